From an optimization exercise on the open Yosys and OpenROAD flow, aimed at small area, a short achievable clock period and few clock cycles per item; shortcuts taken in it are not production practice. At most, simulation tests tie the RTL to the original design; equivalence was not proved. Runs are listed by start time; runs that overlapped did not see each other's results, and the first one shown may already differ from the original design. Not every run is shown, and edits may drop behaviour that the tests do not exercise. No functional check of the RTL was part of runs 1 to 12, 18, 24 and 25.

**flow/config.mk**
```make
export PLATFORM = sky130hd
export DESIGN_NAME = ascon_perm_engine
export DESIGN_NICKNAME = ascon_perm_engine
export VERILOG_FILES = /design/flow/design.v
export SDC_FILE = /design/flow/constraint.sdc
export NUM_CORES = 4
export LEC_CHECK = 0
export CAP_MARGIN = 20
export CORE_MARGIN = 2
export CORE_UTILIZATION = 40
export SLEW_MARGIN = 20
```
**flow/constraint.sdc**
```tcl
create_clock -name core_clock -period 5.0 [get_ports {clk}]
set_input_delay 1.0000 -clock core_clock [delete_from_list [all_inputs] [get_ports {clk}]]
set_output_delay 1.0000 -clock core_clock [all_outputs]
set_load 0.01 [all_outputs]
```
**flow/design.v**
```verilog
`default_nettype none
module ascon_perm_engine #(
    parameter int UNROLL  = 1,
    parameter int SLICE_W = 64
) (
    input  logic         clk,
    input  logic         rst,
    input  logic         in_valid_i,
    output logic         in_ready_o,
    input  logic [3:0]   rounds_i,
    input  logic [319:0] state_i,
    output logic         out_valid_o,
    input  logic         out_ready_i,
    output logic [319:0] state_o,
    output logic         busy_o
);
    localparam int W = 64;
    logic [319:0] st_q;        
    logic [3:0]   r_q;         
    logic         busy_q;      
    logic         valid_q;     
    function automatic logic [W-1:0] ror(input logic [W-1:0] x, input int n);
        ror = (x >> n) | (x << (W - n));
    endfunction
    function automatic logic [319:0] half_a(input logic [319:0] s, input logic [7:0] c);
        logic [W-1:0] x0, x1, x2, x3, x4;
        x0 = s[4*W +: W];
        x1 = s[3*W +: W];
        x2 = s[2*W +: W];
        x3 = s[1*W +: W];
        x4 = s[0*W +: W];
        x2 = x2 ^ {{(W-8){1'b0}}, c};
        x0 = x0 ^ x4;
        x4 = x4 ^ x3;
        x2 = x2 ^ x1;
        half_a = {x0 ^ (~x1 & x2),
                  x1 ^ (~x2 & x3),
                  x2 ^ (~x3 & x4),
                  x3 ^ (~x4 & x0),
                  x4 ^ (~x0 & x1)};
    endfunction
    function automatic logic [319:0] half_b(input logic [319:0] s);
        logic [W-1:0] x0, x1, x2, x3, x4;
        x0 = s[4*W +: W];
        x1 = s[3*W +: W];
        x2 = s[2*W +: W];
        x3 = s[1*W +: W];
        x4 = s[0*W +: W];
        x1 = x1 ^ x0;
        x0 = x0 ^ x4;
        x3 = x3 ^ x2;
        x2 = ~x2;
        x0 = x0 ^ ror(x0, 19) ^ ror(x0, 28);
        x1 = x1 ^ ror(x1, 61) ^ ror(x1, 39);
        x2 = x2 ^ ror(x2, 1)  ^ ror(x2, 6);
        x3 = x3 ^ ror(x3, 10) ^ ror(x3, 17);
        x4 = x4 ^ ror(x4, 7)  ^ ror(x4, 41);
        half_b = {x0, x1, x2, x3, x4};
    endfunction
    logic [319:0] b_q;         
    logic         run;         
    logic         dlv;         
    logic         acc;         
    logic [3:0]   r0;          
    logic [3:0]   r_d;
    logic [7:0]   c_d;
    logic [319:0] a_in;
    always_comb begin
        b_q  = half_b(st_q);
        run  = busy_q & ~valid_q;
        dlv  = valid_q & out_ready_i;
        in_ready_o = ~busy_q | dlv;
        acc  = in_valid_i & in_ready_o;
        r0   = ((rounds_i == 4'd0) || (rounds_i > 4'd12)) ? 4'd0 : 4'd12 - rounds_i;
        r_d  = run ? r_q + 4'd1 : r0;
        c_d  = {~r_d, r_d};
        a_in = run ? b_q : state_i;
    end
    always_ff @(posedge clk) begin
        if (rst) begin
            busy_q  <= 1'b0;
            valid_q <= 1'b0;
        end else if (acc) begin
            busy_q  <= 1'b1;
            valid_q <= (r0 == 4'd11);
        end else if (dlv) begin
            busy_q  <= 1'b0;
            valid_q <= 1'b0;
        end else if (run) begin
            valid_q <= (r_q == 4'd10);
        end
    end
    always_ff @(posedge clk) begin
        if (~valid_q | out_ready_i) begin
            st_q <= half_a(a_in, c_d);
            r_q  <= r_d;
        end
    end
    assign out_valid_o = valid_q;
    assign busy_o      = busy_q;
    assign state_o     = b_q;
endmodule
`default_nettype wire
```
**flow/run.sh**
```bash
#!/bin/bash
# synth_recipe.tcl (not shown) runs the flow's synth.tcl, then flattens the netlist and writes it again
# the make line also repeats each setting of config.mk as NAME=value (left out here)
make -C /OpenROAD-flow-scripts/flow DESIGN_CONFIG=/design/flow/config.mk WORK_HOME=/design/flow/orfs CLKGATE_MAP_FILE= SYNTH_SCRIPT=/design/flow/synth_recipe.tcl finish
```
==> metrics.md, run 1 <==
| Metric | Value |
|---|---|
| Status | complete, no violations |
| Post-DR vias/cell | 5.45 |
| Hold path cells | 2 |
| Share of layout cells above drive strength 1 | 0.0922 |
| CTS clk-pin slew, worst paths | around 0.060 ns |
| Post-CTS setup buffers | 0 |
| Clock Skew | 0.0230 ns |
| WP data required | 4.00 ns |
| Leading area contributor after synthesis | edfxtp_1 |
| Final nets | 3,610 |
| Most frequent cell after synthesis | xnor2_1 |
| Routed length per instance | about 35 um |
| Max_slew headroom | 0.165 |
| Placer congestion estimate | 1.07 |
| Die height | 281 um |
| Yosys reg bits | about 330 |
| Final count of hold timing violations | 0 |
| Row count | 101 |
| DP HPWL | 125 mm |
| Hold WC Path Type | flip-flop to flip-flop |
| Initial DRC Count | 2,238 |
| # diodes | 0 |
| Synth top area share | 0.316 |
| Total of max-cap violations | 0 |
| Internal reg-to-reg setup slack | 1.30 ns |
| R2R depth | 5 |
| Slew at the pin closest to its max-slew limit | about 1.2 ns |
| Max frequency | 229 MHz |
| Main combinational cell family by area after synthesis | XOR/XNOR gates |
| Seq. cell area | ~10000 sq um |
| Worst Setup Path Type | flip-flop to output port |
| Port buffer count | 650 |
| Adder-cell share of the synthesized area | 0.0533 |
| Routed vias | 22,900 |
| Area share of and/or/nand/nor cells after synthesis | 0.0963 |
| Post-synthesis sequential area ratio | 0.318 |
| CTS HTree Levels | 2 |
| Most area-consuming cells after synthesis | edfxtp_1 (32%), xnor3_1 (13%), xnor2_1 (11%) |
| FF-to-FF Start | st_q[161]$_DFFE_PP_ |
| CP Launch Type | flip-flop |
| Clock sink count | 326 |
| DRC viols | 0 |
| Mux share of post-synthesis cell area | 0.0749 |
| Core footprint | 76,100 sq um |
| Commonest cells in the netlist | xnor2_1 (399), edfxtp_1 (324), xor2_1 (274) |
| Grt total ovfl | 0 |
| CTS hold repair buffers | 0 |
| Fill cell count | 6,767 |
| Area share of xor/xnor cells in the synthesized design | 0.402 |
| Hold Crit Start | busy_q$_SDFFE_PP0P_ |
| DRT Pass-1 Iters | 5 |
| Post-synthesis compound-gate area fraction | 0.0359 |
| Chip width | around 280 um |
| YS warnings | 1 |
| CP peak stage delay | roughly 0.84 ns |
| Total global-route track usage | 0.364 |
| Cell area after synthesis | 30,800 sq um |
| Async set-or-reset flop fraction in the synthesized netlist | 0 |
| Area grow syn2layout | 29.9% |
| Slowest stage cell on the critical path | xor2_1 |
| Slew Limit Fails | 0 |
| IO Pins | 651 |
| Syn avg cell area | between 10 and 15 sq um |
| Worst Hold End | busy_q$_SDFFE_PP0P_ |
| Initial antenna violation count | 5 |
| Main synth FF type | edfxtp_1 |
| Crit-path cells | xor2_1 > xnor3_1 > inv_1 > clkdlybuf4s50_1 |
| Setup-failing EPs final | 0 |
| CTS root buffer | clkbuf_16 |
| Remaining antenna violation count | 0 |
| Gate Count Post-Synth | 2,483 |
| Fin Setup TNS | 0 ns |
| Worst skew pair latency | 0.58 ns |
| Period utilization | 0.875 |
| Crit path DAT | 3.38 ns |
| Routed wire length | around 150 mm |
| Vias in the first global route | 23,200 |
| Syn_nets | slightly below 3,000 |
| RSZ-0062 raised after global routing | no |
| Crit. End Element | output port |
| Die area | 79,100 sq um |
| CTS tree | done |
| Largest net degree at the start of global routing | 151 |
| Post-CTS Resized | 0 |
| Min cycle time layout | 4.38 ns |
| Total CTS buffers | 41 |
| Max Buffers Root-to-Sink | 3 |
| Starting Density | 0.404 |
| Critical Path Fanout Max | 4 |
| Number of synthesized flops with an enable pin | 324 |
| First-pass GRT wire length | 194 mm |
| Multi-input gate area | 20,500 sq um |
| Reg2reg end | st_q[33]$_DFFE_PP_ |
| Post-synth cell types | 46 |
-- state kept, by name, summed over array words and instances (netlist names) --
signal and flops:
busy_q 1, st_q 320, r_q 4, valid_q 1
-- final cells by class --
class / count / area share
clock buffer: 51 / 0.0266
multi-input combinational: 2014 / 0.512
tap: 1030 / 0.0323
sequential: 326 / 0.244
timing repair buffer: 698 / 0.175
clock inverter: 19 / 0.00313
inverter: 70 / 0.00658
-- worst max-delay path by stage --
stage,slack (ns),to,from,cells past startpoint
floorplan,1.15,valid_q$_SDFFE_PP0P_,out_ready_i,4
global placement,1.00,state_o[271],st_q[43]$_DFFE_PP_,4
detailed placement,1.26,state_o[67],st_q[131]$_DFFE_PP_,4
CTS,0.62,state_o[67],st_q[131]$_DFFE_PP_,4
global route,0.63,state_o[297],st_q[60]$_DFFE_PP_,4
finish,0.62,state_o[316],st_q[60]$_DFFE_PP_,4
-- cells in the final DEF, fill, tap and decap left out, types with 9 or more instances in the layout --
| master | instances |
|---|---|
| and2_1 | 63 |
| nand2_1 | 173 |
| nor3b_2 | 61 |
| xnor2_1 | 392 |
| a21o_1 | 63 |
| mux2_4 | 32 |
| xor2_2 | 18 |
| nor2b_1 | 56 |
| mux2_2 | 31 |
| buf_4 | 38 |
| xnor2_2 | 40 |
| clkinv_1 | 9 |
| xor3_1 | 66 |
| mux2i_1 | 145 |
| clkbuf_16 | 41 |
| buf_12 | 10 |
| o21bai_1 | 59 |
| clkbuf_1 | 10 |
| inv_1 | 70 |
| ha_1 | 131 |
| xor2_1 | 274 |
| clkdlybuf4s50_1 | 650 |
| xnor3_1 | 179 |
| edfxtp_1 | 324 |
| nor2_1 | 191 |
-- stage by stage --
| step | hold slack (ns) | setup slack [ns] | instances | area [sq um] | utilization |
|---|---|---|---|---|---|
| floorplan | 0.556 | 1.15 | 2483 | 30800 | - |
| global placement | 0.579 | 1.00 | 4137 | 38700 | 0.509 |
| detailed placement | 0.619 | 1.26 | 4138 | 38800 | 0.510 |
| CTS | 0.634 | 0.624 | 4208 | 40000 | 0.525 |
| global route | 0.686 | 0.628 | 4208 | 40000 | 0.525 |
| finish | 0.622 | 0.624 | 4208 | 40000 | 0.525 |
-- per-layer routing --
metal | vias to the layer above | wire length (um) | track usage
met1 | 11700 | 60500 | 0.476
met5 | - | 27 | 0
li1 | 9855 | - | -
met4 | 4 | 6700 | 0.145
met2 | 1123 | 69600 | 0.603
met3 | 226 | 10100 | 0.0584
-- cells by family (layout without fill, tap and decap cells) --
logic type,Yosys count,count (layout)
multiplexers,209,209
AO/OA/AOI/OAI,146,146
flip-flops,326,326
adder cells (fa/ha/maj),131,131
AND/OR/NAND/NOR,557,557
buffers and inverters,143,838
XOR/XNOR,971,971
-- critical path, delay by kind of cell, from the launching register on --
| kind | cells | cell delay [ns] |
|---|---|---|
| xor gates and xnor gates | 2 | 1.55 |
| DFF | 1 | 0.57 |
| buffers and inverters | 2 | 0.66 |
Power of run 1 is left out: the tool's default activity adds up to more than one toggle a clock period on the data nets, which glitch-free logic cannot reach.
==> inputs of run 2 (changes only) <==
--- a/flow/config.mk
+++ b/flow/config.mk
@@ -8,4 +8,5 @@
 export CAP_MARGIN = 20
 export CORE_MARGIN = 2
 export CORE_UTILIZATION = 40
+export SETUP_SLACK_MARGIN = 2.0
 export SLEW_MARGIN = 20
==> run 2 against run 1 <==
  * Still clean on timing, DRC and antenna
  * Maximum frequency grew 32%
  * Sequential share of layout area is 6.0 points lower
  * Design area increased by 32%
  * Die area stayed put
  * Synthesized cell count unchanged
  * Sequential cell count is the same
  * Critical endpoint is now state_o[200]
  * Highest routed layer unchanged
==> metrics.md, run 2 <==
| Metric | Value |
|---|---|
| CTS HTree Levels | 2 (unchanged) |
| Yosys reg bits | 326 (unchanged) |
| Row count | 101 (unchanged) |
| Slew at the pin closest to its max-slew limit | 0.777 ns (-0.466 ns) |
| Synth top area share | 0.316 (unchanged) |
| Grt total ovfl | 0 (unchanged) |
| Leading area contributor after synthesis | edfxtp_1 |
| CTS root buffer | clkbuf_16 |
| Worst skew pair latency | 0.59 ns (about the same) |
| DP HPWL | 126 mm (+0.57%) |
| Die height | 281 um (unchanged) |
| Async set-or-reset flop fraction in the synthesized netlist | 0 (unchanged) |
| CP Launch Type | flip-flop |
| Syn_nets | 2,942 (unchanged) |
| Worst Setup SP | st_q[303]$_DFFE_PP_ |
| Most flop-heavy register | st_q |
| Area grow syn2layout | 71.9% |
| Initial DRC Count | 2,202 (-1.6%) |
| Routed wire length | 161 mm (+9.6%) |
| Crit-path cells | buf_6 > xnor2_4 > buf_6 > xnor3_2 > buf_6 |
| IO Pins | 651 (unchanged) |
| CTS hold repair buffers | 0 (unchanged) |
| Most frequent cells in the layout | buf_4 (500), buf_6 (467), clkdlybuf4s50_1 (329), edfxtp_1 (324), xnor2_1 (247) |
| Post-synthesis sequential area ratio | 0.318 (unchanged) |
| Hold Crit Start | busy_q$_SDFFE_PP0P_ |
| Routed length per instance | 31.5 um (-9.9%) |
| Cell area after synthesis | 30,800 sq um (unchanged) |
| Setup-failing EPs final | 0 (unchanged) |
| Most Crowded Layer GR | met2 |
| Remaining antenna violation count | 0 (unchanged) |
| FF-to-FF Start | st_q[283]$_DFFE_PP_ |
| Critical Path Fanout Max | 3 (-1) |
| CTS tree | done |
| Largest net degree at the start of global routing | 109 (-28%) |
| Period utilization | 0.664 (-0.211) |
| # diodes | 0 (unchanged) |
| Post-synth cell types | 46 (unchanged) |
| Total CTS buffers | 43 (+4.9%) |
| Starting Density | 0.404 (unchanged) |
| DRC viols | 0 (unchanged) |
| Gate Count Post-Synth | 2,483 (unchanged) |
| Status | complete, no violations |
| Slew Limit Fails | 0 (unchanged) |
| Final count of hold timing violations | 0 (unchanged) |
| Die area | 79,100 sq um (unchanged) |
| Max Buffers Root-to-Sink | 3 (unchanged) |
| Worst Setup Path Type | flip-flop to output port |
| Min cycle time layout | 3.32 ns (-1.06 ns) |
| CTS clk-pin slew, worst paths | 0.06 ns (about the same) |
| Chip width | 281 um (unchanged) |
| Routed vias | 26,900 (+17%) |
| Number of synthesized flops with an enable pin | 324 (unchanged) |
| Initial antenna violation count | 7 (+2) |
| First-pass GRT wire length | 214 mm (+10%) |
| Slowest stage cell on the critical path | xnor3_2 |
| Clock Skew | 0.0287 ns (+0.00578 ns) |
| Largest regs | st_q: 320 flops, r_q: 4 flops |
| Most used cell, CP | buf_6 |
| Met2 Use GR | 0.645 (+0.0416) |
| Post-DR vias/cell | 5.25 (-3.7%) |
| WP data required | 4.00 ns (about the same) |
| Final nets | 4,516 (+25%) |
| Crit path DAT | 2.32 ns (-1.06 ns) |
| Total global-route track usage | 0.398 (+0.0336) |
| Share of layout cells above drive strength 1 | 0.464 (+0.372) |
| Max frequency | 301 MHz (+32%) |
| Most common cell after layout, fill and taps aside | buf_4 |
| Max_slew headroom | 0.482 (+0.316) |
| Delay-heaviest family, CP | XOR/XNOR gates |
| CP peak stage delay | 0.54 ns (-0.30 ns) |
| Placer congestion estimate | 1.08 (+1.4%) |
| Commonest cells in the netlist | xnor2_1 (399), edfxtp_1 (324), xor2_1 (274) |
| Main synth FF type | edfxtp_1 |
| DRT Pass-1 Iters | 5 (unchanged) |
| Crit. End Element | output port |
| RSZ-0062 raised after global routing | yes |
| Buf/Inv on CP | 3 (+1) |
| Core footprint | 76,100 sq um (unchanged) |
| YS warnings | 1 (unchanged) |
| M3 GR Usage | 0.0826 (+0.0243) |
| Max FFs per register | 320 (unchanged) |
| Fin Setup TNS | 0 ns (unchanged) |
| Most frequent cell after synthesis | xnor2_1 |
| Hold WC Path Type | flip-flop to flip-flop |
| Port buffer count | 650 (unchanged) |
| Vias in the first global route | 27,400 (+18%) |
| Most area-consuming cells after synthesis | edfxtp_1 (32%), xnor3_1 (13%), xnor2_1 (11%) |
| Clock sink count | 326 (unchanged) |
| Total of max-cap violations | 0 (unchanged) |
| GR Util met1 | 0.502 (+0.0255) |
| Syn avg cell area | 12.4 sq um (unchanged) |
run 2: cell counts after synthesis:
No cell type changed its count.
run 2: routing by layer:
layer,wire length (um),part of all wire
met4,10300,0.064
met3,14100,0.088
met5,50,0.00031
met2,74800,0.46
met1,61700,0.38
run 2: stage by stage:
| step | utilization | instances | instance area, sq um | hold WS (ns) | worst slack (ns) |
|---|---|---|---|---|---|
| finish | 0.695 | 5120 | 52900 | 0.605 | 1.68 |
| global route | 0.695 | 5120 | 52900 | 0.665 | 1.70 |
| CTS | 0.668 | 4985 | 50800 | 0.618 | 1.69 |
| global placement | 0.509 | 4144 | 38700 | 0.583 | 0.701 |
| detailed placement | 0.510 | 4146 | 38800 | 0.607 | 1.29 |
| floorplan | - | 2483 | 30800 | 0.556 | 1.15 |
run 2: final cells by class:
type / instances / area, sq um
clock buffers: 51 / 1170
repair buffers: 1602 / 15900
clock inverters: 27 / 302
multi-input cells: 2014 / 24100
well taps: 1030 / 1290
fillers: 5475 / 23200
inverters: 70 / 263
flip-flops and latches: 326 / 9770
run 2: kinds of logic (layout without fill, tap and decap cells):
| logic type | count (synthesis) | after routing | synth area share |
|---|---|---|---|
| xor gates and xnor gates | 971 | 971 | 0.402 |
| adders and majority gates | 131 | 131 | 0.0533 |
| muxes | 209 | 209 | 0.0749 |
| DFF | 326 | 326 | 0.318 |
| and+or+nand+nor | 557 | 557 | 0.0963 |
| AOI/OAI and AO/OA | 146 | 146 | 0.0359 |
| buffers and inverters | 143 | 1750 | 0.0194 |
run 2: worst min-delay path, delay by kind of cell, from the launching register on:
| kind | cells | cell delay [ns] |
|---|---|---|
| and+or+nand+nor | 1 | 0.05 |
| DFF | 1 | 0.37 |
| AOI/OAI and AO/OA | 1 | 0.14 |
run 2: worst paths after layout:
check | to | slack [ns] | depth (start not counted)
max | state_o[200] | 1.68 | 5
min | busy_q$_SDFFE_PP0P_ | 0.60 | 2
max reg2reg | st_q[219]$_DFFE_PP_ | 2.06 | 9
min reg2reg | busy_q$_SDFFE_PP0P_ | 0.60 | 2
run 2: repair_timing:
item / CTS / global route
setup buffers: 761 / 135
pin swaps: 412 / 229
gates resized for setup: 1845 / 290
endpoints found under the setup margin: 472 / 246
Power of run 2 is left out for the same reason.
==> inputs of run 3 (changes only) <==
--- a/flow/design.v
+++ b/flow/design.v
@@ -22,8 +22,9 @@
     function automatic logic [W-1:0] ror(input logic [W-1:0] x, input int n);
         ror = (x >> n) | (x << (W - n));
     endfunction
-    function automatic logic [319:0] half_a(input logic [319:0] s, input logic [7:0] c);
+    function automatic logic [319:0] round_f(input logic [319:0] s, input logic [7:0] c);
         logic [W-1:0] x0, x1, x2, x3, x4;
+        logic [W-1:0] t0, t1, t2, t3, t4;
         x0 = s[4*W +: W];
         x1 = s[3*W +: W];
         x2 = s[2*W +: W];
@@ -33,19 +34,16 @@
         x0 = x0 ^ x4;
         x4 = x4 ^ x3;
         x2 = x2 ^ x1;
-        half_a = {x0 ^ (~x1 & x2),
-                  x1 ^ (~x2 & x3),
-                  x2 ^ (~x3 & x4),
-                  x3 ^ (~x4 & x0),
-                  x4 ^ (~x0 & x1)};
-    endfunction
-    function automatic logic [319:0] half_b(input logic [319:0] s);
-        logic [W-1:0] x0, x1, x2, x3, x4;
-        x0 = s[4*W +: W];
-        x1 = s[3*W +: W];
-        x2 = s[2*W +: W];
-        x3 = s[1*W +: W];
-        x4 = s[0*W +: W];
+        t0 = ~x0 & x1;
+        t1 = ~x1 & x2;
+        t2 = ~x2 & x3;
+        t3 = ~x3 & x4;
+        t4 = ~x4 & x0;
+        x0 = x0 ^ t1;
+        x1 = x1 ^ t2;
+        x2 = x2 ^ t3;
+        x3 = x3 ^ t4;
+        x4 = x4 ^ t0;
         x1 = x1 ^ x0;
         x0 = x0 ^ x4;
         x3 = x3 ^ x2;
@@ -55,26 +53,22 @@
         x2 = x2 ^ ror(x2, 1)  ^ ror(x2, 6);
         x3 = x3 ^ ror(x3, 10) ^ ror(x3, 17);
         x4 = x4 ^ ror(x4, 7)  ^ ror(x4, 41);
-        half_b = {x0, x1, x2, x3, x4};
+        round_f = {x0, x1, x2, x3, x4};
     endfunction
-    logic [319:0] b_q;         
     logic         run;         
     logic         dlv;         
     logic         acc;         
     logic [3:0]   r0;          
     logic [3:0]   r_d;
-    logic [7:0]   c_d;
-    logic [319:0] a_in;
+    logic [319:0] rin;
     always_comb begin
-        b_q  = half_b(st_q);
         run  = busy_q & ~valid_q;
         dlv  = valid_q & out_ready_i;
         in_ready_o = ~busy_q | dlv;
         acc  = in_valid_i & in_ready_o;
         r0   = ((rounds_i == 4'd0) || (rounds_i > 4'd12)) ? 4'd0 : 4'd12 - rounds_i;
         r_d  = run ? r_q + 4'd1 : r0;
-        c_d  = {~r_d, r_d};
-        a_in = run ? b_q : state_i;
+        rin  = run ? st_q : state_i;
     end
     always_ff @(posedge clk) begin
         if (rst) begin
@@ -92,12 +86,12 @@
     end
     always_ff @(posedge clk) begin
         if (~valid_q | out_ready_i) begin
-            st_q <= half_a(a_in, c_d);
+            st_q <= round_f(rin, {~r_d, r_d});
             r_q  <= r_d;
         end
     end
     assign out_valid_o = valid_q;
     assign busy_o      = busy_q;
-    assign state_o     = b_q;
+    assign state_o     = st_q;
 endmodule
 `default_nettype wire
==> run 3 against run 2 <==
  * Critical endpoint is now st_q[71]$_DFFE_PP_
  * Sequential cell count is the same
  * Synthesized cell count up 0.12%
  * Final cell count down 12%
  * Critical path depth grew 7
  * First-iteration DRC count grew 19%
  * Largest cell class unchanged
==> metrics.md, run 3 <==
| Metric | Value |
|---|---|
| Final WS setup | 1.88 ns (+0.197 ns) |
| CTS HTree Levels | 2 (unchanged) |
| Area grow syn2layout | 54.2% |
| Crit path DAT | 3.44 ns (+1.12 ns) |
| Syn avg cell area | 12.1 sq um (-2.4%) |
| Routed wire length | 151 mm (-6.5%) |
| Clock sink count | 326 (unchanged) |
| Cell area after synthesis | 30,100 sq um (-2.3%) |
| Slew at the pin closest to its max-slew limit | 0.766 ns (-0.0108 ns) |
| Clock Skew | 0.0167 ns (-0.0120 ns) |
| Core footprint | 74,400 sq um (-2.1%) |
| Starting Density | 0.404 (-0.000483) |
| Post-synth cell types | 49 (+6.5%) |
| DP HPWL | 123 mm (-2.6%) |
| Final nets | 3,972 (-12%) |
| DRT Pass-1 Iters | 6 (+1) |
| Reg2reg end | st_q[71]$_DFFE_PP_ |
| Routed length per instance | 33.4 um (+6.1%) |
| Die height | 278 um (-1.1%) |
| RSZ-0062 raised after global routing | yes |
| Most frequent cell after synthesis | xnor2_1 |
| Max frequency | 320 MHz (+6.3%) |
| YS warnings | 1 (unchanged) |
| Worst Hold End | busy_q$_SDFFE_PP0P_ |
| Main synth FF type | edfxtp_1 |
| IO Pins | 651 (unchanged) |
| CTS tree | done |
| Most area-consuming cells after synthesis | edfxtp_1 (32%), xnor2_1 (24%), xor2_1 (9.8%) |
| Post-DR vias/cell | 5.52 (+5.1%) |
| Min cycle time layout | 3.12 ns (-0.197 ns) |
| Fin Setup TNS | 0 ns (unchanged) |
| Initial antenna violation count | 0 (-7) |
| Hold path cells | 3 (+1) |
| Syn_nets | 2,945 (+0.10%) |
| Adder-cell share of the synthesized area | 0.0761 (+0.0228) |
| Vias in the first global route | 24,500 (-10%) |
| Hold Crit Start | busy_q$_SDFFE_PP0P_ |
| Routed vias | 24,900 (-7.4%) |
| Row count | 100 (-0.99%) |
| Internal reg-to-reg setup slack | 1.88 ns (-0.18 ns) |
| Synth top area share | 0.324 (+0.00731) |
| Mux share of post-synthesis cell area | 0.163 (+0.0877) |
| Main combinational cell family by area after synthesis | XOR/XNOR gates |
| Total global-route track usage | 0.375 (-0.0227) |
| Worst Setup Path Type | flip-flop to flip-flop |
| Crit. End Element | flip-flop |
| Chip width | 278 um (-1.1%) |
| CTS hold repair buffers | 0 (unchanged) |
| Post-synthesis compound-gate area fraction | 0.00766 (-0.0282) |
| Final count of hold timing violations | 0 (unchanged) |
| Status | complete, no violations |
| Area share of and/or/nand/nor cells after synthesis | 0.0349 (-0.0614) |
| Leading area contributor after synthesis | edfxtp_1 |
| Most common cell after layout, fill and taps aside | xnor2_1 |
| CTS clk-pin slew, worst paths | 0.05 ns (about the same) |
| CP Launch Type | flip-flop |
| Initial DRC Count | 2,628 (+19%) |
| Largest regs | st_q: 320 flops, r_q: 4 flops |
| Period utilization | 0.625 (-0.0393) |
| CTS root buffer | clkbuf_16 |
| Placer congestion estimate | 0.993 (-8.4%) |
| FF-to-FF Start | valid_q$_SDFFE_PP0P_ |
| Slew Limit Fails | 0 (unchanged) |
| Worst skew pair latency | 0.59 ns (about the same) |
| Max Buffers Root-to-Sink | 3 (unchanged) |
| Grt total ovfl | 0 (unchanged) |
| Die area | 77,400 sq um (-2.2%) |
| Max_slew headroom | 0.489 (+0.00723) |
| First-pass GRT wire length | 199 mm (-6.9%) |
| Number of synthesized flops with an enable pin | 324 (unchanged) |
| Max FFs per register | 320 (unchanged) |
| R2R depth | 12 (+3) |
| Finished Core Util | 0.623 (-0.0720) |
| Post-synthesis sequential area ratio | 0.325 (+0.00734) |
| Commonest cells in the netlist | xnor2_1 (831), xor2_1 (337), edfxtp_1 (324) |
| Total of max-cap violations | 0 (unchanged) |
| Remaining antenna violation count | 0 (unchanged) |
| WP data required | 5.32 ns (+1.32 ns) |
| Port buffer count | 650 (unchanged) |
| Setup-failing EPs final | 0 (unchanged) |
| Gate Count Post-Synth | 2,486 (+0.12%) |
| Most frequent cells in the layout | xnor2_1 (650), clkdlybuf4s50_1 (645), edfxtp_1 (324), buf_4 (304), xor2_1 (269) |
| Yosys reg bits | 326 (unchanged) |
| Share of layout cells above drive strength 1 | 0.301 (-0.163) |
| Async set-or-reset flop fraction in the synthesized netlist | 0 (unchanged) |
| Critical Path Fanout Max | 8 (+5) |
| Hold WC Path Type | flip-flop to flip-flop |
| Total CTS buffers | 41 (-4.7%) |
| Most flop-heavy register | st_q |
| Largest net degree at the start of global routing | 80 (-27%) |
| DRC viols | 0 (unchanged) |
| Post-Place Setup Slack | 0.615 ns (-0.677 ns) |
| Area share of xor/xnor cells in the synthesized design | 0.378 (-0.0241) |
[run 3: changes by cell type in the layout (fill, tap and decap cells not counted), sizes merged, moves of 63 or more]
cell / previous run / this run
a21o: 63 / 0
buf: 1174 / 379
clkdlybuf4s50: 329 / 645
dlygate4sd2: 66 / 1
inv: 72 / 5
maj3: 0 / 64
mux2i: 146 / 320
nand2: 173 / 103
nor2: 191 / 11
o21bai: 63 / 0
xnor2: 432 / 890
xnor3: 179 / 5
xor3: 68 / 3
[run 3: per-stage QoR]
stage                     cell area [sq um]  hold slack, ns  instances
after floorplan                       30600           0.541       2486
after global placement                39300           0.543       4236
after detailed placement              39300           0.553       4236
after CTS                             44200           0.592       4429
after global routing                  46400           0.728       4511
final                                 46400           0.685       4512
[run 3: per-layer routing]
metal | part of all wire | GRT usage | vias up
met3 | 0.084 | 0.0597 | 261
met1 | 0.40 | 0.491 | 12700
met2 | 0.47 | 0.617 | 1374
met4 | 0.053 | 0.156 | 0
met5 | 0 | 0 | -
li1 | - | - | 10600
[run 3: kinds of logic (layout without fill, tap and decap cells)]
logic type	after synthesis	count (layout)
buffers and inverters	55	1110
AND/OR/NAND/NOR	210	211
flip-flops	326	326
XOR/XNOR	1235	1235
adder cells (fa/ha/maj)	195	195
multiplexers	431	431
other	0	1
AO/OA/AOI/OAI	34	34
[run 3: worst max path at each step]
stage	from	endpoint	slack [ns]	depth (start not counted)
global route	rounds_i[1]	st_q[69]$_DFFE_PP_	1.89	14
floorplan	out_ready_i	valid_q$_SDFFE_PP0P_	1.12	4
global placement	rounds_i[1]	st_q[112]$_DFFE_PP_	0.64	12
CTS	valid_q$_SDFFE_PP0P_	st_q[71]$_DFFE_PP_	1.94	10
detailed placement	rounds_i[1]	st_q[69]$_DFFE_PP_	0.61	12
finish	valid_q$_SDFFE_PP0P_	st_q[71]$_DFFE_PP_	1.88	12
[run 3: layout make-up]
class,count,area (sq um)
fill,5808,28100
multi-input combinational,2106,23700
timing repair buffer,1032,10300
sequential,326,9780
tap,969,1210
clock buffer,49,1060
clock inverter,23,295
inverter,6,40.0
antenna,1,2.50
[run 3: timing repair]
action | CTS | global route
cloned | 11 | 2
endpoints found under the setup margin | 321 | 204
hold endpoints to repair | 0 | 0
pin swaps | 68 | 74
setup buffers | 110 | 80
gates resized for setup | 350 | 218
[run 3: critical path, cell delays in order (launching register included)]
cell and delay [ns]:
dfxtp_4 0.34, nand2b_4 0.14, buf_12 0.16, buf_12 0.15, buf_16 0.16, buf_12 0.16
mux2i_2 0.47, ha_1 0.25, xor2_1 0.15, buf_4 0.21, xnor2_4 0.12, xnor2_1 0.39
xnor2_1 0.12
Power of run 3 is not shown: the default activity estimate is doubtful for this run.
==> inputs of run 4 (changes only) <==
==> flow/flow/run.sh (new file) <==
#!/bin/bash
# Own layout flow: the standard flow (standard synthesis, floorplan, power
# grid, placement, CTS, routing) with two changes to how it is made:
#  - ports are buffered with buf_2 instead of the default buffer choice;
#  - timing repair only resizes and swaps pins (no buffer trees or cloning).
# ORFS writes every tool's full log under orfs/logs/; make's own output goes
# to flow_make.log here.
set -euo pipefail
export BUFFER_PORTS_ARGS="-buffer_cell sky130_fd_sc_hd__buf_2"
export SETUP_MOVE_SEQUENCE="sizeup,swap"
export SKIP_GATE_CLONING=1
bash standard.sh finish > flow_make.log 2>&1
==> flow/standard.sh (new file) <==
#!/bin/bash
# synth_recipe.tcl (not shown) runs the flow's synth.tcl, then flattens the netlist and writes it again
# the make line also repeats each setting of config.mk as NAME=value (left out here)
make -C /OpenROAD-flow-scripts/flow DESIGN_CONFIG=/design/flow/config.mk WORK_HOME=/design/flow/orfs CLKGATE_MAP_FILE= SYNTH_SCRIPT=/design/flow/synth_recipe.tcl "${@:-finish}"
removed: flow/run.sh
==> run 4 against run 3 <==
  * Still clean
  * Synthesized cell count stayed put
  * Final cell count down 5.0%
  * Worst setup slack got worse by 0.42 ns
  * Sequential cell count unchanged
==> metrics.md, run 4 <==
| Metric | Value |
|---|---|
| Delay-heaviest family, CP | buffers and inverters |
| Number of synthesized flops with an enable pin | 324 (unchanged) |
| Max frequency | 282 MHz (-12%) |
| Post-synthesis sequential area ratio | 0.325 (unchanged) |
| Synth top area share | 0.324 (unchanged) |
| Slowest stage cell on the critical path | nand2b_4 |
| Async set-or-reset flop fraction in the synthesized netlist | 0 (unchanged) |
| CP peak stage delay | 0.45 ns (-0.02 ns) |
| Multi-input gate area | 26,000 sq um (+9.7%) |
| Post-synth cell types | 49 (unchanged) |
| Critical Path Fanout Max | 43 (+35) |
| Port buffer count | 650 (unchanged) |
| WP data required | 5.37 ns (+0.05 ns) |
| Total CTS buffers | 44 (+7.3%) |
| CTS hold repair buffers | 0 (unchanged) |
| Crit. End Element | flip-flop |
| Commonest cells in the netlist | xnor2_1 (831), xor2_1 (337), edfxtp_1 (324) |
| Clock Skew | 0.0186 ns (+0.00192 ns) |
| DP HPWL | 122 mm (-0.39%) |
| Die height | 278 um (unchanged) |
| Hold WC Path Type | flip-flop to flip-flop |
| Share of layout cells above drive strength 1 | 0.493 (+0.191) |
| Routed vias | 23,600 (-5.4%) |
| Clock sink count | 326 (unchanged) |
| Main synth FF type | edfxtp_1 |
| CTS HTree Levels | 2 (unchanged) |
| Placer congestion estimate | 0.967 (-2.6%) |
| Fill cell count | 6,079 (+4.7%) |
| Largest regs | st_q: 320 flops, r_q: 4 flops |
| Setup-failing EPs final | 0 (unchanged) |
| Final count of hold timing violations | 0 (unchanged) |
| Most frequent cell after synthesis | xnor2_1 |
| Min cycle time layout | 3.54 ns (+0.417 ns) |
| Syn avg cell area | 12.1 sq um (unchanged) |
| Placed cell count | 4,207 (-0.68%) |
| Max Buffers Root-to-Sink | 3 (unchanged) |
| Syn_nets | 2,945 (unchanged) |
| CTS tree | done |
| Most common cell after layout, fill and taps aside | buf_2 |
| Most area-consuming cells after synthesis | edfxtp_1 (32%), xnor2_1 (24%), xor2_1 (9.8%) |
| Fin Setup TNS | 0 ns (unchanged) |
| Starting Density | 0.404 (unchanged) |
| Gate Count Post-Synth | 2,486 (unchanged) |
| Buf/Inv on CP | 4 (-1) |
| CTS clk-pin slew, worst paths | 0.06 ns (about the same) |
| Remaining antenna violation count | 0 (unchanged) |
| Metal2 WL | 69.5 mm (-0.98%) |
| Layout Cells excl Fill | 4,287 (-5.0%) |
| IO Pins | 651 (unchanged) |
| Worst Setup Path Type | flip-flop to flip-flop |
| Vias in the first global route | 23,800 (-2.8%) |
| Grt total ovfl | 0 (unchanged) |
| Most flop-heavy register | st_q |
| Slew Limit Fails | 0 (unchanged) |
| CP Launch Type | flip-flop |
| Chip width | 278 um (unchanged) |
| Cell area after synthesis | 30,100 sq um (unchanged) |
| Routed wl met3 | 10.8 mm (-15%) |
| Seq. cell area | 9780 sq um (unchanged) |
| Max_slew headroom | 0.375 (-0.114) |
| Yosys reg bits | 326 (unchanged) |
| DRT Pass-1 Iters | 5 (-1) |
| DRC viols | 0 (unchanged) |
| RSZ-0062 raised after global routing | yes |
| CTS root buffer | clkbuf_16 |
| Die area | 77,400 sq um (unchanged) |
| M1 WL | 59.3 mm (-0.65%) |
| Crit path DAT | 3.91 ns (+0.47 ns) |
| Initial antenna violation count | 3 (+3) |
| YS warnings | 1 (unchanged) |
| Most used cell, CP | xnor2_1 |
| Slew at the pin closest to its max-slew limit | 0.938 ns (+0.171 ns) |
| Routed wire length | 146 mm (-2.8%) |
| Final nets | 3,743 (-5.8%) |
| Total global-route track usage | 0.370 (-0.00552) |
| Largest net degree at the start of global routing | 68 (-15%) |
| Top Metal Used | met4 |
| Leading area contributor after synthesis | edfxtp_1 |
| Crit-path cells | nand2b_4 > buf_16 > buf_8 > buf_4 > mux2i_4 > ha_1 > xnor2_1 > xnor2_1 > buf_4 > xnor2_1 > xnor2_2 |
| Area grow syn2layout | 43.9% |
| Total of max-cap violations | 0 (unchanged) |
| Worst skew pair latency | 0.60 ns (about the same) |
| Post-CTS setup buffers | 0 (-100%) |
| Routed length per instance | 34.1 um (+2.3%) |
| Period utilization | 0.708 (+0.0835) |
| Post-DR vias/cell | 5.49 (-0.44%) |
| First-pass GRT wire length | 196 mm (-1.4%) |
| Most frequent cells in the layout | buf_2 (648), xnor2_1 (562), edfxtp_1 (324), xor2_1 (250), xnor2_2 (203) |
| Initial DRC Count | 2,271 (-14%) |
| Status | complete, no violations |
| Row count | 100 (unchanged) |
| Core footprint | 74,400 sq um (unchanged) |
| Max FFs per register | 320 (unchanged) |
==> run 4: cell types whose count changed in the layout (fill, tap and decap cells not counted), moves of 24 or more <==
cell             before  now
buf_12               35   11
buf_2                 0  648
buf_4               304   90
clkdlybuf4s50_1     645    0
ha_1                 93   69
ha_4                 23   50
xnor2_1             650  562
xnor2_4              53  125
==> run 4: cell type report <==
type | count | share of cell area
diodes | 3 | 0.000174
repair buffers | 801 | 0.112
inverters | 6 | 0.000926
multi-input cells | 2105 | 0.601
well taps | 969 | 0.0280
clock inverters | 24 | 0.00550
flip-flops and latches | 326 | 0.226
clock buffers | 53 | 0.0267
==> run 4: cells by family after synthesis <==
logic type | count (synthesis) | share of synthesized area
adders and majority gates | 195 | 0.0761
xor gates and xnor gates | 1235 | 0.378
muxes | 431 | 0.163
DFF | 326 | 0.325
buffers and inverters | 55 | 0.0154
and+or+nand+nor | 210 | 0.0349
AOI/OAI and AO/OA | 34 | 0.00766
==> run 4: timing repair <==
item	CTS	global route
pin swaps	117	125
gates resized for setup	529	286
endpoints found under the setup margin	315	317
gates cloned	0	0
==> run 4: final timing paths <==
kind | from | end | slack [ns] | depth (start not counted)
max | valid_q$_SDFFE_PP0P_ | st_q[284]$_DFFE_PP_ | 1.46 | 11
min | busy_q$_SDFFE_PP0P_ | busy_q$_SDFFE_PP0P_ | 0.55 | 2
max reg2reg | valid_q$_SDFFE_PP0P_ | st_q[284]$_DFFE_PP_ | 1.46 | 11
min reg2reg | busy_q$_SDFFE_PP0P_ | busy_q$_SDFFE_PP0P_ | 0.55 | 2
==> run 4: tightest hold or removal path, delay by kind of cell, from the launching register on <==
kind,cells,cell delay (ns)
compound gates,1,0.07
flops,1,0.37
simple gates,1,0.07
==> run 4: stage by stage <==
step / hold WS [ns] / area [sq um] / utilization / worst slack, ns
final: 0.548 / 43300 / 0.581 / 1.46
after global routing: 0.568 / 43300 / 0.581 / 1.40
after CTS: 0.557 / 41100 / 0.553 / 1.54
after detailed placement: 0.569 / 35900 / 0.482 / 0.852
after global placement: 0.532 / 35800 / 0.481 / 0.851
after floorplan: 0.541 / 30600 / - / 1.12
==> run 4: per-layer routing <==
metal / up-vias / GRT usage
met4: 0 / 0.137
met5: - / 0
met3: 196 / 0.0602
met1: 12000 / 0.487
met2: 1202 / 0.612
li1: 10100 / -
Power of run 4 is not shown: the default activity estimate is doubtful for this run.
==> inputs of run 5 (changes only) <==
--- a/flow/config.mk
+++ b/flow/config.mk
@@ -8,5 +8,5 @@
 export CAP_MARGIN = 20
 export CORE_MARGIN = 2
 export CORE_UTILIZATION = 40
-export SETUP_SLACK_MARGIN = 2.0
+export SETUP_SLACK_MARGIN = 1.5
 export SLEW_MARGIN = 20
==> run 5 against run 4 <==
  * Wire length fell by 2.0%
  * Count of clock-buffer cells in the layout fell by 3
  * Worst setup slack got worse by 0.059 ns
  * Sequential cell count did not move
  * Worst hold slack improved by 0.041 ns
  * Utilization fell by 6.1 points
  * Register-to-register slack got worse by 0.06 ns
  * Sequential share of layout area rose by 2.6 points
  * Critical path depth fell by 3
  * Critical path type unchanged
  * Largest cell class unchanged
==> metrics.md, run 5 <==
| Metric | Value |
|---|---|
| CTS HTree Levels | 2 (unchanged) |
| Area grow syn2layout | 28.8% |
| Grt total ovfl | 0 (unchanged) |
| Final count of hold timing violations | 0 (unchanged) |
| Most frequent cells in the layout | xnor2_1 (734), buf_2 (650), edfxtp_1 (324), xor2_1 (288), mux2i_1 (216) |
| Main synth FF type | edfxtp_1 |
| Worst Setup SP | valid_q$_SDFFE_PP0P_ |
| Fill cell count | 6,668 (+9.7%) |
| Final nets | 3,743 (unchanged) |
| Total CTS buffers | 43 (-2.3%) |
| Status | complete, no violations |
| Fin Setup TNS | 0 ns (unchanged) |
| Leading area contributor after synthesis | edfxtp_1 |
| DP HPWL | 121 mm (-1.1%) |
| Row count | 100 (unchanged) |
| CTS tree | done |
| Most frequent cell after synthesis | xnor2_1 |
| Most used cell, CP | xnor2_2 |
| Worst Setup Path Type | flip-flop to flip-flop |
| CTS root buffer | clkbuf_16 |
| RSZ-0062 raised after global routing | yes |
| DRC viols | 0 (unchanged) |
| Total of max-cap violations | 0 (unchanged) |
| Hold WC Path Type | input pin to flip-flop |
| Initial antenna violation count | 3 (unchanged) |
| Slew Limit Fails | 0 (unchanged) |
| CP peak stage delay | 0.59 ns (+0.14 ns) |
| Clock Skew | 0.0173 ns (-0.00133 ns) |
| Seq. cell area | 9770 sq um (about the same) |
| Crit path DAT | 3.94 ns (+0.03 ns) |
| Gate Count Post-Synth | 2,486 (unchanged) |
| Commonest cells in the netlist | xnor2_1 (831), xor2_1 (337), edfxtp_1 (324) |
| Vias in the first global route | 23,700 (-0.45%) |
| First-pass GRT wire length | 192 mm (-2.3%) |
| Die area | 77,400 sq um (unchanged) |
| Most area-consuming cells after synthesis | edfxtp_1 (32%), xnor2_1 (24%), xor2_1 (9.8%) |
| Total global-route track usage | 0.360 (-0.00928) |
| Crit. End Element | flip-flop |
| WP data required | 5.34 ns (-0.03 ns) |
| Post-synthesis sequential area ratio | 0.325 (unchanged) |
| CTS hold repair buffers | 0 (unchanged) |
| Die height | 278 um (unchanged) |
| Min cycle time layout | 3.60 ns (+0.0589 ns) |
| Multi-input gate area | 21,800 sq um (-16%) |
| Cell Area, Placed | 35,500 sq um (-1.1%) |
| Placer congestion estimate | 0.973 (+0.60%) |
| Routed wire length | 143 mm (-2.0%) |
| Chip width | 278 um (unchanged) |
| Number of synthesized flops with an enable pin | 324 (unchanged) |
| Final instance area | 38,700 sq um (-10%) |
| Max frequency | 278 MHz (-1.6%) |
| Async set-or-reset flop fraction in the synthesized netlist | 0 (unchanged) |
| Max_slew headroom | 0.346 (-0.0287) |
| Remaining antenna violation count | 0 (unchanged) |
| Syn_nets | 2,945 (unchanged) |
| Hold Crit Start | rst |
| CP Launch Type | flip-flop |
| Max Buffers Root-to-Sink | 3 (unchanged) |
| Most common cell after layout, fill and taps aside | xnor2_1 |
| Setup-failing EPs final | 0 (unchanged) |
| IO Pins | 651 (unchanged) |
| Port buffer count | 650 (unchanged) |
| Period utilization | 0.720 (+0.0118) |
| Worst skew pair latency | 0.59 ns (about the same) |
| Cell area after synthesis | 30,100 sq um (unchanged) |
| FF-to-FF Start | valid_q$_SDFFE_PP0P_ |
| Slew at the pin closest to its max-slew limit | 0.978 ns (+0.0398 ns) |
| Core footprint | 74,400 sq um (unchanged) |
| Routed length per instance | 33.5 um (-1.9%) |
| Largest regs | st_q: 320 flops, r_q: 4 flops |
| Crit-path cells | nand2b_4 > buf_16 > mux2i_4 > ha_1 > xnor2_1 > xnor2_2 > xor2_2 > xnor2_2 |
| Post-DR vias/cell | 5.54 (+0.81%) |
| Syn avg cell area | 12.1 sq um (unchanged) |
| Post-synth cell types | 49 (unchanged) |
| Routed vias | 23,700 (+0.74%) |
| Share of layout cells above drive strength 1 | 0.392 (-0.101) |
| Initial DRC Count | 2,411 (+6.2%) |
| Critical Path Fanout Max | 38 (-12%) |
| Starting Density | 0.404 (unchanged) |
| Max FFs per register | 320 (unchanged) |
| Yosys reg bits | 326 (unchanged) |
| Clock sink count | 326 (unchanged) |
| Largest net degree at the start of global routing | 72 (+5.9%) |
| Most flop-heavy register | st_q |
| CTS clk-pin slew, worst paths | 0.06 ns (about the same) |
| Slowest stage cell on the critical path | nand2b_4 |
| Synth top area share | 0.324 (unchanged) |
| DRT Pass-1 Iters | 5 (unchanged) |
| YS warnings | 1 (unchanged) |
-- run 5: cell type report --
cell class / instances / area share
antenna: 1 / 0.0000646
clock buffer: 50 / 0.0285
clock inverter: 25 / 0.00533
inverter: 6 / 0.000582
multi-input combinational: 2105 / 0.563
sequential: 326 / 0.252
tap: 969 / 0.0313
timing repair buffer: 802 / 0.119
-- run 5: per-stage QoR --
| step | hold slack [ns] | std cells | setup slack (ns) | util |
|---|---|---|---|---|
| 6_report | 0.589 | 4284 | 1.40 | 0.520 |
| 5_1_grt | 0.594 | 4283 | 1.42 | 0.520 |
| 4_1_cts | 0.580 | 4283 | 1.37 | 0.510 |
| 3_5_place_dp | 0.604 | 4208 | 0.793 | 0.477 |
| 3_3_place_gp | 0.587 | 4208 | 0.821 | 0.477 |
| 2_1_floorplan | 0.588 | 2486 | 1.12 | - |
-- run 5: layer usage --
metal	up-vias	track usage	routed length, um
met5	-	0.00250	0
met1	12100	0.468	57000
met2	1270	0.584	66000
met4	0	0.176	8680
li1	10100	-	-
met3	259	0.0580	11700
-- run 5: timing repair --
action,in CTS,in global routing
resized for setup,155,120
setup endpoints to repair,212,147
setup buffers,0,0
pin swaps,15,31
gates cloned,0,0
-- run 5: logic make-up (layout without fill, tap and decap cells) --
group	after synthesis	in the layout	share of synthesized area
AO/OA/AOI/OAI	34	34	0.00766
XOR/XNOR	1235	1235	0.378
adder cells (fa/ha/maj)	195	195	0.0761
buffers and inverters	55	883	0.0154
flip-flops	326	326	0.325
multiplexers	431	431	0.163
other	0	1	0
AND/OR/NAND/NOR	210	210	0.0349
-- run 5: path summary, 6_finish.rpt --
kind / slack [ns] / cells after the start / end
max reg2reg: 1.40 / 8 / st_q[224]$_DFFE_PP_
min: 0.59 / 2 / valid_q$_SDFFE_PP0P_
min reg2reg: 0.61 / 2 / busy_q$_SDFFE_PP0P_
max: 1.40 / 8 / st_q[224]$_DFFE_PP_
-- run 5: worst max-delay path, delay by kind of cell (launching register included) --
kind | cells | cell delay (ns)
buffers and inverters | 1 | 0.39
muxes | 1 | 0.38
DFF | 1 | 0.39
adders and majority gates | 1 | 0.28
and+or+nand+nor | 1 | 0.59
xor gates and xnor gates | 4 | 1.25
Power of run 5 is not shown: the default activity estimate is doubtful for this run.
==> inputs of run 6 (changes only) <==
--- a/flow/design.v
+++ b/flow/design.v
@@ -19,6 +19,8 @@
     logic [3:0]   r_q;         
     logic         busy_q;      
     logic         valid_q;     
+    logic         run_q;       
+    logic         ld_q;        
     function automatic logic [W-1:0] ror(input logic [W-1:0] x, input int n);
         ror = (x >> n) | (x << (W - n));
     endfunction
@@ -55,33 +57,38 @@
         x4 = x4 ^ ror(x4, 7)  ^ ror(x4, 41);
         round_f = {x0, x1, x2, x3, x4};
     endfunction
-    logic         run;         
     logic         dlv;         
     logic         acc;         
     logic [3:0]   r0;          
     logic [3:0]   r_d;
     logic [319:0] rin;
     always_comb begin
-        run  = busy_q & ~valid_q;
         dlv  = valid_q & out_ready_i;
         in_ready_o = ~busy_q | dlv;
         acc  = in_valid_i & in_ready_o;
         r0   = ((rounds_i == 4'd0) || (rounds_i > 4'd12)) ? 4'd0 : 4'd12 - rounds_i;
-        r_d  = run ? r_q + 4'd1 : r0;
-        rin  = run ? st_q : state_i;
+        r_d  = run_q ? r_q + 4'd1 : r0;
+        rin[319:160] = run_q ? st_q[319:160] : state_i[319:160];
+        rin[159:0]   = ld_q  ? state_i[159:0] : st_q[159:0];
     end
     always_ff @(posedge clk) begin
         if (rst) begin
             busy_q  <= 1'b0;
             valid_q <= 1'b0;
+            run_q   <= 1'b0;
+            ld_q    <= 1'b1;
         end else if (acc) begin
             busy_q  <= 1'b1;
             valid_q <= (r0 == 4'd11);
+            run_q   <= (r0 != 4'd11);
+            ld_q    <= (r0 == 4'd11);
         end else if (dlv) begin
             busy_q  <= 1'b0;
             valid_q <= 1'b0;
-        end else if (run) begin
+        end else if (run_q) begin
             valid_q <= (r_q == 4'd10);
+            run_q   <= (r_q != 4'd10);
+            ld_q    <= (r_q == 4'd10);
         end
     end
     always_ff @(posedge clk) begin
==> run 6 against run 5 <==
  * Via count shrank 7.4%
  * Worst hold slack got worse by 0.038 ns
  * Area after synthesis fell by 6.1%
  * Worst setup slack worse by 0.050 ns
  * Design area fell by 1.9%
  * Global-route usage grew 0.59 points
  * Wire length fell by 4.2%
  * Highest routed layer unchanged
  * Maximum frequency down 1.4%
  * Sequential cell count grew 2
  * Critical path depth did not move
  * Clock skew down 0.0017 ns
==> metrics.md, run 6 <==
| Metric | Value |
|---|---|
| FF-to-FF Start | run_q$_SDFFE_PP0P_ |
| Area share of and/or/nand/nor cells after synthesis | 0.0318 (-0.00306) |
| Final count of hold timing violations | 0 (unchanged) |
| Internal reg-to-reg setup slack | 1.35 ns (-0.05 ns) |
| Final nets | 3,545 (-5.3%) |
| Remaining antenna violation count | 0 (unchanged) |
| Gate Count Post-Synth | 2,287 (-8.0%) |
| CTS hold repair buffers | 0 (unchanged) |
| Max FFs per register | 320 (unchanged) |
| Slew Limit Fails | 0 (unchanged) |
| Clock Skew | 0.0157 ns (-0.00166 ns) |
| Fin Hold WS | 0.551 ns (-0.0380 ns) |
| WP data required | 5.34 ns (about the same) |
| Routed length per instance | 33.9 um (+1.1%) |
| Main combinational cell family by area after synthesis | XOR/XNOR gates |
| Most area-consuming cells after synthesis | edfxtp_1 (34%), xnor2_1 (25%), mux2i_1 (9.1%) |
| Placer congestion estimate | 0.986 (+1.3%) |
| Worst Setup SP | run_q$_SDFFE_PP0P_ |
| Mux share of post-synthesis cell area | 0.142 (-0.0207) |
| Slowest stage cell on the critical path | dfxtp_4 |
| Largest net degree at the start of global routing | 108 (+50%) |
| Row count | 97 (-3.0%) |
| R2R depth | 8 (unchanged) |
| Syn avg cell area | 12.3 sq um (+2.1%) |
| Starting Density | 0.404 (about the same) |
| Chip width | 270 um (-3.0%) |
| Setup-failing EPs final | 0 (unchanged) |
| Crit-path cells | buf_12 > mux2_2 > ha_1 > xnor2_1 > buf_4 > xor2_1 > xor2_1 > xnor2_1 |
| Initial DRC Count | 2,223 (-7.8%) |
| Grt total ovfl | 0 (unchanged) |
| Routed vias | 22,000 (-7.4%) |
| Number of synthesized flops with an enable pin | 324 (unchanged) |
| Most flop-heavy register | st_q |
| Share of layout cells above drive strength 1 | 0.428 (+0.0359) |
| Main synth FF type | edfxtp_1 |
| Die area | 72,700 sq um (-6.0%) |
| YS warnings | 1 (unchanged) |
| Most frequent cells in the layout | xnor2_1 (655), buf_2 (650), edfxtp_1 (324), xor2_1 (209), mux2i_1 (198) |
| Total CTS buffers | 43 (unchanged) |
| DP HPWL | 117 mm (-3.7%) |
| First-pass GRT wire length | 183 mm (-4.4%) |
| CP peak stage delay | 1.02 ns (+0.43 ns) |
| Vias in the first global route | 22,300 (-6.0%) |
| Synth top area share | 0.345 (+0.0209) |
| CP Launch Type | flip-flop |
| Max Buffers Root-to-Sink | 3 (unchanged) |
| Core footprint | 69,900 sq um (-6.1%) |
| Crit path DAT | 3.99 ns (+0.05 ns) |
| Reg2reg end | st_q[105]$_DFFE_PP_ |
| Fin Setup TNS | 0 ns (unchanged) |
| Post-synth cell types | 50 (+2.0%) |
| Largest regs | st_q: 320 flops, r_q: 4 flops |
| Area grow syn2layout | 34.5% |
| CTS tree | done |
| Cell area after synthesis | 28,200 sq um (-6.1%) |
| Period utilization | 0.730 (+0.0101) |
| CTS root buffer | clkbuf_16 |
| Post-synthesis sequential area ratio | 0.347 (+0.0224) |
| Max_slew headroom | 0.273 (-0.0735) |
| Post-DR vias/cell | 5.41 (-2.3%) |
| Post-synthesis compound-gate area fraction | 0.00408 (-0.00358) |
| DRC viols | 0 (unchanged) |
| Max frequency | 274 MHz (-1.4%) |
| Crit. End Element | flip-flop |
| Most frequent cell after synthesis | xnor2_1 |
| Adder-cell share of the synthesized area | 0.0808 (+0.00470) |
| Crit path to | st_q[105]$_DFFE_PP_ |
| Port buffer count | 650 (unchanged) |
| Finished Core Util | 0.543 (+0.0230) |
| Placed cell count | 3,981 (-5.4%) |
| Total global-route track usage | 0.366 (+0.00591) |
| Commonest cells in the netlist | xnor2_1 (794), edfxtp_1 (324), xor2_1 (285) |
| Hold WC Path Type | flip-flop to flip-flop |
| DRT Pass-1 Iters | 5 (unchanged) |
| Total of max-cap violations | 0 (unchanged) |
| Layout Cells excl Fill | 4,059 (-5.3%) |
| CTS clk-pin slew, worst paths | 0.06 ns (about the same) |
| Critical Path Fanout Max | 59 (+55%) |
| Worst skew pair latency | 0.60 ns (about the same) |
| Async set-or-reset flop fraction in the synthesized netlist | 0 (unchanged) |
| Most common cell after layout, fill and taps aside | xnor2_1 |
| Initial antenna violation count | 5 (+2) |
| Syn_nets | 2,746 (-6.8%) |
| Area share of xor/xnor cells in the synthesized design | 0.382 (+0.00311) |
| Slew at the pin closest to its max-slew limit | 1.09 ns (+0.113 ns) |
| RSZ-0062 raised after global routing | yes |
| Yosys reg bits | 328 (+0.61%) |
| Worst Setup Path Type | flip-flop to flip-flop |
| Min cycle time layout | 3.65 ns (+0.0504 ns) |
| IO Pins | 651 (unchanged) |
| Status | complete, no violations |
| Routed wire length | 137 mm (-4.2%) |
| Leading area contributor after synthesis | edfxtp_1 |
| Clock sink count | 328 (+0.61%) |
| CTS HTree Levels | 2 (unchanged) |
| Die height | 270 um (-3.0%) |
[run 6: changes by cell type in the layout (fill, tap and decap cells not counted), moves of 17 or more]
cell     before  now
xnor2_4      26   46
mux2i_1     216  198
xnor2_2     130  167
nand2_1     103   70
nor2b_1      64   47
mux2i_2      64   40
xnor2_1     734  655
xor2_1      288  209
[run 6: metal layers]
layer  vias up  global-route usage  part of all wire
met1     11200               0.473              0.40
met5         -                   0                 0
met3       195              0.0623             0.076
met2      1135               0.610              0.48
met4         0               0.146             0.046
li1       9424                   -                 -
[run 6: what timing repair did]
item                                    CTS  global route
setup buffers                             0             0
endpoints found under the setup margin  176           215
gates cloned                              0             0
resized for setup                       178           223
pin swaps                                21            50
[run 6: cell type report]
cell class / instances / area, sq um
fillers: 6113 / 31900
multi-input cells: 1916 / 21100
flip-flops and latches: 328 / 9820
repair buffers: 791 / 4460
well taps: 940 / 1180
clock buffers: 52 / 1150
clock inverters: 25 / 268
inverters: 6 / 22.5
diodes: 1 / 2.50
[run 6: stage by stage]
step	cell area, sq um	setup WS (ns)
floorplan	28300	1.29
global placement	33600	0.757
detailed placement	33600	0.675
CTS	36300	1.22
global route	38000	1.28
finish	38000	1.35
[run 6: worst min-delay path by stage]
stage,from,endpoint,depth (start not counted)
after floorplan,busy_q$_SDFFE_PP0P_,busy_q$_SDFFE_PP0P_,2
final,busy_q$_SDFFE_PP0P_,busy_q$_SDFFE_PP0P_,2
after CTS,busy_q$_SDFFE_PP0P_,busy_q$_SDFFE_PP0P_,2
after global placement,busy_q$_SDFFE_PP0P_,busy_q$_SDFFE_PP0P_,2
after detailed placement,busy_q$_SDFFE_PP0P_,busy_q$_SDFFE_PP0P_,2
after global routing,busy_q$_SDFFE_PP0P_,busy_q$_SDFFE_PP0P_,2
[run 6: logic make-up (layout without fill, tap and decap cells)]
| group | count (synthesis) | after routing |
|---|---|---|
| buffers and inverters | 43 | 874 |
| xor gates and xnor gates | 1158 | 1158 |
| other | 0 | 1 |
| and+or+nand+nor | 165 | 165 |
| muxes | 383 | 383 |
| DFF | 328 | 328 |
| AOI/OAI and AO/OA | 15 | 15 |
| adders and majority gates | 195 | 195 |
[run 6: worst max-delay path: cells and delay by family (launching register included)]
kind / cells / cell delay, ns
xor gates and xnor gates: 4 / 0.99
adders and majority gates: 1 / 0.30
buffers and inverters: 2 / 0.57
muxes: 1 / 0.40
DFF: 1 / 1.02
Power of run 6 is left out: the tool's default activity adds up to more than one toggle a clock period on the data nets, which glitch-free logic cannot reach.
==> inputs of run 7 (changes only) <==
--- a/flow/config.mk
+++ b/flow/config.mk
@@ -8,5 +8,5 @@
 export CAP_MARGIN = 20
 export CORE_MARGIN = 2
 export CORE_UTILIZATION = 40
-export SETUP_SLACK_MARGIN = 1.5
+export SETUP_SLACK_MARGIN = 2.0
 export SLEW_MARGIN = 20
==> run 7 against run 6 <==
  * Wire length is 0.84% higher
  * Worst hold slack lost 0.019 ns
  * Sequential cell count did not move
  * Critical endpoint is now st_q[194]$_DFFE_PP_
==> metrics.md, run 7 <==
| Metric | Value |
|---|---|
| Status | complete, no violations |
| Worst Setup SP | ld_q$_SDFFE_PP1P_ |
| Min cycle time layout | 3.26 ns (-0.389 ns) |
| Slew Limit Fails | 0 (unchanged) |
| FF-to-FF Start | ld_q$_SDFFE_PP1P_ |
| Total global-route track usage | 0.367 (+0.00110) |
| Synth top area share | 0.345 (unchanged) |
| Vias in the first global route | 22,500 (+0.81%) |
| Syn_nets | 2,746 (unchanged) |
| Area grow syn2layout | 51.8% |
| Port buffer count | 650 (unchanged) |
| Hold WC Path Type | flip-flop to flip-flop |
| Most area-consuming cells after synthesis | edfxtp_1 (34%), xnor2_1 (25%), mux2i_1 (9.1%) |
| Final nets | 3,526 (-0.54%) |
| Leading area contributor after synthesis | edfxtp_1 |
| Clock Skew | 0.0244 ns (+0.00875 ns) |
| Clock sink count | 328 (unchanged) |
| Post-synth cell types | 50 (unchanged) |
| DP HPWL | 115 mm (-0.99%) |
| Initial antenna violation count | 5 (unchanged) |
| Most common cell after layout, fill and taps aside | buf_2 |
| Share of layout cells above drive strength 1 | 0.558 (+0.130) |
| Core footprint | 69,900 sq um (unchanged) |
| Grt total ovfl | 0 (unchanged) |
| Cell area after synthesis | 28,200 sq um (unchanged) |
| Gate Count Post-Synth | 2,287 (unchanged) |
| DRC viols | 0 (unchanged) |
| RSZ-0062 raised after global routing | yes |
| Final count of hold timing violations | 0 (unchanged) |
| Hold Crit Start | busy_q$_SDFFE_PP0P_ |
| CTS root buffer | clkbuf_16 |
| Placer congestion estimate | 0.985 (-0.10%) |
| Critical Path Fanout Max | 30 (-49%) |
| Routed wire length | 139 mm (+0.84%) |
| Die area | 72,700 sq um (unchanged) |
| Async set-or-reset flop fraction in the synthesized netlist | 0 (unchanged) |
| Setup-failing EPs final | 0 (unchanged) |
| CP Launch Type | flip-flop |
| Most flop-heavy register | st_q |
| Largest net degree at the start of global routing | 106 (-1.9%) |
| Commonest cells in the netlist | xnor2_1 (794), edfxtp_1 (324), xor2_1 (285) |
| Fin Setup TNS | 0 ns (unchanged) |
| Worst Setup Path Type | flip-flop to flip-flop |
| YS warnings | 1 (unchanged) |
| Period utilization | 0.652 (-0.0779) |
| Crit path DAT | 3.56 ns (-0.43 ns) |
| Routed vias | 22,400 (+1.9%) |
| Max frequency | 307 MHz (+12%) |
| Max FFs per register | 320 (unchanged) |
| Post-CTS setup buffers | 0 (unchanged) |
| CTS HTree Levels | 2 (unchanged) |
| Total of max-cap violations | 0 (unchanged) |
| First-pass GRT wire length | 184 mm (+0.44%) |
| Crit. End Element | flip-flop |
| Total CTS buffers | 43 (unchanged) |
| IO Pins | 651 (unchanged) |
| Row count | 97 (unchanged) |
| Max_slew headroom | 0.385 (+0.112) |
| Most frequent cells in the layout | buf_2 (647), xnor2_1 (473), edfxtp_1 (324), xnor2_2 (269), xor2_1 (146) |
| Remaining antenna violation count | 0 (unchanged) |
| Slew at the pin closest to its max-slew limit | 0.897 ns (-0.194 ns) |
| Yosys reg bits | 328 (unchanged) |
| DRT Pass-1 Iters | 5 (unchanged) |
| Chip width | 270 um (unchanged) |
| Routed length per instance | 34.3 um (+1.4%) |
| Post-synthesis sequential area ratio | 0.347 (unchanged) |
| Initial DRC Count | 2,217 (-0.27%) |
| Die height | 270 um (unchanged) |
| Number of synthesized flops with an enable pin | 324 (unchanged) |
| Most frequent cell after synthesis | xnor2_1 |
| CTS clk-pin slew, worst paths | 0.06 ns (about the same) |
| Max Buffers Root-to-Sink | 3 (unchanged) |
| Largest regs | st_q: 320 flops, r_q: 4 flops |
| Starting Density | 0.404 (unchanged) |
| Post-DR vias/cell | 5.54 (+2.5%) |
| WP data required | 5.30 ns (-0.04 ns) |
| Worst skew pair latency | 0.60 ns (about the same) |
| Syn avg cell area | 12.3 sq um (unchanged) |
| Main synth FF type | edfxtp_1 |
| CTS tree | done |
-- run 7: final timing paths --
path | to | slack [ns] | cells past startpoint
max | st_q[194]$_DFFE_PP_ | 1.74 | 8
max reg2reg | st_q[194]$_DFFE_PP_ | 1.74 | 8
min reg2reg | busy_q$_SDFFE_PP0P_ | 0.53 | 2
min | busy_q$_SDFFE_PP0P_ | 0.53 | 2
-- run 7: final cells by class --
type / count / area [sq um]
sequential: 328 / 9820
tap: 940 / 1180
timing repair buffer: 772 / 4520
clock buffer: 56 / 1170
inverter: 6 / 42.5
fill: 5506 / 27100
antenna: 1 / 2.50
multi-input combinational: 1916 / 26000
clock inverter: 18 / 131
-- run 7: logic make-up (layout without fill, tap and decap cells) --
kind of cell,Yosys count,after routing,synth area share
simple gates,165,165,0.0318
mux,383,383,0.142
compound gates,15,15,0.00408
xor+xnor,1158,1158,0.382
flops,328,328,0.347
buf+inv,43,852,0.0125
fa+ha+maj,195,195,0.0808
other cells,0,1,0
-- run 7: routing by layer --
layer / GRT usage / up-vias / wire, um
li1: - / 9375 / -
met1: 0.481 / 11500 / 54300
met2: 0.615 / 1241 / 66500
met3: 0.0486 / 270 / 10500
met4: 0.146 / 2 / 7320
met5: 0 / - / 13
-- run 7: metrics by stage --
stage / util / cells / area (sq um) / worst slack, ns / hold slack (ns)
5_1_grt: 0.613 / 4036 / 42800 / 1.65 / 0.581
3_3_place_gp: 0.484 / 3962 / 33800 / 1.09 / 0.505
6_report: 0.613 / 4037 / 42800 / 1.74 / 0.532
2_1_floorplan: - / 2287 / 28700 / 1.29 / 0.546
3_5_place_dp: 0.484 / 3962 / 33800 / 1.04 / 0.528
4_1_cts: 0.554 / 4036 / 38700 / 1.71 / 0.542
-- run 7: worst max-delay path, stage by stage (launching register included) --
cell     delay, ns
dfxtp_4       0.67
buf_16        0.28
buf_16        0.24
mux2i_4       0.34
mux2i_2       0.27
xor2_1        0.13
xnor2_2       0.49
xnor2_2       0.25
xnor2_1       0.21
-- run 7: repair_timing --
action,4_1_cts,5_1_grt
pin swaps,102,229
gates resized for setup,473,604
hold buffers,0,0
endpoints found under the setup margin,285,280
Power of run 7 is left out for the same reason.
==> inputs of run 8 (changes only) <==
==> flow/flow/run.sh (replaced) <==
#!/bin/bash
# Own layout flow: the standard flow (standard synthesis, floorplan, power
# grid, placement, CTS, routing) with two changes to how it is made:
#  - ports are buffered with buf_2 instead of the default buffer choice;
#  - timing repair uses its default moves.
# ORFS writes every tool's full log under orfs/logs/; make's own output goes
# to flow_make.log here.
set -euo pipefail
export BUFFER_PORTS_ARGS="-buffer_cell sky130_fd_sc_hd__buf_2"


bash standard.sh finish > flow_make.log 2>&1
--- a/flow/config.mk
+++ b/flow/config.mk
@@ -8,5 +8,5 @@
 export CAP_MARGIN = 20
 export CORE_MARGIN = 2
 export CORE_UTILIZATION = 40
-export SETUP_SLACK_MARGIN = 2.0
+export SETUP_SLACK_MARGIN = 1.5
 export SLEW_MARGIN = 20
==> run 8 against run 7 <==
  * Still clean on timing, DRC and antenna
  * Critical path type unchanged
  * Wire length decreased by 1.3%
  * Count of clock-buffer cells in the layout decreased by 4
  * Clock skew decreased by 0.0079 ns
  * Design area decreased by 17%
  * Maximum frequency decreased by 7.4%
  * Via count decreased by 2.8%
  * Area after synthesis unchanged
  * Non-clock buffer count increased by 33
  * Critical path depth unchanged
==> metrics.md, run 8 <==
| Metric | Value |
|---|---|
| Leading area contributor after synthesis | edfxtp_1 |
| Final nets | 3,559 (+0.94%) |
| Post-DR vias/cell | 5.34 (-3.6%) |
| Fin Setup TNS | 0 ns (unchanged) |
| Die area | 72,700 sq um (unchanged) |
| DP HPWL | 117 mm (+1.0%) |
| Share of layout cells above drive strength 1 | 0.351 (-0.207) |
| Port buffer count | 650 (unchanged) |
| Period utilization | 0.705 (+0.0524) |
| Initial antenna violation count | 5 (unchanged) |
| Grt total ovfl | 0 (unchanged) |
| DRC viols | 0 (unchanged) |
| Post-synth cell types | 50 (unchanged) |
| Syn_nets | 2,746 (unchanged) |
| Most frequent cells in the layout | xnor2_1 (775), buf_2 (650), edfxtp_1 (324), xor2_1 (264), mux2i_1 (256) |
| YS warnings | 1 (unchanged) |
| Worst Setup Path Type | flip-flop to flip-flop |
| Routed wire length | 137 mm (-1.3%) |
| Max_slew headroom | 0.211 (-0.174) |
| Most area-consuming cells after synthesis | edfxtp_1 (34%), xnor2_1 (25%), mux2i_1 (9.1%) |
| Max FFs per register | 320 (unchanged) |
| Max frequency | 284 MHz (-7.4%) |
| Gate Count Post-Synth | 2,287 (unchanged) |
| Largest regs | st_q: 320 flops, r_q: 4 flops |
| Crit path DAT | 3.88 ns (+0.32 ns) |
| Number of synthesized flops with an enable pin | 324 (unchanged) |
| Worst skew pair latency | 0.59 ns (about the same) |
| WP data required | 5.36 ns (+0.06 ns) |
| Hold WC Path Type | flip-flop to flip-flop |
| Most common cell after layout, fill and taps aside | xnor2_1 |
| Chip width | 270 um (unchanged) |
| Async set-or-reset flop fraction in the synthesized netlist | 0 (unchanged) |
| Row count | 97 (unchanged) |
| Slew Limit Fails | 0 (unchanged) |
| Crit. End Element | flip-flop |
| Total global-route track usage | 0.365 (-0.00198) |
| Main synth FF type | edfxtp_1 |
| Synth top area share | 0.345 (unchanged) |
| Final count of hold timing violations | 0 (unchanged) |
| RSZ-0062 raised after global routing | no |
| Commonest cells in the netlist | xnor2_1 (794), edfxtp_1 (324), xor2_1 (285) |
| Total of max-cap violations | 0 (unchanged) |
| Area grow syn2layout | 25.6% |
| Setup-failing EPs final | 0 (unchanged) |
| Critical Path Fanout Max | 25 (-17%) |
| Post-synthesis sequential area ratio | 0.347 (unchanged) |
| Clock Skew | 0.0165 ns (-0.00792 ns) |
| IO Pins | 651 (unchanged) |
| Initial DRC Count | 2,109 (-4.9%) |
| Clock sink count | 328 (unchanged) |
| DRT Pass-1 Iters | 5 (unchanged) |
| Status | complete, no violations |
| Fill cell count | 6,375 (+16%) |
| Routed vias | 21,800 (-2.8%) |
| Most frequent cell after synthesis | xnor2_1 |
| Core footprint | 69,900 sq um (unchanged) |
| Starting Density | 0.404 (unchanged) |
| Layout Cells excl Fill | 4,072 (+0.87%) |
| Total CTS buffers | 43 (unchanged) |
| Routed length per instance | 33.6 um (-2.1%) |
| Most flop-heavy register | st_q |
| Syn avg cell area | 12.3 sq um (unchanged) |
| Placer congestion estimate | 0.986 (+0.10%) |
| First-pass GRT wire length | 183 mm (-0.74%) |
| CTS HTree Levels | 2 (unchanged) |
| Die height | 270 um (unchanged) |
| Placed cell count | 3,981 (+0.48%) |
| CTS clk-pin slew, worst paths | 0.06 ns (about the same) |
| Remaining antenna violation count | 0 (unchanged) |
| Min cycle time layout | 3.52 ns (+0.262 ns) |
| Max Buffers Root-to-Sink | 3 (unchanged) |
| Largest net degree at the start of global routing | 108 (+1.9%) |
| CTS root buffer | clkbuf_16 |
| CTS tree | done |
| Slew at the pin closest to its max-slew limit | 1.17 ns (+0.278 ns) |
| Vias in the first global route | 22,000 (-2.0%) |
| CP Launch Type | flip-flop |
| Cell area after synthesis | 28,200 sq um (unchanged) |
| # diodes | 0 (-1) |
| Yosys reg bits | 328 (unchanged) |
run 8: cell count changes in the layout (fill, tap and decap cells not counted), sizes merged:
| cell | before | now |
|---|---|---|
| clkinvlp | 1 | 3 |
| bufinv | 2 | 6 |
| diode | 1 | 0 |
| clkbuf | 57 | 52 |
| clkinv | 15 | 16 |
| buf | 771 | 805 |
run 8: repair_timing:
| item | CTS | global route |
|---|---|---|
| setup endpoints to repair | 176 | 36 |
| hold buffers | 0 | 0 |
| cloned | 0 | 0 |
| setup buffers | 3 | 11 |
| pin swaps | 0 | 3 |
| resized for setup | 24 | 16 |
run 8: final timing paths:
kind	from	end	slack, ns	cells past startpoint
max	ld_q$_SDFFE_PP1P_	st_q[277]$_DFFE_PP_	1.48	8
min	busy_q$_SDFFE_PP0P_	busy_q$_SDFFE_PP0P_	0.55	2
max reg2reg	ld_q$_SDFFE_PP1P_	st_q[277]$_DFFE_PP_	1.48	8
min reg2reg	busy_q$_SDFFE_PP0P_	busy_q$_SDFFE_PP0P_	0.55	2
run 8: area by class of cell:
cell class	count	area [sq um]	share of cell area
clock buffers	52	1150	0.0325
clock inverters	25	268	0.00755
inverters	6	22.5	0.000635
multi-input cells	1916	18400	0.520
flip-flops and latches	328	9820	0.277
well taps	940	1180	0.0332
repair buffers	805	4580	0.129
run 8: metal layers:
layer  up-vias  part of all wire  global-route usage
li1       9483                 -                   -
met3       176             0.073              0.0627
met4         2             0.045               0.142
met5         -          0.000095                   0
met2      1069              0.47               0.609
met1     11000              0.41               0.472
run 8: logic make-up (layout without fill, tap and decap cells):
family | Yosys count | after routing | synth area share
flops | 328 | 328 | 0.347
simple gates | 165 | 165 | 0.0318
xor+xnor | 1158 | 1158 | 0.382
buf+inv | 43 | 888 | 0.0125
compound gates | 15 | 15 | 0.00408
fa+ha+maj | 195 | 195 | 0.0808
mux | 383 | 383 | 0.142
run 8: worst max-delay path, cell delays in order, from the launching register on:
cell and delay (ns):
dfxtp_4 0.61, buf_12 0.27, buf_4 0.21, mux2i_1 0.52, ha_1 0.38, xnor2_1 0.18
xnor2_2 0.46, xnor2_1 0.23, xnor2_2 0.36
run 8: per-stage QoR:
step	instance area, sq um	hold slack (ns)	setup slack (ns)	util
2_1_floorplan	28300	0.546	1.29	-
3_3_place_gp	33600	0.540	0.757	0.480
3_5_place_dp	33600	0.552	0.675	0.480
4_1_cts	35200	0.563	1.50	0.504
5_1_grt	35500	0.599	1.50	0.507
6_report	35500	0.552	1.48	0.507
Power of run 8 is left out for the same reason.
==> inputs of run 9 (changes only) <==
==> flow/flow/run.sh (replaced) <==
#!/bin/bash
# Own layout flow: the standard flow (standard synthesis, floorplan, power
# grid, placement, CTS, routing) with two changes to how it is made:
#  - ports are buffered with buf_2 instead of the default buffer choice;
#  - timing repair only resizes and swaps pins (no buffer trees or cloning).
# ORFS writes every tool's full log under orfs/logs/; make's own output goes
# to flow_make.log here.
set -euo pipefail
export BUFFER_PORTS_ARGS="-buffer_cell sky130_fd_sc_hd__buf_2"
export SETUP_MOVE_SEQUENCE="sizeup,swap"
export SKIP_GATE_CLONING=1
bash standard.sh finish > flow_make.log 2>&1
--- a/flow/config.mk
+++ b/flow/config.mk
@@ -9,4 +9,4 @@
 export CORE_MARGIN = 2
 export CORE_UTILIZATION = 40
 export SETUP_SLACK_MARGIN = 1.5
-export SLEW_MARGIN = 20
+export SLEW_MARGIN = 60
==> run 9 against run 8 <==
  * Still clean on timing, DRC and antenna
  * Final cell count about the same
  * Sequential cell count unchanged
  * First-iteration DRC count increased by 6.5%
  * Die area unchanged
  * Count of clock-buffer cells in the layout increased by 6
  * Utilization increased by 1.3 points
  * Sequential share of layout area decreased by 0.68 points
  * Critical path depth increased by 2
  * Non-clock buffer count decreased by 1
  * Worst hold slack improved by 0.011 ns
  * Synthesized cell count unchanged
  * Register-to-register slack improved by 0.05 ns
  * Critical endpoint is now st_q[122]$_DFFE_PP_
==> metrics.md, run 9 <==
| Metric | Value |
|---|---|
| Most flop-heavy register | st_q |
| Post-CTS setup buffers | 0 (-3) |
| DRC viols | 0 (unchanged) |
| YS warnings | 1 (unchanged) |
| Commonest cells in the netlist | xnor2_1 (794), edfxtp_1 (324), xor2_1 (285) |
| Critical Path Fanout Max | 35 (+40%) |
| Clock sink count | 328 (unchanged) |
| Max Buffers Root-to-Sink | 3 (unchanged) |
| Worst Hold End | busy_q$_SDFFE_PP0P_ |
| Total of max-cap violations | 0 (unchanged) |
| CP Launch Type | flip-flop |
| WP data required | 5.32 ns (-0.04 ns) |
| Gate Count Post-Synth | 2,287 (unchanged) |
| Leading area contributor after synthesis | edfxtp_1 |
| Port buffer count | 650 (unchanged) |
| Hold WC Path Type | flip-flop to flip-flop |
| Initial antenna violation count | 4 (-1) |
| Largest net degree at the start of global routing | 75 (-31%) |
| Slew Limit Fails | 0 (unchanged) |
| Syn avg cell area | 12.3 sq um (unchanged) |
| Cell area after synthesis | 28,200 sq um (unchanged) |
| Share of layout cells above drive strength 1 | 0.384 (+0.0328) |
| RSZ-0062 raised after global routing | yes |
| Crit path DAT | 3.79 ns (-0.09 ns) |
| Routed vias | 21,900 (+0.44%) |
| Max frequency | 288 MHz (+1.5%) |
| Core footprint | 69,900 sq um (unchanged) |
| Die height | 270 um (unchanged) |
| First-pass GRT wire length | 181 mm (-0.73%) |
| Max FFs per register | 320 (unchanged) |
| R2R depth | 10 (+2) |
| Yosys reg bits | 328 (unchanged) |
| Row count | 97 (unchanged) |
| Setup-failing EPs final | 0 (unchanged) |
| Hold Crit Start | busy_q$_SDFFE_PP0P_ |
| Layout Cells excl Fill | 4,071 (-0.025%) |
| Remaining antenna violation count | 0 (unchanged) |
| Slowest stage cell on the critical path | dfxtp_4 |
| CTS HTree Levels | 2 (unchanged) |
| Internal reg-to-reg setup slack | 1.53 ns (+0.05 ns) |
| Final count of hold timing violations | 0 (unchanged) |
| Most used cell, CP | buf_12 |
| Starting Density | 0.404 (unchanged) |
| Clock Skew | 0.0152 ns (-0.00126 ns) |
| Die area | 72,700 sq um (unchanged) |
| Post-synthesis sequential area ratio | 0.347 (unchanged) |
| Chip width | 270 um (unchanged) |
| Largest regs | st_q: 320 flops, r_q: 4 flops |
| Crit-path cells | buf_12 > buf_12 > buf_12 > mux2i_2 > ha_1 > xor2_1 > buf_4 > xnor2_2 > xnor2_1 > xnor2_1 |
| Area grow syn2layout | 28.8% |
| CTS tree | done |
| Grt total ovfl | 0 (unchanged) |
| Max_slew headroom | 0.562 (+0.351) |
| Post-DR vias/cell | 5.37 (+0.46%) |
| Most area-consuming cells after synthesis | edfxtp_1 (34%), xnor2_1 (25%), mux2i_1 (9.1%) |
| Fin Setup TNS | 0 ns (unchanged) |
| DP HPWL | 118 mm (+0.85%) |
| CP peak stage delay | 0.51 ns (-0.10 ns) |
| Most frequent cell after synthesis | xnor2_1 |
| Worst Setup Path Type | flip-flop to flip-flop |
| CTS clk-pin slew, worst paths | 0.06 ns (about the same) |
| Routed wire length | 136 mm (-0.52%) |
| Most frequent cells in the layout | xnor2_1 (704), buf_2 (653), edfxtp_1 (324), xor2_1 (246), mux2i_1 (236) |
| Hold path cells | 2 (unchanged) |
| Reg2reg end | st_q[122]$_DFFE_PP_ |
| Main synth FF type | edfxtp_1 |
| Vias in the first global route | 22,000 (-0.42%) |
| Number of synthesized flops with an enable pin | 324 (unchanged) |
| Total global-route track usage | 0.364 (-0.00170) |
| Crit. End Element | flip-flop |
| Post-synth cell types | 50 (unchanged) |
| Slew at the pin closest to its max-slew limit | 0.638 ns (-0.536 ns) |
| CTS root buffer | clkbuf_16 |
| Placer congestion estimate | 0.986 (unchanged) |
| Worst skew pair latency | 0.59 ns (about the same) |
| IO Pins | 651 (unchanged) |
| DRT Pass-1 Iters | 5 (unchanged) |
| Synth top area share | 0.345 (unchanged) |
| Routed length per instance | 33.5 um (-0.50%) |
| Initial DRC Count | 2,247 (+6.5%) |
| CTS hold repair buffers | 0 (unchanged) |
| Final nets | 3,558 (-0.028%) |
| Most common cell after layout, fill and taps aside | xnor2_1 |
| Async set-or-reset flop fraction in the synthesized netlist | 0 (unchanged) |
| FF-to-FF Start | run_q$_SDFFE_PP0P_ |
| Syn_nets | 2,746 (unchanged) |
| Period utilization | 0.694 (-0.0102) |
| Total CTS buffers | 43 (unchanged) |
| Placed cell count | 3,994 (+0.33%) |
| Status | complete, no violations |
| Min cycle time layout | 3.47 ns (-0.0510 ns) |
run 9: per-layer routing:
layer / share of wire / up-vias / track usage / routed length, um
met4: 0.040 / 2 / 0.127 / 5420
met2: 0.48 / 1079 / 0.616 / 65600
li1: - / 9471 / - / -
met5: 0.000088 / - / 0 / 12
met1: 0.41 / 11100 / 0.468 / 55200
met3: 0.073 / 182 / 0.0618 / 9950
run 9: area by class of cell:
class                           count  area, sq um
Tap cell                          940         1180
Antenna cell                        1         2.50
Fill cell                        6329        33500
Sequential cell                   328         9820
Inverter                            6         22.5
Clock buffer                       58         1170
Timing Repair Buffer              804         4630
Multi-Input combinational cell   1916        19400
Clock inverter                     18          106
run 9: worst max-delay path: cells and delay by family (launching register included):
kind	cells	cell delay, ns
buffers and inverters	4	0.96
XOR/XNOR	4	0.84
flip-flops	1	0.51
multiplexers	1	0.49
adder cells (fa/ha/maj)	1	0.33
run 9: cell families after synthesis:
family,after synthesis,synth area share
flip-flops,328,0.347
AO/OA/AOI/OAI,15,0.00408
multiplexers,383,0.142
AND/OR/NAND/NOR,165,0.0318
adder cells (fa/ha/maj),195,0.0808
buffers and inverters,43,0.0125
XOR/XNOR,1158,0.382
run 9: worst max-delay path by stage:
stage	start	endpoint	slack [ns]	cells after the start
after floorplan	out_ready_i	r_q[0]$_DFFE_PP_	1.29	1
after global placement	rounds_i[0]	st_q[297]$_DFFE_PP_	0.76	11
after detailed placement	rounds_i[0]	st_q[69]$_DFFE_PP_	0.70	11
after CTS	rounds_i[0]	st_q[69]$_DFFE_PP_	1.50	11
after global routing	rounds_i[0]	st_q[67]$_DFFE_PP_	1.42	12
final	run_q$_SDFFE_PP0P_	st_q[122]$_DFFE_PP_	1.53	10
run 9: through the flow:
stage	hold WS (ns)	worst slack [ns]	utilization	instance area, sq um
floorplan	0.546	1.29	-	28300
global placement	0.540	0.757	0.480	33600
detailed placement	0.552	0.699	0.497	34700
CTS	0.562	1.50	0.516	36100
global route	0.616	1.42	0.520	36400
finish	0.563	1.53	0.520	36400
run 9: timing repair:
action | CTS | global route
resized for setup | 7 | 24
endpoints found under the setup margin | 11 | 26
pin swaps | 0 | 3
Power of run 9 is left out for the same reason.
==> inputs of run 10 (changes only) <==
--- a/flow/design.v
+++ b/flow/design.v
@@ -19,8 +19,6 @@
     logic [3:0]   r_q;         
     logic         busy_q;      
     logic         valid_q;     
-    logic         run_q;       
-    logic         ld_q;        
     function automatic logic [W-1:0] ror(input logic [W-1:0] x, input int n);
         ror = (x >> n) | (x << (W - n));
     endfunction
@@ -57,44 +55,37 @@
         x4 = x4 ^ ror(x4, 7)  ^ ror(x4, 41);
         round_f = {x0, x1, x2, x3, x4};
     endfunction
+    logic         run_q;       
     logic         dlv;         
     logic         acc;         
     logic [3:0]   r0;          
-    logic [3:0]   r_d;
-    logic [319:0] rin;
     always_comb begin
         dlv  = valid_q & out_ready_i;
         in_ready_o = ~busy_q | dlv;
         acc  = in_valid_i & in_ready_o;
         r0   = ((rounds_i == 4'd0) || (rounds_i > 4'd12)) ? 4'd0 : 4'd12 - rounds_i;
-        r_d  = run_q ? r_q + 4'd1 : r0;
-        rin[319:160] = run_q ? st_q[319:160] : state_i[319:160];
-        rin[159:0]   = ld_q  ? state_i[159:0] : st_q[159:0];
     end
     always_ff @(posedge clk) begin
         if (rst) begin
             busy_q  <= 1'b0;
             valid_q <= 1'b0;
             run_q   <= 1'b0;
-            ld_q    <= 1'b1;
         end else if (acc) begin
             busy_q  <= 1'b1;
-            valid_q <= (r0 == 4'd11);
-            run_q   <= (r0 != 4'd11);
-            ld_q    <= (r0 == 4'd11);
+            valid_q <= 1'b0;
+            run_q   <= 1'b1;
         end else if (dlv) begin
             busy_q  <= 1'b0;
             valid_q <= 1'b0;
-        end else if (run_q) begin
-            valid_q <= (r_q == 4'd10);
-            run_q   <= (r_q != 4'd10);
-            ld_q    <= (r_q == 4'd10);
+        end else if (run_q && r_q == 4'd11) begin
+            valid_q <= 1'b1;
+            run_q   <= 1'b0;
         end
     end
     always_ff @(posedge clk) begin
         if (~valid_q | out_ready_i) begin
-            st_q <= round_f(rin, {~r_d, r_d});
-            r_q  <= r_d;
+            st_q <= run_q ? round_f(st_q, {~r_q, r_q}) : state_i;
+            r_q  <= run_q ? r_q + 4'd1 : r0;
         end
     end
     assign out_valid_o = valid_q;
==> flow/flow/run.sh (replaced) <==
#!/bin/bash
# Own layout flow: the standard flow (standard synthesis, floorplan, power
# grid, placement, CTS, routing) with two changes to how it is made:
#  - ports are buffered with buf_2 instead of the default buffer choice;
#  - timing repair uses its default moves.
# ORFS writes every tool's full log under orfs/logs/; make's own output goes
# to flow_make.log here.
set -euo pipefail
export BUFFER_PORTS_ARGS="-buffer_cell sky130_fd_sc_hd__buf_2"


bash standard.sh finish > flow_make.log 2>&1
==> run 10 against run 9 <==
  * Critical endpoint is now st_q[120]$_DFFE_PP_
  * Area after synthesis rose by 7.1%
  * Maximum frequency increased by 9.0%
  * Critical path type unchanged
  * Highest routed layer unchanged
  * Critical path depth shrank 4
  * Final cell count is 1.8% higher
  * Clock skew rose by 0.0060 ns
  * Register-to-register slack better by 0.29 ns
  * Largest cell class unchanged
  * Wire length increased by 7.7%
  * Via count grew 6.4%
  * Count of clock-buffer cells in the layout decreased by 8
  * Sequential cell count fell by 1
==> metrics.md, run 10 <==
| Metric | Value |
|---|---|
| Reg2reg end | st_q[120]$_DFFE_PP_ |
| Leading area contributor after synthesis | edfxtp_1 |
| R2R depth | 6 (-4) |
| Placer congestion estimate | 1.07 (+8.3%) |
| Async set-or-reset flop fraction in the synthesized netlist | 0 (unchanged) |
| YS warnings | 1 (unchanged) |
| Largest regs | st_q: 320 flops, r_q: 4 flops |
| Top Metal Used | met5 |
| RSZ-0062 raised after global routing | no |
| Number of synthesized flops with an enable pin | 324 (unchanged) |
| Largest net degree at the start of global routing | 98 (+31%) |
| CP Launch Type | flip-flop |
| Max_slew headroom | 0.549 (-0.0131) |
| Cell area after synthesis | 30,200 sq um (+7.1%) |
| Post-synthesis sequential area ratio | 0.324 (-0.0236) |
| Status | complete, no violations |
| M1 WL | 55.3 mm (+0.32%) |
| Hold Crit Start | busy_q$_SDFFE_PP0P_ |
| Min cycle time layout | 3.19 ns (-0.286 ns) |
| Post-DR vias/cell | 5.61 (+4.4%) |
| CTS tree | done |
| Row count | 100 (+3.1%) |
| Most frequent cells in the layout | buf_2 (659), edfxtp_1 (324), xnor2_1 (270), xnor3_1 (213), nor2_1 (209) |
| Most common cell after layout, fill and taps aside | buf_2 |
| Area share of and/or/nand/nor cells after synthesis | 0.0505 (+0.0186) |
| Post-CTS setup buffers | 0 (unchanged) |
| Max Buffers Root-to-Sink | 3 (unchanged) |
| Max FFs per register | 320 (unchanged) |
| Worst Hold End | valid_q$_SDFFE_PP0P_ |
| Area share of xor/xnor cells in the synthesized design | 0.424 (+0.0429) |
| Post-synthesis compound-gate area fraction | 0.0421 (+0.0380) |
| Yosys reg bits | 327 (-0.30%) |
| Remaining antenna violation count | 0 (unchanged) |
| CTS HTree Levels | 2 (unchanged) |
| Clock sink count | 327 (-0.30%) |
| Initial antenna violation count | 10 (+6) |
| Routed wire length | 147 mm (+7.7%) |
| Setup-failing EPs final | 0 (unchanged) |
| Crit. End Element | flip-flop |
| Area grow syn2layout | 26.0% |
| Routed wl met3 | 15.1 mm (+52%) |
| Fin Setup TNS | 0 ns (unchanged) |
| Adder-cell share of the synthesized area | 0.0702 (-0.0106) |
| Total CTS buffers | 44 (+2.3%) |
| Most frequent cell after synthesis | xnor2_1 |
| Hold WC Path Type | flip-flop to flip-flop |
| DRC viols | 0 (unchanged) |
| Worst Setup Path Type | flip-flop to flip-flop |
| Vias in the first global route | 22,700 (+3.3%) |
| Most flop-heavy register | st_q |
| Max frequency | 314 MHz (+9.0%) |
| Synth top area share | 0.322 (-0.0227) |
| Routed length per instance | 35.4 um (+5.8%) |
| Final count of hold timing violations | 0 (unchanged) |
| Post-CTS Resized | 0 (-7) |
| Slew at the pin closest to its max-slew limit | 0.673 ns (+0.0346 ns) |
| CTS clk-pin slew, worst paths | 0.06 ns (about the same) |
| Total of max-cap violations | 0 (unchanged) |
| Mux share of post-synthesis cell area | 0.0593 (-0.0826) |
| Post-synth cell types | 30 (-40%) |
| Slew Limit Fails | 0 (unchanged) |
| Die area | 77,800 sq um (+7.0%) |
| Starting Density | 0.405 (+0.00149) |
| DP HPWL | 125 mm (+6.7%) |
| Main synth FF type | edfxtp_1 |
| Period utilization | 0.637 (-0.0572) |
| Metal2 WL | 67.3 mm (+2.6%) |
| Core footprint | 74,600 sq um (+6.7%) |
| Port buffer count | 650 (unchanged) |
| Chip width | 279 um (+3.4%) |
| Critical Path Fanout Max | 5 (-86%) |
| First-pass GRT wire length | 193 mm (+6.3%) |
| Share of layout cells above drive strength 1 | 0.392 (+0.00873) |
| WP data required | 5.35 ns (+0.03 ns) |
| Internal reg-to-reg setup slack | 1.81 ns (+0.29 ns) |
| Routed vias | 23,200 (+6.4%) |
| Most area-consuming cells after synthesis | edfxtp_1 (32%), xnor3_1 (16%), xnor2_1 (11%) |
| CTS root buffer | clkbuf_16 |
| Final nets | 3,598 (+1.1%) |
| Grt total ovfl | 0 (unchanged) |
| Commonest cells in the netlist | xnor2_1 (373), edfxtp_1 (324), xnor3_1 (213) |
| Total global-route track usage | 0.370 (+0.00674) |
| DRT Pass-1 Iters | 5 (unchanged) |
| Initial DRC Count | 2,951 (+31%) |
| Syn_nets | 2,918 (+6.3%) |
| Die height | 279 um (+3.4%) |
| Gate Count Post-Synth | 2,460 (+7.6%) |
| CTS hold repair buffers | 0 (unchanged) |
| Crit path DAT | 3.53 ns (-0.26 ns) |
| Main combinational cell family by area after synthesis | XOR/XNOR gates |
| Hold path cells | 2 (unchanged) |
| FF-to-FF Start | r_q[2]$_DFFE_PP_ |
| Clock Skew | 0.0213 ns (+0.00604 ns) |
| IO Pins | 651 (unchanged) |
| Syn avg cell area | 12.3 sq um (-0.46%) |
| Worst skew pair latency | 0.61 ns (+0.02 ns) |
==> run 10: metal layers <==
| metal | track usage | up-vias |
|---|---|---|
| li1 | - | 9734 |
| met3 | 0.0851 | 315 |
| met1 | 0.473 | 11700 |
| met2 | 0.591 | 1485 |
| met5 | 0 | - |
| met4 | 0.187 | 6 |
==> run 10: metrics by stage <==
step,hold WS [ns],utilization,instance area (sq um),cells,setup slack [ns]
CTS,0.515,0.509,37900,4143,1.87
global placement,0.471,0.466,34800,4046,1.54
detailed placement,0.507,0.490,36600,4062,1.89
finish,0.517,0.511,38100,4146,1.81
global route,0.561,0.511,38100,4144,1.86
floorplan,0.505,-,30200,2460,1.28
==> run 10: critical path, cell delays in order, from the launching register on <==
cell,delay [ns]
edfxtp_1,0.51
xor2_2,0.52
ha_1,0.40
xor2_4,0.23
xnor2_2,0.50
xor3_1,0.51
mux2_2,0.27
==> run 10: kinds of logic after synthesis <==
group	Yosys count
AOI/OAI and AO/OA	252
xor gates and xnor gates	902
adders and majority gates	178
buffers and inverters	238
DFF	327
muxes	159
and+or+nand+nor	404
==> run 10: worst max path at each step <==
stage / start / end / slack, ns / cells after the start
3_3_place_gp: r_q[2]$_DFFE_PP_ / st_q[120]$_DFFE_PP_ / 1.54 / 6
5_1_grt: r_q[2]$_DFFE_PP_ / st_q[120]$_DFFE_PP_ / 1.86 / 6
2_1_floorplan: out_ready_i / r_q[0]$_DFFE_PP_ / 1.28 / 1
4_1_cts: r_q[2]$_DFFE_PP_ / st_q[120]$_DFFE_PP_ / 1.87 / 6
3_5_place_dp: r_q[2]$_DFFE_PP_ / st_q[120]$_DFFE_PP_ / 1.89 / 6
6_report: r_q[2]$_DFFE_PP_ / st_q[120]$_DFFE_PP_ / 1.81 / 6
==> run 10: area by class of cell <==
class | instances | area, sq um
diodes | 2 | 5.00
repair buffers | 690 | 3740
fillers | 6598 | 36500
multi-input cells | 1895 | 21300
clock buffers | 50 | 1140
inverters | 182 | 683
clock inverters | 31 | 220
well taps | 969 | 1210
flip-flops and latches | 327 | 9790
Power of run 10 is left out for the same reason.
==> inputs of run 11 (changes only) <==
--- a/flow/design.v
+++ b/flow/design.v
@@ -19,6 +19,8 @@
     logic [3:0]   r_q;         
     logic         busy_q;      
     logic         valid_q;     
+    logic         run_q;       
+    logic         ld_q;        
     function automatic logic [W-1:0] ror(input logic [W-1:0] x, input int n);
         ror = (x >> n) | (x << (W - n));
     endfunction
@@ -55,37 +57,44 @@
         x4 = x4 ^ ror(x4, 7)  ^ ror(x4, 41);
         round_f = {x0, x1, x2, x3, x4};
     endfunction
-    logic         run_q;       
     logic         dlv;         
     logic         acc;         
     logic [3:0]   r0;          
+    logic [3:0]   r_d;
+    logic [319:0] rin;
     always_comb begin
         dlv  = valid_q & out_ready_i;
         in_ready_o = ~busy_q | dlv;
         acc  = in_valid_i & in_ready_o;
         r0   = ((rounds_i == 4'd0) || (rounds_i > 4'd12)) ? 4'd0 : 4'd12 - rounds_i;
+        r_d  = run_q ? r_q + 4'd1 : r0;
+        rin[319:160] = run_q ? st_q[319:160] : state_i[319:160];
+        rin[159:0]   = ld_q  ? state_i[159:0] : st_q[159:0];
     end
     always_ff @(posedge clk) begin
         if (rst) begin
             busy_q  <= 1'b0;
             valid_q <= 1'b0;
             run_q   <= 1'b0;
+            ld_q    <= 1'b1;
         end else if (acc) begin
             busy_q  <= 1'b1;
-            valid_q <= 1'b0;
-            run_q   <= 1'b1;
+            valid_q <= (r0 == 4'd11);
+            run_q   <= (r0 != 4'd11);
+            ld_q    <= (r0 == 4'd11);
         end else if (dlv) begin
             busy_q  <= 1'b0;
             valid_q <= 1'b0;
-        end else if (run_q && r_q == 4'd11) begin
-            valid_q <= 1'b1;
-            run_q   <= 1'b0;
+        end else if (run_q) begin
+            valid_q <= (r_q == 4'd10);
+            run_q   <= (r_q != 4'd10);
+            ld_q    <= (r_q == 4'd10);
         end
     end
     always_ff @(posedge clk) begin
         if (~valid_q | out_ready_i) begin
-            st_q <= run_q ? round_f(st_q, {~r_q, r_q}) : state_i;
-            r_q  <= run_q ? r_q + 4'd1 : r0;
+            st_q <= round_f(rin, {~r_d, r_d});
+            r_q  <= r_d;
         end
     end
     assign out_valid_o = valid_q;
==> run 11 against run 10 <==
  * Worst hold slack better by 0.041 ns
  * Final cell count is 1.8% lower
  * Count of clock-buffer cells in the layout is 8 higher
  * Wire length is 7.0% lower
  * Via count is 6.3% lower
  * Utilization is 0.94 points higher
  * Die area is 6.5% lower
  * Register-to-register slack worse by 0.27 ns
  * Maximum frequency is 7.8% lower
  * First-iteration DRC count is 28% lower
  * Highest routed layer unchanged
==> metrics.md, run 11 <==
| Metric | Value |
|---|---|
| Status | complete, no violations |
| Max Buffers Root-to-Sink | 3 (unchanged) |
| Area grow syn2layout | 28.8% |
| Die height | 270 um (-3.3%) |
| Yosys reg bits | 328 (+0.31%) |
| Final count of hold timing violations | 0 (unchanged) |
| Critical Path Fanout Max | 47 (+42) |
| Cell Area, Placed | 34,700 sq um (-5.0%) |
| First-pass GRT wire length | 181 mm (-6.0%) |
| RSZ-0062 raised after global routing | yes |
| Leading area contributor after synthesis | edfxtp_1 |
| Syn_nets | 2,746 (-5.9%) |
| Slew at the pin closest to its max-slew limit | 0.614 ns (-0.0587 ns) |
| Chip width | 270 um (-3.3%) |
| Remaining antenna violation count | 0 (unchanged) |
| Most frequent cells in the layout | xnor2_1 (705), buf_2 (653), edfxtp_1 (324), xor2_1 (246), mux2i_1 (237) |
| IO Pins | 651 (unchanged) |
| Async set-or-reset flop fraction in the synthesized netlist | 0 (unchanged) |
| Crit. End Element | flip-flop |
| Total CTS buffers | 43 (-2.3%) |
| CP peak stage delay | 0.53 ns (about the same) |
| Placed cell count | 3,994 (-1.7%) |
| Max FFs per register | 320 (unchanged) |
| Syn avg cell area | 12.3 sq um (+0.47%) |
| CTS tree | done |
| Period utilization | 0.691 (+0.0541) |
| Share of layout cells above drive strength 1 | 0.384 (-0.00878) |
| Most frequent cell after synthesis | xnor2_1 |
| Cell area after synthesis | 28,200 sq um (-6.6%) |
| Vias in the first global route | 22,000 (-3.2%) |
| YS warnings | 1 (unchanged) |
| WP data required | 5.30 ns (-0.05 ns) |
| Most area-consuming cells after synthesis | edfxtp_1 (34%), xnor2_1 (25%), mux2i_1 (9.1%) |
| Initial DRC Count | 2,120 (-28%) |
| CP Launch Type | flip-flop |
| Grt total ovfl | 0 (unchanged) |
| Most common cell after layout, fill and taps aside | xnor2_1 |
| Routed length per instance | 33.5 um (-5.4%) |
| Crit path DAT | 3.75 ns (+0.22 ns) |
| Largest net degree at the start of global routing | 75 (-23%) |
| Max frequency | 289 MHz (-7.8%) |
| Clock sink count | 328 (+0.31%) |
| Routed vias | 21,800 (-6.3%) |
| Gate Count Post-Synth | 2,287 (-7.0%) |
| Starting Density | 0.404 (-0.00149) |
| Row count | 97 (-3.0%) |
| CTS root buffer | clkbuf_16 |
| Largest regs | st_q: 320 flops, r_q: 4 flops |
| Fin Setup TNS | 0 ns (unchanged) |
| Post-synth cell types | 50 (+67%) |
| Main synth FF type | edfxtp_1 |
| CTS hold repair buffers | 0 (unchanged) |
| Most flop-heavy register | st_q |
| Worst skew pair latency | 0.59 ns (-0.02 ns) |
| Clock Skew | 0.0199 ns (-0.00135 ns) |
| Total of max-cap violations | 0 (unchanged) |
| Worst Setup Path Type | flip-flop to flip-flop |
| Number of synthesized flops with an enable pin | 324 (unchanged) |
| Core footprint | 69,900 sq um (-6.3%) |
| Routed wire length | 136 mm (-7.0%) |
| Slowest stage cell on the critical path | dfxtp_4 |
| Final instance area | 36,400 sq um (-4.5%) |
| Initial antenna violation count | 4 (-6) |
| Setup-failing EPs final | 0 (unchanged) |
| CTS HTree Levels | 2 (unchanged) |
| Min cycle time layout | 3.46 ns (+0.271 ns) |
| Commonest cells in the netlist | xnor2_1 (794), edfxtp_1 (324), xor2_1 (285) |
| Placer congestion estimate | 0.986 (-7.6%) |
| Slew Limit Fails | 0 (unchanged) |
| Final nets | 3,561 (-1.0%) |
| Die area | 72,700 sq um (-6.5%) |
| Port buffer count | 650 (unchanged) |
| Crit-path cells | buf_12 > buf_12 > mux2_2 > ha_1 > xor2_1 > xnor2_4 > xnor2_1 > xnor2_1 |
| Post-DR vias/cell | 5.35 (-4.6%) |
| # diodes | 0 (-2) |
| CTS clk-pin slew, worst paths | 0.06 ns (about the same) |
| Post-synthesis sequential area ratio | 0.347 (+0.0236) |
| Layout Cells excl Fill | 4,073 (-1.8%) |
| Total global-route track usage | 0.364 (-0.00674) |
| DRT Pass-1 Iters | 5 (unchanged) |
| Synth top area share | 0.345 (+0.0227) |
| DRC viols | 0 (unchanged) |
| Hold WC Path Type | flip-flop to flip-flop |
| Max_slew headroom | 0.579 (+0.0296) |
| DP HPWL | 118 mm (-6.3%) |
run 11: kinds of logic (layout without fill, tap and decap cells):
| group | after synthesis | in the layout | share of synthesized area |
|---|---|---|---|
| AND/OR/NAND/NOR | 165 | 165 | 0.0318 |
| AO/OA/AOI/OAI | 15 | 15 | 0.00408 |
| adder cells (fa/ha/maj) | 195 | 195 | 0.0808 |
| flip-flops | 328 | 328 | 0.347 |
| multiplexers | 383 | 383 | 0.142 |
| buffers and inverters | 43 | 889 | 0.0125 |
| XOR/XNOR | 1158 | 1158 | 0.382 |
run 11: worst max-delay path, delay by kind of cell, from the launching register on:
kind / cells / cell delay, ns
multiplexers: 1 / 0.43
XOR/XNOR: 4 / 1.29
adder cells (fa/ha/maj): 1 / 0.35
buffers and inverters: 2 / 0.53
flip-flops: 1 / 0.53
run 11: timing repair:
action	CTS	global route
endpoints found under the setup margin	11	26
resized for setup	7	21
setup buffers	0	3
pin swaps	0	3
run 11: per-stage QoR:
| step | setup slack, ns | hold WS [ns] | util |
|---|---|---|---|
| final | 1.54 | 0.558 | 0.520 |
| after global routing | 1.42 | 0.616 | 0.520 |
| after CTS | 1.50 | 0.562 | 0.516 |
| after detailed placement | 0.699 | 0.552 | 0.497 |
| after global placement | 0.757 | 0.540 | 0.480 |
| after floorplan | 1.29 | 0.546 | - |
run 11: worst paths after layout:
path	startpoint	endpoint	slack, ns	cells past startpoint
min	busy_q$_SDFFE_PP0P_	busy_q$_SDFFE_PP0P_	0.56	2
max reg2reg	ld_q$_SDFFE_PP1P_	st_q[311]$_DFFE_PP_	1.54	8
min reg2reg	busy_q$_SDFFE_PP0P_	busy_q$_SDFFE_PP0P_	0.56	2
max	ld_q$_SDFFE_PP1P_	st_q[311]$_DFFE_PP_	1.54	8
run 11: layout make-up:
type | instances | area [sq um]
Inverter | 6 | 22.5
Timing Repair Buffer | 807 | 4650
Sequential cell | 328 | 9820
Tap cell | 940 | 1180
Multi-Input combinational cell | 1916 | 19400
Clock buffer | 58 | 1170
Clock inverter | 18 | 106
Fill cell | 6337 | 33500
run 11: metal layers:
metal	track usage	vias to the layer above	part of all wire
met1	0.468	11100	0.40
met3	0.0618	190	0.079
met5	0	-	0.000088
met2	0.616	1070	0.48
li1	-	9457	-
met4	0.127	2	0.040
Power of run 11 is left out for the same reason.
==> inputs of run 12 (changes only) <==
==> flow/flow/run.sh (replaced) <==
#!/bin/bash
# Own layout flow: the standard flow (standard synthesis, floorplan, power
# grid, placement, CTS, routing) with two changes to how it is made:
#  - ports are buffered with buf_1 instead of the default buffer choice;
#  - timing repair uses its default moves.
# ORFS writes every tool's full log under orfs/logs/; make's own output goes
# to flow_make.log here.
set -euo pipefail
export BUFFER_PORTS_ARGS="-buffer_cell sky130_fd_sc_hd__buf_1"


bash standard.sh finish > flow_make.log 2>&1
--- a/flow/config.mk
+++ b/flow/config.mk
@@ -9,4 +9,4 @@
 export CORE_MARGIN = 2
 export CORE_UTILIZATION = 40
 export SETUP_SLACK_MARGIN = 1.5
-export SLEW_MARGIN = 60
+export SLEW_MARGIN = 20
==> run 12 against run 11 <==
  * Worst hold slack lost 0.0060 ns
  * First-iteration DRC count up 0.57%
  * Via count grew 0.80%
  * Global-route usage fell by 0.067 points
  * Maximum frequency fell by 1.6%
  * Worst setup slack worse by 0.055 ns
  * Still clean
  * Register-to-register slack worse by 0.05 ns
  * Sequential cell count is the same
  * Die area unchanged
  * Final cell count shrank 0.54%
==> metrics.md, run 12 <==
| Metric | Value |
|---|---|
| Syn avg cell area | 12.3 sq um (unchanged) |
| Post-synthesis compound-gate area fraction | 0.00408 (unchanged) |
| Fin Setup TNS | 0 ns (unchanged) |
| Clock sink count | 328 (unchanged) |
| Post-DR vias/cell | 5.42 (+1.3%) |
| CP Launch Type | flip-flop |
| Async set-or-reset flop fraction in the synthesized netlist | 0 (unchanged) |
| Syn_nets | 2,746 (unchanged) |
| Total CTS buffers | 43 (unchanged) |
| Hold WC Path Type | flip-flop to flip-flop |
| CTS root buffer | clkbuf_16 |
| IO Pins | 651 (unchanged) |
| Commonest cells in the netlist | xnor2_1 (794), edfxtp_1 (324), xor2_1 (285) |
| Starting Density | 0.404 (unchanged) |
| Share of layout cells above drive strength 1 | 0.142 (-0.241) |
| RSZ-0062 raised after global routing | yes |
| Fill cell count | 6,610 (+4.3%) |
| DRT Pass-1 Iters | 5 (unchanged) |
| Largest net degree at the start of global routing | 69 (-8.0%) |
| Layout Cells excl Fill | 4,051 (-0.54%) |
| YS warnings | 1 (unchanged) |
| Period utilization | 0.702 (+0.0110) |
| Most frequent cell after synthesis | xnor2_1 |
| Worst Setup Path Type | flip-flop to flip-flop |
| Metal2 WL | 64.9 mm (-1.3%) |
| Main combinational cell family by area after synthesis | XOR/XNOR gates |
| Critical Path Fanout Max | 47 (unchanged) |
| Final count of hold timing violations | 0 (unchanged) |
| Slew Limit Fails | 0 (unchanged) |
| First-pass GRT wire length | 181 mm (-0.13%) |
| Die area | 72,700 sq um (unchanged) |
| Min cycle time layout | 3.51 ns (+0.0549 ns) |
| Most flop-heavy register | st_q |
| Top Metal Used | met5 |
| Main synth FF type | edfxtp_1 |
| R2R depth | 8 (unchanged) |
| Leading area contributor after synthesis | edfxtp_1 |
| CTS hold repair buffers | 0 (unchanged) |
| Most common cell after layout, fill and taps aside | xnor2_1 |
| Yosys reg bits | 328 (unchanged) |
| Most frequent cells in the layout | xnor2_1 (769), buf_1 (650), edfxtp_1 (324), xor2_1 (260), mux2i_1 (254) |
| Slowest stage cell on the critical path | mux2i_1 |
| Post-synthesis sequential area ratio | 0.347 (unchanged) |
| Area grow syn2layout | 22.2% |
| Cell area after synthesis | 28,200 sq um (unchanged) |
| Seq. cell area | 9820 sq um (unchanged) |
| Placer congestion estimate | 0.979 (-0.68%) |
| Placed cell count | 3,971 (-0.58%) |
| Max FFs per register | 320 (unchanged) |
| Initial DRC Count | 2,132 (+0.57%) |
| Number of synthesized flops with an enable pin | 324 (unchanged) |
| Crit. End Element | flip-flop |
| CP peak stage delay | 0.71 ns (+0.18 ns) |
| Chip width | 270 um (unchanged) |
| Area share of and/or/nand/nor cells after synthesis | 0.0318 (unchanged) |
| Status | complete, no violations |
| Core footprint | 69,900 sq um (unchanged) |
| Max_slew headroom | 0.258 (-0.321) |
| Vias in the first global route | 22,000 (+0.38%) |
| Crit-path cells | buf_12 > mux2i_1 > ha_1 > xnor2_1 > buf_4 > xor2_1 > xor2_1 > xnor2_1 |
| Setup-failing EPs final | 0 (unchanged) |
| Routed vias | 21,900 (+0.80%) |
| Row count | 97 (unchanged) |
| Routed wl met3 | 10.8 mm (-0.21%) |
| WP data required | 5.30 ns (about the same) |
| CTS tree | done |
| Clock Skew | 0.0291 ns (+0.00916 ns) |
| Area share of xor/xnor cells in the synthesized design | 0.382 (unchanged) |
| Port buffer count | 650 (unchanged) |
| M1 WL | 54.9 mm (+0.99%) |
| CTS clk-pin slew, worst paths | 0.06 ns (about the same) |
| Mux share of post-synthesis cell area | 0.142 (unchanged) |
| Total global-route track usage | 0.363 (-0.000669) |
| Synth top area share | 0.345 (unchanged) |
| Routed wire length | 137 mm (+0.28%) |
| Adder-cell share of the synthesized area | 0.0808 (unchanged) |
| Largest regs | st_q: 320 flops, r_q: 4 flops |
| Die height | 270 um (unchanged) |
| Most area-consuming cells after synthesis | edfxtp_1 (34%), xnor2_1 (25%), mux2i_1 (9.1%) |
| # diodes | 0 (unchanged) |
| Grt total ovfl | 0 (unchanged) |
| Slew at the pin closest to its max-slew limit | 1.10 ns (+0.491 ns) |
| Remaining antenna violation count | 0 (unchanged) |
| Gate Count Post-Synth | 2,287 (unchanged) |
| Routed length per instance | 33.8 um (+0.83%) |
| Initial antenna violation count | 2 (-2) |
| Worst skew pair latency | 0.60 ns (about the same) |
| Multi-input gate area | 18,600 sq um (-4.4%) |
| Total of max-cap violations | 0 (unchanged) |
| Max Buffers Root-to-Sink | 3 (unchanged) |
| Hold path cells | 2 (unchanged) |
| Final nets | 3,541 (-0.56%) |
| CTS HTree Levels | 2 (unchanged) |
| Post-synth cell types | 50 (unchanged) |
| DP HPWL | 117 mm (-0.75%) |
| Max frequency | 285 MHz (-1.6%) |
| DRC viols | 0 (unchanged) |
| Crit path DAT | 3.81 ns (+0.06 ns) |
==> run 12: critical path: cells and delay by family (launching register included) <==
kind	cells	cell delay, ns
XOR/XNOR	4	1.15
adder cells (fa/ha/maj)	1	0.29
buffers and inverters	2	0.49
flip-flops	1	0.50
multiplexers	1	0.71
==> run 12: timing repair <==
| item | CTS | global route |
|---|---|---|
| setup buffers | 1 | 5 |
| resized for setup | 16 | 38 |
| pin swaps | 0 | 2 |
| setup endpoints to repair | 106 | 76 |
==> run 12: cell type report <==
| cell class | instances | area share |
|---|---|---|
| clock buffers | 49 | 0.0331 |
| clock inverters | 25 | 0.00471 |
| inverters | 6 | 0.000653 |
| multi-input cells | 1916 | 0.538 |
| flip-flops and latches | 328 | 0.285 |
| well taps | 940 | 0.0341 |
| repair buffers | 787 | 0.105 |
==> run 12: metrics by stage <==
stage / utilization / cell area (sq um) / hold slack (ns) / worst slack [ns]
after CTS: 0.489 / 34200 / 0.552 / 1.50
after floorplan: - / 28300 / 0.546 / 1.29
after global routing: 0.494 / 34500 / 0.580 / 1.42
after global placement: 0.468 / 32700 / 0.541 / 0.752
after detailed placement: 0.468 / 32700 / 0.543 / 0.713
final: 0.494 / 34500 / 0.552 / 1.49
==> run 12: final timing paths <==
| kind | from | end | slack (ns) |
|---|---|---|---|
| worst min-delay path | busy_q$_SDFFE_PP0P_ | busy_q$_SDFFE_PP0P_ | 0.55 |
| worst max-delay path | ld_q$_SDFFE_PP1P_ | st_q[109]$_DFFE_PP_ | 1.49 |
| worst min register to register | busy_q$_SDFFE_PP0P_ | busy_q$_SDFFE_PP0P_ | 0.55 |
| worst max register to register | ld_q$_SDFFE_PP1P_ | st_q[109]$_DFFE_PP_ | 1.49 |
==> run 12: logic make-up (layout without fill, tap and decap cells) <==
logic type	after synthesis	after routing
adders and majority gates	195	195
AOI/OAI and AO/OA	15	15
and+or+nand+nor	165	165
buffers and inverters	43	867
xor gates and xnor gates	1158	1158
DFF	328	328
muxes	383	383
==> run 12: layer usage <==
metal / vias to the layer above / track usage
li1: 9437 / -
met5: - / 0
met3: 207 / 0.0621
met4: 2 / 0.142
met1: 11100 / 0.468
met2: 1171 / 0.606
Power of run 12 is left out for the same reason.
==> inputs of run 13 (changes only) <==
--- a/flow/design.v
+++ b/flow/design.v
@@ -24,7 +24,7 @@
     function automatic logic [W-1:0] ror(input logic [W-1:0] x, input int n);
         ror = (x >> n) | (x << (W - n));
     endfunction
-    function automatic logic [319:0] round_f(input logic [319:0] s, input logic [7:0] c);
+    function automatic logic [319:0] half_a(input logic [319:0] s, input logic [7:0] c);
         logic [W-1:0] x0, x1, x2, x3, x4;
         logic [W-1:0] t0, t1, t2, t3, t4;
         x0 = s[4*W +: W];
@@ -50,26 +50,37 @@
         x0 = x0 ^ x4;
         x3 = x3 ^ x2;
         x2 = ~x2;
+        half_a = {x0, x1, x2, x3, x4};
+    endfunction
+    function automatic logic [319:0] lin(input logic [319:0] s);
+        logic [W-1:0] x0, x1, x2, x3, x4;
+        x0 = s[4*W +: W];
+        x1 = s[3*W +: W];
+        x2 = s[2*W +: W];
+        x3 = s[1*W +: W];
+        x4 = s[0*W +: W];
         x0 = x0 ^ ror(x0, 19) ^ ror(x0, 28);
         x1 = x1 ^ ror(x1, 61) ^ ror(x1, 39);
         x2 = x2 ^ ror(x2, 1)  ^ ror(x2, 6);
         x3 = x3 ^ ror(x3, 10) ^ ror(x3, 17);
         x4 = x4 ^ ror(x4, 7)  ^ ror(x4, 41);
-        round_f = {x0, x1, x2, x3, x4};
+        lin = {x0, x1, x2, x3, x4};
     endfunction
+    logic [319:0] l_q;         
     logic         dlv;         
     logic         acc;         
     logic [3:0]   r0;          
     logic [3:0]   r_d;
-    logic [319:0] rin;
+    logic [319:0] a_in;
     always_comb begin
+        l_q  = lin(st_q);
         dlv  = valid_q & out_ready_i;
         in_ready_o = ~busy_q | dlv;
         acc  = in_valid_i & in_ready_o;
         r0   = ((rounds_i == 4'd0) || (rounds_i > 4'd12)) ? 4'd0 : 4'd12 - rounds_i;
         r_d  = run_q ? r_q + 4'd1 : r0;
-        rin[319:160] = run_q ? st_q[319:160] : state_i[319:160];
-        rin[159:0]   = ld_q  ? state_i[159:0] : st_q[159:0];
+        a_in[319:160] = run_q ? l_q[319:160] : state_i[319:160];
+        a_in[159:0]   = ld_q  ? state_i[159:0] : l_q[159:0];
     end
     always_ff @(posedge clk) begin
         if (rst) begin
@@ -93,12 +104,12 @@
     end
     always_ff @(posedge clk) begin
         if (~valid_q | out_ready_i) begin
-            st_q <= round_f(rin, {~r_d, r_d});
+            st_q <= half_a(a_in, {~r_d, r_d});
             r_q  <= r_d;
         end
     end
     assign out_valid_o = valid_q;
     assign busy_o      = busy_q;
-    assign state_o     = st_q;
+    assign state_o     = l_q;
 endmodule
 `default_nettype wire
==> flow/flow/run.sh (replaced) <==
#!/bin/bash
# Own layout flow: the standard flow (standard synthesis, floorplan, power
# grid, placement, CTS, routing) with two changes to how it is made:
#  - ports are buffered with buf_2 instead of the default buffer choice;
#  - timing repair uses its default moves.
# ORFS writes every tool's full log under orfs/logs/; make's own output goes
# to flow_make.log here.
set -euo pipefail
export BUFFER_PORTS_ARGS="-buffer_cell sky130_fd_sc_hd__buf_2"


bash standard.sh finish > flow_make.log 2>&1
==> run 13 against run 12 <==
  * Still clean
  * Synthesized cell count is 5.8% lower
  * Utilization fell by 0.61 points
  * Critical path depth fell by 5
  * Sequential share of layout area grew 0.21 points
  * Critical endpoint is now state_o[125]
  * Largest cell class unchanged
==> metrics.md, run 13 <==
| Metric | Value |
|---|---|
| CTS tree | done |
| Starting Density | 0.406 (+0.00186) |
| Syn_nets | 2,614 (-4.8%) |
| DRC viols | 0 (unchanged) |
| Placer congestion estimate | 0.992 (+1.4%) |
| WP data required | 4.00 ns (-1.30 ns) |
| Routed vias | 20,900 (-4.9%) |
| Initial DRC Count | 2,249 (+5.5%) |
| Cell area after synthesis | 28,500 sq um (+0.98%) |
| Port buffer count | 650 (unchanged) |
| Max Buffers Root-to-Sink | 3 (unchanged) |
| Hold path cells | 2 (unchanged) |
| Initial antenna violation count | 8 (+6) |
| Number of synthesized flops with an enable pin | 324 (unchanged) |
| Setup-failing EPs final | 0 (unchanged) |
| Total global-route track usage | 0.348 (-0.0155) |
| RSZ-0062 raised after global routing | no |
| DRT Pass-1 Iters | 5 (unchanged) |
| Area grow syn2layout | 20.2% |
| Final count of hold timing violations | 0 (unchanged) |
| Slew Limit Fails | 0 (unchanged) |
| IO Pins | 651 (unchanged) |
| Main synth FF type | edfxtp_1 |
| Slew at the pin closest to its max-slew limit | 0.924 ns (-0.180 ns) |
| Clock sink count | 328 (unchanged) |
| Max_slew headroom | 0.379 (+0.121) |
| Die area | 73,400 sq um (+0.97%) |
| Worst Setup Path Type | flip-flop to output port |
| Most area-consuming cells after synthesis | edfxtp_1 (34%), xnor2_1 (17%), xor3_1 (12%) |
| Chip width | 271 um (+0.48%) |
| Multi-input gate area | 18,400 sq um (-0.82%) |
| DP HPWL | 112 mm (-3.6%) |
| Post-synth cell types | 49 (-2.0%) |
| Post-synthesis compound-gate area fraction | 0.00623 (+0.00215) |
| Mux share of post-synthesis cell area | 0.140 (-0.00222) |
| Grt total ovfl | 0 (unchanged) |
| CTS clk-pin slew, worst paths | 0.05 ns (about the same) |
| Syn avg cell area | 13.2 sq um (+7.2%) |
| Most frequent cell after synthesis | xnor2_1 |
| R2R depth | 5 (-3) |
| Gate Count Post-Synth | 2,155 (-5.8%) |
| Worst skew pair latency | 0.60 ns (about the same) |
| Area share of xor/xnor cells in the synthesized design | 0.389 (+0.00708) |
| Post-DR vias/cell | 5.49 (+1.3%) |
| Critical Path Fanout Max | 3 (-94%) |
| Period utilization | 0.675 (-0.0272) |
| Share of layout cells above drive strength 1 | 0.304 (+0.162) |
| Largest net degree at the start of global routing | 115 (+67%) |
| Commonest cells in the netlist | xnor2_1 (551), edfxtp_1 (324), xor2_1 (322) |
| CTS root buffer | clkbuf_16 |
| YS warnings | 1 (unchanged) |
| Area share of and/or/nand/nor cells after synthesis | 0.0305 (-0.00128) |
| Fin Setup TNS | 0 ns (unchanged) |
| Clock Skew | 0.0207 ns (-0.00840 ns) |
| Fin Hold WS | 0.612 ns (+0.0601 ns) |
| Largest regs | st_q: 320 flops, r_q: 4 flops |
| Row count | 97 (unchanged) |
| Total of max-cap violations | 0 (unchanged) |
| Status | complete, no violations |
| Leading area contributor after synthesis | edfxtp_1 |
| Die height | 271 um (+0.48%) |
| Fill cell count | 6,462 (-2.2%) |
| Post-Place Setup Slack | 1.43 ns (+0.713 ns) |
| Total CTS buffers | 44 (+2.3%) |
| # diodes | 0 (unchanged) |
| Routed wire length | 132 mm (-3.7%) |
| Async set-or-reset flop fraction in the synthesized netlist | 0 (unchanged) |
| Most common cell after layout, fill and taps aside | buf_2 |
| Synth top area share | 0.341 (-0.00336) |
| CP Launch Type | flip-flop |
| Hold WC Path Type | input pin to flip-flop |
| Main combinational cell family by area after synthesis | XOR/XNOR gates |
| First-pass GRT wire length | 173 mm (-4.2%) |
| Max FFs per register | 320 (unchanged) |
| Seq. cell area | 9820 sq um (unchanged) |
| Most frequent cells in the layout | buf_2 (650), xnor2_1 (550), edfxtp_1 (324), xor2_1 (322), mux2i_1 (254) |
| Yosys reg bits | 328 (unchanged) |
| Max frequency | 296 MHz (+4.0%) |
| Vias in the first global route | 21,000 (-4.5%) |
| Routed length per instance | 34.6 um (+2.5%) |
| Min cycle time layout | 3.38 ns (-0.136 ns) |
| Final nets | 3,289 (-7.1%) |
| Core footprint | 70,300 sq um (+0.52%) |
| Crit path DAT | 2.38 ns (-1.43 ns) |
| CTS HTree Levels | 2 (unchanged) |
| Adder-cell share of the synthesized area | 0.0800 (-0.000787) |
| Most flop-heavy register | st_q |
| Remaining antenna violation count | 0 (unchanged) |
| Final WS setup | 1.62 ns (+0.136 ns) |
| Crit. End Element | output port |
| CTS hold repair buffers | 0 (unchanged) |
| Post-synthesis sequential area ratio | 0.344 (-0.00339) |
[run 13: cell types whose count changed after synthesis, sizes merged, moves of 5 or more]
cell | previous run | this run
nor2 | 12 | 6
nor3 | 3 | 8
xnor2 | 868 | 552
xor3 | 3 | 143
nor2b | 50 | 67
and2b | 12 | 1
xor2 | 285 | 323
[run 13: path summary, 6_finish.rpt]
path | from | end | slack, ns
setup / recovery | st_q[71]$_DFFE_PP_ | state_o[125] | 1.62
hold / removal | rst | busy_q$_SDFFE_PP0P_ | 0.61
setup reg to reg | ld_q$_SDFFE_PP1P_ | st_q[305]$_DFFE_PP_ | 1.96
hold reg to reg | busy_q$_SDFFE_PP0P_ | busy_q$_SDFFE_PP0P_ | 0.64
[run 13: critical path, stage by stage (launching register included)]
cell and delay (ns):
edfxtp_1 0.79, xnor2_2 0.28, xnor2_1 0.49, buf_2 0.23
[run 13: routing by layer]
| metal | vias to the layer above | GRT usage | share of wire |
|---|---|---|---|
| met5 | - | 0 | 0.00020 |
| met4 | 4 | 0.119 | 0.037 |
| met3 | 182 | 0.0562 | 0.078 |
| met2 | 1069 | 0.584 | 0.48 |
| met1 | 10700 | 0.453 | 0.40 |
| li1 | 8966 | - | - |
[run 13: logic make-up after synthesis]
| family | Yosys count |
|---|---|
| xor gates and xnor gates | 1018 |
| muxes | 380 |
| DFF | 328 |
| adders and majority gates | 195 |
| and+or+nand+nor | 166 |
| buffers and inverters | 47 |
| AOI/OAI and AO/OA | 21 |
[run 13: final cells by class]
cell class | instances | area share
Timing Repair Buffer | 667 | 0.101
Clock inverter | 22 | 0.00552
Sequential cell | 328 | 0.287
Inverter | 9 | 0.000986
Multi-Input combinational cell | 1780 | 0.537
Clock buffer | 59 | 0.0344
Tap cell | 940 | 0.0343
[run 13: through the flow]
step,cells,util,cell area [sq um]
6_report,3805,0.487,34300
5_1_grt,3805,0.487,34300
4_1_cts,3805,0.487,34200
3_5_place_dp,3724,0.468,32900
3_3_place_gp,3724,0.468,32900
2_1_floorplan,2155,-,28500
[run 13: repair_timing]
item                       4_1_cts  5_1_grt
resized for setup                0        1
setup endpoints to repair        0        1
setup buffers                    0        0
Testbench counts for the RTL of run 13, summed over its fixed seeds: cycles 11,884, items 1,280.
Power of run 13 is left out for the same reason.
==> inputs of run 14 (changes only) <==
==> flow/flow/run.sh (replaced) <==
#!/bin/bash
# Own layout flow: the standard flow (standard synthesis, floorplan, power
# grid, placement, CTS, routing) with two changes to how it is made:
#  - ports are buffered with buf_1 instead of the default buffer choice;
#  - timing repair uses its default moves.
# ORFS writes every tool's full log under orfs/logs/; make's own output goes
# to flow_make.log here.
set -euo pipefail
export BUFFER_PORTS_ARGS="-buffer_cell sky130_fd_sc_hd__buf_1"


bash standard.sh finish > flow_make.log 2>&1
--- a/flow/config.mk
+++ b/flow/config.mk
@@ -8,5 +8,5 @@
 export CAP_MARGIN = 20
 export CORE_MARGIN = 2
 export CORE_UTILIZATION = 40
-export SETUP_SLACK_MARGIN = 1.5
+export SETUP_SLACK_MARGIN = 2.2
 export SLEW_MARGIN = 20
==> run 14 against run 13 <==
  * Synthesized cell count did not move
  * Worst setup slack improved by 0.45 ns
  * Non-clock buffer count rose by 355
  * Still clean on timing, DRC and antenna
  * Final cell count rose by 9.0%
  * Sequential share of layout area fell by 3.8 points
  * Global-route usage rose by 1.6 points
  * Largest cell class unchanged
  * Register-to-register slack improved by 0.16 ns
  * Maximum frequency rose by 16%
  * Utilization rose by 7.5 points
  * Sequential cell count did not move
==> metrics.md, run 14 <==
| Metric | Value |
|---|---|
| Syn avg cell area | 13.2 sq um (unchanged) |
| DRT Pass-1 Iters | 5 (unchanged) |
| Routed vias | 22,700 (+8.8%) |
| Largest net degree at the start of global routing | 64 (-44%) |
| Max FFs per register | 320 (unchanged) |
| Crit. End Element | output port |
| Most frequent cells in the layout | buf_1 (534), edfxtp_1 (324), xor2_1 (322), xnor2_1 (291), buf_4 (276) |
| Die area | 73,400 sq um (unchanged) |
| Worst Setup SP | st_q[213]$_DFFE_PP_ |
| Vias in the first global route | 22,100 (+5.1%) |
| Initial antenna violation count | 4 (-4) |
| Cell area after synthesis | 28,500 sq um (unchanged) |
| Row count | 97 (unchanged) |
| Post-synthesis sequential area ratio | 0.344 (unchanged) |
| Worst skew pair latency | 0.58 ns (-0.02 ns) |
| RSZ-0062 raised after global routing | yes |
| Largest regs | st_q: 320 flops, r_q: 4 flops |
| Most area-consuming cells after synthesis | edfxtp_1 (34%), xnor2_1 (17%), xor3_1 (12%) |
| Crit-path cells | buf_4 > buf_6 > xnor2_4 > xnor2_2 > buf_2 |
| Internal reg-to-reg setup slack | 2.12 ns (+0.16 ns) |
| Most frequent cell after synthesis | xnor2_1 |
| Share of layout cells above drive strength 1 | 0.328 (+0.0243) |
| Period utilization | 0.584 (-0.0906) |
| Most common cell after layout, fill and taps aside | buf_1 |
| Status | complete, no violations |
| Routed length per instance | 33.3 um (-3.9%) |
| Worst Setup Path Type | flip-flop to output port |
| Final WS setup | 2.08 ns (+0.453 ns) |
| Crit path DAT | 1.92 ns (-0.46 ns) |
| FF-to-FF Start | st_q[213]$_DFFE_PP_ |
| CP peak stage delay | 0.50 ns (-0.29 ns) |
| Port buffer count | 650 (unchanged) |
| CTS HTree Levels | 2 (unchanged) |
| Clock Skew | 0.0118 ns (-0.00888 ns) |
| Leading area contributor after synthesis | edfxtp_1 |
| CTS clk-pin slew, worst paths | 0.06 ns (about the same) |
| Delay-heaviest family, CP | flip-flops |
| CTS root buffer | clkbuf_16 |
| Final count of hold timing violations | 0 (unchanged) |
| Worst Hold End | busy_q$_SDFFE_PP0P_ |
| Buf/Inv on CP | 3 (+2) |
| Post-DR vias/cell | 5.48 (-0.20%) |
| Fin Hold WS | 0.650 ns (+0.0379 ns) |
| Placer congestion estimate | 0.934 (-5.9%) |
| Layout Cells excl Fill | 4,147 (+9.0%) |
| CP Launch Type | flip-flop |
| Setup-failing EPs final | 0 (unchanged) |
| Grt total ovfl | 0 (unchanged) |
| Area grow syn2layout | 38.7% |
| Routed wire length | 138 mm (+4.8%) |
| Final nets | 3,640 (+11%) |
| Max_slew headroom | 0.216 (-0.163) |
| Total of max-cap violations | 0 (unchanged) |
| Post-Place Setup Slack | 1.51 ns (+0.0890 ns) |
| Syn_nets | 2,614 (unchanged) |
| Main synth FF type | edfxtp_1 |
| Max Buffers Root-to-Sink | 3 (unchanged) |
| WP data required | 4.00 ns (about the same) |
| Chip width | 271 um (unchanged) |
| Hold WC Path Type | flip-flop to flip-flop |
| Max frequency | 342 MHz (+16%) |
| Fill cell count | 5,936 (-8.1%) |
| Slew Limit Fails | 0 (unchanged) |
| Starting Density | 0.406 (unchanged) |
| Total CTS buffers | 40 (-9.1%) |
| Async set-or-reset flop fraction in the synthesized netlist | 0 (unchanged) |
| Yosys reg bits | 328 (unchanged) |
| First-pass GRT wire length | 181 mm (+4.3%) |
| Fin Setup TNS | 0 ns (unchanged) |
| Critical Path Fanout Max | 3 (unchanged) |
| Post-synth cell types | 49 (unchanged) |
| Remaining antenna violation count | 0 (unchanged) |
| Gate Count Post-Synth | 2,155 (unchanged) |
| Synth top area share | 0.341 (unchanged) |
| Core footprint | 70,300 sq um (unchanged) |
| Commonest cells in the netlist | xnor2_1 (551), edfxtp_1 (324), xor2_1 (322) |
| Initial DRC Count | 2,384 (+6.0%) |
| Placed cell count | 3,728 (+0.11%) |
| Most flop-heavy register | st_q |
| Min cycle time layout | 2.92 ns (-0.453 ns) |
| DP HPWL | 115 mm (+2.0%) |
| Slowest stage cell on the critical path | edfxtp_1 |
| CTS tree | done |
| Number of synthesized flops with an enable pin | 324 (unchanged) |
| # diodes | 0 (unchanged) |
| Hold path cells | 2 (unchanged) |
| Hold Crit Start | busy_q$_SDFFE_PP0P_ |
| YS warnings | 1 (unchanged) |
| Slew at the pin closest to its max-slew limit | 1.18 ns (+0.251 ns) |
| R2R depth | 8 (+3) |
| Clock sink count | 328 (unchanged) |
| Die height | 271 um (unchanged) |
| Total global-route track usage | 0.364 (+0.0160) |
| IO Pins | 651 (unchanged) |
| Reg2reg end | st_q[85]$_DFFE_PP_ |
| DRC viols | 0 (unchanged) |
run 14: cell counts after synthesis:
No cell type changed its count.
run 14: layout make-up:
| class | count | area (sq um) | area share |
|---|---|---|---|
| Clock buffer | 54 | 1070 | 0.0272 |
| Clock inverter | 14 | 110 | 0.00278 |
| Inverter | 9 | 51.3 | 0.00130 |
| Multi-Input combinational cell | 1780 | 21100 | 0.534 |
| Sequential cell | 328 | 9820 | 0.248 |
| Tap cell | 940 | 1180 | 0.0297 |
| Timing Repair Buffer | 1022 | 6180 | 0.156 |
run 14: worst max path at each step:
stage | depth (start not counted) | to | slack [ns]
6_report | 5 | state_o[213] | 2.08
2_1_floorplan | 1 | r_q[0]$_DFFE_PP_ | 1.29
4_1_cts | 2 | state_o[263] | 2.02
5_1_grt | 5 | state_o[213] | 2.07
3_5_place_dp | 10 | st_q[70]$_DFFE_PP_ | 1.51
3_3_place_gp | 10 | st_q[70]$_DFFE_PP_ | 1.55
run 14: what timing repair did:
| action | CTS | global route |
|---|---|---|
| pin swaps | 127 | 82 |
| endpoints found under the setup margin | 325 | 203 |
| gates resized for setup | 434 | 240 |
| setup buffers | 280 | 71 |
| hold endpoints to repair | 0 | 0 |
| hold buffers | 0 | 0 |
run 14: tightest hold or removal path, delay by kind of cell (launching register included):
family / cells / cell delay [ns]
DFF: 1 / 0.32
AOI/OAI and AO/OA: 2 / 0.28
run 14: kinds of logic after synthesis:
group	synth area share
buf+inv	0.0109
xor+xnor	0.389
compound gates	0.00623
mux	0.140
flops	0.344
simple gates	0.0305
fa+ha+maj	0.0800
run 14: routing by layer:
layer,up-vias,part of all wire,track usage
li1,9704,-,-
met1,11600,0.39,0.475
met2,1271,0.48,0.607
met3,181,0.087,0.0552
met4,2,0.041,0.136
met5,-,0.000094,0
run 14: per-stage QoR:
| step | util | cell area [sq um] |
|---|---|---|
| global route | 0.563 | 39500 |
| detailed placement | 0.458 | 32200 |
| floorplan | - | 28600 |
| finish | 0.563 | 39500 |
| CTS | 0.537 | 37800 |
| global placement | 0.458 | 32200 |
Power of run 14 is left out for the same reason.
==> inputs of run 15 (changes only) <==
--- a/flow/config.mk
+++ b/flow/config.mk
@@ -8,5 +8,5 @@
 export CAP_MARGIN = 20
 export CORE_MARGIN = 2
 export CORE_UTILIZATION = 40
-export SETUP_SLACK_MARGIN = 2.2
+export SETUP_SLACK_MARGIN = 1.8
 export SLEW_MARGIN = 20
==> run 15 against run 14 <==
  * Utilization is 8.7 points lower
  * Die area unchanged
  * Design area down 15%
  * Largest cell class unchanged
  * Final cell count is 8.4% lower
  * Count of clock-buffer cells in the layout is 2 lower
  * Synthesized cell count unchanged
  * Still clean on timing, DRC and antenna
==> metrics.md, run 15 <==
| Metric | Value |
|---|---|
| Fin Setup TNS | 0 ns (unchanged) |
| Setup-failing EPs final | 0 (unchanged) |
| Routed wire length | 131 mm (-5.0%) |
| Largest regs | st_q: 320 flops, r_q: 4 flops |
| Leading area contributor after synthesis | edfxtp_1 |
| Total of max-cap violations | 0 (unchanged) |
| Initial antenna violation count | 4 (unchanged) |
| Most frequent cells in the layout | buf_1 (650), xnor2_1 (544), edfxtp_1 (324), xor2_1 (322), mux2i_1 (254) |
| Worst skew pair latency | 0.59 ns (about the same) |
| Max_slew headroom | 0.403 (+0.187) |
| Hold path cells | 2 (unchanged) |
| Clock Skew | 0.0241 ns (+0.0123 ns) |
| Grt total ovfl | 0 (unchanged) |
| Main synth FF type | edfxtp_1 |
| Syn avg cell area | 13.2 sq um (unchanged) |
| R2R depth | 5 (-3) |
| Max FFs per register | 320 (unchanged) |
| Async set-or-reset flop fraction in the synthesized netlist | 0 (unchanged) |
| Most common cell after layout, fill and taps aside | buf_1 |
| Clock sink count | 328 (unchanged) |
| Largest net degree at the start of global routing | 71 (+11%) |
| Adder-cell share of the synthesized area | 0.0800 (unchanged) |
| Gate Count Post-Synth | 2,155 (unchanged) |
| Max frequency | 308 MHz (-9.9%) |
| Routed length per instance | 34.5 um (+3.7%) |
| Min cycle time layout | 3.24 ns (+0.321 ns) |
| Final nets | 3,290 (-9.6%) |
| Met2 Use GR | 0.573 (-0.0341) |
| Placer congestion estimate | 0.981 (+5.0%) |
| Most flop-heavy register | st_q |
| Core footprint | 70,300 sq um (unchanged) |
| Post-synthesis compound-gate area fraction | 0.00623 (unchanged) |
| Hold WC Path Type | flip-flop to flip-flop |
| Most frequent cell after synthesis | xnor2_1 |
| Row count | 97 (unchanged) |
| Post-synth cell types | 49 (unchanged) |
| Syn_nets | 2,614 (unchanged) |
| Number of synthesized flops with an enable pin | 324 (unchanged) |
| Period utilization | 0.649 (+0.0641) |
| CTS tree | done |
| Critical Path Fanout Max | 3 (unchanged) |
| Vias in the first global route | 20,900 (-5.6%) |
| WP data required | 4.00 ns (about the same) |
| DRT Pass-1 Iters | 5 (unchanged) |
| Worst Setup Path Type | flip-flop to output port |
| Yosys reg bits | 328 (unchanged) |
| Most area-consuming cells after synthesis | edfxtp_1 (34%), xnor2_1 (17%), xor3_1 (12%) |
| Fin Hold WS | 0.642 ns (-0.00777 ns) |
| Crit. End Element | output port |
| Total global-route track usage | 0.347 (-0.0161) |
| Die height | 271 um (unchanged) |
| Share of layout cells above drive strength 1 | 0.0780 (-0.250) |
| First-pass GRT wire length | 173 mm (-4.2%) |
| Finished Core Util | 0.476 (-0.0868) |
| # diodes | 0 (unchanged) |
| Max Buffers Root-to-Sink | 3 (unchanged) |
| CTS clk-pin slew, worst paths | 0.06 ns (about the same) |
| Mux share of post-synthesis cell area | 0.140 (unchanged) |
| RSZ-0062 raised after global routing | no |
| CTS HTree Levels | 2 (unchanged) |
| Commonest cells in the netlist | xnor2_1 (551), edfxtp_1 (324), xor2_1 (322) |
| Remaining antenna violation count | 0 (unchanged) |
| Post-DR vias/cell | 5.50 (+0.38%) |
| Initial DRC Count | 1,968 (-17%) |
| Chip width | 271 um (unchanged) |
| CP Launch Type | flip-flop |
| Cell area after synthesis | 28,500 sq um (unchanged) |
| Final count of hold timing violations | 0 (unchanged) |
| Main combinational cell family by area after synthesis | XOR/XNOR gates |
| Port buffer count | 650 (unchanged) |
| Starting Density | 0.406 (unchanged) |
| Crit path DAT | 2.24 ns (+0.32 ns) |
| Routed vias | 20,900 (-8.0%) |
| DRC viols | 0 (unchanged) |
| Die area | 73,400 sq um (unchanged) |
| Slew Limit Fails | 0 (unchanged) |
| Area share of and/or/nand/nor cells after synthesis | 0.0305 (unchanged) |
| DP HPWL | 112 mm (-2.0%) |
| Slew at the pin closest to its max-slew limit | 0.895 ns (-0.280 ns) |
| Area grow syn2layout | 17.3% |
| Most Crowded Layer GR | met2 |
| CTS root buffer | clkbuf_16 |
| Total CTS buffers | 42 (+5.0%) |
| M3 GR Usage | 0.0596 (+0.00435) |
| YS warnings | 1 (unchanged) |
| Area share of xor/xnor cells in the synthesized design | 0.389 (unchanged) |
| IO Pins | 651 (unchanged) |
| Status | complete, no violations |
| Post-synthesis sequential area ratio | 0.344 (unchanged) |
| GR Util met1 | 0.455 (-0.0209) |
| Synth top area share | 0.341 (unchanged) |
-- run 15: cell count changes in the layout (fill, tap and decap cells not counted), moves of 17 or more --
cell,previous run,this run
xor3_2,100,1
xnor2_1,291,544
buf_1,534,650
xor3_1,43,142
buf_2,66,0
buf_12,25,8
xnor2_4,50,1
xnor2_2,211,7
buf_6,105,0
buf_4,276,12
-- run 15: routing by layer --
| metal | wire, um | vias to the layer above | part of all wire |
|---|---|---|---|
| li1 | - | 8969 | - |
| met1 | 52600 | 10600 | 0.40 |
| met2 | 62100 | 1143 | 0.47 |
| met3 | 10600 | 201 | 0.081 |
| met4 | 5820 | 0 | 0.044 |
| met5 | 0 | - | 0 |
-- run 15: logic make-up after synthesis --
group	after synthesis
muxes	380
DFF	328
adders and majority gates	195
buffers and inverters	47
xor gates and xnor gates	1018
AOI/OAI and AO/OA	21
and+or+nand+nor	166
-- run 15: through the flow --
stage	cells	instance area [sq um]	setup WS, ns
after floorplan	2155	28500	1.29
after global placement	3726	32100	1.46
final	3800	33400	1.76
after CTS	3799	33400	1.80
after detailed placement	3726	32100	1.38
after global routing	3800	33400	1.80
-- run 15: final timing paths --
kind	from	to	slack (ns)
worst max register to register	run_q$_SDFFE_PP0P_	st_q[112]$_DFFE_PP_	1.93
worst max-delay path	st_q[263]$_DFFE_PP_	state_o[263]	1.76
worst min-delay path	busy_q$_SDFFE_PP0P_	busy_q$_SDFFE_PP0P_	0.64
worst min register to register	busy_q$_SDFFE_PP0P_	busy_q$_SDFFE_PP0P_	0.64
-- run 15: area by class of cell --
class	instances	area, sq um
sequential	328	9820
multi-input combinational	1780	18500
clock inverter	21	145
clock buffer	52	1110
inverter	9	33.8
timing repair buffer	670	2690
fill	6569	36800
tap	940	1180
-- run 15: critical path, cell delays in order (launching register included) --
cell and delay, ns:
edfxtp_1 0.71, xor3_1 0.70, buf_1 0.22
-- run 15: what timing repair did --
action / 4_1_cts / 5_1_grt
setup buffers: 0 / 1
endpoints found under the hold margin: 0 / 0
endpoints found under the setup margin: 5 / 5
hold buffers: 0 / 0
resized for setup: 5 / 5
Power of run 15 is left out for the same reason.
==> inputs of run 16 (changes only) <==
--- a/flow/config.mk
+++ b/flow/config.mk
@@ -7,6 +7,6 @@
 export LEC_CHECK = 0
 export CAP_MARGIN = 20
 export CORE_MARGIN = 2
-export CORE_UTILIZATION = 40
+export CORE_UTILIZATION = 60
 export SETUP_SLACK_MARGIN = 1.8
 export SLEW_MARGIN = 20
==> run 16 against run 15 <==
  * First-iteration DRC count increased by 52%
  * Largest cell class unchanged
  * Clock skew increased by 0.0041 ns
  * Sequential cell count unchanged
  * Sequential share of layout area increased by 0.52 points
  * Area after synthesis unchanged
  * Still clean on timing, DRC and antenna
  * Worst hold slack got worse by 0.0021 ns
==> metrics.md, run 16 <==
| Metric | Value |
|---|---|
| Status | complete, no violations |
| Number of synthesized flops with an enable pin | 324 (unchanged) |
| Port buffer count | 650 (unchanged) |
| Leading area contributor after synthesis | edfxtp_1 |
| Routed vias | 21,700 (+3.8%) |
| Clock Skew | 0.0282 ns (+0.00411 ns) |
| Clock sink count | 328 (unchanged) |
| Critical Path Fanout Max | 3 (unchanged) |
| DP HPWL | 101 mm (-10%) |
| Slowest stage cell on the critical path | xor3_1 |
| Max frequency | 303 MHz (-1.6%) |
| Syn avg cell area | 13.2 sq um (unchanged) |
| CP Launch Type | flip-flop |
| Min cycle time layout | 3.30 ns (+0.0524 ns) |
| Most frequent cells in the layout | buf_1 (650), xnor2_1 (549), edfxtp_1 (324), xor2_1 (322), mux2i_1 (254) |
| Final count of hold timing violations | 0 (unchanged) |
| Hold WC Path Type | flip-flop to flip-flop |
| Total of max-cap violations | 0 (unchanged) |
| First-pass GRT wire length | 161 mm (-7.1%) |
| Async set-or-reset flop fraction in the synthesized netlist | 0 (unchanged) |
| Most frequent cell after synthesis | xnor2_1 |
| Largest net degree at the start of global routing | 111 (+56%) |
| Commonest cells in the netlist | xnor2_1 (551), edfxtp_1 (324), xor2_1 (322) |
| Metal2 WL | 53.3 mm (-14%) |
| Area grow syn2layout | 15.3% |
| Routed wl met3 | 14.6 mm (+38%) |
| Crit. End Element | output port |
| Post-DR vias/cell | 6.27 (+14%) |
| RSZ-0062 raised after global routing | no |
| Slew at the pin closest to its max-slew limit | 0.832 ns (-0.0637 ns) |
| Cell Area, Placed | 31,600 sq um (-1.5%) |
| Post-synth cell types | 49 (unchanged) |
| Remaining antenna violation count | 0 (unchanged) |
| Final instance area | 32,900 sq um (-1.7%) |
| Routed wire length | 120 mm (-8.7%) |
| Initial antenna violation count | 2 (-2) |
| Gate Count Post-Synth | 2,155 (unchanged) |
| Die area | 49,300 sq um (-33%) |
| Post-CTS setup buffers | 0 (unchanged) |
| CP peak stage delay | 0.77 ns (+0.06 ns) |
| Most area-consuming cells after synthesis | edfxtp_1 (34%), xnor2_1 (17%), xor3_1 (12%) |
| CTS HTree Levels | 2 (unchanged) |
| Fin Hold WS | 0.640 ns (-0.00208 ns) |
| Syn_nets | 2,614 (unchanged) |
| WP data required | 4.00 ns (about the same) |
| Yosys reg bits | 328 (unchanged) |
| DRC viols | 0 (unchanged) |
| Worst skew pair latency | 0.59 ns (about the same) |
| Vias in the first global route | 21,300 (+1.9%) |
| Row count | 79 (-19%) |
| M1 WL | 42.7 mm (-19%) |
| Top Metal Used | met4 |
| Crit path DAT | 2.30 ns (+0.06 ns) |
| Total CTS buffers | 40 (-4.8%) |
| Max Buffers Root-to-Sink | 3 (unchanged) |
| Grt total ovfl | 0 (unchanged) |
| Most flop-heavy register | st_q |
| Routed length per instance | 34.6 um (+0.22%) |
| Die height | 222 um (-18%) |
| Post-synthesis sequential area ratio | 0.344 (unchanged) |
| Initial DRC Count | 2,992 (+52%) |
| Slew Limit Fails | 0 (unchanged) |
| CTS tree | done |
| Cell area after synthesis | 28,500 sq um (unchanged) |
| Share of layout cells above drive strength 1 | 0.0754 (-0.00259) |
| Setup-failing EPs final | 0 (unchanged) |
| Synth top area share | 0.341 (unchanged) |
| Period utilization | 0.659 (+0.0105) |
| Max FFs per register | 320 (unchanged) |
| Core footprint | 46,800 sq um (-33%) |
| Final nets | 3,282 (-0.24%) |
| Worst Setup Path Type | flip-flop to output port |
| Max_slew headroom | 0.442 (+0.0385) |
| DRT Pass-1 Iters | 6 (+1) |
| CTS root buffer | clkbuf_16 |
| IO Pins | 651 (unchanged) |
| Placer congestion estimate | 1.05 (+7.1%) |
| Largest regs | st_q: 320 flops, r_q: 4 flops |
| Total global-route track usage | 0.476 (+0.128) |
| Most common cell after layout, fill and taps aside | buf_1 |
| Main synth FF type | edfxtp_1 |
| Chip width | 222 um (-18%) |
| YS warnings | 1 (unchanged) |
| Fin Setup TNS | 0 ns (unchanged) |
| CTS hold repair buffers | 0 (unchanged) |
| Starting Density | 0.610 (+0.204) |
| Crit-path cells | xor3_1 > buf_1 |
| CTS clk-pin slew, worst paths | 0.05 ns (about the same) |
## run 16: stage by stage
stage                     std cells   util  worst slack, ns
final                          3461  0.703             1.70
after global routing           3459  0.703             1.81
after floorplan                2155      -             1.29
after detailed placement       3388  0.677             1.39
after global placement         3388  0.677             1.51
after CTS                      3459  0.703             1.81
## run 16: cells by family (layout without fill, tap and decap cells)
kind of cell,after synthesis,count (layout),synth area share
compound gates,21,21,0.00623
simple gates,166,166,0.0305
mux,380,380,0.140
flops,328,328,0.344
fa+ha+maj,195,195,0.0800
xor+xnor,1018,1018,0.389
other cells,0,2,0
buf+inv,47,744,0.0109
## run 16: path summary, 6_finish.rpt
path                  startpoint  depth (start not counted)             endpoint  slack [ns]
max reg2reg  st_q[242]$_DFFE_PP_                          6  st_q[245]$_DFFE_PP_        2.10
min          busy_q$_SDFFE_PP0P_                          2  busy_q$_SDFFE_PP0P_        0.64
min reg2reg  busy_q$_SDFFE_PP0P_                          2  busy_q$_SDFFE_PP0P_        0.64
max          st_q[263]$_DFFE_PP_                          2         state_o[263]        1.70
## run 16: repair_timing
action | 4_1_cts | 5_1_grt
resized for setup | 2 | 1
endpoints found under the hold margin | 0 | 0
setup endpoints to repair | 2 | 3
## run 16: critical path, delay by kind of cell (launching register included)
family,cells,cell delay [ns]
xor+xnor,1,0.77
buf+inv,1,0.21
flops,1,0.72
## run 16: cell type report
class | count | area (sq um)
antenna | 2 | 5.00
clock buffer | 48 | 1030
clock inverter | 23 | 163
fill | 3450 | 13900
inverter | 9 | 33.8
multi-input combinational | 1780 | 18400
sequential | 328 | 9820
tap | 607 | 759
timing repair buffer | 664 | 2630
## run 16: layer usage
metal / vias to the layer above / GRT usage
met5: - / 0
met4: 0 / 0.299
met3: 343 / 0.106
met2: 1687 / 0.738
met1: 10700 / 0.607
li1: 8956 / -
Power of run 16 is left out for the same reason.
==> inputs of run 17 (changes only) <==
--- a/flow/config.mk
+++ b/flow/config.mk
@@ -7,6 +7,8 @@
 export LEC_CHECK = 0
 export CAP_MARGIN = 20
 export CORE_MARGIN = 2
-export CORE_UTILIZATION = 60
+export CORE_UTILIZATION = 40
+export CTS_BUF_LIST = sky130_fd_sc_hd__clkbuf_8
+export CTS_CLUSTER_SIZE = 40
 export SETUP_SLACK_MARGIN = 1.8
 export SLEW_MARGIN = 20
==> run 17 against run 16 <==
  * Sequential share of layout area decreased by 0.53 points
  * Critical endpoint is now state_o[244]
  * Critical path depth is 1 higher
  * Die area is 49% higher
==> metrics.md, run 17 <==
| Metric | Value |
|---|---|
| Fill cell count | 6,592 (+91%) |
| Crit-path cells | xnor2_1 > xnor2_1 > buf_1 |
| Adder-cell share of the synthesized area | 0.0800 (unchanged) |
| Total of max-cap violations | 0 (unchanged) |
| Most frequent cell after synthesis | xnor2_1 |
| Die height | 271 um (+22%) |
| Total CTS buffers | 68 (+70%) |
| Critical Path Fanout Max | 3 (unchanged) |
| Die area | 73,400 sq um (+49%) |
| CP Launch Type | flip-flop |
| Max Buffers Root-to-Sink | 3 (unchanged) |
| Routed length per instance | 34.1 um (-1.3%) |
| Main synth FF type | edfxtp_1 |
| Max_slew headroom | 0.402 (-0.0391) |
| YS warnings | 1 (unchanged) |
| Slowest stage cell on the critical path | edfxtp_1 |
| Leading area contributor after synthesis | edfxtp_1 |
| Port buffer count | 650 (unchanged) |
| Syn avg cell area | 13.2 sq um (unchanged) |
| RSZ-0062 raised after global routing | no |
| Area share of and/or/nand/nor cells after synthesis | 0.0305 (unchanged) |
| DRT Pass-1 Iters | 5 (-1) |
| WP data required | 4.00 ns (about the same) |
| Slew Limit Fails | 0 (unchanged) |
| Final nets | 3,316 (+1.0%) |
| Buf/Inv on CP | 1 (unchanged) |
| Initial antenna violation count | 5 (+3) |
| Max frequency | 308 MHz (+1.4%) |
| DP HPWL | 112 mm (+11%) |
| Grt total ovfl | 0 (unchanged) |
| Core footprint | 70,300 sq um (+50%) |
| Starting Density | 0.406 (-0.204) |
| Area grow syn2layout | 17.4% |
| Placer congestion estimate | 0.981 (-6.6%) |
| Crit. End Element | output port |
| Post-synthesis compound-gate area fraction | 0.00623 (unchanged) |
| Delay-heaviest family, CP | XOR/XNOR gates |
| Commonest cells in the netlist | xnor2_1 (551), edfxtp_1 (324), xor2_1 (322) |
| Worst Setup Path Type | flip-flop to output port |
| Share of layout cells above drive strength 1 | 0.0911 (+0.0157) |
| Largest net degree at the start of global routing | 71 (-36%) |
| First-pass GRT wire length | 174 mm (+8.2%) |
| Final count of hold timing violations | 0 (unchanged) |
| Hold WC Path Type | input pin to flip-flop |
| Worst skew pair latency | 0.67 ns (+0.08 ns) |
| CP peak stage delay | 0.58 ns (-0.19 ns) |
| Most area-consuming cells after synthesis | edfxtp_1 (34%), xnor2_1 (17%), xor3_1 (12%) |
| Post-DR vias/cell | 5.50 (-12%) |
| Chip width | 271 um (+22%) |
| CTS clk-pin slew, worst paths | 0.06 ns (about the same) |
| Area share of xor/xnor cells in the synthesized design | 0.389 (unchanged) |
| Most used cell, CP | xnor2_1 |
| Vias in the first global route | 21,200 (-0.36%) |
| IO Pins | 651 (unchanged) |
| Syn_nets | 2,614 (unchanged) |
| Status | complete, no violations |
| Remaining antenna violation count | 0 (unchanged) |
| Post-synth cell types | 49 (unchanged) |
| Post-synthesis sequential area ratio | 0.344 (unchanged) |
| Min cycle time layout | 3.25 ns (-0.0453 ns) |
| Clock Skew | 0.0406 ns (+0.0124 ns) |
| Crit path DAT | 2.25 ns (-0.05 ns) |
| Most common cell after layout, fill and taps aside | buf_1 |
| Number of synthesized flops with an enable pin | 324 (unchanged) |
| Routed vias | 21,200 (-2.4%) |
| Clock sink count | 328 (unchanged) |
| Setup-failing EPs final | 0 (unchanged) |
| Cell area after synthesis | 28,500 sq um (unchanged) |
| Main combinational cell family by area after synthesis | XOR/XNOR gates |
| Max FFs per register | 320 (unchanged) |
| Row count | 97 (+23%) |
| Mux share of post-synthesis cell area | 0.140 (unchanged) |
| Fin Setup TNS | 0 ns (unchanged) |
| Most flop-heavy register | st_q |
| Most frequent cells in the layout | buf_1 (650), xnor2_1 (534), edfxtp_1 (324), xor2_1 (322), mux2i_1 (254) |
| Routed wire length | 131 mm (+9.8%) |
| Period utilization | 0.650 (-0.00906) |
| Synth top area share | 0.341 (unchanged) |
| Largest regs | st_q: 320 flops, r_q: 4 flops |
| CTS tree | done |
| Gate Count Post-Synth | 2,155 (unchanged) |
| DRC viols | 0 (unchanged) |
| CTS root buffer | clkbuf_8 |
| CTS HTree Levels | 3 (+1) |
| Total global-route track usage | 0.349 (-0.127) |
| Initial DRC Count | 2,104 (-30%) |
| Slew at the pin closest to its max-slew limit | 0.896 ns (+0.0647 ns) |
| Yosys reg bits | 328 (unchanged) |
| Async set-or-reset flop fraction in the synthesized netlist | 0 (unchanged) |
-- run 17: layer usage --
| layer | track usage | vias to the layer above | wire [um] | share of wire |
|---|---|---|---|---|
| met3 | 0.0545 | 199 | 10600 | 0.081 |
| li1 | - | 9042 | - | - |
| met4 | 0.124 | 0 | 4990 | 0.038 |
| met1 | 0.456 | 10800 | 52500 | 0.40 |
| met5 | 0 | - | 0 | 0 |
| met2 | 0.584 | 1162 | 63300 | 0.48 |
-- run 17: metrics by stage --
step | area, sq um | hold slack, ns | utilization | setup WS, ns | cells
CTS | 33400 | 0.576 | 0.476 | 1.76 | 3848
global route | 33500 | 0.619 | 0.476 | 1.80 | 3850
global placement | 32100 | 0.649 | 0.457 | 1.46 | 3726
floorplan | 28500 | 0.673 | - | 1.29 | 2155
detailed placement | 32100 | 0.647 | 0.457 | 1.38 | 3726
finish | 33500 | 0.620 | 0.476 | 1.75 | 3851
-- run 17: final cells by class --
type | count | area, sq um | area share
Antenna cell | 2 | 5.00 | 0.000150
Clock buffer | 71 | 977 | 0.0292
Clock inverter | 51 | 218 | 0.00651
Inverter | 9 | 33.8 | 0.00101
Multi-Input combinational cell | 1780 | 18500 | 0.554
Sequential cell | 328 | 9820 | 0.293
Tap cell | 940 | 1180 | 0.0352
Timing Repair Buffer | 670 | 2690 | 0.0804
-- run 17: timing repair --
action	in CTS	in global routing
gates cloned	0	0
gates resized for setup	18	3
setup buffers	0	1
hold buffers	0	0
endpoints found under the setup margin	17	3
-- run 17: path summary, 6_finish.rpt --
check	from	to	slack, ns	depth (start not counted)
worst max-delay path	st_q[241]$_DFFE_PP_	state_o[244]	1.75	3
worst min-delay path	rst	busy_q$_SDFFE_PP0P_	0.62	2
worst max register to register	run_q$_SDFFE_PP0P_	st_q[112]$_DFFE_PP_	2.01	5
worst min register to register	busy_q$_SDFFE_PP0P_	busy_q$_SDFFE_PP0P_	0.64	2
-- run 17: logic make-up (layout without fill, tap and decap cells) --
logic type	after synthesis	count (layout)
AO/OA/AOI/OAI	21	21
XOR/XNOR	1018	1018
adder cells (fa/ha/maj)	195	195
buffers and inverters	47	801
flip-flops	328	328
multiplexers	380	380
other	0	2
AND/OR/NAND/NOR	166	166
-- run 17: worst register-to-register path, stage by stage, from the launching register on --
cell	delay [ns]
dfxtp_4	0.67
buf_12	0.39
mux2_2	0.60
ha_1	0.32
xor2_1	0.45
xor2_1	0.36
Power of run 17 is left out for the same reason.
==> inputs of run 18 (changes only) <==
==> flow/design.v: back to that of run 10 <==
--- a/flow/config.mk
+++ b/flow/config.mk
@@ -8,7 +8,5 @@
 export CAP_MARGIN = 20
 export CORE_MARGIN = 2
 export CORE_UTILIZATION = 40
-export CTS_BUF_LIST = sky130_fd_sc_hd__clkbuf_8
-export CTS_CLUSTER_SIZE = 40
-export SETUP_SLACK_MARGIN = 1.8
+export SETUP_SLACK_MARGIN = 1.9
 export SLEW_MARGIN = 20
==> run 18 against run 17 <==
  * Still clean
  * Die area is 5.9% higher
  * Global-route usage is 0.76 points higher
  * Final cell count is 6.9% higher
  * Wire length is 7.7% higher
  * Critical path depth is 3 higher
  * Via count is 8.3% higher
==> metrics.md, run 18 <==
| Metric | Value |
|---|---|
| Routed wire length | 142 mm (+7.7%) |
| Final nets | 3,573 (+7.8%) |
| Die area | 77,800 sq um (+5.9%) |
| Fin Setup TNS | 0 ns (unchanged) |
| First-pass GRT wire length | 186 mm (+6.8%) |
| Worst Setup SP | r_q[0]$_DFFE_PP_ |
| Crit. End Element | flip-flop |
| Routed length per instance | 34.4 um (+0.75%) |
| Seq. cell area | 9790 sq um (-0.24%) |
| Slew at the pin closest to its max-slew limit | 1.28 ns (+0.384 ns) |
| Worst Hold End | valid_q$_SDFFE_PP0P_ |
| Async set-or-reset flop fraction in the synthesized netlist | 0 (unchanged) |
| Largest regs | st_q: 320 flops, r_q: 4 flops |
| Post-synth cell types | 30 (-39%) |
| IO Pins | 651 (unchanged) |
| Worst skew pair latency | 0.61 ns (-0.06 ns) |
| Hold Crit Start | busy_q$_SDFFE_PP0P_ |
| Core footprint | 74,600 sq um (+6.1%) |
| Post-synthesis sequential area ratio | 0.324 (-0.0202) |
| Placer congestion estimate | 1.05 (+7.4%) |
| CP Launch Type | flip-flop |
| Status | complete, no violations |
| Post-Place Setup Slack | 1.62 ns (+0.247 ns) |
| Max frequency | 319 MHz (+3.8%) |
| Chip width | 279 um (+2.9%) |
| Number of synthesized flops with an enable pin | 324 (unchanged) |
| DRT Pass-1 Iters | 6 (+1) |
| Hold path cells | 2 (unchanged) |
| Total global-route track usage | 0.356 (+0.00760) |
| Delay-heaviest family, CP | XOR/XNOR gates |
| Starting Density | 0.405 (about the same) |
| Die height | 279 um (+2.9%) |
| Most used cell, CP | xnor2_1 |
| Share of layout cells above drive strength 1 | 0.136 (+0.0444) |
| Vias in the first global route | 22,000 (+3.7%) |
| CTS HTree Levels | 2 (-1) |
| Reg2reg end | st_q[68]$_DFFE_PP_ |
| FF-to-FF Start | r_q[0]$_DFFE_PP_ |
| DRC viols | 0 (unchanged) |
| CP peak stage delay | 0.71 ns (+0.13 ns) |
| Commonest cells in the netlist | xnor2_1 (373), edfxtp_1 (324), xnor3_1 (213) |
| Grt total ovfl | 0 (unchanged) |
| Setup-failing EPs final | 0 (unchanged) |
| CTS root buffer | clkbuf_16 |
| Slew Limit Fails | 0 (unchanged) |
| Most flop-heavy register | st_q |
| Area grow syn2layout | 16.9% |
| Post-DR vias/cell | 5.58 (+1.4%) |
| Internal reg-to-reg setup slack | 1.87 ns (-0.14 ns) |
| Cell area after synthesis | 30,200 sq um (+6.0%) |
| Period utilization | 0.626 (-0.0239) |
| Most frequent cells in the layout | buf_1 (650), xnor2_1 (367), edfxtp_1 (324), xnor3_1 (213), nor2_1 (209) |
| Remaining antenna violation count | 0 (unchanged) |
| Most area-consuming cells after synthesis | edfxtp_1 (32%), xnor3_1 (16%), xnor2_1 (11%) |
| Yosys reg bits | 327 (-0.30%) |
| Final WS setup | 1.87 ns (+0.120 ns) |
| YS warnings | 1 (unchanged) |
| CTS clk-pin slew, worst paths | 0.06 ns (about the same) |
| Worst Setup Path Type | flip-flop to flip-flop |
| WP data required | 5.35 ns (+1.35 ns) |
| Port buffer count | 650 (unchanged) |
| Buf/Inv on CP | 0 (-1) |
| Crit-path cells | xnor2_1 > ha_1 > xor2_2 > xnor2_1 > xor3_1 > mux2_2 |
| Synth top area share | 0.322 (-0.0194) |
| CTS tree | done |
| Leading area contributor after synthesis | edfxtp_1 |
| Main synth FF type | edfxtp_1 |
| Gate Count Post-Synth | 2,460 (+14%) |
| Crit path DAT | 3.49 ns (+1.24 ns) |
| Initial antenna violation count | 12 (+7) |
| Routed vias | 22,900 (+8.3%) |
| Most frequent cell after synthesis | xnor2_1 |
| Post-CTS setup buffers | 0 (unchanged) |
| Clock sink count | 327 (-0.30%) |
| RSZ-0062 raised after global routing | no |
| Most common cell after layout, fill and taps aside | buf_1 |
| DP HPWL | 120 mm (+6.6%) |
| Clock Skew | 0.0241 ns (-0.0165 ns) |
| Total CTS buffers | 42 (-38%) |
| Row count | 100 (+3.1%) |
| Syn avg cell area | 12.3 sq um (-7.1%) |
| Max Buffers Root-to-Sink | 3 (unchanged) |
| Multi-input gate area | 19,600 sq um (+5.9%) |
| Fill cell count | 7,116 (+7.9%) |
| R2R depth | 6 (+1) |
| Initial DRC Count | 2,856 (+36%) |
| Largest net degree at the start of global routing | 103 (+45%) |
| Max FFs per register | 320 (unchanged) |
| Slowest stage cell on the critical path | xnor2_1 |
| Syn_nets | 2,918 (+12%) |
| Max_slew headroom | 0.140 (-0.262) |
| Hold WC Path Type | flip-flop to flip-flop |
| Final count of hold timing violations | 0 (unchanged) |
| Total of max-cap violations | 0 (unchanged) |
| Min cycle time layout | 3.13 ns (-0.120 ns) |
| Critical Path Fanout Max | 5 (+2) |
## run 18: changes by cell type after synthesis, sizes merged, moves of 29 or more
cell	previous run	this run
mux2	121	151
xor3	143	48
a21oi	5	185
o21ai	1	63
nand2	68	191
xnor3	0	213
xnor2	552	507
buf	38	9
clkbuf	0	47
xor2	323	134
inv	9	182
mux2i	259	8
nor2	6	209
nor2b	67	0
## run 18: metal layers
metal	wire [um]	vias to the layer above	global-route usage
met5	156	-	0.00438
met3	15700	322	0.104
met1	52600	11400	0.439
met4	8960	12	0.189
met2	64100	1498	0.566
li1	-	9702	-
## run 18: cell families (layout without fill, tap and decap cells)
logic type,count (synthesis),in the layout,synth area share
compound gates,252,252,0.0421
xor+xnor,902,902,0.424
fa+ha+maj,178,178,0.0702
buf+inv,238,921,0.0297
flops,327,327,0.324
mux,159,159,0.0593
other cells,0,3,0
simple gates,404,404,0.0505
## run 18: worst max path at each step
stage                                endpoint  slack (ns)  depth (start not counted)
after floorplan              r_q[0]$_DFFE_PP_        1.28                          1
after global placement    st_q[116]$_DFFE_PP_        1.59                          6
after detailed placement  st_q[116]$_DFFE_PP_        1.62                          6
after CTS                 st_q[116]$_DFFE_PP_        1.92                          6
after global routing       st_q[68]$_DFFE_PP_        1.91                          6
final                      st_q[68]$_DFFE_PP_        1.87                          6
## run 18: repair_timing
| item | 4_1_cts | 5_1_grt |
|---|---|---|
| hold buffers | 0 | 0 |
| endpoints found under the setup margin | 1 | 2 |
| pin swaps | 0 | 0 |
| resized for setup | 2 | 2 |
| endpoints found under the hold margin | 0 | 0 |
## run 18: final cells by class
cell class / instances / area share
Clock inverter: 24 / 0.00591
Antenna cell: 3 / 0.000213
Inverter: 182 / 0.0193
Clock buffer: 48 / 0.0322
Sequential cell: 327 / 0.277
Multi-Input combinational cell: 1895 / 0.556
Tap cell: 969 / 0.0343
Timing Repair Buffer: 667 / 0.0752
## run 18: tightest hold or removal path, stage by stage (launching register included)
cell,delay [ns]
dfxtp_1,0.33
inv_1,0.06
a221oi_1,0.06
## run 18: through the flow
stage / cell area [sq um] / util / instances / hold slack, ns
2_1_floorplan: 30200 / - / 2460 / 0.505
3_3_place_gp: 33900 / 0.454 / 4040 / 0.490
3_5_place_dp: 33900 / 0.455 / 4040 / 0.491
4_1_cts: 35300 / 0.473 / 4112 / 0.500
5_1_grt: 35300 / 0.474 / 4113 / 0.523
6_report: 35300 / 0.474 / 4115 / 0.498
Power of run 18 is left out for the same reason.
==> inputs of run 19 (changes only) <==
==> flow/design.v: back to that of run 13 <==
--- a/flow/config.mk
+++ b/flow/config.mk
@@ -8,5 +8,5 @@
 export CAP_MARGIN = 20
 export CORE_MARGIN = 2
 export CORE_UTILIZATION = 40
-export SETUP_SLACK_MARGIN = 1.9
+export SETUP_SLACK_MARGIN = 2.0
 export SLEW_MARGIN = 20
==> run 19 against run 18 <==
  * Area after synthesis fell by 5.7%
  * Global-route usage decreased by 0.78 points
  * Count of clock-buffer cells in the layout increased by 2
  * Wire length down 6.4%
  * Sequential share of layout area rose by 0.76 points
  * Design area is 2.4% lower
  * Final cell count is 6.6% lower
  * First-iteration DRC count shrank 31%
  * Clock skew fell by 0.012 ns
  * Die area decreased by 5.6%
==> metrics.md, run 19 <==
| Metric | Value |
|---|---|
| Grt total ovfl | 0 (unchanged) |
| DRT Pass-1 Iters | 5 (-1) |
| Mux share of post-synthesis cell area | 0.140 (+0.0804) |
| Most area-consuming cells after synthesis | edfxtp_1 (34%), xnor2_1 (17%), xor3_1 (12%) |
| CP peak stage delay | 0.59 ns (-0.12 ns) |
| DRC viols | 0 (unchanged) |
| Vias in the first global route | 21,200 (-3.5%) |
| DP HPWL | 113 mm (-5.6%) |
| Max_slew headroom | 0.487 (+0.347) |
| Hold path cells | 2 (unchanged) |
| Starting Density | 0.406 (about the same) |
| CTS HTree Levels | 2 (unchanged) |
| Crit-path cells | xnor2_1 > xnor2_1 > buf_1 |
| FF-to-FF Start | run_q$_SDFFE_PP0P_ |
| Delay-heaviest family, CP | XOR/XNOR gates |
| Largest regs | st_q: 320 flops, r_q: 4 flops |
| CTS clk-pin slew, worst paths | 0.06 ns (about the same) |
| Clock sink count | 328 (+0.31%) |
| Most frequent cells in the layout | buf_1 (647), xnor2_1 (487), edfxtp_1 (324), xor2_1 (322), mux2i_1 (253) |
| Post-DR vias/cell | 5.47 (-2.0%) |
| Gate Count Post-Synth | 2,155 (-12%) |
| R2R depth | 5 (-1) |
| Worst Setup Path Type | flip-flop to output port |
| Crit path to | state_o[241] |
| Main synth FF type | edfxtp_1 |
| Total of max-cap violations | 0 (unchanged) |
| Adder-cell share of the synthesized area | 0.0800 (+0.00980) |
| YS warnings | 1 (unchanged) |
| Routed length per instance | 34.5 um (+0.27%) |
| Placer congestion estimate | 0.971 (-7.9%) |
| Slowest stage cell on the critical path | edfxtp_1 |
| Post-synth cell types | 49 (+63%) |
| Min cycle time layout | 3.04 ns (-0.0881 ns) |
| Slew Limit Fails | 0 (unchanged) |
| Most common cell after layout, fill and taps aside | buf_1 |
| Setup-failing EPs final | 0 (unchanged) |
| Main combinational cell family by area after synthesis | XOR/XNOR gates |
| Area share of xor/xnor cells in the synthesized design | 0.389 (-0.0358) |
| Most frequent cell after synthesis | xnor2_1 |
| Reg2reg end | st_q[94]$_DFFE_PP_ |
| Port buffer count | 650 (unchanged) |
| Routed wire length | 132 mm (-6.4%) |
| Post-synthesis compound-gate area fraction | 0.00623 (-0.0358) |
| Routed vias | 21,000 (-8.5%) |
| Die area | 73,400 sq um (-5.6%) |
| Clock Skew | 0.0122 ns (-0.0120 ns) |
| Buf/Inv on CP | 1 (+1) |
| CTS tree | done |
| Cell area after synthesis | 28,500 sq um (-5.7%) |
| Syn avg cell area | 13.2 sq um (+7.7%) |
| Hold WC Path Type | flip-flop to flip-flop |
| Post-synthesis sequential area ratio | 0.344 (+0.0202) |
| Period utilization | 0.608 (-0.0176) |
| Area grow syn2layout | 20.9% |
| Chip width | 271 um (-2.8%) |
| Die height | 271 um (-2.8%) |
| Fin Setup TNS | 0 ns (unchanged) |
| Most flop-heavy register | st_q |
| IO Pins | 651 (unchanged) |
| Max frequency | 329 MHz (+2.9%) |
| Fill cell count | 6,449 (-9.4%) |
| Internal reg-to-reg setup slack | 2.12 ns (+0.25 ns) |
| Core footprint | 70,300 sq um (-5.8%) |
| Slew at the pin closest to its max-slew limit | 0.748 ns (-0.532 ns) |
| Total global-route track usage | 0.349 (-0.00781) |
| First-pass GRT wire length | 174 mm (-6.6%) |
| Initial antenna violation count | 4 (-8) |
| Share of layout cells above drive strength 1 | 0.119 (-0.0169) |
| Number of synthesized flops with an enable pin | 324 (unchanged) |
| Async set-or-reset flop fraction in the synthesized netlist | 0 (unchanged) |
| Worst Setup SP | st_q[238]$_DFFE_PP_ |
| WP data required | 4.00 ns (-1.35 ns) |
| Yosys reg bits | 328 (+0.31%) |
| CP Launch Type | flip-flop |
| Leading area contributor after synthesis | edfxtp_1 |
| Largest net degree at the start of global routing | 80 (-22%) |
| Total CTS buffers | 42 (unchanged) |
| RSZ-0062 raised after global routing | yes |
| Final nets | 3,328 (-6.9%) |
| Synth top area share | 0.341 (+0.0194) |
| Critical Path Fanout Max | 3 (-2) |
| Max Buffers Root-to-Sink | 3 (unchanged) |
| Area share of and/or/nand/nor cells after synthesis | 0.0305 (-0.0199) |
| Status | complete, no violations |
| Max FFs per register | 320 (unchanged) |
| Worst skew pair latency | 0.58 ns (-0.03 ns) |
| Crit path DAT | 2.04 ns (-1.45 ns) |
| CTS root buffer | clkbuf_16 |
| Remaining antenna violation count | 0 (unchanged) |
| Final count of hold timing violations | 0 (unchanged) |
| Commonest cells in the netlist | xnor2_1 (551), edfxtp_1 (324), xor2_1 (322) |
| CP Depth | 3 (-3) |
| Most used cell, CP | xnor2_1 |
| Syn_nets | 2,614 (-10%) |
| Row count | 97 (-3.0%) |
| Initial DRC Count | 1,966 (-31%) |
| Crit. End Element | output port |
run 19: cells by family after synthesis:
family	Yosys count
xor+xnor	1018
mux	380
flops	328
fa+ha+maj	195
simple gates	166
buf+inv	47
compound gates	21
run 19: worst min-delay path: stages, from the launching register on:
cell and delay [ns]:
dfxtp_1 0.31, a21bo_2 0.21, a21oi_1 0.06
run 19: area by class of cell:
| type | instances | area (sq um) | share of cell area |
|---|---|---|---|
| repair buffers | 708 | 3110 | 0.0903 |
| clock inverters | 25 | 241 | 0.00701 |
| well taps | 940 | 1180 | 0.0341 |
| diodes | 2 | 5.00 | 0.000145 |
| multi-input cells | 1780 | 18900 | 0.549 |
| inverters | 9 | 33.8 | 0.000980 |
| flip-flops and latches | 328 | 9820 | 0.285 |
| clock buffers | 50 | 1140 | 0.0332 |
run 19: worst min path at each step:
stage | to | from
4_1_cts | busy_q$_SDFFE_PP0P_ | busy_q$_SDFFE_PP0P_
2_1_floorplan | busy_q$_SDFFE_PP0P_ | busy_q$_SDFFE_PP0P_
5_1_grt | busy_q$_SDFFE_PP0P_ | busy_q$_SDFFE_PP0P_
3_3_place_gp | busy_q$_SDFFE_PP0P_ | busy_q$_SDFFE_PP0P_
3_5_place_dp | busy_q$_SDFFE_PP0P_ | busy_q$_SDFFE_PP0P_
6_report | busy_q$_SDFFE_PP0P_ | busy_q$_SDFFE_PP0P_
run 19: repair_timing:
item,in CTS,in global routing
setup endpoints to repair,76,45
setup buffers,18,18
hold buffers,0,0
hold endpoints to repair,0,0
pin swaps,2,5
resized for setup,69,16
run 19: per-layer routing:
metal,wire (um),GRT usage,vias to the layer above
li1,-,-,9041
met1,52700,0.450,10700
met2,62900,0.578,1115
met3,11300,0.0656,170
met4,5530,0.136,0
met5,0,0,-
run 19: metrics by stage:
stage	hold WS [ns]	instances	util	setup slack (ns)	area (sq um)
finish	0.627	3842	0.491	1.96	34500
CTS	0.637	3822	0.486	1.91	34200
global placement	0.622	3729	0.457	1.45	32100
floorplan	0.673	2155	-	1.29	28500
global route	0.669	3840	0.490	1.96	34500
detailed placement	0.630	3729	0.457	1.40	32100
Testbench counts for the RTL of run 19, summed over its fixed seeds: cycles 11,884, items 1,280.
Power of run 19 is left out for the same reason.
==> inputs of run 20 (changes only) <==
==> flow/flow/run.sh (replaced) <==
#!/bin/bash
# Own layout flow: the standard flow (standard synthesis, floorplan, power
# grid, placement, CTS, routing) with two changes to how it is made:
#  - ports are buffered with buf_1 instead of the default buffer choice;
#  - timing repair only resizes and swaps pins (no buffer trees or cloning).
# ORFS writes every tool's full log under orfs/logs/; make's own output goes
# to flow_make.log here.
set -euo pipefail
export BUFFER_PORTS_ARGS="-buffer_cell sky130_fd_sc_hd__buf_1"
export SETUP_MOVE_SEQUENCE="sizeup,swap"
export SKIP_GATE_CLONING=1
bash standard.sh finish > flow_make.log 2>&1
--- a/flow/config.mk
+++ b/flow/config.mk
@@ -8,5 +8,5 @@
 export CAP_MARGIN = 20
 export CORE_MARGIN = 2
 export CORE_UTILIZATION = 40
-export SETUP_SLACK_MARGIN = 2.0
+export SETUP_SLACK_MARGIN = 2.4
 export SLEW_MARGIN = 20
==> run 20 against run 19 <==
  * Worst hold slack better by 0.039 ns
  * Critical path depth unchanged
  * Die area is the same
  * Critical endpoint is now state_o[196]
  * Register-to-register slack got worse by 0.13 ns
  * Global-route usage up 2.0 points
  * Clock skew grew 0.012 ns
  * Final cell count fell by 0.94%
  * Design area grew 23%
  * First-iteration DRC count is 11% higher
  * Highest routed layer is now met5
==> metrics.md, run 20 <==
| Metric | Value |
|---|---|
| Post-DR vias/cell | 5.67 (+3.8%) |
| RSZ-0062 raised after global routing | yes |
| Initial antenna violation count | 6 (+2) |
| Max Buffers Root-to-Sink | 3 (unchanged) |
| Worst Hold End | busy_q$_SDFFE_PP0P_ |
| Initial DRC Count | 2,184 (+11%) |
| Port buffer count | 650 (unchanged) |
| CP peak stage delay | 0.60 ns (about the same) |
| Final nets | 3,291 (-1.1%) |
| Main synth FF type | edfxtp_1 |
| Most used cell, CP | xnor2_2 |
| Crit-path cells | xnor2_2 > xnor2_2 > clkbuf_2 |
| Area grow syn2layout | 49.2% |
| Largest net degree at the start of global routing | 59 (-26%) |
| CTS tree | done |
| Remaining antenna violation count | 0 (unchanged) |
| WP data required | 4.00 ns (about the same) |
| Routed vias | 21,600 (+2.8%) |
| Async set-or-reset flop fraction in the synthesized netlist | 0 (unchanged) |
| Share of layout cells above drive strength 1 | 0.472 (+0.353) |
| Max frequency | 318 MHz (-3.2%) |
| Most frequent cell after synthesis | xnor2_1 |
| Min cycle time layout | 3.14 ns (+0.100 ns) |
| Syn_nets | 2,614 (unchanged) |
| Starting Density | 0.406 (unchanged) |
| Max FFs per register | 320 (unchanged) |
| Core footprint | 70,300 sq um (unchanged) |
| Gate Count Post-Synth | 2,155 (unchanged) |
| Leading area contributor after synthesis | edfxtp_1 |
| Yosys reg bits | 328 (unchanged) |
| CTS root buffer | clkbuf_16 |
| Total of max-cap violations | 0 (unchanged) |
| Critical Path Fanout Max | 3 (unchanged) |
| Synth top area share | 0.341 (unchanged) |
| First-pass GRT wire length | 183 mm (+5.6%) |
| Largest regs | st_q: 320 flops, r_q: 4 flops |
| Die area | 73,400 sq um (unchanged) |
| Post-synth cell types | 49 (unchanged) |
| Hold path cells | 2 (unchanged) |
| Most flop-heavy register | st_q |
| Crit. End Element | output port |
| Status | complete, no violations |
| Final count of hold timing violations | 0 (unchanged) |
| Chip width | 271 um (unchanged) |
| Routed length per instance | 36.4 um (+5.5%) |
| Placer congestion estimate | 0.974 (+0.36%) |
| DRC viols | 0 (unchanged) |
| FF-to-FF Start | run_q$_SDFFE_PP0P_ |
| Most frequent cells in the layout | buf_1 (502), edfxtp_1 (324), xnor2_2 (323), xnor2_1 (200), xor2_2 (144) |
| Hold WC Path Type | flip-flop to flip-flop |
| Most area-consuming cells after synthesis | edfxtp_1 (34%), xnor2_1 (17%), xor3_1 (12%) |
| Slowest stage cell on the critical path | edfxtp_1 |
| Cell area after synthesis | 28,500 sq um (unchanged) |
| Vias in the first global route | 22,000 (+3.7%) |
| Row count | 97 (unchanged) |
| Period utilization | 0.628 (+0.0200) |
| CTS clk-pin slew, worst paths | 0.06 ns (about the same) |
| Syn avg cell area | 13.2 sq um (unchanged) |
| R2R depth | 5 (unchanged) |
| Routed wire length | 138 mm (+4.5%) |
| Hold Crit Start | busy_q$_SDFFE_PP0P_ |
| Most common cell after layout, fill and taps aside | buf_1 |
| Post-synthesis sequential area ratio | 0.344 (unchanged) |
| Slew at the pin closest to its max-slew limit | 0.903 ns (+0.155 ns) |
| Worst Setup Path Type | flip-flop to output port |
| Grt total ovfl | 0 (unchanged) |
| CP Launch Type | flip-flop |
| Clock Skew | 0.0237 ns (+0.0116 ns) |
| DP HPWL | 115 mm (+1.3%) |
| Total CTS buffers | 41 (-2.4%) |
| Die height | 271 um (unchanged) |
| DRT Pass-1 Iters | 5 (unchanged) |
| YS warnings | 1 (unchanged) |
| Reg2reg end | st_q[90]$_DFFE_PP_ |
| Post-CTS setup buffers | 0 (-18) |
| Number of synthesized flops with an enable pin | 324 (unchanged) |
| Internal reg-to-reg setup slack | 1.99 ns (-0.13 ns) |
| Finished Core Util | 0.605 (+0.115) |
| Fin Setup TNS | 0 ns (unchanged) |
| Worst skew pair latency | 0.59 ns (about the same) |
| Crit path DAT | 2.14 ns (+0.10 ns) |
| CTS HTree Levels | 2 (unchanged) |
| Clock sink count | 328 (unchanged) |
| Setup-failing EPs final | 0 (unchanged) |
| Slew Limit Fails | 0 (unchanged) |
| Total global-route track usage | 0.369 (+0.0202) |
| Commonest cells in the netlist | xnor2_1 (551), edfxtp_1 (324), xor2_1 (322) |
| Max_slew headroom | 0.381 (-0.106) |
| IO Pins | 651 (unchanged) |
## run 20: cell families (layout without fill, tap and decap cells)
| group | Yosys count | in the layout | share of synthesized area |
|---|---|---|---|
| XOR/XNOR | 1018 | 1018 | 0.389 |
| flip-flops | 328 | 328 | 0.344 |
| multiplexers | 380 | 380 | 0.140 |
| adder cells (fa/ha/maj) | 195 | 195 | 0.0800 |
| other | 0 | 3 | 0 |
| buffers and inverters | 47 | 755 | 0.0109 |
| AND/OR/NAND/NOR | 166 | 166 | 0.0305 |
| AO/OA/AOI/OAI | 21 | 21 | 0.00623 |
## run 20: timing repair
| action | 4_1_cts | 5_1_grt |
|---|---|---|
| endpoints found under the hold margin | 0 | 0 |
| gates resized for setup | 1210 | 362 |
| pin swaps | 409 | 286 |
| setup endpoints to repair | 602 | 599 |
| hold buffers | 0 | 0 |
## run 20: worst max path at each step
| stage | from | to | slack [ns] | cells after the start |
|---|---|---|---|---|
| final | st_q[196]$_DFFE_PP_ | state_o[196] | 1.86 | 3 |
| after global routing | st_q[203]$_DFFE_PP_ | state_o[203] | 1.87 | 3 |
| after CTS | st_q[246]$_DFFE_PP_ | state_o[249] | 1.90 | 3 |
| after detailed placement | rounds_i[1] | st_q[69]$_DFFE_PP_ | 1.48 | 9 |
| after global placement | rounds_i[1] | st_q[69]$_DFFE_PP_ | 1.51 | 9 |
| after floorplan | out_ready_i | r_q[0]$_DFFE_PP_ | 1.29 | 1 |
## run 20: routing by layer
| layer | GRT usage | vias up | share of wire |
|---|---|---|---|
| li1 | - | 8839 | - |
| met4 | 0.154 | 2 | 0.051 |
| met3 | 0.0703 | 254 | 0.091 |
| met1 | 0.481 | 11200 | 0.38 |
| met5 | 0 | - | 0.000094 |
| met2 | 0.602 | 1293 | 0.47 |
## run 20: cell type report
cell class              instances  area [sq um]
diodes                          3          7.51
clock buffers                  51          1110
clock inverters                23           206
fillers                      5460         27700
inverters                       9          55.1
multi-input cells            1780         26700
flip-flops and latches        328          9820
well taps                     940          1180
repair buffers                672          3430
## run 20: worst max-delay path, delay by kind of cell, from the launching register on
kind	cells	cell delay, ns
XOR/XNOR	2	0.71
flip-flops	1	0.60
buffers and inverters	1	0.23
## run 20: per-stage QoR
step	hold slack [ns]	instance area, sq um	setup WS, ns	cells
after floorplan	0.673	28600	1.29	2155
after global placement	0.632	32200	1.51	3728
after detailed placement	0.656	32200	1.48	3728
after CTS	0.648	40300	1.90	3802
after global routing	0.680	42500	1.87	3806
final	0.666	42500	1.86	3806
Power of run 20 is left out for the same reason.
==> inputs of run 21 (changes only) <==
--- a/flow/config.mk
+++ b/flow/config.mk
@@ -8,5 +8,5 @@
 export CAP_MARGIN = 20
 export CORE_MARGIN = 2
 export CORE_UTILIZATION = 40
-export SETUP_SLACK_MARGIN = 2.4
+export SETUP_SLACK_MARGIN = 2.2
 export SLEW_MARGIN = 20
==> run 21 against run 20 <==
  * Die area is the same
  * Worst hold slack worse by 0.017 ns
  * Via count shrank 2.1%
  * Register-to-register slack improved by 0.20 ns
  * Wire length down 2.6%
  * Critical path depth stayed put
  * First-iteration DRC count is the same
==> metrics.md, run 21 <==
| Metric | Value |
|---|---|
| Status | complete, no violations |
| Final nets | 3,290 (-0.030%) |
| CTS hold repair buffers | 0 (unchanged) |
| Most frequent cell after synthesis | xnor2_1 |
| Crit. End Element | output port |
| Largest net degree at the start of global routing | 64 (+8.5%) |
| Most used cell, CP | xnor2_2 |
| First-pass GRT wire length | 176 mm (-3.7%) |
| Slew Limit Fails | 0 (unchanged) |
| Clock sink count | 328 (unchanged) |
| Grt total ovfl | 0 (unchanged) |
| Gate Count Post-Synth | 2,155 (unchanged) |
| Port buffer count | 650 (unchanged) |
| Main synth FF type | edfxtp_1 |
| Post-DR vias/cell | 5.57 (-1.9%) |
| Placed cell count | 3,728 (unchanged) |
| Cell area after synthesis | 28,500 sq um (unchanged) |
| Fin Setup TNS | 0 ns (unchanged) |
| Period utilization | 0.618 (-0.0108) |
| Post-synth cell types | 49 (unchanged) |
| Post-Place Setup Slack | 1.51 ns (+0.0379 ns) |
| WP data required | 4.00 ns (about the same) |
| Min cycle time layout | 3.09 ns (-0.0540 ns) |
| Layout Cells excl Fill | 3,797 (-0.24%) |
| Share of layout cells above drive strength 1 | 0.271 (-0.201) |
| IO Pins | 651 (unchanged) |
| Max Buffers Root-to-Sink | 3 (unchanged) |
| Async set-or-reset flop fraction in the synthesized netlist | 0 (unchanged) |
| Number of synthesized flops with an enable pin | 324 (unchanged) |
| Initial DRC Count | 2,184 (unchanged) |
| YS warnings | 1 (unchanged) |
| Most area-consuming cells after synthesis | edfxtp_1 (34%), xnor2_1 (17%), xor3_1 (12%) |
| DRC viols | 0 (unchanged) |
| Routed vias | 21,100 (-2.1%) |
| Most frequent cells in the layout | buf_1 (549), edfxtp_1 (324), xor2_1 (302), xnor2_2 (283), xnor2_1 (262) |
| # diodes | 0 (-3) |
| Core footprint | 70,300 sq um (unchanged) |
| Total of max-cap violations | 0 (unchanged) |
| DP HPWL | 115 mm (+0.11%) |
| Final WS setup | 1.91 ns (+0.0540 ns) |
| Row count | 97 (unchanged) |
| Most common cell after layout, fill and taps aside | buf_1 |
| Max_slew headroom | 0.455 (+0.0742) |
| Crit-path cells | xnor2_2 > xnor2_2 > buf_1 |
| CTS root buffer | clkbuf_16 |
| Worst Setup Path Type | flip-flop to output port |
| Critical Path Fanout Max | 3 (unchanged) |
| Largest regs | st_q: 320 flops, r_q: 4 flops |
| Die area | 73,400 sq um (unchanged) |
| Total CTS buffers | 40 (-2.4%) |
| Post-synthesis sequential area ratio | 0.344 (unchanged) |
| Cell Area, Placed | 32,200 sq um (-0.12%) |
| Internal reg-to-reg setup slack | 2.19 ns (+0.20 ns) |
| Area grow syn2layout | 28.2% |
| Synth top area share | 0.341 (unchanged) |
| Routed wire length | 135 mm (-2.6%) |
| Starting Density | 0.406 (unchanged) |
| Worst skew pair latency | 0.58 ns (about the same) |
| Clock Skew | 0.0126 ns (-0.0112 ns) |
| Max frequency | 324 MHz (+1.7%) |
| Die height | 271 um (unchanged) |
| Slew at the pin closest to its max-slew limit | 0.794 ns (-0.108 ns) |
| Leading area contributor after synthesis | edfxtp_1 |
| CP peak stage delay | 0.65 ns (+0.05 ns) |
| CP Launch Type | flip-flop |
| Total global-route track usage | 0.357 (-0.0123) |
| Most flop-heavy register | st_q |
| Syn_nets | 2,614 (unchanged) |
| Final instance area | 36,500 sq um (-14%) |
| Setup-failing EPs final | 0 (unchanged) |
| Routed length per instance | 35.5 um (-2.4%) |
| Vias in the first global route | 20,800 (-5.2%) |
| Chip width | 271 um (unchanged) |
| DRT Pass-1 Iters | 7 (+2) |
| Remaining antenna violation count | 0 (unchanged) |
| Placer congestion estimate | 0.934 (-4.1%) |
| CTS tree | done |
| Crit path DAT | 2.09 ns (-0.05 ns) |
| CTS clk-pin slew, worst paths | 0.06 ns (about the same) |
| RSZ-0062 raised after global routing | yes |
| CTS HTree Levels | 2 (unchanged) |
| Yosys reg bits | 328 (unchanged) |
| Hold WC Path Type | flip-flop to flip-flop |
| Commonest cells in the netlist | xnor2_1 (551), edfxtp_1 (324), xor2_1 (322) |
| Syn avg cell area | 13.2 sq um (unchanged) |
| Max FFs per register | 320 (unchanged) |
| Slowest stage cell on the critical path | edfxtp_1 |
| Final count of hold timing violations | 0 (unchanged) |
| Initial antenna violation count | 3 (-3) |
run 21: cell counts after synthesis:
No cell type changed its count.
run 21: per-layer routing:
layer	wire, um	GRT usage	share of wire	up-vias
met4	5620	0.125	0.042	2
met2	64700	0.596	0.48	1166
met3	11000	0.0548	0.082	177
met1	53500	0.470	0.40	10800
met5	13	0	0.000096	-
li1	-	-	-	8976
run 21: metrics by stage:
stage / util / hold slack [ns]
6_report: 0.520 / 0.649
3_3_place_gp: 0.458 / 0.627
2_1_floorplan: - / 0.673
5_1_grt: 0.520 / 0.683
4_1_cts: 0.504 / 0.651
3_5_place_dp: 0.458 / 0.642
run 21: cell families (layout without fill, tap and decap cells):
family,Yosys count,in the layout,share of synthesized area
XOR/XNOR,1018,1018,0.389
flip-flops,328,328,0.344
AO/OA/AOI/OAI,21,21,0.00623
adder cells (fa/ha/maj),195,195,0.0800
buffers and inverters,47,749,0.0109
multiplexers,380,380,0.140
AND/OR/NAND/NOR,166,166,0.0305
run 21: layout make-up:
cell class | instances | area [sq um]
Multi-Input combinational cell | 1780 | 21200
Clock buffer | 54 | 1070
Timing Repair Buffer | 672 | 3070
Clock inverter | 14 | 110
Sequential cell | 328 | 9820
Tap cell | 940 | 1180
Inverter | 9 | 51.3
Fill cell | 6132 | 33700
run 21: critical path, delay by kind of cell, from the launching register on:
| family | cells | cell delay [ns] |
|---|---|---|
| flops | 1 | 0.65 |
| xor+xnor | 2 | 0.64 |
| buf+inv | 1 | 0.21 |
run 21: worst paths after layout:
kind / start / endpoint / cells past startpoint
max: st_q[101]$_DFFE_PP_ / state_o[91] / 3
min: busy_q$_SDFFE_PP0P_ / busy_q$_SDFFE_PP0P_ / 2
max reg2reg: ld_q$_SDFFE_PP1P_ / st_q[69]$_DFFE_PP_ / 6
min reg2reg: busy_q$_SDFFE_PP0P_ / busy_q$_SDFFE_PP0P_ / 2
run 21: timing repair:
item / CTS / global route
resized for setup: 423 / 218
setup buffers: 0 / 0
pin swaps: 145 / 96
hold endpoints to repair: 0 / 0
setup endpoints to repair: 325 / 316
Power of run 21 is left out for the same reason.
==> inputs of run 22 (changes only) <==
--- a/flow/config.mk
+++ b/flow/config.mk
@@ -8,5 +8,5 @@
 export CAP_MARGIN = 20
 export CORE_MARGIN = 2
 export CORE_UTILIZATION = 40
-export SETUP_SLACK_MARGIN = 2.2
+export SETUP_SLACK_MARGIN = 2.0
 export SLEW_MARGIN = 20
==> run 22 against run 21 <==
  * Still clean on timing, DRC and antenna
  * Global-route usage decreased by 0.76 points
  * Count of clock-buffer cells in the layout down 4
  * Sequential cell count stayed put
  * Critical path depth is the same
  * Sequential share of layout area up 1.7 points
  * Worst setup slack better by 0.0086 ns
  * Synthesized cell count unchanged
  * Die area did not move
  * Via count fell by 0.64%
  * Final cell count up 0.21%
  * Critical path type unchanged
==> metrics.md, run 22 <==
| Metric | Value |
|---|---|
| Main synth FF type | edfxtp_1 |
| Max FFs per register | 320 (unchanged) |
| Period utilization | 0.616 (-0.00173) |
| Routed wire length | 132 mm (-2.0%) |
| Most frequent cells in the layout | buf_1 (636), xnor2_1 (463), edfxtp_1 (324), xor2_1 (320), mux2i_1 (244) |
| Post-Place Setup Slack | 1.40 ns (-0.115 ns) |
| Post-synthesis compound-gate area fraction | 0.00623 (unchanged) |
| DRT Pass-1 Iters | 5 (-2) |
| Final count of hold timing violations | 0 (unchanged) |
| Worst Setup Path Type | flip-flop to output port |
| CP Launch Type | flip-flop |
| Mux share of post-synthesis cell area | 0.140 (unchanged) |
| Largest net degree at the start of global routing | 80 (+25%) |
| Clock Skew | 0.0129 ns (+0.000345 ns) |
| Cell area after synthesis | 28,500 sq um (unchanged) |
| Synth top area share | 0.341 (unchanged) |
| Most flop-heavy register | st_q |
| YS warnings | 1 (unchanged) |
| First-pass GRT wire length | 174 mm (-1.4%) |
| Most area-consuming cells after synthesis | edfxtp_1 (34%), xnor2_1 (17%), xor3_1 (12%) |
| Area share of xor/xnor cells in the synthesized design | 0.389 (unchanged) |
| Total CTS buffers | 42 (+5.0%) |
| Chip width | 271 um (unchanged) |
| Port buffer count | 650 (unchanged) |
| Post-CTS setup buffers | 0 (unchanged) |
| Initial antenna violation count | 3 (unchanged) |
| Share of layout cells above drive strength 1 | 0.126 (-0.145) |
| DP HPWL | 113 mm (-1.4%) |
| CTS tree | done |
| Crit. End Element | output port |
| Crit path DAT | 2.08 ns (about the same) |
| Total global-route track usage | 0.349 (-0.00763) |
| Starting Density | 0.406 (unchanged) |
| Syn avg cell area | 13.2 sq um (unchanged) |
| Most frequent cell after synthesis | xnor2_1 |
| Post-synth cell types | 49 (unchanged) |
| Final instance area | 34,400 sq um (-6.0%) |
| Adder-cell share of the synthesized area | 0.0800 (unchanged) |
| Total of max-cap violations | 0 (unchanged) |
| Core footprint | 70,300 sq um (unchanged) |
| Final WS setup | 1.92 ns (+0.00863 ns) |
| Yosys reg bits | 328 (unchanged) |
| Slew at the pin closest to its max-slew limit | 1.11 ns (+0.318 ns) |
| Largest regs | st_q: 320 flops, r_q: 4 flops |
| Routed vias | 21,000 (-0.64%) |
| CTS root buffer | clkbuf_16 |
| Placer congestion estimate | 0.971 (+3.9%) |
| Hold WC Path Type | flip-flop to flip-flop |
| Final nets | 3,292 (+0.061%) |
| Number of synthesized flops with an enable pin | 324 (unchanged) |
| Cell Area, Placed | 32,100 sq um (-0.19%) |
| Clock sink count | 328 (unchanged) |
| Max frequency | 325 MHz (+0.28%) |
| Fin Setup TNS | 0 ns (unchanged) |
| Most common cell after layout, fill and taps aside | buf_1 |
| RSZ-0062 raised after global routing | yes |
| Max Buffers Root-to-Sink | 3 (unchanged) |
| WP data required | 4.00 ns (about the same) |
| Routed length per instance | 34.7 um (-2.2%) |
| Vias in the first global route | 21,200 (+1.6%) |
| Worst skew pair latency | 0.57 ns (about the same) |
| Remaining antenna violation count | 0 (unchanged) |
| Commonest cells in the netlist | xnor2_1 (551), edfxtp_1 (324), xor2_1 (322) |
| Leading area contributor after synthesis | edfxtp_1 |
| CTS HTree Levels | 2 (unchanged) |
| Min cycle time layout | 3.08 ns (-0.00863 ns) |
| Post-DR vias/cell | 5.52 (-0.85%) |
| Die area | 73,400 sq um (unchanged) |
| IO Pins | 651 (unchanged) |
| CTS clk-pin slew, worst paths | 0.06 ns (about the same) |
| Area grow syn2layout | 20.5% |
| Async set-or-reset flop fraction in the synthesized netlist | 0 (unchanged) |
| Area share of and/or/nand/nor cells after synthesis | 0.0305 (unchanged) |
| Syn_nets | 2,614 (unchanged) |
| Main combinational cell family by area after synthesis | XOR/XNOR gates |
| Critical Path Fanout Max | 3 (unchanged) |
| Initial DRC Count | 2,072 (-5.1%) |
| Die height | 271 um (unchanged) |
| Max_slew headroom | 0.258 (-0.197) |
| Row count | 97 (unchanged) |
| Gate Count Post-Synth | 2,155 (unchanged) |
| Slew Limit Fails | 0 (unchanged) |
| Grt total ovfl | 0 (unchanged) |
| Setup-failing EPs final | 0 (unchanged) |
| DRC viols | 0 (unchanged) |
| Status | complete, no violations |
| Post-synthesis sequential area ratio | 0.344 (unchanged) |
## run 22: cell count changes in the layout (fill, tap and decap cells not counted), moves of 8 or more
cell,change
clkbuf_1,-8
buf_6,-20
xor2_1,+18
clkbuf_2,-9
xor3_1,+81
mux2i_2,-19
mux2i_4,-9
xor2_2,-18
mux2i_1,+28
buf_1,+87
buf_2,-57
xnor2_2,-200
xnor2_1,+201
xor3_2,-81
## run 22: path summary, 6_finish.rpt
kind                            start                  end  slack [ns]  cells after the start
hold / removal    busy_q$_SDFFE_PP0P_  busy_q$_SDFFE_PP0P_        0.63                      2
setup reg to reg    ld_q$_SDFFE_PP1P_   st_q[43]$_DFFE_PP_        2.04                      5
setup / recovery  st_q[119]$_DFFE_PP_         state_o[119]        1.92                      3
hold reg to reg   busy_q$_SDFFE_PP0P_  busy_q$_SDFFE_PP0P_        0.63                      2
## run 22: per-stage QoR
stage	hold WS [ns]	utilization	instances
CTS	0.637	0.485	3804
finish	0.627	0.489	3805
global placement	0.622	0.457	3729
floorplan	0.673	-	2155
global route	0.669	0.489	3804
detailed placement	0.630	0.457	3729
## run 22: cells by family (layout without fill, tap and decap cells)
family,after synthesis,count (layout)
DFF,328,328
adders and majority gates,195,195
other,0,1
AOI/OAI and AO/OA,21,21
buffers and inverters,47,756
muxes,380,380
xor gates and xnor gates,1018,1018
and+or+nand+nor,166,166
## run 22: per-layer routing
| layer | global-route usage | vias up | wire (um) |
|---|---|---|---|
| met2 | 0.574 | 1146 | 62100 |
| met4 | 0.145 | 4 | 6160 |
| met3 | 0.0614 | 192 | 11100 |
| met5 | 0 | - | 27 |
| li1 | - | 8961 | - |
| met1 | 0.453 | 10700 | 52800 |
## run 22: repair_timing
item	in CTS	in global routing
resized for setup	98	49
endpoints found under the setup margin	76	57
hold buffers	0	0
pin swaps	16	17
## run 22: area by class of cell
class	instances	area, sq um
fillers	6457	35900
multi-input cells	1780	19200
flip-flops and latches	328	9820
repair buffers	672	2720
well taps	940	1180
clock buffers	50	1140
clock inverters	25	241
inverters	9	33.8
diodes	1	2.50
## run 22: critical path, cell delays in order, from the launching register on
cell and delay (ns):
edfxtp_1 0.62, xnor2_1 0.26, xnor2_2 0.41, buf_1 0.20
Power of run 22 is left out for the same reason.
==> inputs of run 23 (changes only) <==
--- a/flow/config.mk
+++ b/flow/config.mk
@@ -8,5 +8,6 @@
 export CAP_MARGIN = 20
 export CORE_MARGIN = 2
 export CORE_UTILIZATION = 40
+export PLACE_DENSITY = 0.75
 export SETUP_SLACK_MARGIN = 2.0
 export SLEW_MARGIN = 20
==> run 23 against run 22 <==
  * Critical path type unchanged
  * Critical endpoint is now state_o[263]
  * Global-route usage down 0.36 points
  * Sequential share of layout area rose by 0.16 points
  * Final cell count down 0.13%
  * Count of clock-buffer cells in the layout decreased by 2
  * Synthesized cell count stayed put
  * Design area decreased by 0.57%
  * Worst setup slack lost 0.038 ns
  * Worst hold slack improved by 0.037 ns
  * Wire length shrank 0.96%
  * Utilization decreased by 0.28 points
  * Largest cell class unchanged
  * First-iteration DRC count grew 9.7%
  * Still clean on timing, DRC and antenna
  * Highest routed layer unchanged
==> metrics.md, run 23 <==
| Metric | Value |
|---|---|
| Port buffer count | 650 (unchanged) |
| Most frequent cell after synthesis | xnor2_1 |
| Row count | 97 (unchanged) |
| Fin Hold WS | 0.664 ns (+0.0372 ns) |
| Syn avg cell area | 13.2 sq um (unchanged) |
| Post-synth cell types | 49 (unchanged) |
| Leading area contributor after synthesis | edfxtp_1 |
| DRT Pass-1 Iters | 6 (+1) |
| WP data required | 4.00 ns (about the same) |
| Most frequent cells in the layout | buf_1 (635), xnor2_1 (461), edfxtp_1 (324), xor2_1 (321), mux2i_1 (252) |
| DP HPWL | 112 mm (-1.1%) |
| Die height | 271 um (unchanged) |
| Chip width | 271 um (unchanged) |
| Largest net degree at the start of global routing | 105 (+31%) |
| Initial DRC Count | 2,272 (+9.7%) |
| Clock sink count | 328 (unchanged) |
| Main synth FF type | edfxtp_1 |
| GR Util met1 | 0.458 (+0.00511) |
| CP Launch Type | flip-flop |
| Slew Limit Fails | 0 (unchanged) |
| CTS HTree Levels | 2 (unchanged) |
| Syn_nets | 2,614 (unchanged) |
| Routed vias | 21,000 (+0.14%) |
| DRC viols | 0 (unchanged) |
| Most flop-heavy register | st_q |
| Most common cell after layout, fill and taps aside | buf_1 |
| IO Pins | 651 (unchanged) |
| Final instance area | 34,200 sq um (-0.57%) |
| Placer congestion estimate | 0.943 (-2.8%) |
| Fill cell count | 6,395 (-0.96%) |
| CTS root buffer | clkbuf_16 |
| Slowest stage cell on the critical path | edfxtp_1 |
| Worst Setup Path Type | flip-flop to output port |
| CTS tree | done |
| Max Buffers Root-to-Sink | 3 (unchanged) |
| CTS clk-pin slew, worst paths | 0.06 ns (about the same) |
| Max frequency | 321 MHz (-1.2%) |
| Crit path DAT | 2.12 ns (+0.04 ns) |
| Number of synthesized flops with an enable pin | 324 (unchanged) |
| Remaining antenna violation count | 0 (unchanged) |
| Share of layout cells above drive strength 1 | 0.121 (-0.00525) |
| Period utilization | 0.623 (+0.00754) |
| Grt total ovfl | 0 (unchanged) |
| Status | complete, no violations |
| Min cycle time layout | 3.12 ns (+0.0377 ns) |
| Setup-failing EPs final | 0 (unchanged) |
| Worst skew pair latency | 0.59 ns (+0.02 ns) |
| Met2 Use GR | 0.572 (-0.00229) |
| Hold WC Path Type | input pin to flip-flop |
| Fin Setup TNS | 0 ns (unchanged) |
| Crit-path cells | xor3_2 > buf_1 |
| Routed length per instance | 34.4 um (-0.83%) |
| YS warnings | 1 (unchanged) |
| Initial antenna violation count | 7 (+4) |
| Most Crowded Layer GR | met2 |
| Die area | 73,400 sq um (unchanged) |
| Seq. cell area | 9820 sq um (unchanged) |
| Multi-input gate area | 19,200 sq um (-0.10%) |
| Clock Skew | 0.0200 ns (+0.00708 ns) |
| Starting Density | 0.406 (unchanged) |
| Yosys reg bits | 328 (unchanged) |
| Async set-or-reset flop fraction in the synthesized netlist | 0 (unchanged) |
| Post-Place Setup Slack | 1.36 ns (-0.0404 ns) |
| Final WS setup | 1.88 ns (-0.0377 ns) |
| Critical Path Fanout Max | 3 (unchanged) |
| First-pass GRT wire length | 170 mm (-2.1%) |
| Core footprint | 70,300 sq um (unchanged) |
| Routed wire length | 131 mm (-0.96%) |
| Cell area after synthesis | 28,500 sq um (unchanged) |
| Total global-route track usage | 0.345 (-0.00362) |
| Slew at the pin closest to its max-slew limit | 0.933 ns (-0.180 ns) |
| Synth top area share | 0.341 (unchanged) |
| Post-synthesis sequential area ratio | 0.344 (unchanged) |
| Max_slew headroom | 0.378 (+0.120) |
| Largest regs | st_q: 320 flops, r_q: 4 flops |
| M3 GR Usage | 0.0620 (+0.000621) |
| Most area-consuming cells after synthesis | edfxtp_1 (34%), xnor2_1 (17%), xor3_1 (12%) |
| Cell Area, Placed | 32,100 sq um (about the same) |
| RSZ-0062 raised after global routing | yes |
| Total CTS buffers | 42 (unchanged) |
| Gate Count Post-Synth | 2,155 (unchanged) |
| Final nets | 3,289 (-0.091%) |
| Commonest cells in the netlist | xnor2_1 (551), edfxtp_1 (324), xor2_1 (322) |
| Total of max-cap violations | 0 (unchanged) |
| Post-DR vias/cell | 5.53 (+0.27%) |
| Final count of hold timing violations | 0 (unchanged) |
| Post-CTS setup buffers | 0 (unchanged) |
| Crit. End Element | output port |
| Vias in the first global route | 20,000 (-5.5%) |
| Area grow syn2layout | 19.9% |
| Max FFs per register | 320 (unchanged) |
| CP peak stage delay | 0.75 ns (+0.13 ns) |
==> run 23: cell counts after synthesis <==
No cell type changed its count.
==> run 23: metrics by stage <==
stage / std cells / util
after floorplan: 2155 / -
after global placement: 3726 / 0.457
after detailed placement: 3726 / 0.457
after CTS: 3796 / 0.482
after global routing: 3796 / 0.486
final: 3800 / 0.486
==> run 23: worst max-delay path, delay by kind of cell, from the launching register on <==
family | cells | cell delay (ns)
DFF | 1 | 0.75
buffers and inverters | 1 | 0.20
xor gates and xnor gates | 1 | 0.57
==> run 23: what timing repair did <==
action / 4_1_cts / 5_1_grt
endpoints found under the setup margin: 80 / 49
pin swaps: 12 / 17
resized for setup: 95 / 52
hold buffers: 0 / 0
==> run 23: final cells by class <==
class                      instances  area share
clock buffer                      48      0.0314
sequential                       328       0.287
multi-input combinational       1780       0.562
antenna                            4    0.000293
tap                              940      0.0344
inverter                           9    0.000989
timing repair buffer             669      0.0791
clock inverter                    22     0.00428
==> run 23: metal layers <==
metal | vias to the layer above | part of all wire
li1 | 8984 | -
met1 | 10700 | 0.41
met2 | 1227 | 0.47
met3 | 159 | 0.087
met4 | 6 | 0.035
met5 | - | 0.00035
==> run 23: worst paths after layout <==
| check | from | cells past startpoint | slack, ns | end |
|---|---|---|---|---|
| worst max-delay path | st_q[263]$_DFFE_PP_ | 2 | 1.88 | state_o[263] |
| worst min-delay path | rst | 2 | 0.66 | run_q$_SDFFE_PP0P_ |
| worst max register to register | run_q$_SDFFE_PP0P_ | 4 | 2.03 | st_q[80]$_DFFE_PP_ |
| worst min register to register | busy_q$_SDFFE_PP0P_ | 2 | 0.67 | busy_q$_SDFFE_PP0P_ |
==> run 23: kinds of logic after synthesis <==
logic type,after synthesis,share of synthesized area
xor gates and xnor gates,1018,0.389
muxes,380,0.140
DFF,328,0.344
adders and majority gates,195,0.0800
and+or+nand+nor,166,0.0305
buffers and inverters,47,0.0109
AOI/OAI and AO/OA,21,0.00623
Power of run 23 is left out for the same reason.
==> inputs of run 24 (changes only) <==
--- a/flow/design.v
+++ b/flow/design.v
@@ -20,7 +20,8 @@
     logic         busy_q;      
     logic         valid_q;     
     logic         run_q;       
-    logic         ld_q;        
+    logic [3:0]   sel_run_q;   
+    logic [3:0]   sel_ld_q;    
     function automatic logic [W-1:0] ror(input logic [W-1:0] x, input int n);
         ror = (x >> n) | (x << (W - n));
     endfunction
@@ -79,27 +80,68 @@
         acc  = in_valid_i & in_ready_o;
         r0   = ((rounds_i == 4'd0) || (rounds_i > 4'd12)) ? 4'd0 : 4'd12 - rounds_i;
         r_d  = run_q ? r_q + 4'd1 : r0;
-        a_in[319:160] = run_q ? l_q[319:160] : state_i[319:160];
-        a_in[159:0]   = ld_q  ? state_i[159:0] : l_q[159:0];
+        for (int k = 0; k < 4; k++) begin
+            a_in[80*k +: 40]      = sel_run_q[k] ? l_q[80*k +: 40] : state_i[80*k +: 40];
+            a_in[80*k + 40 +: 40] = sel_ld_q[k] ? state_i[80*k + 40 +: 40] : l_q[80*k + 40 +: 40];
+        end
     end
     always_ff @(posedge clk) begin
         if (rst) begin
             busy_q  <= 1'b0;
             valid_q <= 1'b0;
             run_q   <= 1'b0;
-            ld_q    <= 1'b1;
         end else if (acc) begin
             busy_q  <= 1'b1;
             valid_q <= (r0 == 4'd11);
             run_q   <= (r0 != 4'd11);
-            ld_q    <= (r0 == 4'd11);
         end else if (dlv) begin
             busy_q  <= 1'b0;
             valid_q <= 1'b0;
         end else if (run_q) begin
             valid_q <= (r_q == 4'd10);
             run_q   <= (r_q != 4'd10);
-            ld_q    <= (r_q == 4'd10);
+        end
+    end
+    always_ff @(posedge clk) begin
+        if (rst) begin
+            sel_run_q[0] <= 1'b0;
+            sel_ld_q[0]  <= 1'b1;
+        end else if (acc) begin
+            sel_run_q[0] <= (r0 != 4'd11);
+            sel_ld_q[0]  <= (r0 == 4'd11);
+        end else if (dlv) begin
+            sel_run_q[0] <= 1'b0;
+            sel_ld_q[0]  <= 1'b1;
+        end else if (sel_run_q[0]) begin
+            sel_run_q[0] <= (r_q != 4'd10);
+            sel_ld_q[0]  <= (r_q == 4'd10);
+        end
+    end
+    always_ff @(posedge clk) begin
+        if (rst) begin
+            sel_run_q[1] <= 1'b0;
+            sel_ld_q[1]  <= 1'b1;
+        end else if (~valid_q | out_ready_i) begin
+            sel_run_q[1] <= acc ? (r0 != 4'd11) : sel_run_q[1] & (r_q != 4'd10);
+            sel_ld_q[1]  <= acc ? (r0 == 4'd11) : sel_ld_q[1] | (r_q == 4'd10);
+        end
+    end
+    always_ff @(posedge clk) begin
+        if (rst) begin
+            sel_run_q[2] <= 1'b0;
+            sel_ld_q[2]  <= 1'b1;
+        end else begin
+            sel_run_q[2] <= (acc | sel_run_q[2]) & (r_d != 4'd11);
+            sel_ld_q[2]  <= ~(acc | ~sel_ld_q[2]) | (r_d == 4'd11);
+        end
+    end
+    always_ff @(posedge clk) begin
+        if (rst) begin
+            sel_run_q[3] <= 1'b0;
+            sel_ld_q[3]  <= 1'b1;
+        end else if (~valid_q | out_ready_i) begin
+            sel_run_q[3] <= (acc | sel_run_q[3]) & (r_d != 4'd11);
+            sel_ld_q[3]  <= ~(acc | ~sel_ld_q[3]) | (r_d == 4'd11);
         end
     end
     always_ff @(posedge clk) begin
--- a/flow/config.mk
+++ b/flow/config.mk
@@ -8,6 +8,5 @@
 export CAP_MARGIN = 20
 export CORE_MARGIN = 2
 export CORE_UTILIZATION = 40
-export PLACE_DENSITY = 0.75
 export SETUP_SLACK_MARGIN = 2.0
 export SLEW_MARGIN = 20
==> run 24 against run 23 <==
  * Die area grew 0.55%
  * Area after synthesis is 0.56% higher
  * Worst hold slack lost 0.14 ns
  * Maximum frequency grew 0.74%
  * Utilization up 0.81 points
  * Clock skew fell by 0.0030 ns
  * Non-clock buffer count down 1
  * Sequential share of layout area down 0.42 points
==> metrics.md, run 24 <==
| Metric | Value |
|---|---|
| Status | complete, no violations |
| CTS clk-pin slew, worst paths | 0.06 ns (about the same) |
| CTS root buffer | clkbuf_16 |
| Chip width | 272 um (+0.28%) |
| Most common cell after layout, fill and taps aside | buf_1 |
| CTS HTree Levels | 2 (unchanged) |
| Max_slew headroom | 0.353 (-0.0254) |
| WP data required | 4.00 ns (about the same) |
| Remaining antenna violation count | 0 (unchanged) |
| CP peak stage delay | 0.68 ns (-0.07 ns) |
| Cell area after synthesis | 28,700 sq um (+0.56%) |
| Async set-or-reset flop fraction in the synthesized netlist | 0 (unchanged) |
| Die height | 272 um (+0.28%) |
| IO Pins | 651 (unchanged) |
| # diodes | 0 (-4) |
| Syn_nets | 2,818 (+7.8%) |
| Area grow syn2layout | 22.8% |
| Max frequency | 323 MHz (+0.74%) |
| Most area-consuming cells after synthesis | edfxtp_1 (34%), xnor2_1 (25%), xor2_1 (9.7%) |
| Crit-path cells | xnor2_2 > xnor2_2 > buf_2 |
| Number of synthesized flops with an enable pin | 324 (unchanged) |
| Final count of hold timing violations | 0 (unchanged) |
| Clock Skew | 0.0170 ns (-0.00305 ns) |
| Gate Count Post-Synth | 2,359 (+9.5%) |
| Hold WC Path Type | flip-flop to flip-flop |
| Slowest stage cell on the critical path | edfxtp_1 |
| Worst Setup Path Type | flip-flop to output port |
| CTS tree | done |
| Worst Setup SP | st_q[229]$_DFFE_PP_ |
| Routed wire length | 137 mm (+4.8%) |
| Starting Density | 0.402 (-0.00327) |
| Syn avg cell area | 12.2 sq um (-8.1%) |
| CP Launch Type | flip-flop |
| Crit. End Element | output port |
| Placer congestion estimate | 1.01 (+6.7%) |
| Largest net degree at the start of global routing | 83 (-21%) |
| Die area | 73,800 sq um (+0.55%) |
| Initial DRC Count | 2,397 (+5.5%) |
| Clock sink count | 335 (+2.1%) |
| Grt total ovfl | 0 (unchanged) |
| Main synth FF type | edfxtp_1 |
| DRT Pass-1 Iters | 5 (-1) |
| Max Buffers Root-to-Sink | 3 (unchanged) |
| Most flop-heavy register | st_q |
| Final instance area | 35,200 sq um (+3.1%) |
| Most frequent cell after synthesis | xnor2_1 |
| Initial antenna violation count | 7 (unchanged) |
| RSZ-0062 raised after global routing | yes |
| DP HPWL | 117 mm (+4.4%) |
| Vias in the first global route | 21,900 (+9.7%) |
| Row count | 98 (+1.0%) |
| Yosys reg bits | 335 (+2.1%) |
| Leading area contributor after synthesis | edfxtp_1 |
| Final nets | 3,487 (+6.0%) |
| Hold Crit Start | busy_q$_SDFFE_PP0P_ |
| Delay-heaviest family, CP | flip-flops |
| Crit path DAT | 2.09 ns (-0.03 ns) |
| Post-synth cell types | 50 (+2.0%) |
| First-pass GRT wire length | 181 mm (+6.2%) |
| Total global-route track usage | 0.361 (+0.0156) |
| Post-synthesis sequential area ratio | 0.347 (+0.00297) |
| Post-DR vias/cell | 5.50 (-0.64%) |
| FF-to-FF Start | sel_run_q[1]$_SDFFE_PP0P_ |
| YS warnings | 1 (unchanged) |
| Total CTS buffers | 43 (+2.4%) |
| Routed vias | 22,000 (+4.8%) |
| Slew Limit Fails | 0 (unchanged) |
| Total of max-cap violations | 0 (unchanged) |
| Period utilization | 0.619 (-0.00458) |
| Commonest cells in the netlist | xnor2_1 (806), edfxtp_1 (324), xor2_1 (316) |
| Port buffer count | 650 (unchanged) |
| Most used cell, CP | xnor2_2 |
| Worst skew pair latency | 0.58 ns (about the same) |
| Setup-failing EPs final | 0 (unchanged) |
| Max FFs per register | 320 (unchanged) |
| Min cycle time layout | 3.09 ns (-0.0229 ns) |
| Share of layout cells above drive strength 1 | 0.176 (+0.0554) |
| Most frequent cells in the layout | buf_1 (627), xnor2_1 (621), edfxtp_1 (324), xor2_1 (311), xnor2_2 (182) |
| Cell Area, Placed | 32,300 sq um (+0.51%) |
| Routed length per instance | 34.2 um (-0.66%) |
| Core footprint | 71,200 sq um (+1.4%) |
| Critical Path Fanout Max | 3 (unchanged) |
| Buf/Inv on CP | 1 (unchanged) |
| DRC viols | 0 (unchanged) |
| Slew at the pin closest to its max-slew limit | 0.944 ns (+0.0110 ns) |
| Post-CTS setup buffers | 0 (unchanged) |
| CTS hold repair buffers | 0 (unchanged) |
| Synth top area share | 0.339 (-0.00191) |
[run 24: cell types whose count changed in the layout (fill, tap and decap cells not counted), moves of 27 or more]
cell and delta:
and2b_1 +54, xor3_1 -122, mux2i_1 -71, xnor2_2 +97
mux2i_2 +38, nor2b_1 -55, xor2_2 +30, mux2_2 -27
xnor2_1 +160
[run 24: layout make-up]
class / instances / area [sq um]
multi-input cells: 1948 / 20000
repair buffers: 668 / 2680
fillers: 6572 / 36000
inverters: 32 / 124
clock inverters: 14 / 61.3
flip-flops and latches: 335 / 9970
clock buffers: 62 / 1230
well taps: 950 / 1190
[run 24: final timing paths]
kind	endpoint	slack [ns]	depth (start not counted)
max	state_o[254]	1.91	3
min	busy_q$_SDFFE_PP0P_	0.52	2
max reg2reg	st_q[19]$_DFFE_PP_	2.12	4
min reg2reg	busy_q$_SDFFE_PP0P_	0.52	2
[run 24: logic make-up after synthesis]
logic type / count (synthesis) / share of synthesized area
adders and majority gates: 195 / 0.0801
xor gates and xnor gates: 1162 / 0.365
buffers and inverters: 76 / 0.0128
muxes: 364 / 0.150
and+or+nand+nor: 181 / 0.0336
AOI/OAI and AO/OA: 46 / 0.0110
DFF: 335 / 0.347
[run 24: tightest hold or removal path: cells and delay by family (launching register included)]
| family | cells | cell delay [ns] |
|---|---|---|
| simple gates | 1 | 0.07 |
| flops | 1 | 0.34 |
| compound gates | 1 | 0.07 |
[run 24: timing repair]
item	CTS	global route
hold endpoints to repair	0	0
resized for setup	165	77
setup endpoints to repair	125	68
pin swaps	15	24
[run 24: per-layer routing]
metal	vias up	wire length, um	track usage
li1	9381	-	-
met1	11200	53200	0.458
met2	1235	65000	0.597
met3	229	11800	0.0685
met4	4	7060	0.163
met5	-	40	0
[run 24: metrics by stage]
| step | setup slack, ns | TNS [ns] | instances | hold slack, ns | util |
|---|---|---|---|---|---|
| 2_1_floorplan | -1.42 | -462.32 | 2359 | 0.539 | - |
| 3_3_place_gp | 1.52 | 0 | 3933 | 0.508 | 0.453 |
| 3_5_place_dp | 1.48 | 0 | 3933 | 0.513 | 0.453 |
| 4_1_cts | 1.89 | 0 | 4009 | 0.528 | 0.488 |
| 5_1_grt | 1.92 | 0 | 4009 | 0.573 | 0.494 |
| 6_report | 1.91 | 0 | 4009 | 0.521 | 0.494 |
Power of run 24 is left out for the same reason.
==> inputs of run 25 (changes only) <==
==> flow/flow/run.sh (replaced) <==
#!/bin/bash
# Own layout flow: the standard flow (standard synthesis, floorplan, power
# grid, placement, CTS, routing) with two changes to how it is made:
#  - ports are buffered with buf_1 instead of the default buffer choice;
#  - timing repair uses its default moves.
# ORFS writes every tool's full log under orfs/logs/; make's own output goes
# to flow_make.log here.
set -euo pipefail
export BUFFER_PORTS_ARGS="-buffer_cell sky130_fd_sc_hd__buf_1"


bash standard.sh finish > flow_make.log 2>&1
==> run 25 against run 24 <==
  * Still clean
  * Via count rose by 0.96%
  * Die area stayed put
  * Utilization hardly changed
  * Worst hold slack about the same
  * Sequential share of layout area hardly changed
  * Critical path depth stayed put
  * Critical path type unchanged
  * Critical endpoint is now state_o[225]
==> metrics.md, run 25 <==
| Metric | Value |
|---|---|
| Status | complete, no violations |
| Hold path cells | 2 (unchanged) |
| Die area | 73,800 sq um (unchanged) |
| Grt total ovfl | 0 (unchanged) |
| Port buffer count | 650 (unchanged) |
| WP data required | 4.00 ns (about the same) |
| Post-Place Setup Slack | 1.48 ns (unchanged) |
| Most used cell, CP | xnor2_1 |
| Core footprint | 71,200 sq um (unchanged) |
| Routed length per instance | 33.8 um (-1.2%) |
| Critical Path Fanout Max | 3 (unchanged) |
| CP Launch Type | flip-flop |
| Worst Hold End | busy_q$_SDFFE_PP0P_ |
| Clock sink count | 335 (unchanged) |
| Main synth FF type | edfxtp_1 |
| Final WS setup | 1.87 ns (-0.0316 ns) |
| Most area-consuming cells after synthesis | edfxtp_1 (34%), xnor2_1 (25%), xor2_1 (9.7%) |
| First-pass GRT wire length | 181 mm (about the same) |
| Clock Skew | 0.0171 ns (+0.000160 ns) |
| Period utilization | 0.625 (+0.00632) |
| CTS root buffer | clkbuf_16 |
| Starting Density | 0.402 (unchanged) |
| Chip width | 272 um (unchanged) |
| Remaining antenna violation count | 0 (unchanged) |
| FF-to-FF Start | st_q[200]$_DFFE_PP_ |
| Finished Core Util | 0.494 (about the same) |
| Final nets | 3,539 (+1.5%) |
| Slew at the pin closest to its max-slew limit | 0.947 ns (+0.00286 ns) |
| Most frequent cell after synthesis | xnor2_1 |
| Routed vias | 22,300 (+0.96%) |
| Seq. cell area | 9970 sq um (unchanged) |
| Placer congestion estimate | 1.01 (unchanged) |
| DP HPWL | 117 mm (unchanged) |
| Slowest stage cell on the critical path | edfxtp_1 |
| Initial antenna violation count | 6 (-1) |
| Syn avg cell area | 12.2 sq um (unchanged) |
| Max frequency | 320 MHz (-1.0%) |
| Crit. End Element | output port |
| Total of max-cap violations | 0 (unchanged) |
| Most common cell after layout, fill and taps aside | xnor2_1 |
| Internal reg-to-reg setup slack | 2.11 ns (about the same) |
| Setup-failing EPs final | 0 (unchanged) |
| Buf/Inv on CP | 1 (unchanged) |
| Worst skew pair latency | 0.57 ns (about the same) |
| Post-DR vias/cell | 5.48 (-0.33%) |
| Routed wl met3 | 11.6 mm (-1.8%) |
| DRC viols | 0 (unchanged) |
| M1 WL | 53.6 mm (+0.72%) |
| Async set-or-reset flop fraction in the synthesized netlist | 0 (unchanged) |
| Max Buffers Root-to-Sink | 3 (unchanged) |
| Cell area after synthesis | 28,700 sq um (unchanged) |
| IO Pins | 651 (unchanged) |
| Layout Cells excl Fill | 4,061 (+1.3%) |
| Fill cell count | 6,590 (+0.27%) |
| Leading area contributor after synthesis | edfxtp_1 |
| Worst Setup SP | st_q[200]$_DFFE_PP_ |
| Total global-route track usage | 0.361 (about the same) |
| Crit-path cells | xnor2_1 > xnor2_1 > buf_1 |
| Metal2 WL | 65.1 mm (about the same) |
| YS warnings | 1 (unchanged) |
| Yosys reg bits | 335 (unchanged) |
| Total CTS buffers | 43 (unchanged) |
| Area grow syn2layout | 22.8% (about the same) |
| Row count | 98 (unchanged) |
| Most flop-heavy register | st_q |
| Number of synthesized flops with an enable pin | 324 (unchanged) |
| Placed cell count | 3,933 (unchanged) |
| Initial DRC Count | 2,503 (+4.4%) |
| Synth top area share | 0.339 (unchanged) |
| Die height | 272 um (unchanged) |
| Hold WC Path Type | flip-flop to flip-flop |
| Post-synthesis sequential area ratio | 0.347 (unchanged) |
| # diodes | 0 (unchanged) |
| DRT Pass-1 Iters | 5 (unchanged) |
| Max FFs per register | 320 (unchanged) |
| Multi-input gate area | 19,600 sq um (-1.9%) |
| Min cycle time layout | 3.13 ns (+0.0316 ns) |
| Share of layout cells above drive strength 1 | 0.174 (-0.00262) |
| Max_slew headroom | 0.351 (-0.00196) |
| Crit path DAT | 2.13 ns (+0.04 ns) |
| Delay-heaviest family, CP | XOR/XNOR gates |
| R2R depth | 6 (+2) |
| Post-synth cell types | 50 (unchanged) |
| Vias in the first global route | 22,000 (+0.37%) |
| CP peak stage delay | 0.57 ns (-0.11 ns) |
| Hold Crit Start | busy_q$_SDFFE_PP0P_ |
| Gate Count Post-Synth | 2,359 (unchanged) |
| Final count of hold timing violations | 0 (unchanged) |
| Slew Limit Fails | 0 (unchanged) |
| Routed wire length | 137 mm (+0.10%) |
| Worst Setup Path Type | flip-flop to output port |
| Largest net degree at the start of global routing | 83 (unchanged) |
| Reg2reg end | st_q[97]$_DFFE_PP_ |
| Commonest cells in the netlist | xnor2_1 (806), edfxtp_1 (324), xor2_1 (316) |
| CTS clk-pin slew, worst paths | 0.06 ns (about the same) |
| CTS HTree Levels | 2 (unchanged) |
| RSZ-0062 raised after global routing | yes |
| Most frequent cells in the layout | xnor2_1 (651), buf_1 (647), edfxtp_1 (324), xor2_1 (312), mux2i_1 (181) |
| CTS tree | done |
| Top Metal Used | met5 |
| Syn_nets | 2,818 (unchanged) |
| Fin Hold WS | 0.520 ns (-0.000126 ns) |
==> run 25: timing repair <==
action | 4_1_cts | 5_1_grt
setup buffers | 26 | 26
pin swaps | 10 | 7
setup endpoints to repair | 125 | 50
gates cloned | 0 | 0
gates resized for setup | 133 | 32
hold buffers | 0 | 0
==> run 25: routing by layer <==
metal | GRT usage | vias to the layer above
met4 | 0.164 | 2
met1 | 0.463 | 11300
met3 | 0.0614 | 226
met5 | 0 | -
met2 | 0.595 | 1254
li1 | - | 9478
==> run 25: cell type report <==
cell class              instances  share of cell area
multi-input cells            1948               0.556
flip-flops and latches        335               0.283
repair buffers                720              0.0865
clock buffers                  62              0.0349
well taps                     950              0.0338
inverters                      32             0.00352
clock inverters                14             0.00174
==> run 25: worst max-delay path by stage <==
| stage | endpoint | slack (ns) | depth (start not counted) |
|---|---|---|---|
| floorplan | r_q[0]$_DFFE_PP_ | -1.42 | 2 |
| global placement | st_q[64]$_DFFE_PP_ | 1.52 | 10 |
| detailed placement | st_q[64]$_DFFE_PP_ | 1.48 | 10 |
| CTS | state_o[124] | 1.90 | 3 |
| global route | state_o[4] | 1.92 | 4 |
| finish | state_o[225] | 1.87 | 3 |
==> run 25: through the flow <==
stage,cell area [sq um],TNS [ns]
floorplan,28700,-462.32
global placement,32300,0
detailed placement,32300,0
CTS,34800,0
global route,35200,0
finish,35200,0
==> run 25: worst min-delay path, stage by stage, from the launching register on <==
cell and delay (ns):
dfxtp_1 0.34, a21oi_1 0.07, nor2_1 0.07
==> run 25: kinds of logic (layout without fill, tap and decap cells) <==
logic type,Yosys count,after routing,synth area share
buffers and inverters,76,828,0.0128
XOR/XNOR,1162,1162,0.365
AO/OA/AOI/OAI,46,46,0.0110
multiplexers,364,364,0.150
adder cells (fa/ha/maj),195,195,0.0801
AND/OR/NAND/NOR,181,181,0.0336
flip-flops,335,335,0.347
Power of run 25 is left out for the same reason.
==> inputs of run 26 (changes only) <==
==> flow/design.v: back to that of run 13 <==
==> flow/flow/run.sh (replaced) <==
#!/bin/bash
# Own layout flow: the standard flow (standard synthesis, floorplan, power
# grid, placement, CTS, routing) with two changes to how it is made:
#  - ports are buffered with buf_1 instead of the default buffer choice;
#  - timing repair only resizes and swaps pins (no buffer trees or cloning).
# ORFS writes every tool's full log under orfs/logs/; make's own output goes
# to flow_make.log here.
set -euo pipefail
export BUFFER_PORTS_ARGS="-buffer_cell sky130_fd_sc_hd__buf_1"
export SETUP_MOVE_SEQUENCE="sizeup,swap"
export SKIP_GATE_CLONING=1
bash standard.sh finish > flow_make.log 2>&1
--- a/flow/config.mk
+++ b/flow/config.mk
@@ -8,5 +8,5 @@
 export CAP_MARGIN = 20
 export CORE_MARGIN = 2
 export CORE_UTILIZATION = 40
-export SETUP_SLACK_MARGIN = 2.0
+export SETUP_SLACK_MARGIN = 2.1
 export SLEW_MARGIN = 20
==> run 26 against run 25 <==
  * Still clean on timing, DRC and antenna
  * Maximum frequency rose by 1.2%
  * Wire length fell by 3.0%
  * Count of clock-buffer cells in the layout decreased by 10
  * Final cell count decreased by 6.4%
  * Register-to-register slack got worse by 0.10 ns
  * Utilization is 0.96 points higher
  * Sequential cell count fell by 7
  * Die area shrank 0.55%
  * Worst hold slack better by 0.12 ns
  * Clock skew is 0.0035 ns higher
==> metrics.md, run 26 <==
| Metric | Value |
|---|---|
| Status | complete, no violations |
| CTS root buffer | clkbuf_16 |
| Post-synthesis compound-gate area fraction | 0.00623 (-0.00477) |
| Fin Setup TNS | 0 ns (unchanged) |
| Grt total ovfl | 0 (unchanged) |
| Clock sink count | 328 (-2.1%) |
| Die area | 73,400 sq um (-0.55%) |
| Max_slew headroom | 0.255 (-0.0955) |
| Routed wire length | 133 mm (-3.0%) |
| Clock Skew | 0.0206 ns (+0.00349 ns) |
| Placer congestion estimate | 0.973 (-3.3%) |
| CP Launch Type | flip-flop |
| Slew at the pin closest to its max-slew limit | 1.12 ns (+0.170 ns) |
| WP data required | 4.00 ns (about the same) |
| Total of max-cap violations | 0 (unchanged) |
| Number of synthesized flops with an enable pin | 324 (unchanged) |
| Area share of and/or/nand/nor cells after synthesis | 0.0305 (-0.00302) |
| Adder-cell share of the synthesized area | 0.0800 (-0.000121) |
| Worst skew pair latency | 0.57 ns (about the same) |
| Routed vias | 21,100 (-5.1%) |
| Syn_nets | 2,614 (-7.2%) |
| Syn avg cell area | 13.2 sq um (+8.9%) |
| # diodes | 0 (unchanged) |
| Cell area after synthesis | 28,500 sq um (-0.56%) |
| Crit. End Element | output port |
| Crit path DAT | 2.09 ns (-0.04 ns) |
| Vias in the first global route | 21,100 (-4.1%) |
| Initial antenna violation count | 4 (-2) |
| Post-synth cell types | 49 (-2.0%) |
| DRC viols | 0 (unchanged) |
| Post-DR vias/cell | 5.56 (+1.4%) |
| CTS hold repair buffers | 0 (unchanged) |
| Die height | 271 um (-0.28%) |
| Max frequency | 324 MHz (+1.2%) |
| Most common cell after layout, fill and taps aside | buf_1 |
| Most area-consuming cells after synthesis | edfxtp_1 (34%), xnor2_1 (17%), xor3_1 (12%) |
| RSZ-0062 raised after global routing | yes |
| Largest net degree at the start of global routing | 170 (+100%) |
| CTS HTree Levels | 2 (unchanged) |
| Most frequent cell after synthesis | xnor2_1 |
| Area share of xor/xnor cells in the synthesized design | 0.389 (+0.0231) |
| Largest regs | st_q: 320 flops, r_q: 4 flops |
| Share of layout cells above drive strength 1 | 0.190 (+0.0161) |
| Commonest cells in the netlist | xnor2_1 (551), edfxtp_1 (324), xor2_1 (322) |
| Leading area contributor after synthesis | edfxtp_1 |
| Post-synthesis sequential area ratio | 0.344 (-0.00297) |
| First-pass GRT wire length | 175 mm (-3.2%) |
| Total global-route track usage | 0.352 (-0.00927) |
| DP HPWL | 114 mm (-2.6%) |
| Area grow syn2layout | 24.2% |
| Final nets | 3,295 (-6.9%) |
| Synth top area share | 0.341 (+0.00191) |
| Final count of hold timing violations | 0 (unchanged) |
| Mux share of post-synthesis cell area | 0.140 (-0.0103) |
| Yosys reg bits | 328 (-2.1%) |
| Chip width | 271 um (-0.28%) |
| Total CTS buffers | 43 (unchanged) |
| Gate Count Post-Synth | 2,155 (-8.6%) |
| Min cycle time layout | 3.09 ns (-0.0370 ns) |
| Remaining antenna violation count | 0 (unchanged) |
| Slew Limit Fails | 0 (unchanged) |
| Main combinational cell family by area after synthesis | XOR/XNOR gates |
| DRT Pass-1 Iters | 5 (unchanged) |
| CTS clk-pin slew, worst paths | 0.06 ns (about the same) |
| Setup-failing EPs final | 0 (unchanged) |
| CTS tree | done |
| Main synth FF type | edfxtp_1 |
| Port buffer count | 650 (unchanged) |
| Period utilization | 0.618 (-0.00739) |
| IO Pins | 651 (unchanged) |
| Starting Density | 0.406 (+0.00327) |
| Max FFs per register | 320 (unchanged) |
| Worst Setup Path Type | flip-flop to output port |
| Async set-or-reset flop fraction in the synthesized netlist | 0 (unchanged) |
| Critical Path Fanout Max | 3 (unchanged) |
| Max Buffers Root-to-Sink | 3 (unchanged) |
| Initial DRC Count | 2,258 (-9.8%) |
| Core footprint | 70,300 sq um (-1.4%) |
| Routed length per instance | 35.0 um (+3.6%) |
| YS warnings | 1 (unchanged) |
| Most frequent cells in the layout | buf_1 (613), xnor2_1 (377), edfxtp_1 (324), xor2_1 (314), mux2i_1 (214) |
| Row count | 97 (-1.0%) |
| Most flop-heavy register | st_q |
| Hold WC Path Type | flip-flop to flip-flop |
==> run 26: changes by cell type after synthesis, sizes merged, moves of 24 or more <==
| cell | change |
|---|---|
| xor3 | +143 |
| xnor2 | -267 |
| and2b | -53 |
| nor2 | -24 |
| nor2b | +54 |
| a21oi | -26 |
==> run 26: area by class of cell <==
type                            count  area [sq um]
Clock buffer                       52          1150
Clock inverter                     19           211
Fill cell                        6307         34900
Inverter                            9          33.8
Multi-Input combinational cell   1780         20200
Sequential cell                   328          9820
Tap cell                          940          1180
Timing Repair Buffer              674          2830
==> run 26: path summary, 6_finish.rpt <==
check | startpoint | end | slack [ns] | cells after the start
max | st_q[98]$_DFFE_PP_ | state_o[98] | 1.91 | 3
min | busy_q$_SDFFE_PP0P_ | busy_q$_SDFFE_PP0P_ | 0.64 | 2
max reg2reg | run_q$_SDFFE_PP0P_ | st_q[27]$_DFFE_PP_ | 2.01 | 4
min reg2reg | busy_q$_SDFFE_PP0P_ | busy_q$_SDFFE_PP0P_ | 0.64 | 2
==> run 26: metal layers <==
metal  GRT usage  share of wire
met1       0.459           0.40
met2       0.587           0.48
met3      0.0626          0.082
met4       0.120          0.034
met5           0        0.00020
==> run 26: worst max-delay path: stages (launching register included) <==
cell      delay [ns]
edfxtp_1        0.67
xnor2_2         0.25
xnor2_2         0.38
buf_1           0.20
==> run 26: cells by family (layout without fill, tap and decap cells) <==
family	after synthesis	count (layout)
AOI/OAI and AO/OA	21	21
muxes	380	380
DFF	328	328
adders and majority gates	195	195
buffers and inverters	47	754
xor gates and xnor gates	1018	1018
and+or+nand+nor	166	166
==> run 26: per-stage QoR <==
| stage | cells | setup slack, ns | hold WS [ns] | utilization | area [sq um] |
|---|---|---|---|---|---|
| after global routing | 3802 | 1.92 | 0.678 | 0.504 | 35400 |
| final | 3802 | 1.91 | 0.638 | 0.504 | 35400 |
| after floorplan | 2155 | 1.29 | 0.673 | - | 28500 |
| after detailed placement | 3731 | 1.53 | 0.631 | 0.457 | 32100 |
| after CTS | 3802 | 1.91 | 0.639 | 0.494 | 34700 |
| after global placement | 3731 | 1.57 | 0.617 | 0.457 | 32100 |
==> run 26: timing repair <==
| item | 4_1_cts | 5_1_grt |
|---|---|---|
| pin swaps | 45 | 48 |
| setup buffers | 0 | 0 |
| resized for setup | 224 | 146 |
| setup endpoints to repair | 178 | 190 |
Testbench counts for the RTL of run 26, summed over its fixed seeds: cycles 11,884, items 1,280.
Power of run 26 is left out for the same reason.
==> inputs of run 27 (changes only) <==
==> flow/flow/run.sh (replaced) <==
#!/bin/bash
# Own layout flow: the standard flow (standard synthesis script, floorplan,
# power grid, placement, CTS, routing) with three changes to how it is made:
#  - the 3-input XOR/XNOR cells are added to the platform's don't-use list, so
#    synthesis maps the linear layer to 2-input XORs, which take less area;
#  - ports are buffered with buf_1 instead of the default buffer choice;
#  - timing repair only resizes and swaps pins (no buffer trees or cloning).
# ORFS writes every tool's full log under orfs/logs/; make's own output goes
# to flow_make.log here.
set -euo pipefail
PLATFORM_DONT_USE="sky130_fd_sc_hd__probe_p_8 sky130_fd_sc_hd__probec_p_8 sky130_fd_sc_hd__lpflow_bleeder_1 sky130_fd_sc_hd__lpflow_clkbufkapwr_1 sky130_fd_sc_hd__lpflow_clkbufkapwr_16 sky130_fd_sc_hd__lpflow_clkbufkapwr_2 sky130_fd_sc_hd__lpflow_clkbufkapwr_4 sky130_fd_sc_hd__lpflow_clkbufkapwr_8 sky130_fd_sc_hd__lpflow_clkinvkapwr_1 sky130_fd_sc_hd__lpflow_clkinvkapwr_16 sky130_fd_sc_hd__lpflow_clkinvkapwr_2 sky130_fd_sc_hd__lpflow_clkinvkapwr_4 sky130_fd_sc_hd__lpflow_clkinvkapwr_8 sky130_fd_sc_hd__lpflow_decapkapwr_12 sky130_fd_sc_hd__lpflow_decapkapwr_3 sky130_fd_sc_hd__lpflow_decapkapwr_4 sky130_fd_sc_hd__lpflow_decapkapwr_6 sky130_fd_sc_hd__lpflow_decapkapwr_8 sky130_fd_sc_hd__lpflow_inputiso0n_1 sky130_fd_sc_hd__lpflow_inputiso0p_1 sky130_fd_sc_hd__lpflow_inputiso1n_1 sky130_fd_sc_hd__lpflow_inputiso1p_1 sky130_fd_sc_hd__lpflow_inputisolatch_1 sky130_fd_sc_hd__lpflow_isobufsrc_1 sky130_fd_sc_hd__lpflow_isobufsrc_16 sky130_fd_sc_hd__lpflow_isobufsrc_2 sky130_fd_sc_hd__lpflow_isobufsrc_4 sky130_fd_sc_hd__lpflow_isobufsrc_8 sky130_fd_sc_hd__lpflow_isobufsrckapwr_16 sky130_fd_sc_hd__lpflow_lsbuf_lh_hl_isowell_tap_1 sky130_fd_sc_hd__lpflow_lsbuf_lh_hl_isowell_tap_2 sky130_fd_sc_hd__lpflow_lsbuf_lh_hl_isowell_tap_4 sky130_fd_sc_hd__lpflow_lsbuf_lh_isowell_4 sky130_fd_sc_hd__lpflow_lsbuf_lh_isowell_tap_1 sky130_fd_sc_hd__lpflow_lsbuf_lh_isowell_tap_2 sky130_fd_sc_hd__lpflow_lsbuf_lh_isowell_tap_4"
XOR3="sky130_fd_sc_hd__xor3_1 sky130_fd_sc_hd__xor3_2 sky130_fd_sc_hd__xor3_4 sky130_fd_sc_hd__xnor3_1 sky130_fd_sc_hd__xnor3_2 sky130_fd_sc_hd__xnor3_4"
export BUFFER_PORTS_ARGS="-buffer_cell sky130_fd_sc_hd__buf_1"
export SETUP_MOVE_SEQUENCE="sizeup,swap"
export SKIP_GATE_CLONING=1
bash standard.sh "DONT_USE_CELLS=$PLATFORM_DONT_USE $XOR3" finish > flow_make.log 2>&1
--- a/flow/config.mk
+++ b/flow/config.mk
@@ -8,5 +8,5 @@
 export CAP_MARGIN = 20
 export CORE_MARGIN = 2
 export CORE_UTILIZATION = 40
-export SETUP_SLACK_MARGIN = 2.1
+export SETUP_SLACK_MARGIN = 1.8
 export SLEW_MARGIN = 20
==> run 27 against run 26 <==
  * Sequential cell count is the same
  * Die area shrank 3.8%
  * Area after synthesis down 3.9%
  * Via count grew 0.78%
  * Worst hold slack got worse by 0.090 ns
  * Maximum frequency down 5.7%
  * Synthesized cell count is 5.8% higher
  * Critical endpoint is now state_o[197]
  * Largest cell class unchanged
==> metrics.md, run 27 <==
| Metric | Value |
|---|---|
| CP Launch Type | flip-flop |
| Worst skew pair latency | 0.58 ns (about the same) |
| IO Pins | 651 (unchanged) |
| Min cycle time layout | 3.28 ns (+0.187 ns) |
| Reg2reg end | st_q[111]$_DFFE_PP_ |
| Hold WC Path Type | flip-flop to flip-flop |
| Area grow syn2layout | 18.9% |
| CTS clk-pin slew, worst paths | 0.06 ns (about the same) |
| Commonest cells in the netlist | xnor2_1 (838), xor2_1 (325), edfxtp_1 (324) |
| CTS HTree Levels | 2 (unchanged) |
| Largest regs | st_q: 320 flops, r_q: 4 flops |
| Leading area contributor after synthesis | edfxtp_1 |
| Vias in the first global route | 21,100 (-0.12%) |
| Port buffer count | 650 (unchanged) |
| Critical Path Fanout Max | 3 (unchanged) |
| Routed length per instance | 33.8 um (-3.6%) |
| Post-synth cell types | 33 (-33%) |
| CTS tree | done |
| Die area | 70,600 sq um (-3.8%) |
| Most area-consuming cells after synthesis | edfxtp_1 (36%), xnor2_1 (27%), xor2_1 (10%) |
| Largest net degree at the start of global routing | 80 (-53%) |
| Post-synthesis sequential area ratio | 0.358 (+0.0139) |
| Die height | 266 um (-1.9%) |
| Syn_nets | 2,738 (+4.7%) |
| Gate Count Post-Synth | 2,279 (+5.8%) |
| WP data required | 4.00 ns (about the same) |
| Initial DRC Count | 2,130 (-5.7%) |
| Chip width | 266 um (-1.9%) |
| Grt total ovfl | 0 (unchanged) |
| Clock Skew | 0.0147 ns (-0.00595 ns) |
| Placer congestion estimate | 0.996 (+2.4%) |
| Row count | 95 (-2.1%) |
| Share of layout cells above drive strength 1 | 0.0784 (-0.111) |
| Starting Density | 0.406 (about the same) |
| Most frequent cells in the layout | xnor2_1 (813), buf_1 (649), xor2_1 (325), edfxtp_1 (324), mux2i_1 (264) |
| DRT Pass-1 Iters | 5 (unchanged) |
| Yosys reg bits | 328 (unchanged) |
| Syn avg cell area | 12.0 sq um (-9.1%) |
| Worst Hold End | busy_q$_SDFFE_PP0P_ |
| Final WS setup | 1.72 ns (-0.187 ns) |
| Internal reg-to-reg setup slack | 1.98 ns (-0.03 ns) |
| Total CTS buffers | 42 (-2.3%) |
| Max FFs per register | 320 (unchanged) |
| Core footprint | 67,500 sq um (-3.9%) |
| First-pass GRT wire length | 172 mm (-1.6%) |
| Hold Crit Start | busy_q$_SDFFE_PP0P_ |
| Max Buffers Root-to-Sink | 3 (unchanged) |
| CTS root buffer | clkbuf_16 |
| Total global-route track usage | 0.359 (+0.00698) |
| Slew Limit Fails | 0 (unchanged) |
| Max_slew headroom | 0.290 (+0.0350) |
| Final count of hold timing violations | 0 (unchanged) |
| Initial antenna violation count | 3 (-1) |
| Period utilization | 0.655 (+0.0374) |
| DRC viols | 0 (unchanged) |
| Fin Setup TNS | 0 ns (unchanged) |
| Cell area after synthesis | 27,400 sq um (-3.9%) |
| RSZ-0062 raised after global routing | no |
| Routed vias | 21,300 (+0.78%) |
| Setup-failing EPs final | 0 (unchanged) |
| Async set-or-reset flop fraction in the synthesized netlist | 0 (unchanged) |
| Crit. End Element | output port |
| Synth top area share | 0.355 (+0.0137) |
| Remaining antenna violation count | 0 (unchanged) |
| Number of synthesized flops with an enable pin | 324 (unchanged) |
| Most frequent cell after synthesis | xnor2_1 |
| R2R depth | 5 (+1) |
| Total of max-cap violations | 0 (unchanged) |
| Post-DR vias/cell | 5.52 (-0.66%) |
| Slew at the pin closest to its max-slew limit | 1.04 ns (-0.0821 ns) |
| DP HPWL | 112 mm (-1.8%) |
| Post-Place Setup Slack | 1.40 ns (-0.133 ns) |
| CTS hold repair buffers | 0 (unchanged) |
| YS warnings | 1 (unchanged) |
| Most flop-heavy register | st_q |
| Main synth FF type | edfxtp_1 |
| Routed wire length | 130 mm (-2.2%) |
| Most common cell after layout, fill and taps aside | xnor2_1 |
| Worst Setup Path Type | flip-flop to output port |
| Final nets | 3,411 (+3.5%) |
| Hold path cells | 2 (unchanged) |
| Clock sink count | 328 (unchanged) |
| Max frequency | 305 MHz (-5.7%) |
| FF-to-FF Start | run_q$_SDFFE_PP0P_ |
| Status | complete, no violations |
| Crit path DAT | 2.28 ns (+0.19 ns) |
==> run 27: worst max path at each step <==
| stage | startpoint | to | cells past startpoint | slack, ns |
|---|---|---|---|---|
| after floorplan | out_ready_i | r_q[0]$_DFFE_PP_ | 1 | 1.22 |
| after global placement | rounds_i[0] | st_q[64]$_DFFE_PP_ | 10 | 1.40 |
| after detailed placement | rounds_i[0] | st_q[64]$_DFFE_PP_ | 10 | 1.40 |
| after CTS | st_q[67]$_DFFE_PP_ | state_o[67] | 3 | 1.78 |
| after global routing | st_q[196]$_DFFE_PP_ | state_o[221] | 3 | 1.80 |
| final | st_q[197]$_DFFE_PP_ | state_o[197] | 3 | 1.72 |
==> run 27: cell families after synthesis <==
logic type	synth area share
xor+xnor	0.372
mux	0.147
flops	0.358
fa+ha+maj	0.0832
simple gates	0.0286
buf+inv	0.00845
compound gates	0.00365
==> run 27: per-stage QoR <==
stage | util | instance area, sq um | hold slack, ns | cells
5_1_grt | 0.483 | 32600 | 0.579 | 3856
3_3_place_gp | 0.459 | 31000 | 0.529 | 3781
2_1_floorplan | - | 27400 | 0.606 | 2279
3_5_place_dp | 0.459 | 31000 | 0.544 | 3781
4_1_cts | 0.481 | 32500 | 0.552 | 3856
6_report | 0.483 | 32600 | 0.548 | 3857
==> run 27: critical path, cell delays in order (launching register included) <==
cell and delay (ns):
edfxtp_1 0.62, xnor2_1 0.24, xnor2_1 0.62, buf_1 0.22
==> run 27: cell type report <==
cell class / instances / area [sq um]
clock inverter: 24 / 264
inverter: 8 / 30.0
clock buffer: 51 / 1150
tap: 873 / 1090
sequential: 328 / 9820
antenna: 1 / 2.50
fill: 6380 / 34900
timing repair buffer: 665 / 2650
multi-input combinational: 1907 / 17600
==> run 27: what timing repair did <==
action / CTS / global route
pin swaps: 0 / 0
gates cloned: 0 / 0
endpoints found under the hold margin: 0 / 0
gates resized for setup: 17 / 11
setup buffers: 0 / 0
setup endpoints to repair: 16 / 12
==> run 27: layer usage <==
metal | global-route usage | part of all wire
met1 | 0.470 | 0.41
met2 | 0.592 | 0.47
met4 | 0.148 | 0.048
met3 | 0.0530 | 0.078
met5 | 0 | 0.00010
Power of run 27 is left out for the same reason.
==> inputs of run 28 (changes only) <==
--- a/flow/config.mk
+++ b/flow/config.mk
@@ -8,5 +8,5 @@
 export CAP_MARGIN = 20
 export CORE_MARGIN = 2
 export CORE_UTILIZATION = 40
-export SETUP_SLACK_MARGIN = 1.8
+export SETUP_SLACK_MARGIN = 2.0
 export SLEW_MARGIN = 20
==> run 28 against run 27 <==
  * Still clean on timing, DRC and antenna
  * Wire length up 0.39%
  * Critical path depth unchanged
  * Register-to-register slack better by 0.05 ns
  * Die area unchanged
  * Sequential cell count unchanged
  * First-iteration DRC count down 0.19%
  * Design area up 3.9%
  * Largest cell class unchanged
==> metrics.md, run 28 <==
| Metric | Value |
|---|---|
| Routed vias | 21,400 (+0.40%) |
| Crit path DAT | 2.17 ns (-0.11 ns) |
| CTS tree | done |
| Clock Skew | 0.0203 ns (+0.00567 ns) |
| Remaining antenna violation count | 0 (unchanged) |
| Chip width | 266 um (unchanged) |
| Area grow syn2layout | 23.5% |
| R2R depth | 5 (unchanged) |
| CTS HTree Levels | 2 (unchanged) |
| CP Launch Type | flip-flop |
| DP HPWL | 112 mm (unchanged) |
| Syn avg cell area | 12.0 sq um (unchanged) |
| Fin Hold WS | 0.546 ns (-0.00236 ns) |
| Setup-failing EPs final | 0 (unchanged) |
| Commonest cells in the netlist | xnor2_1 (838), xor2_1 (325), edfxtp_1 (324) |
| Fill cell count | 6,278 (-1.6%) |
| Final count of hold timing violations | 0 (unchanged) |
| Status | complete, no violations |
| Number of synthesized flops with an enable pin | 324 (unchanged) |
| Synth top area share | 0.355 (unchanged) |
| Internal reg-to-reg setup slack | 2.03 ns (+0.05 ns) |
| Total global-route track usage | 0.360 (+0.00145) |
| Main synth FF type | edfxtp_1 |
| CP peak stage delay | 0.65 ns (+0.03 ns) |
| FF-to-FF Start | run_q$_SDFFE_PP0P_ |
| Slowest stage cell on the critical path | edfxtp_1 |
| Crit. End Element | output port |
| Most common cell after layout, fill and taps aside | xnor2_1 |
| Hold WC Path Type | flip-flop to flip-flop |
| Most area-consuming cells after synthesis | edfxtp_1 (36%), xnor2_1 (27%), xor2_1 (10%) |
| Max_slew headroom | 0.294 (+0.00364) |
| DRT Pass-1 Iters | 5 (unchanged) |
| Slew Limit Fails | 0 (unchanged) |
| CTS hold repair buffers | 0 (unchanged) |
| Post-synth cell types | 33 (unchanged) |
| IO Pins | 651 (unchanged) |
| Syn_nets | 2,738 (unchanged) |
| Routed length per instance | 33.9 um (+0.33%) |
| Async set-or-reset flop fraction in the synthesized netlist | 0 (unchanged) |
| Most frequent cells in the layout | xnor2_1 (680), buf_1 (629), xor2_1 (324), edfxtp_1 (324), mux2i_1 (258) |
| Clock sink count | 328 (unchanged) |
| Post-synthesis sequential area ratio | 0.358 (unchanged) |
| Initial antenna violation count | 2 (-1) |
| Total CTS buffers | 42 (unchanged) |
| Crit-path cells | xnor2_2 > xnor2_2 > buf_2 |
| Slew at the pin closest to its max-slew limit | 1.03 ns (-0.00530 ns) |
| CTS clk-pin slew, worst paths | 0.06 ns (about the same) |
| Row count | 95 (unchanged) |
| Final WS setup | 1.83 ns (+0.111 ns) |
| WP data required | 4.00 ns (about the same) |
| CTS root buffer | clkbuf_16 |
| Largest net degree at the start of global routing | 80 (unchanged) |
| RSZ-0062 raised after global routing | yes |
| First-pass GRT wire length | 173 mm (+0.28%) |
| Cell area after synthesis | 27,400 sq um (unchanged) |
| Share of layout cells above drive strength 1 | 0.133 (+0.0546) |
| Starting Density | 0.406 (unchanged) |
| Max FFs per register | 320 (unchanged) |
| Routed wire length | 131 mm (+0.39%) |
| Critical Path Fanout Max | 3 (unchanged) |
| Port buffer count | 650 (unchanged) |
| Most frequent cell after synthesis | xnor2_1 |
| Leading area contributor after synthesis | edfxtp_1 |
| Worst Setup Path Type | flip-flop to output port |
| Min cycle time layout | 3.17 ns (-0.111 ns) |
| Yosys reg bits | 328 (unchanged) |
| Final nets | 3,411 (unchanged) |
| Period utilization | 0.633 (-0.0222) |
| Max Buffers Root-to-Sink | 3 (unchanged) |
| Post-DR vias/cell | 5.54 (+0.35%) |
| DRC viols | 0 (unchanged) |
| Gate Count Post-Synth | 2,279 (unchanged) |
| Core footprint | 67,500 sq um (unchanged) |
| Finished Core Util | 0.501 (+0.0187) |
| Largest regs | st_q: 320 flops, r_q: 4 flops |
| Reg2reg end | st_q[113]$_DFFE_PP_ |
| Most used cell, CP | xnor2_2 |
| Worst Hold End | busy_q$_SDFFE_PP0P_ |
| Hold path cells | 2 (unchanged) |
| Max frequency | 316 MHz (+3.5%) |
| Post-Place Setup Slack | 1.40 ns (unchanged) |
| Initial DRC Count | 2,126 (-0.19%) |
| Fin Setup TNS | 0 ns (unchanged) |
| Post-CTS setup buffers | 0 (unchanged) |
| Die area | 70,600 sq um (unchanged) |
| Placer congestion estimate | 0.996 (unchanged) |
| Most flop-heavy register | st_q |
| Worst skew pair latency | 0.58 ns (about the same) |
| Hold Crit Start | busy_q$_SDFFE_PP0P_ |
| Total of max-cap violations | 0 (unchanged) |
| Grt total ovfl | 0 (unchanged) |
| Vias in the first global route | 21,200 (+0.47%) |
| Die height | 266 um (unchanged) |
| YS warnings | 1 (unchanged) |
==> run 28: worst max-delay path by stage <==
stage                  startpoint                  to  slack (ns)
2_1_floorplan         out_ready_i    r_q[0]$_DFFE_PP_        1.22
3_3_place_gp          rounds_i[0]  st_q[64]$_DFFE_PP_        1.40
3_5_place_dp          rounds_i[0]  st_q[64]$_DFFE_PP_        1.40
4_1_cts        st_q[27]$_DFFE_PP_         state_o[27]        1.80
5_1_grt        st_q[22]$_DFFE_PP_         state_o[22]        1.89
6_report       st_q[22]$_DFFE_PP_         state_o[22]        1.83
==> run 28: worst max-delay path: cells and delay by family, from the launching register on <==
family,cells,cell delay (ns)
xor+xnor,2,0.70
buf+inv,1,0.22
flops,1,0.65
==> run 28: layout make-up <==
cell class                 instances  area, sq um  area share
inverter                           8         30.0    0.000887
tap                              873         1090      0.0323
sequential                       328         9820       0.290
clock inverter                    24          264     0.00780
timing repair buffer             665         2710      0.0801
multi-input combinational       1907        18800       0.555
clock buffer                      51         1150      0.0339
antenna                            3         7.51    0.000222
==> run 28: kinds of logic after synthesis <==
| group | after synthesis | share of synthesized area |
|---|---|---|
| adder cells (fa/ha/maj) | 195 | 0.0832 |
| XOR/XNOR | 1163 | 0.372 |
| flip-flops | 328 | 0.358 |
| buffers and inverters | 44 | 0.00845 |
| multiplexers | 386 | 0.147 |
| AND/OR/NAND/NOR | 151 | 0.0286 |
| AO/OA/AOI/OAI | 12 | 0.00365 |
==> run 28: through the flow <==
| step | cells | cell area, sq um |
|---|---|---|
| final | 3859 | 33800 |
| after global routing | 3856 | 33800 |
| after CTS | 3856 | 33400 |
| after detailed placement | 3781 | 31000 |
| after global placement | 3781 | 31000 |
| after floorplan | 2279 | 27400 |
==> run 28: layer usage <==
metal | track usage | vias to the layer above | routed length (um) | share of wire
li1 | - | 9198 | - | -
met5 | 0 | - | 12 | 0.000092
met4 | 0.148 | 2 | 5990 | 0.046
met1 | 0.467 | 10800 | 52300 | 0.40
met2 | 0.595 | 1154 | 61700 | 0.47
met3 | 0.0625 | 181 | 10700 | 0.082
==> run 28: timing repair <==
item                                   4_1_cts  5_1_grt
endpoints found under the hold margin        0        0
setup endpoints to repair                  102      101
resized for setup                          144       77
pin swaps                                   16       21
gates cloned                                 0        0
Power of run 28 is left out for the same reason.

-- port drivers added, routing unchanged --
No port has a modelled driver above. Below, the same layouts with a new extraction and two added sets of constraints. Step 1 sets driving cells, clkbuf_16 on the clock port and buf_2 on the other inputs (assumed; they add their load-dependent delay and slew). Step 2 moves the port delays by t, midway between the first and last clock arrival at a register: inputs arrive t later, outputs are due t later. That takes back most of the time a late clock gives input paths. a / b / c = ideal ports / drivers / drivers and shift; a / b = the first two.
run | t, ns | slack for setup (ns) | worst hold slack (ns)
run 1 | 0.643 | 0.624 / 0.553 / 1.195 | 0.622 / 0.622 / 0.622
run 2 | 0.647 | 1.680 / 1.610 / 1.521 | 0.605 / 0.605 / 0.605
run 3 | 0.645 | 1.876 / 1.876 / 1.343 | 0.685 / 0.685 / 0.685
run 4 | 0.655 | 1.459 / 1.459 / 1.071 | 0.548 / 0.548 / 0.548
run 5 | 0.648 | 1.400 / 1.400 / 0.982 | 0.589 / 0.545 / 0.611
run 6 | 0.658 | 1.350 / 1.350 / 0.925 | 0.551 / 0.551 / 0.551
run 7 | 0.653 | 1.739 / 1.739 / 1.170 | 0.532 / 0.532 / 0.532
run 8 | 0.651 | 1.477 / 1.477 / 0.952 | 0.552 / 0.552 / 0.552
run 9 | 0.649 | 1.528 / 1.528 / 0.959 | 0.563 / 0.563 / 0.563
run 10 | 0.662 | 1.814 / 1.814 / 1.814 | 0.517 / 0.517 / 0.517
run 11 | 0.648 | 1.544 / 1.544 / 0.938 | 0.558 / 0.558 / 0.558
run 12 | 0.653 | 1.489 / 1.489 / 0.897 | 0.552 / 0.552 / 0.552
run 13 | 0.653 | 1.625 / 1.559 / 1.386 | 0.612 / 0.570 / 0.641
run 14 | 0.642 | 2.078 / 2.010 / 1.669 | 0.650 / 0.627 / 0.650
run 15 | 0.642 | 1.757 / 1.694 / 1.366 | 0.642 / 0.642 / 0.642
run 16 | 0.641 | 1.705 / 1.640 / 1.335 | 0.640 / 0.640 / 0.640
run 17 | 0.710 | 1.750 / 1.684 / 1.308 | 0.620 / 0.588 / 0.641
run 18 | 0.671 | 1.870 / 1.870 / 1.870 | 0.498 / 0.498 / 0.498
run 19 | 0.637 | 1.958 / 1.891 / 1.441 | 0.627 / 0.627 / 0.627
run 20 | 0.642 | 1.858 / 1.793 / 1.672 | 0.666 / 0.666 / 0.666
run 21 | 0.645 | 1.912 / 1.843 / 1.679 | 0.649 / 0.627 / 0.649
run 22 | 0.637 | 1.920 / 1.851 / 1.455 | 0.627 / 0.627 / 0.627
run 23 | 0.641 | 1.883 / 1.819 / 1.461 | 0.664 / 0.633 / 0.667
run 24 | 0.638 | 1.906 / 1.834 / 1.671 | 0.521 / 0.521 / 0.521
run 25 | 0.637 | 1.874 / 1.802 / 1.647 | 0.520 / 0.520 / 0.520
run 26 | 0.629 | 1.911 / 1.846 / 1.509 | 0.638 / 0.630 / 0.638
run 27 | 0.639 | 1.724 / 1.657 / 1.333 | 0.548 / 0.548 / 0.548
run 28 | 0.641 | 1.835 / 1.767 / 1.494 | 0.546 / 0.546 / 0.546
After both steps every run listed still meets setup and hold. The setup slack of run 11, which loses most, moves by 0.000 ns with the drivers and by -0.606 ns with both steps.
